This design comes from an exercise in tuning for small area, a short achievable clock period and few clock cycles per item on the open sky130 flow, not from production work.
At most, simulation tests tie the RTL to the original design; equivalence was not proved.
Order is by start time. A run may have started before the one above it ended, and the first run may already hold edits.
Some runs may be left out. An edit can pass the tests and still lose a function that they never use.
For runs 3 to 6, 9, 10, 18 and 19, only the layout was checked, not whether the RTL still works.
Power figures rest on the tool's default switching activity, not on a simulated workload.

<file path="design/flow/config.mk">
export PLATFORM = sky130hd
export DESIGN_NAME = two_priority_event_queue
export DESIGN_NICKNAME = two_priority_event_queue
export VERILOG_FILES = /design/flow/design.v
export SDC_FILE = /design/flow/constraint.sdc
export NUM_CORES = 4
export LEC_CHECK = 0
export CAP_MARGIN = 20
export CORE_MARGIN = 2
export CORE_UTILIZATION = 40
export SLEW_MARGIN = 20
</file>
<file path="design/flow/constraint.sdc">
create_clock -name core_clock -period 4.2 [get_ports {clock}]
set_input_delay 0.8400 -clock core_clock [delete_from_list [all_inputs] [get_ports {clock}]]
set_output_delay 0.8400 -clock core_clock [all_outputs]
set_load 0.01 [all_outputs]
</file>
<file path="design/flow/design.v">
`timescale 1ns / 1ps
package tpeq_pkg;
   localparam int DEFAULT_QUEUE_DEPTH = 16;
   localparam int ACTION_W   = 2;
   localparam int HANDLER_W  = 16;
   localparam int ARGUMENT_W = 16;
   localparam int ENTRY_W    = HANDLER_W + ARGUMENT_W;
   localparam int TOTAL_W    = 6;
   localparam int REQ_TDATA_W = 32;
   localparam int REQ_TUSER_W = 3;
   localparam int RSP_TDATA_W = 40;
   localparam int RSP_TUSER_W = 4;
   localparam logic [ACTION_W-1:0] ACT_PUSH = 2'd0;
   localparam logic [ACTION_W-1:0] ACT_POP  = 2'd1;
   localparam logic [ACTION_W-1:0] ACT_PEEK = 2'd2;
   typedef struct packed {
      logic accept;
      logic execute;
   } cmd_type;
   typedef struct packed {
      logic rsp_busy;
   } status_type;
endpackage
`timescale 1ns / 1ps
module tpeq_ctrl (
   input  logic                 clock,
   input  logic                 reset,
   input  logic                 req_tvalid,
   output logic                 req_tready,
   input  logic                 rsp_tready,
   input  tpeq_pkg::status_type status,
   output tpeq_pkg::cmd_type    cmd
);
   typedef enum logic {
      ST_IDLE,
      ST_EXEC
   } state_type;
   state_type state_ff;
   state_type state_in;
   logic      exec_ff;
   logic      exec_in;
   assign req_tready = (state_ff == ST_IDLE) && (!status.rsp_busy || rsp_tready);
   always_comb begin
      state_in = state_ff;
      exec_in  = 1'b0;
      unique case (state_ff)
         ST_IDLE: begin
            if (req_tvalid && req_tready) begin
               state_in = ST_EXEC;
               exec_in  = 1'b1;
            end
         end
         ST_EXEC: begin
            state_in = ST_IDLE;
         end
         default: begin
            state_in = ST_IDLE;
         end
      endcase
   end
   always_ff @(posedge clock) begin
      if (reset) begin
         state_ff <= ST_IDLE;
         exec_ff  <= 1'b0;
      end else begin
         state_ff <= state_in;
         exec_ff  <= exec_in;
      end
   end
   assign cmd.accept  = req_tvalid && req_tready;
   assign cmd.execute = exec_ff;
endmodule
`timescale 1ns / 1ps
module tpeq_datapath #(
   parameter int QUEUE_DEPTH = tpeq_pkg::DEFAULT_QUEUE_DEPTH
) (
   input  logic                                clock,
   input  logic                                reset,
   input  tpeq_pkg::cmd_type                   cmd,
   output tpeq_pkg::status_type                status,
   input  logic [tpeq_pkg::REQ_TDATA_W-1:0]    req_tdata,
   input  logic [tpeq_pkg::REQ_TUSER_W-1:0]    req_tuser,
   output logic                                rsp_tvalid,
   input  logic                                rsp_tready,
   output logic [tpeq_pkg::RSP_TDATA_W-1:0]    rsp_tdata,
   output logic [tpeq_pkg::RSP_TUSER_W-1:0]    rsp_tuser
);
   localparam int PTR_W = (QUEUE_DEPTH > 1) ? $clog2(QUEUE_DEPTH) : 1;
   localparam int CNT_W = $clog2(QUEUE_DEPTH + 1);
   localparam int SUM_W = CNT_W + 1;
   localparam int EXT_W = SUM_W + tpeq_pkg::TOTAL_W;
   localparam int ENT_W = tpeq_pkg::ENTRY_W;
   localparam int HID_W = tpeq_pkg::HANDLER_W;
   localparam int ARG_W = tpeq_pkg::ARGUMENT_W;
   logic [ENT_W-1:0] high_mem [QUEUE_DEPTH];
   logic [ENT_W-1:0] low_mem  [QUEUE_DEPTH];
   logic [tpeq_pkg::ACTION_W-1:0] action_ff;
   logic                          prio_ff;
   logic [HID_W-1:0]              hid_ff;
   logic signed [ARG_W-1:0]       arg_ff;
   logic [ENT_W-1:0] high_rd_ff;
   logic [ENT_W-1:0] low_rd_ff;
   logic [PTR_W-1:0] high_head_ff, high_head_in, high_tail_ff, high_tail_in;
   logic [PTR_W-1:0] low_head_ff, low_head_in, low_tail_ff, low_tail_in;
   logic [CNT_W-1:0] high_count_ff, high_count_in, low_count_ff, low_count_in;
   logic             high_wr, low_wr;
   logic             entry_valid, from_high, push_dropped;
   logic [ENT_W-1:0] entry_word;
   logic [SUM_W-1:0] total;
   logic [EXT_W-1:0] total_ext;
   logic                              rsp_tvalid_ff;
   logic [tpeq_pkg::RSP_TDATA_W-1:0]  rsp_tdata_ff;
   logic [tpeq_pkg::RSP_TUSER_W-1:0]  rsp_tuser_ff;
   function automatic [PTR_W-1:0] wrap_next(input [PTR_W-1:0] ptr);
      wrap_next = (ptr == PTR_W'(QUEUE_DEPTH - 1)) ? '0 : ptr + 1'b1;
   endfunction
   always_ff @(posedge clock) begin
      if (cmd.accept) begin
         action_ff  <= req_tuser[1:0];
         prio_ff    <= req_tuser[2];
         hid_ff     <= req_tdata[15:0];
         arg_ff     <= req_tdata[31:16];
         high_rd_ff <= high_mem[high_head_ff];
         low_rd_ff  <= low_mem[low_head_ff];
      end
   end
   always_ff @(posedge clock) begin
      if (high_wr) begin
         high_mem[high_tail_ff] <= {hid_ff, arg_ff};
      end
      if (low_wr) begin
         low_mem[low_tail_ff] <= {hid_ff, arg_ff};
      end
   end
   always_comb begin
      high_head_in  = high_head_ff;
      high_tail_in  = high_tail_ff;
      high_count_in = high_count_ff;
      low_head_in   = low_head_ff;
      low_tail_in   = low_tail_ff;
      low_count_in  = low_count_ff;
      high_wr       = 1'b0;
      low_wr        = 1'b0;
      entry_valid   = 1'b0;
      from_high     = 1'b0;
      push_dropped  = 1'b0;
      entry_word    = '0;
      if (cmd.execute) begin
         unique case (action_ff)
            tpeq_pkg::ACT_PUSH: begin
               if (prio_ff) begin
                  if (high_count_ff == CNT_W'(QUEUE_DEPTH)) begin
                     push_dropped = 1'b1;
                  end else begin
                     high_wr       = 1'b1;
                     high_tail_in  = wrap_next(high_tail_ff);
                     high_count_in = high_count_ff + 1'b1;
                  end
               end else begin
                  if (low_count_ff == CNT_W'(QUEUE_DEPTH)) begin
                     push_dropped = 1'b1;
                  end else begin
                     low_wr       = 1'b1;
                     low_tail_in  = wrap_next(low_tail_ff);
                     low_count_in = low_count_ff + 1'b1;
                  end
               end
            end
            tpeq_pkg::ACT_POP, tpeq_pkg::ACT_PEEK: begin
               if (high_count_ff != '0) begin
                  entry_valid = 1'b1;
                  from_high   = 1'b1;
                  entry_word  = high_rd_ff;
                  if (action_ff == tpeq_pkg::ACT_POP) begin
                     high_head_in  = wrap_next(high_head_ff);
                     high_count_in = high_count_ff - 1'b1;
                  end
               end else if (low_count_ff != '0) begin
                  entry_valid = 1'b1;
                  entry_word  = low_rd_ff;
                  if (action_ff == tpeq_pkg::ACT_POP) begin
                     low_head_in  = wrap_next(low_head_ff);
                     low_count_in = low_count_ff - 1'b1;
                  end
               end
            end
            default: begin
            end
         endcase
      end
   end
   assign total     = SUM_W'(high_count_in) + SUM_W'(low_count_in);
   assign total_ext = EXT_W'(total);
   always_ff @(posedge clock) begin
      if (reset) begin
         high_head_ff  <= '0;
         high_tail_ff  <= '0;
         high_count_ff <= '0;
         low_head_ff   <= '0;
         low_tail_ff   <= '0;
         low_count_ff  <= '0;
         rsp_tvalid_ff <= 1'b0;
      end else begin
         high_head_ff  <= high_head_in;
         high_tail_ff  <= high_tail_in;
         high_count_ff <= high_count_in;
         low_head_ff   <= low_head_in;
         low_tail_ff   <= low_tail_in;
         low_count_ff  <= low_count_in;
         if (cmd.execute) begin
            rsp_tvalid_ff <= 1'b1;
         end else if (rsp_tready) begin
            rsp_tvalid_ff <= 1'b0;
         end
      end
   end
   always_ff @(posedge clock) begin
      if (cmd.execute) begin
         rsp_tdata_ff <= {2'b00, total_ext[tpeq_pkg::TOTAL_W-1:0], entry_word[ARG_W-1:0],
                          entry_word[ENT_W-1:ARG_W]};
         rsp_tuser_ff <= {(high_count_in == '0) && (low_count_in == '0), push_dropped,
                          from_high, entry_valid};
      end
   end
   assign status.rsp_busy = rsp_tvalid_ff;
   assign rsp_tvalid      = rsp_tvalid_ff;
   assign rsp_tdata       = rsp_tdata_ff;
   assign rsp_tuser       = rsp_tuser_ff;
endmodule
`timescale 1ns / 1ps
module two_priority_event_queue #(
   parameter int QUEUE_DEPTH = tpeq_pkg::DEFAULT_QUEUE_DEPTH
) (
   input  logic                             clock,
   input  logic                             reset,
   input  logic                             req_tvalid,
   output logic                             req_tready,
   input  logic [tpeq_pkg::REQ_TDATA_W-1:0] req_tdata,
   input  logic [tpeq_pkg::REQ_TUSER_W-1:0] req_tuser,
   output logic                             rsp_tvalid,
   input  logic                             rsp_tready,
   output logic [tpeq_pkg::RSP_TDATA_W-1:0] rsp_tdata,
   output logic [tpeq_pkg::RSP_TUSER_W-1:0] rsp_tuser
);
   tpeq_pkg::cmd_type    cmd;
   tpeq_pkg::status_type status;
   tpeq_ctrl u_ctrl (
      .clock      (clock),
      .reset      (reset),
      .req_tvalid (req_tvalid),
      .req_tready (req_tready),
      .rsp_tready (rsp_tready),
      .status     (status),
      .cmd        (cmd)
   );
   tpeq_datapath #(
      .QUEUE_DEPTH (QUEUE_DEPTH)
   ) u_datapath (
      .clock      (clock),
      .reset      (reset),
      .cmd        (cmd),
      .status     (status),
      .req_tdata  (req_tdata),
      .req_tuser  (req_tuser),
      .rsp_tvalid (rsp_tvalid),
      .rsp_tready (rsp_tready),
      .rsp_tdata  (rsp_tdata),
      .rsp_tuser  (rsp_tuser)
   );
endmodule
</file>
<file path="design/flow/run.sh">
#!/bin/bash
# synth_recipe.tcl (not shown) runs the flow's synth.tcl, then flattens the netlist and writes it again
# the make line also repeats each setting of config.mk as NAME=value (left out here)
make -C /OpenROAD-flow-scripts/flow DESIGN_CONFIG=/design/flow/config.mk WORK_HOME=/design/flow/orfs CLKGATE_MAP_FILE= SYNTH_SCRIPT=/design/flow/synth_recipe.tcl finish
</file>
==> key figures, run 1 <==
Logic synthesis
  • FFs w/ async S/R, synth: 0
  • Post-synthesis sequential area ratio: 0.787
  • Post-Synthesis Cells: 1911
  • Top cell type by total area after synthesis: edfxtp_1
  • Seq cells post-synth: approximately 1200
  • Mean Syn Cell Area: 23.6 sq um
  • Most used DFF post-synth: edfxtp_1
  • Synth unique cells: 59
  • Cell Area, Synth: ~0.045 sq mm
  • Synth top area share: 0.775
  • Synth area leaders: edfxtp_1, mux4_2, dfxtp_1
  • EDFF count, synth: 1165
  • Synth warnings: 2

Layout
  • Most frequent cells in the layout: edfxtp_1, mux4_2, clkbuf_16
  • Most common cell after layout, fill and taps aside: edfxtp_1
  • Final std cells w/o fill: roughly 3700
  • Area grow syn2layout: 17.0%
  • Total inserted antenna cells: 0
  • Nets@finish: 2175
  • Share of layout cells above drive strength 1: 0.297

Timing
  • Final worst-path cycle share: 0.853
  • RSZ-0062 raised after global routing: false
  • Max Slew Vio Count: 0
  • Hold slack: 0.540 ns
  • Clock skew: 0.0304 ns
  • Final setup violating endpoints: 0
  • Worst Tran Pin Value: 1.12 ns
  • Rel. slew slack: 0.256
  • Min Tclk post-route: ~3.6 ns
  • Fmax: 0.279 GHz
  • Final hold vios: 0
  • Setup TNS: 0 ns

Detailed routing
  • Drt pass-1 iters: 5
  • Detailed Route Iter0 Violations: 2221
  • Total wire length: 101 mm
  • Total number of vias: 20600
  • Remaining DRCs: 0
  • Antenna Nets Post-Route: 0
  • Avg WL per Cell: roughly 27 um
  • Post-DR vias/cell: roughly 5.6

Critical path
  • CP peak stage delay: 0.56 ns
  • Kind of end point of the critical path: flop
  • Critical-path cell list: inv_1 -> ha_1 -> or3b_4 -> nor3_4 -> o21ai_2 -> a222oi_1 -> inv_1 -> ha_1 -> fa_1 -> a21o_1 -> a21oi_1 -> xnor2_1
  • Critical path type: flop to flop
  • CP arrival: 4.01 ns
  • Top Family by Delay on Critical Path: compound AO/OA/AOI/OAI gates
  • Max FO, Critical Path: 11
  • WP buf/inv: 2
  • Crit-path slowest cell: a222oi_1
  • CP startpoint kind: flop
  • Worst endpoint required time: about 4.6 ns

Floorplanning
  • Die W: 340 um
  • Die footprint: 0.116 sq mm
  • Starting Density: 0.403
  • Area of the core: 0.112 sq mm
  • Io pins: 85
  • Chip height: 340 um
  • FP Rows: ~120

Worst hold path
  • Worst Hold Class: flop to flop

Power and ir drop
  • Leak: 16.0 nW
  • Cell area power density: ~460 mW/mm^2
  • Max VDD drop: around 340 uV

Placed design
  • DP HPWL: about 60 mm
  • GPL Wtd Cong: 0.867
  • # port buffers: 82
  • Placed insts: 3475

Clock network
  • CTS tree: built
  • Setup bufs post-CTS: 0
  • Root buf cell: clkbuf_16
  • Clock latency on the worst-skew pair: 0.70 ns
  • # hold bufs at CTS: 0
  • H-tree Lvls: 3
  • Resized cells post-CTS: 0
  • TritonCTS Sinks: 1193
  • Clk slew on worst S/H paths: 0.06 ns
  • Clk buf depth: 3
  • Clock buffer count from CTS: 114

Global routing
  • First-pass GRT wire length: 150 mm
  • Initial antenna violation count: 8
  • Grt ovf: 0
  • Total GRT Usage: 0.177
  • Largest net degree at the start of global routing: 101
  • Vias in the first global route: 21200

Outcome
  • Status: complete, no violations

Job
  • Max Cap Viol: 0
## worst paths after layout
kind	cells past startpoint	to	slack [ns]	start
worst max-delay path	12	u_datapath.rsp_tdata_ff[36]	0.62	u_datapath.high_count_ff[0]
worst min-delay path	1	u_datapath.rsp_tdata_ff[10]	0.54	u_datapath.low_rd_ff[26]
worst max register to register	12	u_datapath.rsp_tdata_ff[36]	0.62	u_datapath.high_count_ff[0]
worst min register to register	1	u_datapath.rsp_tdata_ff[10]	0.54	u_datapath.low_rd_ff[26]
## routing by layer
layer	global-route usage	part of all wire	vias to the layer above	routed length [um]
met2	0.281	0.49	800	49200
met1	0.261	0.43	11100	43900
met5	0	0	-	0
met4	0.0382	0.016	0	1650
li1	-	-	8563	-
met3	0.0276	0.066	126	6690
## logic make-up (layout without fill, tap and decap cells)
| family | Yosys count | count (layout) | synth area share |
|---|---|---|---|
| multiplexers | 327 | 327 | 0.161 |
| AO/OA/AOI/OAI | 92 | 92 | 0.0150 |
| other | 1 | 2 | 0.0000830 |
| AND/OR/NAND/NOR | 145 | 145 | 0.0176 |
| buffers and inverters | 123 | 423 | 0.0113 |
| adder cells (fa/ha/maj) | 23 | 23 | 0.00654 |
| flip-flops | 1193 | 1193 | 0.787 |
| XOR/XNOR | 7 | 7 | 0.00136 |
## registers in the layout (all words and copies together), names as in the netlist, 2 cells and up
| signal | count |
|---|---|
| u_datapath.rsp_tuser_ff | 4 |
| u_datapath.high_mem | 512 |
| u_datapath.high_count_ff | 5 |
| u_datapath.high_rd_ff | 32 |
| u_datapath.high_head_ff | 4 |
| u_datapath.low_rd_ff | 32 |
| u_datapath.action_ff | 2 |
| u_datapath.low_tail_ff | 4 |
| u_datapath.high_tail_ff | 4 |
| u_datapath.low_head_ff | 4 |
| u_datapath.arg_ff | 16 |
| u_datapath.hid_ff | 16 |
| u_datapath.low_mem | 512 |
| u_datapath.low_count_ff | 5 |
| u_datapath.rsp_tdata_ff | 38 |
## metrics by stage
stage                     total power, mW  utilization  cell area (sq um)  worst slack, ns
final                                24.2        0.471              52900            0.616
after global routing                 24.9        0.471              52900            0.360
after CTS                            24.3        0.468              52500            0.640
after detailed placement             13.9        0.433              48600            0.658
after global placement               13.9        0.433              48600            0.765
after floorplan                      13.6            -              45200            0.298
## cell type report
cell class                 count  area [sq um]
timing repair buffer         188          2080
multi-input combinational    596          9390
sequential                  1193         35600
tap                         1500          1880
inverter                      20          75.1
clock buffer                 136          2960
clock inverter                79           912
fill                        8943         59300
## synth_stat cells, types with 3 or more instances
cell      number
edfxtp_1    1165
a311oi_1       3
a31oi_1        3
o211ai_1       3
nand4_1        5
dfxtp_1       28
nor2_1        43
nor2b_1       13
nand2_1       26
nor3b_1        3
xor2_1         5
nor3_1        13
a21boi_0       3
nand3_1        5
clkbuf_1      61
a21oi_1       21
a22o_1        32
nand2b_1       9
inv_1         20
or3_1          4
mux4_2       320
or4_1          3
ha_1          22
o221ai_1       3
buf_1         17
mux2i_1        7
o21ai_0       12
buf_2         21
## where the power goes
group,switching (mW),internal [mW],leakage (nW)
Clock,4.38,6.09,1.89
Sequential,0.0944,13.2,10.8
Combinational,0.279,0.145,3.38
Total,4.75,19.4,16.0
Testbench counts, summed over its fixed seeds: cycles 48,008, items 24,000.
==> run 2: changes to the inputs <==
==> design/flow/design.v (replaced) <==
`timescale 1ns / 1ps
package tpeq_pkg;
   localparam int DEFAULT_QUEUE_DEPTH = 16;
   localparam int ACTION_W   = 2;
   localparam int HANDLER_W  = 16;
   localparam int ARGUMENT_W = 16;
   localparam int ENTRY_W    = HANDLER_W + ARGUMENT_W;
   localparam int TOTAL_W    = 6;
   localparam int REQ_TDATA_W = 32;
   localparam int REQ_TUSER_W = 3;
   localparam int RSP_TDATA_W = 40;
   localparam int RSP_TUSER_W = 4;
   localparam logic [ACTION_W-1:0] ACT_PUSH = 2'd0;
   localparam logic [ACTION_W-1:0] ACT_POP  = 2'd1;
   localparam logic [ACTION_W-1:0] ACT_PEEK = 2'd2;
   typedef struct packed {
      logic accept;
      logic execute;
   } cmd_type;
   typedef struct packed {
      logic rsp_busy;
   } status_type;
endpackage
`timescale 1ns / 1ps
module two_priority_event_queue #(
   parameter int QUEUE_DEPTH = tpeq_pkg::DEFAULT_QUEUE_DEPTH
) (
   input  logic                             clock,
   input  logic                             reset,
   input  logic                             req_tvalid,
   output logic                             req_tready,
   input  logic [tpeq_pkg::REQ_TDATA_W-1:0] req_tdata,
   input  logic [tpeq_pkg::REQ_TUSER_W-1:0] req_tuser,
   output logic                             rsp_tvalid,
   input  logic                             rsp_tready,
   output logic [tpeq_pkg::RSP_TDATA_W-1:0] rsp_tdata,
   output logic [tpeq_pkg::RSP_TUSER_W-1:0] rsp_tuser
);
   localparam int PTR_W = $clog2(QUEUE_DEPTH);
   localparam int CNT_W = $clog2(QUEUE_DEPTH + 1);
   localparam int ENT_W = tpeq_pkg::ENTRY_W;
   localparam int TOT_W = tpeq_pkg::TOTAL_W;
   logic [ENT_W-1:0] high_mem [QUEUE_DEPTH];
   logic [ENT_W-1:0] low_mem  [QUEUE_DEPTH];
   logic [PTR_W-1:0] high_head_ff, high_tail_ff, low_head_ff, low_tail_ff;
   logic [CNT_W-1:0] high_count_ff, low_count_ff;
   logic [TOT_W-1:0] total_ff;
   logic             rsp_tvalid_ff;
   logic [ENT_W-1:0] rsp_entry_ff;
   logic [TOT_W-1:0] rsp_total_ff;
   logic [3:0]       rsp_flags_ff;
   logic       accept;
   logic [1:0] action;
   logic       prio;
   logic       is_push, is_pop, is_read;
   logic       high_full, low_full, high_any, low_any;
   logic       push_ok, push_dropped, pop_ok;
   logic       high_wr, low_wr, high_rd, low_rd;
   logic       entry_valid, from_high;
   logic [ENT_W-1:0] entry_word;
   logic [TOT_W-1:0] total_in;
   assign req_tready = !rsp_tvalid_ff || rsp_tready;
   assign accept     = req_tvalid && req_tready;
   assign action  = req_tuser[1:0];
   assign prio    = req_tuser[2];
   assign is_push = (action == tpeq_pkg::ACT_PUSH);
   assign is_pop  = (action == tpeq_pkg::ACT_POP);
   assign is_read = (action == tpeq_pkg::ACT_POP) || (action == tpeq_pkg::ACT_PEEK);
   assign high_full = (high_count_ff == CNT_W'(QUEUE_DEPTH));
   assign low_full  = (low_count_ff == CNT_W'(QUEUE_DEPTH));
   assign high_any  = (high_count_ff != '0);
   assign low_any   = (low_count_ff != '0);
   assign push_dropped = is_push && (prio ? high_full : low_full);
   assign push_ok      = is_push && !(prio ? high_full : low_full);
   assign pop_ok       = is_pop && (high_any || low_any);
   assign high_wr      = accept && push_ok && prio;
   assign low_wr       = accept && push_ok && !prio;
   assign high_rd      = accept && is_pop && high_any;
   assign low_rd       = accept && is_pop && !high_any && low_any;
   assign entry_valid = is_read && (high_any || low_any);
   assign from_high   = is_read && high_any;
   assign entry_word  = !is_read ? '0 :
                        high_any ? high_mem[high_head_ff] :
                        low_any  ? low_mem[low_head_ff] : '0;
   assign total_in = push_ok ? total_ff + 1'b1 :
                     pop_ok  ? total_ff - 1'b1 : total_ff;
   always_ff @(posedge clock) begin
      if (high_wr) high_mem[high_tail_ff] <= req_tdata;
      if (low_wr)  low_mem[low_tail_ff]   <= req_tdata;
   end
   always_ff @(posedge clock) begin
      if (reset) begin
         high_head_ff  <= '0;
         high_tail_ff  <= '0;
         high_count_ff <= '0;
         low_head_ff   <= '0;
         low_tail_ff   <= '0;
         low_count_ff  <= '0;
         total_ff      <= '0;
         rsp_tvalid_ff <= 1'b0;
      end else begin
         if (high_wr) begin
            high_tail_ff  <= high_tail_ff + 1'b1;
            high_count_ff <= high_count_ff + 1'b1;
         end
         if (low_wr) begin
            low_tail_ff  <= low_tail_ff + 1'b1;
            low_count_ff <= low_count_ff + 1'b1;
         end
         if (high_rd) begin
            high_head_ff  <= high_head_ff + 1'b1;
            high_count_ff <= high_count_ff - 1'b1;
         end
         if (low_rd) begin
            low_head_ff  <= low_head_ff + 1'b1;
            low_count_ff <= low_count_ff - 1'b1;
         end
         if (accept) total_ff <= total_in;
         if (accept) rsp_tvalid_ff <= 1'b1;
         else if (rsp_tready) rsp_tvalid_ff <= 1'b0;
      end
   end
   always_ff @(posedge clock) begin
      if (accept) begin
         rsp_entry_ff <= entry_word;
         rsp_total_ff <= total_in;
         rsp_flags_ff <= {(total_in == '0), push_dropped, from_high, entry_valid};
      end
   end
   assign rsp_tvalid = rsp_tvalid_ff;
   assign rsp_tdata  = {2'b00, rsp_total_ff, rsp_entry_ff};
   assign rsp_tuser  = rsp_flags_ff;
endmodule
==> run 2 against run 1 <==
Compared with the run above:
- combinational power grew 63%
- power shrank 6.1%
- sequential power shrank 8%
- final area shrank 6.1%
- flip-flop and latch count shrank 86
- synthesized area shrank 6.1%
- sequential share of layout area shrank 1.1 points
- first-iteration DRC count shrank 3.7%
==> key figures, run 2 <==
Logic synthesis
  • Most used DFF post-synth: edfxtp_1 (unchanged)
  • Cell Area, Synth: 0.0424 sq mm (was 0.0452 sq mm)
  • Synth top cells by count: edfxtp_1, mux4_2, clkbuf_1, nor2_1, dfxtp_1 (was edfxtp_1, mux4_2, clkbuf_1, nor2_1, a22o_1)
  • Post-Synthesis Cells: 1805 (was 1911)
  • Mean Syn Cell Area: 23.5 sq um (was 23.6 sq um)
  • Top cell type by total area after synthesis: edfxtp_1 (unchanged)
  • FFs w/ async S/R, synth: 0 (unchanged)
  • Post-synthesis sequential area ratio: 0.774 (was 0.787)
  • Synth top area share: 0.755 (was 0.775)
  • Most common cell in the netlist: edfxtp_1 (unchanged)
  • Synth warnings: 1 (was 2)
  • Synth area leaders: edfxtp_1, mux4_2, dfxtp_1 (unchanged)
  • Synth unique cells: 54 (was 59)
  • Seq cells post-synth: 1107 (was 1193)
  • EDFF count, synth: 1066 (was 1165)

Timing
  • Worst Tran Pin Value: 1.02 ns (was 1.12 ns)
  • Final setup violating endpoints: 0 (unchanged)
  • Fmax: 0.325 GHz (was 0.279 GHz)
  • Final worst slack: 1.12 ns (was 0.616 ns)
  • Rel. slew slack: 0.323 (was 0.256)
  • RSZ-0062 raised after global routing: false (unchanged)
  • Hold slack: 0.524 ns (was 0.540 ns)
  • Clock skew: 0.0280 ns (was 0.0304 ns)
  • Max Slew Vio Count: 0 (unchanged)
  • Setup TNS: 0 ns (unchanged)
  • Final hold vios: 0 (unchanged)
  • Final worst-path cycle share: 0.733 (was 0.853)
  • Min Tclk post-route: 3.08 ns (was 3.58 ns)

Detailed routing
  • Post-DR vias/cell: 5.64 (was 5.56)
  • Total wire length: 97.1 mm (was 101 mm)
  • Antenna Nets Post-Route: 0 (unchanged)
  • Drt pass-1 iters: 5 (unchanged)
  • Total number of vias: 19600 (was 20600)
  • Detailed Route Iter0 Violations: 2138 (was 2221)
  • Remaining DRCs: 0 (unchanged)
  • Avg WL per Cell: 27.9 um (was 27.3 um)

Power and ir drop
  • Max VDD drop: 448 uV (was 345 uV)
  • Switching Share: 0.198 (was 0.197)
  • Power Internal: 18.2 mW (was 19.4 mW)
  • NetSw: 4.50 mW (was 4.75 mW)
  • Combinational fraction of design power: 0.031 (was 0.018)
  • Leak: 15.0 nW (was 16.0 nW)
  • Final Power: 22.7 mW (was 24.2 mW)
  • Flop pwr share: 0.537 (was 0.549)
  • Clock Power Share: 0.433 (was 0.434)
  • Cell area power density: 457 mW/mm^2 (about the same)

Global routing
  • Initial antenna violation count: 9 (was 8)
  • Total GRT Usage: 0.180 (was 0.177)
  • Largest net degree at the start of global routing: 57 (was 101)
  • Vias in the first global route: 19800 (was 21200)
  • Grt ovf: 0 (unchanged)
  • First-pass GRT wire length: 142 mm (was 150 mm)

Floorplanning
  • FP Rows: 119 (was 123)
  • Starting Density: 0.403 (about the same)
  • Io pins: 85 (unchanged)
  • Die W: 330 um (was 340 um)
  • Die footprint: 0.109 sq mm (was 0.116 sq mm)
  • Area of the core: 0.105 sq mm (was 0.112 sq mm)
  • Chip height: 330 um (was 340 um)

Clock network
  • Resized cells post-CTS: 0 (unchanged)
  • TritonCTS Sinks: 1107 (was 1193)
  • Clk slew on worst S/H paths: 0.07 ns (was 0.06 ns)
  • Clock buffer count from CTS: 106 (was 114)
  • CTS tree: built (unchanged)
  • Setup bufs post-CTS: 0 (unchanged)
  • H-tree Lvls: 3 (unchanged)
  • # hold bufs at CTS: 0 (unchanged)
  • Clock latency on the worst-skew pair: 0.67 ns (was 0.70 ns)
  • Clk buf depth: 3 (unchanged)
  • Root buf cell: clkbuf_16 (unchanged)

Layout
  • Most common cell after layout, fill and taps aside: edfxtp_1 (unchanged)
  • Seq. cell area: 0.0329 sq mm (was 0.0356 sq mm)
  • FILL cells: 8452 (was 8943)
  • Area of the multi-input gates: 0.00928 sq mm (was 0.00939 sq mm)
  • Area grow syn2layout: 17.1% (was 17.0%)
  • Share of layout cells above drive strength 1: 0.306 (was 0.297)
  • Nets@finish: 2056 (was 2175)
  • Util after Layout: 0.472 (was 0.471)
  • Most frequent cells in the layout: edfxtp_1, mux4_2, clkbuf_16 (unchanged)

Placed design
  • Worst slack at placement: 0.454 ns (was 0.658 ns)
  • DP HPWL: 61.5 mm (was 60.3 mm)
  • # port buffers: 82 (unchanged)
  • GPL Wtd Cong: 0.787 (was 0.867)

Critical path
  • Critical path type: input port to flop (was flop to flop)
  • Worst endpoint required time: 4.74 ns (was 4.63 ns)
  • Critical-path cell list: clkdlybuf4s50_1 -> nand2b_1 -> nand2_1 -> inv_2 -> nand3_1 -> xnor2_1 -> ha_1 -> or4_1 -> o22ai_1 -> mux2_1 (was inv_1 -> ha_1 -> or3b_4 -> nor3_4 -> o21ai_2 -> a222oi_1 -> inv_1 -> ha_1 -> fa_1 -> a21o_1 -> a21oi_1 -> xnor2_1)
  • CP arrival: 3.62 ns (was 4.01 ns)
  • Crit-path slowest cell: clkdlybuf4s50_1 (was a222oi_1)
  • Max FO, Critical Path: 12 (was 11)
  • CP peak stage delay: 0.44 ns (was 0.56 ns)
  • Kind of end point of the critical path: flop (unchanged)
  • CP startpoint kind: input port (was flop)

Outcome
  • Status: complete, no violations (unchanged)

Worst hold path
  • Worst Hold Class: flop to flop (unchanged)

Job
  • Max Cap Viol: 0 (unchanged)
## run 2: kinds of logic after synthesis
group,synth area share
AO/OA/AOI/OAI,0.0154
XOR/XNOR,0.00496
adder cells (fa/ha/maj),0.00578
buffers and inverters,0.0110
flip-flops,0.774
multiplexers,0.171
other,0.0000884
AND/OR/NAND/NOR,0.0171
## run 2: cell type report
| class | instances | area share |
|---|---|---|
| well taps | 1391 | 0.0350 |
| diodes | 1 | 0.0000504 |
| flip-flops and latches | 1107 | 0.662 |
| inverters | 17 | 0.00129 |
| repair buffers | 182 | 0.0423 |
| clock inverters | 59 | 0.0147 |
| clock buffers | 135 | 0.0582 |
| multi-input cells | 584 | 0.187 |
## run 2: stage by stage
step	instance area, sq um	cells
2_1_floorplan	42400	1806
3_3_place_gp	46100	3281
3_5_place_dp	46100	3281
4_1_cts	49700	3475
5_1_grt	49700	3475
6_report	49700	3476
## run 2: final timing paths
kind | startpoint | endpoint | slack [ns] | depth (start not counted)
setup / recovery | rsp_tready | low_count_ff[4] | 1.12 | 10
hold / removal | high_head_ff[3] | flop | 0.52 | 2
setup reg to reg | flop | rsp_entry_ff[2] | 1.22 | 4
hold reg to reg | high_head_ff[3] | flop | 0.52 | 2
## run 2: per-layer routing
| metal | GRT usage | vias up | routed length [um] |
|---|---|---|---|
| li1 | - | 8120 | - |
| met1 | 0.275 | 10600 | 43200 |
| met2 | 0.260 | 754 | 43100 |
| met3 | 0.0494 | 116 | 9050 |
| met4 | 0.0387 | 4 | 1720 |
| met5 | 0 | - | 24 |
## run 2: power groups by stage
stage / Combinational, mW / Sequential, mW / Clock, mW
after detailed placement: 0.701 / 12.4 / 0
final: 0.693 / 12.2 / 9.82
after floorplan: 0.240 / 12.4 / 0
after CTS: 0.703 / 12.2 / 10.0
after global placement: 0.684 / 12.4 / 0
after global routing: 0.742 / 12.2 / 10.4
## run 2: critical path: cells and delay by family
family | cells | cell delay (ns)
AND/OR/NAND/NOR | 4 | 1.08
buffers and inverters | 2 | 0.76
multiplexers | 1 | 0.34
adder cells (fa/ha/maj) | 1 | 0.23
AO/OA/AOI/OAI | 1 | 0.20
XOR/XNOR | 1 | 0.19
Testbench counts for the RTL of run 2, summed over its fixed seeds: cycles 24,008, items 24,000.
==> run 3: changes to the inputs <==
--- a/design/flow/design.v
+++ b/design/flow/design.v
@@ -44,10 +44,9 @@
    logic [ENT_W-1:0] low_mem  [QUEUE_DEPTH];
    logic [PTR_W-1:0] high_head_ff, high_tail_ff, low_head_ff, low_tail_ff;
    logic [CNT_W-1:0] high_count_ff, low_count_ff;
-   logic [TOT_W-1:0] total_ff;
    logic             rsp_tvalid_ff;
    logic [ENT_W-1:0] rsp_entry_ff;
-   logic [TOT_W-1:0] rsp_total_ff;
+   logic [TOT_W-1:0] total_ff;
    logic [3:0]       rsp_flags_ff;
    logic       accept;
    logic [1:0] action;
@@ -55,9 +54,9 @@
    logic       is_push, is_pop, is_read;
    logic       high_full, low_full, high_any, low_any;
    logic       push_ok, push_dropped, pop_ok;
-   logic       high_wr, low_wr, high_rd, low_rd;
+   logic       high_push, low_push, high_pop, low_pop;
    logic       entry_valid, from_high;
-   logic [ENT_W-1:0] entry_word;
+   logic [ENT_W-1:0] high_word, low_word, entry_word;
    logic [TOT_W-1:0] total_in;
    assign req_tready = !rsp_tvalid_ff || rsp_tready;
    assign accept     = req_tvalid && req_tready;
@@ -66,27 +65,35 @@
    assign is_push = (action == tpeq_pkg::ACT_PUSH);
    assign is_pop  = (action == tpeq_pkg::ACT_POP);
    assign is_read = (action == tpeq_pkg::ACT_POP) || (action == tpeq_pkg::ACT_PEEK);
-   assign high_full = (high_count_ff == CNT_W'(QUEUE_DEPTH));
-   assign low_full  = (low_count_ff == CNT_W'(QUEUE_DEPTH));
+   assign high_full = high_count_ff[CNT_W-1];
+   assign low_full  = low_count_ff[CNT_W-1];
    assign high_any  = (high_count_ff != '0);
    assign low_any   = (low_count_ff != '0);
    assign push_dropped = is_push && (prio ? high_full : low_full);
    assign push_ok      = is_push && !(prio ? high_full : low_full);
    assign pop_ok       = is_pop && (high_any || low_any);
-   assign high_wr      = accept && push_ok && prio;
-   assign low_wr       = accept && push_ok && !prio;
-   assign high_rd      = accept && is_pop && high_any;
-   assign low_rd       = accept && is_pop && !high_any && low_any;
+   assign high_push    = accept && push_ok && prio;
+   assign low_push     = accept && push_ok && !prio;
+   assign high_pop     = accept && is_pop && high_any;
+   assign low_pop      = accept && is_pop && !high_any && low_any;
+   always_comb begin
+      high_word = '0;
+      low_word  = '0;
+      for (int i = 0; i < QUEUE_DEPTH; i++) begin
+         high_word = high_word | ({ENT_W{high_head_ff == PTR_W'(i)}} & high_mem[i]);
+         low_word  = low_word  | ({ENT_W{low_head_ff == PTR_W'(i)}} & low_mem[i]);
+      end
+   end
    assign entry_valid = is_read && (high_any || low_any);
    assign from_high   = is_read && high_any;
-   assign entry_word  = !is_read ? '0 :
-                        high_any ? high_mem[high_head_ff] :
-                        low_any  ? low_mem[low_head_ff] : '0;
+   assign entry_word  = high_any ? high_word : low_any ? low_word : '0;
    assign total_in = push_ok ? total_ff + 1'b1 :
                      pop_ok  ? total_ff - 1'b1 : total_ff;
    always_ff @(posedge clock) begin
-      if (high_wr) high_mem[high_tail_ff] <= req_tdata;
-      if (low_wr)  low_mem[low_tail_ff]   <= req_tdata;
+      for (int i = 0; i < QUEUE_DEPTH; i++) begin
+         if (!high_full && high_tail_ff == PTR_W'(i)) high_mem[i] <= req_tdata;
+         if (!low_full && low_tail_ff == PTR_W'(i))   low_mem[i]  <= req_tdata;
+      end
    end
    always_ff @(posedge clock) begin
       if (reset) begin
@@ -99,22 +106,14 @@
          total_ff      <= '0;
          rsp_tvalid_ff <= 1'b0;
       end else begin
-         if (high_wr) begin
-            high_tail_ff  <= high_tail_ff + 1'b1;
-            high_count_ff <= high_count_ff + 1'b1;
-         end
-         if (low_wr) begin
-            low_tail_ff  <= low_tail_ff + 1'b1;
-            low_count_ff <= low_count_ff + 1'b1;
-         end
-         if (high_rd) begin
-            high_head_ff  <= high_head_ff + 1'b1;
-            high_count_ff <= high_count_ff - 1'b1;
-         end
-         if (low_rd) begin
-            low_head_ff  <= low_head_ff + 1'b1;
-            low_count_ff <= low_count_ff - 1'b1;
-         end
+         if (high_push) high_tail_ff <= high_tail_ff + 1'b1;
+         if (low_push)  low_tail_ff  <= low_tail_ff + 1'b1;
+         if (high_pop)  high_head_ff <= high_head_ff + 1'b1;
+         if (low_pop)   low_head_ff  <= low_head_ff + 1'b1;
+         if (high_push)     high_count_ff <= high_count_ff + 1'b1;
+         else if (high_pop) high_count_ff <= high_count_ff - 1'b1;
+         if (low_push)      low_count_ff <= low_count_ff + 1'b1;
+         else if (low_pop)  low_count_ff <= low_count_ff - 1'b1;
          if (accept) total_ff <= total_in;
          if (accept) rsp_tvalid_ff <= 1'b1;
          else if (rsp_tready) rsp_tvalid_ff <= 1'b0;
@@ -122,12 +121,11 @@
    end
    always_ff @(posedge clock) begin
       if (accept) begin
-         rsp_entry_ff <= entry_word;
-         rsp_total_ff <= total_in;
+         rsp_entry_ff <= is_read ? entry_word : '0;
          rsp_flags_ff <= {(total_in == '0), push_dropped, from_high, entry_valid};
       end
    end
    assign rsp_tvalid = rsp_tvalid_ff;
-   assign rsp_tdata  = {2'b00, rsp_total_ff, rsp_entry_ff};
+   assign rsp_tdata  = {2'b00, total_ff, rsp_entry_ff};
    assign rsp_tuser  = rsp_flags_ff;
 endmodule
--- a/design/flow/config.mk
+++ b/design/flow/config.mk
@@ -7,5 +7,8 @@
 export LEC_CHECK = 0
 export CAP_MARGIN = 20
 export CORE_MARGIN = 2
-export CORE_UTILIZATION = 40
+export CORE_UTILIZATION = 55
+export CTS_BUF_LIST = sky130_fd_sc_hd__clkbuf_8
+export CTS_CLUSTER_SIZE = 30
+export SETUP_SLACK_MARGIN = 2.5
 export SLEW_MARGIN = 20
==> run 3 against run 2 <==
Compared with the run above:
- combinational power up 100%
- power down 4.1%
- clock skew up 0.0037 ns
- flip-flop and latch count down 14
- sequential share of layout area down 5.4 points
- final area up 7.9%
- critical path type is now flop to flop
- largest cell class unchanged
==> key figures, run 3 <==
Floorplanning
  • Starting Density: 0.553 (was 0.403)
  • Die footprint: 0.0782 sq mm (was 0.109 sq mm)
  • Io pins: 85 (unchanged)
  • Area of the core: 0.0756 sq mm (was 0.105 sq mm)
  • Die W: 280 um (was 330 um)
  • FP Rows: 101 (was 119)
  • Chip height: 280 um (was 330 um)

Clock network
  • Root buf cell: clkbuf_8 (was clkbuf_16)
  • Clk buf depth: 3 (unchanged)
  • Clk slew on worst S/H paths: 0.06 ns (was 0.07 ns)
  • Clock latency on the worst-skew pair: 0.82 ns (was 0.67 ns)
  • H-tree Lvls: 4 (was 3)
  • TritonCTS Sinks: 1093 (was 1107)
  • # hold bufs at CTS: 0 (unchanged)
  • CTS tree: built (unchanged)
  • Clock buffer count from CTS: 174 (was 106)

Logic synthesis
  • Most common cell in the netlist: edfxtp_1 (unchanged)
  • Synth unique cells: 67 (was 54)
  • Synth area leaders: edfxtp_1, a22oi_1, dfxtp_1 (was edfxtp_1, mux4_2, dfxtp_1)
  • Post-Synthesis Cells: 2455 (was 1805)
  • Mean Syn Cell Area: 17.0 sq um (was 23.5 sq um)
  • Top cell type by total area after synthesis: edfxtp_1 (unchanged)
  • Cell Area, Synth: 0.0418 sq mm (was 0.0424 sq mm)
  • EDFF count, synth: 1060 (was 1066)
  • Seq cells post-synth: 1093 (was 1107)
  • Synth top cells by count: edfxtp_1, a22oi_1, nand2_1, clkbuf_1, o21ai_0 (was edfxtp_1, mux4_2, clkbuf_1, nor2_1, dfxtp_1)
  • Most used DFF post-synth: edfxtp_1 (unchanged)
  • Synth warnings: 3 (was 1)
  • Synth top area share: 0.762 (was 0.755)
  • Post-synthesis sequential area ratio: 0.778 (was 0.774)
  • FFs w/ async S/R, synth: 0 (unchanged)

Timing
  • Min Tclk post-route: 2.59 ns (was 3.08 ns)
  • RSZ-0062 raised after global routing: true (was false)
  • Rel. slew slack: 0.335 (was 0.323)
  • Clock skew: 0.0317 ns (was 0.0280 ns)
  • Final worst-path cycle share: 0.616 (was 0.733)
  • Worst Tran Pin Value: 0.995 ns (was 1.02 ns)
  • Max Slew Vio Count: 0 (unchanged)
  • Fmax: 0.387 GHz (was 0.325 GHz)
  • Final setup violating endpoints: 0 (unchanged)
  • Setup TNS: 0 ns (unchanged)
  • Hold slack: 0.498 ns (was 0.524 ns)
  • Final hold vios: 0 (unchanged)

Layout
  • Most common cell after layout, fill and taps aside: edfxtp_1 (unchanged)
  • Nets@finish: 3136 (was 2056)
  • Post-route cell area: 0.0536 sq mm (was 0.0497 sq mm)
  • Share of layout cells above drive strength 1: 0.353 (was 0.306)
  • Most frequent cells in the layout: edfxtp_1, buf_4, clkbuf_8 (was edfxtp_1, mux4_2, clkbuf_16)
  • Area grow syn2layout: 28.2% (was 17.1%)
  • Util after Layout: 0.709 (was 0.472)

Detailed routing
  • Total wire length: 150 mm (was 97.1 mm)
  • Drt pass-1 iters: 8 (was 5)
  • Post-DR vias/cell: 6.81 (was 5.64)
  • Avg WL per Cell: 35.9 um (was 27.9 um)
  • Detailed Route Iter0 Violations: 4737 (was 2138)
  • Total number of vias: 28500 (was 19600)
  • Antenna Nets Post-Route: 0 (unchanged)
  • Remaining DRCs: 0 (unchanged)

Power and ir drop
  • Max VDD drop: 334 uV (was 448 uV)
  • Cell area power density: 406 mW/mm^2 (was 457 mW/mm^2)
  • Leak: 18.3 nW (was 15.0 nW)

Critical path
  • CP arrival: 3.13 ns (was 3.62 ns)
  • Worst endpoint required time: 4.74 ns (about the same)
  • CP startpoint kind: flop (was input port)
  • Critical path type: flop to flop (was input port to flop)
  • Max FO, Critical Path: 17 (was 12)
  • Kind of end point of the critical path: flop (unchanged)

Worst hold path
  • Worst Hold Class: input port to flop (was flop to flop)

Global routing
  • Initial antenna violation count: 5 (was 9)
  • Largest net degree at the start of global routing: 49 (was 57)
  • First-pass GRT wire length: 196 mm (was 142 mm)
  • Total GRT Usage: 0.361 (was 0.180)
  • Grt ovf: 0 (unchanged)
  • Vias in the first global route: 26400 (was 19800)

Placed design
  • DP HPWL: 71.6 mm (was 61.5 mm)
  • # port buffers: 82 (unchanged)
  • Post-DP Area: 0.0443 sq mm (was 0.0461 sq mm)
  • GPL Wtd Cong: 0.889 (was 0.787)

Job
  • Max Cap Viol: 0 (unchanged)

Outcome
  • Status: complete, no violations (unchanged)
run 3: cell count changes in the layout (fill, tap and decap cells not counted), moves of 54 or more:
cell / change
clkdlybuf4s50_1: -71
clkbuf_16: -102
a222oi_1: +65
mux4_2: -316
clkbuf_8: +174
and2_4: +59
nand2_1: +72
inv_1: +54
a22o_1: +59
a22oi_1: +142
buf_2: +56
buf_4: +210
buf_6: +98
run 3: timing repair:
action,CTS,global route
pin swaps,106,123
cloned,23,22
gates resized for setup,514,223
setup endpoints to repair,1137,923
setup buffers,179,203
run 3: power by group:
group / leakage [nW] / internal (mW) / switching, mW
Clock: 1.76 / 3.96 / 4.21
Sequential: 9.95 / 12.1 / 0.0723
Combinational: 6.58 / 0.551 / 0.852
run 3: worst paths after layout:
kind / from / end / slack, ns / cells past startpoint
worst max-delay path: high_head_ff[0] / rsp_entry_ff[19] / 1.61 / 11
worst min-delay path: req_tvalid / rsp_tvalid_ff / 0.50 / 3
worst max register to register: high_head_ff[0] / rsp_entry_ff[19] / 1.61 / 11
worst min register to register: total_ff[4] / total_ff[4] / 0.55 / 2
run 3: cells by family (layout without fill, tap and decap cells):
logic type | Yosys count | after routing | synth area share
adder cells (fa/ha/maj) | 28 | 28 | 0.00874
buffers and inverters | 192 | 914 | 0.0208
flip-flops | 1093 | 1093 | 0.778
AO/OA/AOI/OAI | 624 | 624 | 0.113
multiplexers | 101 | 101 | 0.0267
AND/OR/NAND/NOR | 392 | 421 | 0.0480
other | 1 | 6 | 0.0000897
XOR/XNOR | 24 | 24 | 0.00503
run 3: metal layers:
layer,routed length [um],GRT usage,part of all wire
met5,23,0,0.00015
met4,9940,0.170,0.066
met1,52300,0.476,0.35
met2,71000,0.588,0.47
met3,17000,0.0646,0.11
run 3: cell type report:
class | count | area [sq um]
sequential | 1093 | 32600
fill | 4842 | 22000
antenna | 4 | 10.0
inverter | 27 | 158
clock buffer | 176 | 2420
multi-input combinational | 1200 | 10300
tap | 978 | 1220
timing repair buffer | 573 | 6310
clock inverter | 138 | 614
run 3: metrics by stage:
stage                     setup slack [ns]  power, mW  std cells
after floorplan                      0.994       12.9       2456
after global placement               0.426       13.4       3444
after detailed placement             0.412       13.4       3444
after CTS                             1.80       21.6       3960
after global routing                  1.60       22.3       4187
final                                 1.61       21.8       4189
run 3: worst max-delay path, stage by stage (launching register included):
cell	delay [ns]
dfxtp_4	0.36
buf_6	0.12
ha_4	0.19
buf_4	0.21
buf_4	0.16
buf_12	0.15
a22oi_1	0.16
nor2_1	0.06
a31oi_1	0.20
o211ai_1	0.14
a211oi_2	0.40
o22ai_1	0.13
==> run 4: changes to the inputs <==
--- a/design/flow/config.mk
+++ b/design/flow/config.mk
@@ -7,8 +7,6 @@
 export LEC_CHECK = 0
 export CAP_MARGIN = 20
 export CORE_MARGIN = 2
-export CORE_UTILIZATION = 55
-export CTS_BUF_LIST = sky130_fd_sc_hd__clkbuf_8
-export CTS_CLUSTER_SIZE = 30
+export CORE_UTILIZATION = 40
 export SETUP_SLACK_MARGIN = 2.5
 export SLEW_MARGIN = 20
==> run 4 against run 3 <==
Compared with the run above:
- largest power group unchanged
- die area rose by 37%
- clock skew increased by 0.0013 ns
- power is 8.3% higher
- synthesized area stayed put
==> key figures, run 4 <==
Power and ir drop
  • Cell area power density: 426 mW/mm^2 (was 406 mW/mm^2)
  • Final Power: 23.6 mW (was 21.8 mW)
  • Leak: 18.6 nW (was 18.3 nW)
  • Max VDD drop: 317 uV (was 334 uV)

Detailed routing
  • Remaining DRCs: 0 (unchanged)
  • Drt pass-1 iters: 9 (was 8)
  • Post-DR vias/cell: 6.29 (was 6.81)
  • Total number of vias: 28400 (was 28500)
  • Total wire length: 153 mm (was 150 mm)
  • Antenna Nets Post-Route: 0 (unchanged)
  • Detailed Route Iter0 Violations: 5178 (was 4737)
  • Avg WL per Cell: 33.9 um (was 35.9 um)

Timing
  • Setup TNS: 0 ns (unchanged)
  • Rel. slew slack: 0.287 (was 0.335)
  • Clock skew: 0.0329 ns (was 0.0317 ns)
  • Worst Tran Pin Value: 1.07 ns (was 0.995 ns)
  • Final hold vios: 0 (unchanged)
  • RSZ-0062 raised after global routing: true (unchanged)
  • Max Slew Vio Count: 0 (unchanged)
  • Fmax: 0.409 GHz (was 0.387 GHz)
  • Final worst-path cycle share: 0.582 (was 0.616)
  • Final setup violating endpoints: 0 (unchanged)
  • Min Tclk post-route: 2.45 ns (was 2.59 ns)

Clock network
  • Clk slew on worst S/H paths: 0.06 ns (about the same)
  • Clk buf depth: 3 (unchanged)
  • Root buf cell: clkbuf_16 (was clkbuf_8)
  • Clock latency on the worst-skew pair: 0.68 ns (was 0.82 ns)
  • Clock buffer count from CTS: 110 (was 174)
  • # hold bufs at CTS: 0 (unchanged)
  • H-tree Lvls: 3 (was 4)
  • TritonCTS Sinks: 1093 (unchanged)
  • CTS tree: built (unchanged)

Job
  • Max Cap Viol: 0 (unchanged)

Critical path
  • CP startpoint kind: flop (unchanged)
  • Worst endpoint required time: 4.60 ns (was 4.74 ns)
  • Critical path type: flop to flop (unchanged)
  • Setup crit start: high_head_ff[0] (unchanged)
  • CP arrival: 2.85 ns (was 3.13 ns)
  • Max FO, Critical Path: 6 (was 17)
  • Depth of the worst register-to-register path: 10 (was 11)
  • Worst r2r src: high_head_ff[0] (unchanged)
  • R2R Setup Slk: 1.75 ns (was 1.61 ns)
  • FF-to-FF End: rsp_entry_ff[28] (was rsp_entry_ff[19])
  • Kind of end point of the critical path: flop (unchanged)
  • End of the critical path: rsp_entry_ff[28] (was rsp_entry_ff[19])

Placed design
  • Placed insts: 3854 (was 3444)
  • GPL Wtd Cong: 0.825 (was 0.889)
  • DP HPWL: 74.0 mm (was 71.6 mm)
  • # port buffers: 82 (unchanged)

Logic synthesis
  • Post-Synthesis Cells: 2455 (unchanged)
  • Post-synthesis sequential area ratio: 0.778 (unchanged)
  • EDFF count, synth: 1060 (unchanged)
  • Mean Syn Cell Area: 17.0 sq um (unchanged)
  • Seq cells post-synth: 1093 (unchanged)
  • Most common cell in the netlist: edfxtp_1 (unchanged)
  • Cell Area, Synth: 0.0418 sq mm (unchanged)
  • Synth area leaders: edfxtp_1, a22oi_1, dfxtp_1 (unchanged)
  • Synth top area share: 0.762 (unchanged)
  • Most used DFF post-synth: edfxtp_1 (unchanged)
  • Synth top cells by count: edfxtp_1, a22oi_1, nand2_1, clkbuf_1, o21ai_0 (unchanged)
  • Synth warnings: 3 (unchanged)
  • Synth unique cells: 67 (unchanged)
  • Top cell type by total area after synthesis: edfxtp_1 (unchanged)
  • FFs w/ async S/R, synth: 0 (unchanged)

Layout
  • Util after Layout: 0.535 (was 0.709)
  • Nets@finish: 3101 (was 3136)
  • Total inserted antenna cells: 0 (was 4)
  • Area of the multi-input gates: 0.0106 sq mm (was 0.0103 sq mm)
  • Share of layout cells above drive strength 1: 0.382 (was 0.353)
  • FILL cells: 7941 (was 4842)
  • Area grow syn2layout: 32.5% (was 28.2%)
  • Final std cells w/o fill: 4508 (was 4189)
  • Most common cell after layout, fill and taps aside: edfxtp_1 (unchanged)
  • Seq. cell area: 0.0326 sq mm (unchanged)
  • Most frequent cells in the layout: edfxtp_1, buf_4, a22oi_1 (was edfxtp_1, buf_4, clkbuf_8)

Floorplanning
  • Die W: 327 um (was 280 um)
  • Io pins: 85 (unchanged)
  • Chip height: 327 um (was 280 um)
  • Die footprint: 0.107 sq mm (was 0.0782 sq mm)
  • Starting Density: 0.404 (was 0.553)
  • Area of the core: 0.103 sq mm (was 0.0756 sq mm)
  • FP Rows: 118 (was 101)

Global routing
  • Largest net degree at the start of global routing: 41 (was 49)
  • Grt ovf: 0 (unchanged)
  • Vias in the first global route: 26300 (was 26400)
  • Total GRT Usage: 0.263 (was 0.361)
  • Initial antenna violation count: 1 (was 5)
  • First-pass GRT wire length: 200 mm (was 196 mm)

Outcome
  • Status: complete, no violations (unchanged)

Worst hold path
  • Worst Hold Class: input port to flop (unchanged)
[run 4: cell counts after synthesis]
No cell type changed its count.
[run 4: logic make-up (layout without fill, tap and decap cells)]
family	count (synthesis)	count (layout)	share of synthesized area
simple gates	392	413	0.0480
other cells	1	2	0.0000897
buf+inv	192	843	0.0208
fa+ha+maj	28	28	0.00874
mux	101	101	0.0267
xor+xnor	24	24	0.00503
compound gates	624	624	0.113
flops	1093	1093	0.778
[run 4: power by group]
group	internal (mW)	switching, mW	total (mW)
sequential	12.1	0.0765	12.2
clock	5.74	4.22	9.95
combinational	0.553	0.881	1.43
[run 4: cell type report]
class                           count  area share
Clock inverter                     67      0.0130
Sequential cell                  1093       0.588
Clock buffer                      139      0.0528
Inverter                           27     0.00269
Tap cell                         1380      0.0312
Multi-Input combinational cell   1192       0.192
Timing Repair Buffer              610       0.120
[run 4: worst min-delay path by stage]
stage / from / to / slack [ns] / cells past startpoint
finish: req_tvalid / rsp_tvalid_ff / 0.50 / 3
global route: req_tvalid / rsp_tvalid_ff / 0.52 / 3
CTS: rsp_tready / rsp_tvalid_ff / 0.59 / 4
detailed placement: rsp_tvalid_ff / rsp_tvalid_ff / 0.54 / 2
global placement: low_count_ff[3] / low_count_ff[3] / 0.51 / 2
floorplan: low_count_ff[3] / low_count_ff[3] / 0.49 / 2
[run 4: worst max-delay path, stage by stage, from the launching register on]
cell,delay [ns]
dfxtp_4,0.38
inv_4,0.05
ha_4,0.20
buf_8,0.17
buf_6,0.11
a222oi_1,0.29
nor3_1,0.13
a221oi_2,0.24
o221ai_2,0.17
a21oi_4,0.27
o22ai_4,0.14
[run 4: repair_timing]
action / 4_1_cts / 5_1_grt
resized for setup: 647 / 249
setup endpoints to repair: 1981 / 657
setup buffers: 229 / 169
pin swaps: 136 / 179
cloned: 22 / 28
[run 4: stage by stage]
| step | hold WS (ns) | setup slack, ns | cell area (sq um) |
|---|---|---|---|
| 4_1_cts | 0.594 | 1.79 | 52400 |
| 6_report | 0.503 | 1.75 | 55400 |
| 3_5_place_dp | 0.541 | 0.434 | 44900 |
| 3_3_place_gp | 0.507 | 0.397 | 44900 |
| 2_1_floorplan | 0.495 | 0.994 | 42800 |
| 5_1_grt | 0.517 | 1.67 | 55400 |
[run 4: routing by layer]
metal	track usage	vias up	share of wire	routed length, um
met5	0.00266	-	0	0
met1	0.346	14400	0.35	53200
met2	0.422	2243	0.47	71500
met3	0.0566	427	0.12	19000
li1	-	11300	-	-
met4	0.118	0	0.060	9240
==> run 5: changes to the inputs <==
--- a/design/flow/design.v
+++ b/design/flow/design.v
@@ -56,7 +56,6 @@
    logic       push_ok, push_dropped, pop_ok;
    logic       high_push, low_push, high_pop, low_pop;
    logic       entry_valid, from_high;
-   logic [ENT_W-1:0] high_word, low_word, entry_word;
    logic [TOT_W-1:0] total_in;
    assign req_tready = !rsp_tvalid_ff || rsp_tready;
    assign accept     = req_tvalid && req_tready;
@@ -76,17 +75,29 @@
    assign low_push     = accept && push_ok && !prio;
    assign high_pop     = accept && is_pop && high_any;
    assign low_pop      = accept && is_pop && !high_any && low_any;
+   logic [2*QUEUE_DEPTH-1:0] head_sel;
+   logic [ENT_W-1:0]         entry_word;
    always_comb begin
-      high_word = '0;
-      low_word  = '0;
       for (int i = 0; i < QUEUE_DEPTH; i++) begin
-         high_word = high_word | ({ENT_W{high_head_ff == PTR_W'(i)}} & high_mem[i]);
-         low_word  = low_word  | ({ENT_W{low_head_ff == PTR_W'(i)}} & low_mem[i]);
+         head_sel[i]               = high_any && (high_head_ff == PTR_W'(i));
+         head_sel[QUEUE_DEPTH + i] = !high_any && low_any && (low_head_ff == PTR_W'(i));
       end
+   end
+   for (genvar b = 0; b < ENT_W; b++) begin : g_rd
+      logic [2*QUEUE_DEPTH-1:0] column;
+      for (genvar i = 0; i < QUEUE_DEPTH; i++) begin : g_col
+         assign column[i]               = high_mem[i][b];
+         assign column[QUEUE_DEPTH + i] = low_mem[i][b];
+      end
+      tpeq_read_bit #(.N(2*QUEUE_DEPTH)) u_rd (
+         .sel  (head_sel),
+         .data (column),
+         .en   (is_read),
+         .bit_o(entry_word[b])
+      );
    end
    assign entry_valid = is_read && (high_any || low_any);
    assign from_high   = is_read && high_any;
-   assign entry_word  = high_any ? high_word : low_any ? low_word : '0;
    assign total_in = push_ok ? total_ff + 1'b1 :
                      pop_ok  ? total_ff - 1'b1 : total_ff;
    always_ff @(posedge clock) begin
@@ -121,7 +132,7 @@
    end
    always_ff @(posedge clock) begin
       if (accept) begin
-         rsp_entry_ff <= is_read ? entry_word : '0;
+         rsp_entry_ff <= entry_word;
          rsp_flags_ff <= {(total_in == '0), push_dropped, from_high, entry_valid};
       end
    end
@@ -129,3 +140,32 @@
    assign rsp_tdata  = {2'b00, total_ff, rsp_entry_ff};
    assign rsp_tuser  = rsp_flags_ff;
 endmodule
+module tpeq_read_bit #(
+   parameter int N = 32
+) (
+   input  logic [N-1:0] sel,
+   input  logic [N-1:0] data,
+   input  logic         en,
+   output logic         bit_o
+);
+   localparam int G = (N + 2) / 3;
+   logic [3*G-1:0] s_ext, d_ext;
+   logic [G-1:0]   none;
+   assign s_ext = (3*G)'(sel);
+   assign d_ext = (3*G)'(data);
+   for (genvar g = 0; g < G; g++) begin : g_aoi
+      tpeq_aoi222 u_aoi (
+         .a1(s_ext[3*g]),   .a2(d_ext[3*g]),
+         .b1(s_ext[3*g+1]), .b2(d_ext[3*g+1]),
+         .c1(s_ext[3*g+2]), .c2(d_ext[3*g+2]),
+         .y (none[g])
+      );
+   end
+   assign bit_o = en && !(&none);
+endmodule
+module tpeq_aoi222 (
+   input  logic a1, a2, b1, b2, c1, c2,
+   output logic y
+);
+   assign y = !((a1 && a2) || (b1 && b2) || (c1 && c2));
+endmodule
--- a/design/flow/config.mk
+++ b/design/flow/config.mk
@@ -8,5 +8,6 @@
 export CAP_MARGIN = 20
 export CORE_MARGIN = 2
 export CORE_UTILIZATION = 40
-export SETUP_SLACK_MARGIN = 2.5
+export SETUP_SLACK_MARGIN = 2.0
 export SLEW_MARGIN = 20
+export SYNTH_HIERARCHICAL = 1
==> run 5 against run 4 <==
Compared with the run above:
- highest routed layer is now met5
- count of clock-buffer cells in the layout fell by 2
- still clean on timing, DRC and antenna
- hold slack better by 0.011 ns
- utilization fell by 5.0 points
==> key figures, run 5 <==
Layout
  • Area grow syn2layout: 20.2% (was 32.5%)
  • Most frequent cells in the layout: edfxtp_1, a222oi_1, clkbuf_16 (was edfxtp_1, buf_4, a22oi_1)
  • Post-route cell area: 0.0468 sq mm (was 0.0554 sq mm)
  • Share of layout cells above drive strength 1: 0.199 (was 0.382)
  • FILL cells: 7826 (was 7941)
  • Most common cell after layout, fill and taps aside: edfxtp_1 (unchanged)
  • Nets@finish: 2360 (was 3101)
  • Total inserted antenna cells: 0 (unchanged)
  • Final std cells w/o fill: 3648 (was 4508)

Critical path
  • CP arrival: 3.41 ns (was 2.85 ns)
  • Critical path type: flop to flop (unchanged)
  • Max FO, Critical Path: 8 (was 6)
  • CP startpoint kind: flop (unchanged)
  • Critical-path cell list: or4_4 -> or2_4 -> nand2_8 -> nor2_4 -> and2_4 -> a222oi_1 -> nand4_1 -> o31a_1 (was inv_4 -> ha_4 -> buf_8 -> buf_6 -> a222oi_1 -> nor3_1 -> a221oi_2 -> o221ai_2 -> a21oi_4 -> o22ai_4)
  • Kind of end point of the critical path: flop (unchanged)
  • CP peak stage delay: 0.53 ns (was 0.38 ns)
  • Top Family by Delay on Critical Path: simple AND/OR/NAND/NOR gates (was compound AO/OA/AOI/OAI gates)
  • WP buf/inv: 0 (was 3)
  • Worst endpoint required time: 4.63 ns (was 4.60 ns)
  • Crit-path slowest cell: or4_4 (was dfxtp_4)

Detailed routing
  • Top Layer Used: met5 (was met4)
  • Total number of vias: 22800 (was 28400)
  • Post-DR vias/cell: 6.26 (was 6.29)
  • Antenna Nets Post-Route: 0 (unchanged)
  • WL met2: 51.5 mm (was 71.5 mm)
  • Avg WL per Cell: 31.7 um (was 33.9 um)
  • Detailed Route Iter0 Violations: 4390 (was 5178)
  • Metal-1 WL: 44.7 mm (was 53.2 mm)
  • Drt pass-1 iters: 9 (unchanged)
  • Remaining DRCs: 0 (unchanged)
  • Total wire length: 116 mm (was 153 mm)
  • Routed met3 length: 14.6 mm (was 19.0 mm)

Logic synthesis
  • Mean Syn Cell Area: 20.4 sq um (was 17.0 sq um)
  • Synth warnings: 9 (was 3)
  • EDFF count, synth: 1060 (unchanged)
  • Synth unique cells: 47 (was 67)
  • Seq cells post-synth: 1093 (unchanged)
  • Post-synthesis sequential area ratio: 0.834 (was 0.778)
  • Post-Synthesis Cells: 1914 (was 2455)
  • Synth top area share: 0.817 (was 0.762)
  • Synth top cells by count: edfxtp_1, a222oi_1, nand4_1, nor2_1, nand3_1 (was edfxtp_1, a22oi_1, nand2_1, clkbuf_1, o21ai_0)
  • Most used DFF post-synth: edfxtp_1 (unchanged)
  • Top cell type by total area after synthesis: edfxtp_1 (unchanged)
  • Most common cell in the netlist: edfxtp_1 (unchanged)
  • Synth area leaders: edfxtp_1, a222oi_1, dfxtp_1 (was edfxtp_1, a22oi_1, dfxtp_1)
  • FFs w/ async S/R, synth: 0 (unchanged)
  • Cell Area, Synth: 0.0390 sq mm (was 0.0418 sq mm)

Placed design
  • GPL Wtd Cong: 0.777 (was 0.825)
  • Post-DP Area: 0.0425 sq mm (was 0.0449 sq mm)
  • Placed insts: 3360 (was 3854)
  • Worst slack at placement: 0.444 ns (was 0.434 ns)
  • DP HPWL: 59.9 mm (was 74.0 mm)
  • # port buffers: 82 (unchanged)

Job
  • Max Cap Viol: 0 (unchanged)

Timing
  • Clock skew: 0.0374 ns (was 0.0329 ns)
  • Fmax: 0.336 GHz (was 0.409 GHz)
  • Worst Tran Pin Value: 1.12 ns (was 1.07 ns)
  • Final worst-path cycle share: 0.709 (was 0.582)
  • Rel. slew slack: 0.250 (was 0.287)
  • Final hold vios: 0 (unchanged)
  • Final setup violating endpoints: 0 (unchanged)
  • Max Slew Vio Count: 0 (unchanged)
  • RSZ-0062 raised after global routing: true (unchanged)
  • Final worst slack: 1.22 ns (was 1.75 ns)
  • Min Tclk post-route: 2.98 ns (was 2.45 ns)
  • Setup TNS: 0 ns (unchanged)

Power and ir drop
  • Max VDD drop: 343 uV (was 317 uV)
  • Final Power: 22.2 mW (was 23.6 mW)
  • Switching Share: 0.213 (was 0.219)
  • Cell area power density: 475 mW/mm^2 (was 426 mW/mm^2)
  • NetSw: 4.75 mW (was 5.17 mW)
  • Leak: 15.0 nW (was 18.6 nW)
  • Combinational fraction of design power: 0.049 (was 0.061)
  • Clock Power Share: 0.403 (was 0.422)
  • Power Internal: 17.5 mW (was 18.4 mW)
  • Flop pwr share: 0.549 (was 0.517)

Floorplanning
  • Io pins: 85 (unchanged)
  • Starting Density: 0.403 (was 0.404)
  • Chip height: 316 um (was 327 um)
  • Die footprint: 0.0999 sq mm (was 0.107 sq mm)
  • FP Rows: 114 (was 118)
  • Area of the core: 0.0966 sq mm (was 0.103 sq mm)
  • Die W: 316 um (was 327 um)

Global routing
  • Largest net degree at the start of global routing: 41 (unchanged)
  • Vias in the first global route: 22400 (was 26300)
  • First-pass GRT wire length: 160 mm (was 200 mm)
  • Total GRT Usage: 0.227 (was 0.263)
  • Grt ovf: 0 (unchanged)
  • Initial antenna violation count: 2 (was 1)

Clock network
  • H-tree Lvls: 3 (unchanged)
  • Clk slew on worst S/H paths: 0.06 ns (about the same)
  • Clk buf depth: 3 (unchanged)
  • CTS tree: built (unchanged)
  • Clock latency on the worst-skew pair: 0.69 ns (was 0.68 ns)
  • # hold bufs at CTS: 0 (unchanged)
  • Clock buffer count from CTS: 107 (was 110)
  • Root buf cell: clkbuf_16 (unchanged)
  • TritonCTS Sinks: 1093 (unchanged)

Worst hold path
  • Worst Hold Class: flop to flop (was input port to flop)

Outcome
  • Status: complete, no violations (unchanged)
## run 5: worst paths after layout
| kind | start | end | slack, ns | cells past startpoint |
|---|---|---|---|---|
| max | high_count_ff[2] | rsp_entry_ff[11] | 1.22 | 8 |
| min | high_tail_ff[1] | high_tail_ff[1] | 0.51 | 2 |
| max reg2reg | high_count_ff[2] | rsp_entry_ff[11] | 1.22 | 8 |
| min reg2reg | high_tail_ff[1] | high_tail_ff[1] | 0.51 | 2 |
## run 5: logic make-up (layout without fill, tap and decap cells)
group / after synthesis / in the layout / synth area share
DFF: 1093 / 1093 / 0.834
AOI/OAI and AO/OA: 418 / 418 / 0.104
xor gates and xnor gates: 26 / 26 / 0.00585
buffers and inverters: 39 / 443 / 0.00440
muxes: 8 / 8 / 0.00206
adders and majority gates: 28 / 28 / 0.00938
and+or+nand+nor: 269 / 290 / 0.0372
other: 33 / 66 / 0.00318
## run 5: metrics by stage
stage               hold WS, ns   util
floorplan                 0.482      -
global placement          0.505  0.440
global route              0.536  0.485
finish                    0.514  0.485
detailed placement        0.503  0.440
CTS                       0.511  0.481
## run 5: final cells by class
| class | count | area [sq um] | area share |
|---|---|---|---|
| sequential | 1093 | 32500 | 0.695 |
| inverter | 22 | 90.1 | 0.00192 |
| clock buffer | 137 | 2810 | 0.0600 |
| tap | 1276 | 1600 | 0.0341 |
| multi-input combinational | 836 | 7230 | 0.154 |
| clock inverter | 51 | 458 | 0.00978 |
| timing repair buffer | 233 | 2120 | 0.0452 |
## run 5: worst register-to-register path, delay by kind of cell, from the launching register on
family / cells / cell delay (ns)
AND/OR/NAND/NOR: 6 / 1.61
AO/OA/AOI/OAI: 2 / 0.79
flip-flops: 1 / 0.34
## run 5: per-layer routing
metal,vias up,GRT usage
met5,-,0
met4,4,0.0820
met3,233,0.0487
met2,1549,0.348
met1,11700,0.321
li1,9366,-
## run 5: what timing repair did
action / CTS / global route
pin swaps: 101 / 105
setup buffers: 58 / 21
endpoints found under the setup margin: 420 / 231
gates resized for setup: 255 / 63
gates cloned: 16 / 5
## run 5: power by group through the flow
| stage | combinational (mW) | clock (mW) | sequential (mW) |
|---|---|---|---|
| 2_1_floorplan | 0.448 | 0 | 12.4 |
| 3_3_place_gp | 0.973 | 0 | 12.4 |
| 3_5_place_dp | 0.995 | 0 | 12.4 |
| 4_1_cts | 1.03 | 9.05 | 12.2 |
| 5_1_grt | 1.15 | 9.47 | 12.2 |
| 6_report | 1.08 | 8.95 | 12.2 |
## run 5: Yosys stat by module (local to each module, per instance), a selection
module,cell area (sq um),cells inside
tpeq_aoi222,10.0,1
two_priority_event_queue,34500,1402
==> run 6: changes to the inputs <==
--- a/design/flow/config.mk
+++ b/design/flow/config.mk
@@ -8,6 +8,5 @@
 export CAP_MARGIN = 20
 export CORE_MARGIN = 2
 export CORE_UTILIZATION = 40
-export SETUP_SLACK_MARGIN = 2.0
 export SLEW_MARGIN = 20
 export SYNTH_HIERARCHICAL = 1
==> run 6 against run 5 <==
Compared with the run above:
- still clean on timing, DRC and antenna
- first-iteration DRC count fell by 3.4%
- flip-flop and latch count did not move
- sequential power barely moved
- sequential share of layout area rose by 1.4 points
- via count fell by 3.5%
- hold slack got worse by 0.0077 ns
- final cell count fell by 2.4%
- clock skew fell by 0.018 ns
- global-route usage fell by 0.84 points
- combinational power barely moved
- clock power rose by 7.4%
- fmax fell by 20%
- critical endpoint is now rsp_entry_ff[26]
==> key figures, run 6 <==
Critical path
  • Critical-path cell list: or4_4 -> or2_0 -> nand2_1 -> nor2_1 -> and2_1 -> buf_4 -> a222oi_1 -> nand4_1 -> o31a_1 (was or4_4 -> or2_4 -> nand2_8 -> nor2_4 -> and2_4 -> a222oi_1 -> nand4_1 -> o31a_1)
  • CP peak stage delay: 0.56 ns (was 0.53 ns)
  • Max FO, Critical Path: 19 (was 8)
  • R2R Setup Slk: 0.47 ns (was 1.22 ns)
  • Kind of end point of the critical path: flop (unchanged)
  • Crit-path slowest cell: or4_4 (unchanged)
  • Critical path type: flop to flop (unchanged)
  • CP startpoint kind: flop (unchanged)
  • CP arrival: 4.14 ns (was 3.41 ns)
  • Worst endpoint required time: 4.61 ns (was 4.63 ns)

Logic synthesis
  • Cell Area, Synth: 0.0390 sq mm (unchanged)
  • Post-Synthesis Cells: 1914 (unchanged)
  • Synth warnings: 9 (unchanged)
  • Most used DFF post-synth: edfxtp_1 (unchanged)
  • Seq cells post-synth: 1093 (unchanged)
  • FFs w/ async S/R, synth: 0 (unchanged)
  • Post-synthesis sequential area ratio: 0.834 (unchanged)
  • Synth top cells by count: edfxtp_1, a222oi_1, nand4_1, nor2_1, nand3_1 (unchanged)
  • Mean Syn Cell Area: 20.4 sq um (unchanged)
  • Synth top area share: 0.817 (unchanged)
  • Top cell type by total area after synthesis: edfxtp_1 (unchanged)
  • EDFF count, synth: 1060 (unchanged)
  • Synth area leaders: edfxtp_1, a222oi_1, dfxtp_1 (unchanged)
  • Synth unique cells: 47 (unchanged)
  • Most common cell in the netlist: edfxtp_1 (unchanged)

Layout
  • Nets@finish: 2256 (was 2360)
  • Util after Layout: 0.475 (was 0.485)
  • Area grow syn2layout: 17.7% (was 20.2%)
  • Most common cell after layout, fill and taps aside: edfxtp_1 (unchanged)
  • Most frequent cells in the layout: edfxtp_1, a222oi_1, clkbuf_16 (unchanged)
  • Share of layout cells above drive strength 1: 0.135 (was 0.199)

Clock network
  • Clk buf depth: 3 (unchanged)
  • Resized cells post-CTS: 0 (was 255)
  • Clock buffer count from CTS: 108 (was 107)
  • # hold bufs at CTS: 0 (unchanged)
  • CTS tree: built (unchanged)
  • TritonCTS Sinks: 1093 (unchanged)
  • H-tree Lvls: 3 (unchanged)
  • Setup bufs post-CTS: 0 (was 58)
  • Clk slew on worst S/H paths: 0.06 ns (about the same)
  • Root buf cell: clkbuf_16 (unchanged)
  • Clock latency on the worst-skew pair: 0.67 ns (was 0.69 ns)

Power and ir drop
  • Cell area power density: 498 mW/mm^2 (was 475 mW/mm^2)
  • Max VDD drop: 384 uV (was 343 uV)
  • Leak: 14.5 nW (was 15.0 nW)
  • Final Power: 22.9 mW (was 22.2 mW)

Timing
  • Final hold vios: 0 (unchanged)
  • Setup TNS: 0 ns (unchanged)
  • Hold slack: 0.506 ns (was 0.514 ns)
  • Fmax: 0.268 GHz (was 0.336 GHz)
  • Max Slew Vio Count: 0 (unchanged)
  • Clock skew: 0.0196 ns (was 0.0374 ns)
  • RSZ-0062 raised after global routing: false (was true)
  • Worst Tran Pin Value: 1.18 ns (was 1.12 ns)
  • Rel. slew slack: 0.215 (was 0.250)
  • Final worst-path cycle share: 0.888 (was 0.709)
  • Min Tclk post-route: 3.73 ns (was 2.98 ns)
  • Final setup violating endpoints: 0 (unchanged)

Job
  • Max Cap Viol: 0 (unchanged)

Floorplanning
  • Area of the core: 0.0966 sq mm (unchanged)
  • Die footprint: 0.0999 sq mm (unchanged)
  • Io pins: 85 (unchanged)
  • Die W: 316 um (unchanged)
  • Chip height: 316 um (unchanged)
  • FP Rows: 114 (unchanged)
  • Starting Density: 0.403 (unchanged)

Global routing
  • Largest net degree at the start of global routing: 41 (unchanged)
  • Initial antenna violation count: 6 (was 2)
  • First-pass GRT wire length: 155 mm (was 160 mm)
  • Vias in the first global route: 21800 (was 22400)
  • Total GRT Usage: 0.218 (was 0.227)
  • Grt ovf: 0 (unchanged)

Detailed routing
  • Total wire length: 110 mm (was 116 mm)
  • Avg WL per Cell: 31.0 um (was 31.7 um)
  • Post-DR vias/cell: 6.19 (was 6.26)
  • Drt pass-1 iters: 6 (was 9)
  • Remaining DRCs: 0 (unchanged)
  • Detailed Route Iter0 Violations: 4242 (was 4390)
  • Total number of vias: 22000 (was 22800)
  • Antenna Nets Post-Route: 0 (unchanged)

Placed design
  • GPL Wtd Cong: 0.789 (was 0.777)
  • # port buffers: 82 (unchanged)
  • DP HPWL: 62.5 mm (was 59.9 mm)

Outcome
  • Status: complete, no violations (unchanged)

Worst hold path
  • Worst Hold Class: flop to flop (unchanged)
## run 6: logic make-up (layout without fill, tap and decap cells)
kind of cell,Yosys count,in the layout,synth area share
multiplexers,8,8,0.00206
AO/OA/AOI/OAI,418,418,0.104
other,33,68,0.00318
flip-flops,1093,1093,0.834
buffers and inverters,39,373,0.00440
XOR/XNOR,26,26,0.00585
AND/OR/NAND/NOR,269,269,0.0372
adder cells (fa/ha/maj),28,28,0.00938
## run 6: worst paths after layout
kind                     from               end  depth (start not counted)
max          high_count_ff[1]  rsp_entry_ff[26]                          9
min           high_tail_ff[1]   high_tail_ff[1]                          2
max reg2reg  high_count_ff[1]  rsp_entry_ff[26]                          9
min reg2reg   high_tail_ff[1]   high_tail_ff[1]                          2
## run 6: worst max-delay path, delay by kind of cell (launching register included)
family	cells	cell delay (ns)
simple gates	6	1.94
compound gates	2	0.75
buf+inv	1	0.42
flops	1	0.36
## run 6: area by class of cell
class / count / area (sq um)
Clock buffer: 125 / 2810
Clock inverter: 77 / 746
Multi-Input combinational cell: 815 / 6650
Timing Repair Buffer: 149 / 1480
Tap cell: 1276 / 1600
Inverter: 22 / 82.6
Sequential cell: 1093 / 32500
Antenna cell: 2 / 5.00
Fill cell: 7935 / 50700
## run 6: report_power, final
group	total (mW)	switching (mW)	internal (mW)
Clock	9.61	4.06	5.55
Combinational	1.05	0.706	0.345
Sequential	12.2	0.0775	12.1
Total	22.9	4.84	18.0
## run 6: routing by layer
| metal | up-vias | wire length [um] | global-route usage |
|---|---|---|---|
| met1 | 11400 | 43400 | 0.303 |
| met2 | 1324 | 52400 | 0.350 |
| met4 | 4 | 2930 | 0.0692 |
| li1 | 9144 | - | - |
| met5 | - | 21 | 0 |
| met3 | 146 | 11600 | 0.0423 |
## run 6: through the flow
step | setup WS, ns | instances | cell area (sq um)
finish | 0.471 | 3559 | 45900
floorplan | 0.313 | 1947 | 39100
global route | 0.313 | 3559 | 45900
global placement | 0.449 | 3353 | 42300
detailed placement | 0.486 | 3353 | 42300
CTS | 0.491 | 3555 | 45900
## run 6: modules after synthesis, one instance, submodules excluded, a selection
module | cells | area [sq um] | flops+latches
tpeq_aoi222 | 1 | 10.0 | 0
two_priority_event_queue | 1402 | 34500 | 1093
==> run 7: changes to the inputs <==
--- a/design/flow/design.v
+++ b/design/flow/design.v
@@ -42,8 +42,11 @@
    localparam int TOT_W = tpeq_pkg::TOTAL_W;
    logic [ENT_W-1:0] high_mem [QUEUE_DEPTH];
    logic [ENT_W-1:0] low_mem  [QUEUE_DEPTH];
-   logic [PTR_W-1:0] high_head_ff, high_tail_ff, low_head_ff, low_tail_ff;
-   logic [CNT_W-1:0] high_count_ff, low_count_ff;
+   logic [QUEUE_DEPTH-1:0] high_head_ff, low_head_ff;    
+   logic [PTR_W-1:0]       high_tail_ff, low_tail_ff;
+   logic [CNT_W-1:0]       high_count_ff, low_count_ff;
+   logic                   high_any_ff;                   
+   logic                   low_sel_ff;                    
    logic             rsp_tvalid_ff;
    logic [ENT_W-1:0] rsp_entry_ff;
    logic [TOT_W-1:0] total_ff;
@@ -52,11 +55,14 @@
    logic [1:0] action;
    logic       prio;
    logic       is_push, is_pop, is_read;
-   logic       high_full, low_full, high_any, low_any;
+   logic       high_full, low_full, high_one, low_one;
    logic       push_ok, push_dropped, pop_ok;
    logic       high_push, low_push, high_pop, low_pop;
+   logic       high_any_in, low_any_in;
    logic       entry_valid, from_high;
    logic [TOT_W-1:0] total_in;
+   logic [2*QUEUE_DEPTH-1:0] head_sel;
+   logic [ENT_W-1:0]         entry_word;
    assign req_tready = !rsp_tvalid_ff || rsp_tready;
    assign accept     = req_tvalid && req_tready;
    assign action  = req_tuser[1:0];
@@ -66,23 +72,19 @@
    assign is_read = (action == tpeq_pkg::ACT_POP) || (action == tpeq_pkg::ACT_PEEK);
    assign high_full = high_count_ff[CNT_W-1];
    assign low_full  = low_count_ff[CNT_W-1];
-   assign high_any  = (high_count_ff != '0);
-   assign low_any   = (low_count_ff != '0);
+   assign high_one  = (high_count_ff == CNT_W'(1));
+   assign low_one   = (low_count_ff == CNT_W'(1));
    assign push_dropped = is_push && (prio ? high_full : low_full);
    assign push_ok      = is_push && !(prio ? high_full : low_full);
-   assign pop_ok       = is_pop && (high_any || low_any);
+   assign pop_ok       = is_pop && (high_any_ff || low_sel_ff);
    assign high_push    = accept && push_ok && prio;
    assign low_push     = accept && push_ok && !prio;
-   assign high_pop     = accept && is_pop && high_any;
-   assign low_pop      = accept && is_pop && !high_any && low_any;
-   logic [2*QUEUE_DEPTH-1:0] head_sel;
-   logic [ENT_W-1:0]         entry_word;
-   always_comb begin
-      for (int i = 0; i < QUEUE_DEPTH; i++) begin
-         head_sel[i]               = high_any && (high_head_ff == PTR_W'(i));
-         head_sel[QUEUE_DEPTH + i] = !high_any && low_any && (low_head_ff == PTR_W'(i));
-      end
-   end
+   assign high_pop     = accept && is_pop && high_any_ff;
+   assign low_pop      = accept && is_pop && low_sel_ff;
+   assign high_any_in = high_push || (high_any_ff && !(high_pop && high_one));
+   assign low_any_in  = low_push || ((low_count_ff != '0) && !(low_pop && low_one));
+   assign head_sel = {low_head_ff & {QUEUE_DEPTH{low_sel_ff}},
+                      high_head_ff & {QUEUE_DEPTH{high_any_ff}}};
    for (genvar b = 0; b < ENT_W; b++) begin : g_rd
       logic [2*QUEUE_DEPTH-1:0] column;
       for (genvar i = 0; i < QUEUE_DEPTH; i++) begin : g_col
@@ -96,8 +98,8 @@
          .bit_o(entry_word[b])
       );
    end
-   assign entry_valid = is_read && (high_any || low_any);
-   assign from_high   = is_read && high_any;
+   assign entry_valid = is_read && (high_any_ff || low_sel_ff);
+   assign from_high   = is_read && high_any_ff;
    assign total_in = push_ok ? total_ff + 1'b1 :
                      pop_ok  ? total_ff - 1'b1 : total_ff;
    always_ff @(posedge clock) begin
@@ -108,23 +110,27 @@
    end
    always_ff @(posedge clock) begin
       if (reset) begin
-         high_head_ff  <= '0;
+         high_head_ff  <= QUEUE_DEPTH'(1);
+         low_head_ff   <= QUEUE_DEPTH'(1);
          high_tail_ff  <= '0;
+         low_tail_ff   <= '0;
          high_count_ff <= '0;
-         low_head_ff   <= '0;
-         low_tail_ff   <= '0;
          low_count_ff  <= '0;
+         high_any_ff   <= 1'b0;
+         low_sel_ff    <= 1'b0;
          total_ff      <= '0;
          rsp_tvalid_ff <= 1'b0;
       end else begin
          if (high_push) high_tail_ff <= high_tail_ff + 1'b1;
          if (low_push)  low_tail_ff  <= low_tail_ff + 1'b1;
-         if (high_pop)  high_head_ff <= high_head_ff + 1'b1;
-         if (low_pop)   low_head_ff  <= low_head_ff + 1'b1;
+         if (high_pop)  high_head_ff <= {high_head_ff[QUEUE_DEPTH-2:0], high_head_ff[QUEUE_DEPTH-1]};
+         if (low_pop)   low_head_ff  <= {low_head_ff[QUEUE_DEPTH-2:0], low_head_ff[QUEUE_DEPTH-1]};
          if (high_push)     high_count_ff <= high_count_ff + 1'b1;
          else if (high_pop) high_count_ff <= high_count_ff - 1'b1;
          if (low_push)      low_count_ff <= low_count_ff + 1'b1;
          else if (low_pop)  low_count_ff <= low_count_ff - 1'b1;
+         high_any_ff <= high_any_in;
+         low_sel_ff  <= !high_any_in && low_any_in;
          if (accept) total_ff <= total_in;
          if (accept) rsp_tvalid_ff <= 1'b1;
          else if (rsp_tready) rsp_tvalid_ff <= 1'b0;
--- a/design/flow/config.mk
+++ b/design/flow/config.mk
@@ -7,6 +7,7 @@
 export LEC_CHECK = 0
 export CAP_MARGIN = 20
 export CORE_MARGIN = 2
-export CORE_UTILIZATION = 40
+export CORE_UTILIZATION = 60
+export SETUP_SLACK_MARGIN = 2.1
 export SLEW_MARGIN = 20
 export SYNTH_HIERARCHICAL = 1
==> run 7 against run 6 <==
Compared with the run above:
- still clean
- sequential power about the same
- non-clock buffer count rose by 124
- clock skew rose by 0.0065 ns
- fmax up 67%
- utilization grew 26 points
- combinational power is 48% lower
- via count grew 10%
- setup slack improved by 1.5 ns
- hold slack worse by 0.044 ns
- final area is 4.5% higher
- critical endpoint is now rsp_tdata[27]
- largest power group unchanged
==> key figures, run 7 <==
Outcome
  • Status: complete, no violations (unchanged)

Detailed routing
  • Remaining DRCs: 0 (unchanged)
  • Total wire length: 125 mm (was 110 mm)
  • Avg WL per Cell: 37.4 um (was 31.0 um)
  • Detailed Route Iter0 Violations: 5234 (was 4242)
  • Post-DR vias/cell: 7.24 (was 6.19)
  • Drt pass-1 iters: 9 (was 6)
  • Total number of vias: 24300 (was 22000)
  • Antenna Nets Post-Route: 0 (unchanged)

Critical path
  • Critical-path cell list: buf_2 (was or4_4 -> or2_0 -> nand2_1 -> nor2_1 -> and2_1 -> buf_4 -> a222oi_1 -> nand4_1 -> o31a_1)
  • Kind of end point of the critical path: primary output (was flop)
  • Critical path type: flop to primary output (was flop to flop)
  • Max FO, Critical Path: 2 (was 19)
  • CP peak stage delay: 0.53 ns (was 0.56 ns)
  • CP arrival: 1.39 ns (was 4.14 ns)
  • Crit-path slowest cell: edfxtp_1 (was or4_4)
  • Top Family by Delay on Critical Path: flip-flops (was simple AND/OR/NAND/NOR gates)
  • Worst endpoint required time: 3.36 ns (was 4.61 ns)
  • WP buf/inv: 1 (unchanged)
  • CP startpoint kind: flop (unchanged)

Timing
  • Clock skew: 0.0261 ns (was 0.0196 ns)
  • Fmax: 0.448 GHz (was 0.268 GHz)
  • Setup TNS: 0 ns (unchanged)
  • Max Slew Vio Count: 0 (unchanged)
  • Worst Tran Pin Value: 1.16 ns (was 1.18 ns)
  • Final hold vios: 0 (unchanged)
  • Min Tclk post-route: 2.23 ns (was 3.73 ns)
  • Final worst-path cycle share: 0.531 (was 0.888)
  • Final setup violating endpoints: 0 (unchanged)
  • Rel. slew slack: 0.223 (was 0.215)
  • RSZ-0062 raised after global routing: true (was false)

Floorplanning
  • Io pins: 85 (unchanged)
  • Die footprint: 0.0683 sq mm (was 0.0999 sq mm)
  • Starting Density: 0.605 (was 0.403)
  • Chip height: 261 um (was 316 um)
  • FP Rows: 94 (was 114)
  • Area of the core: 0.0656 sq mm (was 0.0966 sq mm)
  • Die W: 261 um (was 316 um)

Layout
  • Seq. cell area: 0.0331 sq mm (was 0.0325 sq mm)
  • Most common cell after layout, fill and taps aside: edfxtp_1 (unchanged)
  • FILL cells: 3946 (was 7935)
  • Most frequent cells in the layout: edfxtp_1, a222oi_1, clkbuf_16 (unchanged)
  • Area of the multi-input gates: 0.00710 sq mm (was 0.00665 sq mm)
  • Nets@finish: 2461 (was 2256)
  • Util after Layout: 0.730 (was 0.475)
  • Area grow syn2layout: 20.6% (was 17.7%)
  • Share of layout cells above drive strength 1: 0.203 (was 0.135)

Clock network
  • H-tree Lvls: 3 (unchanged)
  • Root buf cell: clkbuf_16 (unchanged)
  • Clk slew on worst S/H paths: 0.06 ns (about the same)
  • Clock latency on the worst-skew pair: 0.67 ns (about the same)
  • Clk buf depth: 3 (unchanged)
  • CTS tree: built (unchanged)
  • Clock buffer count from CTS: 106 (was 108)
  • TritonCTS Sinks: 1119 (was 1093)

Power and ir drop
  • Clock Power Share: 0.426 (was 0.420)
  • Switching Share: 0.198 (was 0.212)
  • Flop pwr share: 0.550 (was 0.534)
  • NetSw: 4.45 mW (was 4.84 mW)
  • Power Internal: 18.0 mW (about the same)
  • Cell area power density: 469 mW/mm^2 (was 498 mW/mm^2)
  • Combinational fraction of design power: 0.024 (was 0.046)
  • Max VDD drop: 347 uV (was 384 uV)
  • Leak: 15.7 nW (was 14.5 nW)
  • Final Power: 22.5 mW (was 22.9 mW)

Global routing
  • Largest net degree at the start of global routing: 44 (was 41)
  • Grt ovf: 0 (unchanged)
  • Vias in the first global route: 23000 (was 21800)
  • First-pass GRT wire length: 167 mm (was 155 mm)
  • Initial antenna violation count: 3 (was 6)
  • Total GRT Usage: 0.356 (was 0.218)

Logic synthesis
  • Most common cell in the netlist: edfxtp_1 (unchanged)
  • Synth unique cells: 55 (was 47)
  • Synth top cells by count: edfxtp_1, a222oi_1, nand2_1, nand4_1, dfxtp_1 (was edfxtp_1, a222oi_1, nand4_1, nor2_1, nand3_1)
  • Top cell type by total area after synthesis: edfxtp_1 (unchanged)
  • Most used DFF post-synth: edfxtp_1 (unchanged)
  • Synth top area share: 0.801 (was 0.817)
  • Post-Synthesis Cells: 2011 (was 1914)
  • Synth warnings: 9 (unchanged)
  • Synth area leaders: edfxtp_1, a222oi_1, dfxtp_1 (unchanged)
  • Seq cells post-synth: 1119 (was 1093)
  • EDFF count, synth: 1060 (unchanged)
  • Post-synthesis sequential area ratio: 0.831 (was 0.834)
  • Cell Area, Synth: 0.0397 sq mm (was 0.0390 sq mm)
  • FFs w/ async S/R, synth: 0 (unchanged)
  • Mean Syn Cell Area: 19.8 sq um (was 20.4 sq um)

Worst hold path
  • Worst Hold Class: flop to flop (unchanged)

Placed design
  • DP HPWL: 60.9 mm (was 62.5 mm)
  • GPL Wtd Cong: 0.821 (was 0.789)
  • # port buffers: 82 (unchanged)

Job
  • Max Cap Viol: 0 (unchanged)
==> run 7: cell count changes in the layout (fill, tap and decap cells not counted), moves of 21 or more <==
cell             change
a21oi_1             +29
nand2_1             +46
clkdlybuf4s50_1     -44
buf_12              +22
and2_4              +24
buf_6               +37
buf_2               +21
buf_4               +54
==> run 7: final timing paths <==
path                    startpoint               end  slack [ns]  cells after the start
setup / recovery  rsp_entry_ff[27]     rsp_tdata[27]        1.97                      1
hold / removal     low_head_ff[11]   low_head_ff[12]        0.46                      2
setup reg to reg        low_sel_ff  rsp_entry_ff[17]        1.99                      5
hold reg to reg    low_head_ff[11]   low_head_ff[12]        0.46                      2
==> run 7: what timing repair did <==
| item | in CTS | in global routing |
|---|---|---|
| cloned | 17 | 16 |
| pin swaps | 117 | 134 |
| setup buffers | 61 | 26 |
| endpoints found under the setup margin | 685 | 369 |
| hold buffers | 0 | 0 |
| gates resized for setup | 339 | 61 |
==> run 7: layout make-up <==
cell class,count,area share
repair buffers,273,0.0657
inverters,17,0.00141
clock inverters,65,0.0144
multi-input cells,886,0.148
flip-flops and latches,1119,0.690
repair inverters,1,0.000104
well taps,864,0.0226
clock buffers,128,0.0580
diodes,4,0.000209
==> run 7: through the flow <==
stage | cell area (sq um) | cells | setup slack (ns) | hold WS (ns)
3_3_place_gp | 42400 | 3038 | 0.779 | 0.448
4_1_cts | 47200 | 3310 | 1.56 | 0.466
2_1_floorplan | 40000 | 2044 | 1.52 | 0.440
5_1_grt | 47900 | 3353 | 1.95 | 0.484
3_5_place_dp | 42500 | 3039 | 0.721 | 0.457
6_report | 47900 | 3357 | 1.97 | 0.462
==> run 7: Yosys stat by module, one instance, submodules excluded, excerpt <==
| module | copies in the design | flops+latches | cells inside | cell area [sq um] |
|---|---|---|---|---|
| two_priority_event_queue | 1 | 1119 | 1499 | 35200 |
| tpeq_aoi222 | 352 | 0 | 1 | 10.0 |
==> run 7: kinds of logic (layout without fill, tap and decap cells) <==
family / after synthesis / after routing / synth area share
buffers and inverters: 47 / 484 / 0.00504
AND/OR/NAND/NOR: 320 / 328 / 0.0436
AO/OA/AOI/OAI: 447 / 447 / 0.105
multiplexers: 15 / 15 / 0.00435
XOR/XNOR: 12 / 12 / 0.00265
adder cells (fa/ha/maj): 18 / 18 / 0.00567
other: 33 / 70 / 0.00312
flip-flops: 1119 / 1119 / 0.831
==> run 7: per-layer routing <==
metal,routed length [um],vias up,track usage
met5,54,-,0
met4,5630,2,0.151
met3,18000,305,0.0862
met2,57700,1973,0.554
met1,44000,12300,0.489
li1,-,9734,-
==> run 7: power by group through the flow <==
stage / registers (mW) / logic (mW) / clock network [mW]
after floorplan: 12.6 / 0.167 / 0
after global placement: 12.6 / 0.477 / 0
after detailed placement: 12.6 / 0.495 / 0
after CTS: 12.4 / 0.503 / 9.62
after global routing: 12.4 / 0.573 / 10.1
final: 12.4 / 0.541 / 9.58
==> run 7: tightest hold or removal path: cells and delay by family, from the launching register on <==
| kind | cells | cell delay (ns) |
|---|---|---|
| flops | 1 | 0.31 |
| simple gates | 1 | 0.05 |
| compound gates | 1 | 0.05 |
Testbench counts for the RTL of run 7, summed over its fixed seeds: cycles 24,008, items 24,000.
==> run 8: changes to the inputs <==
--- a/design/flow/config.mk
+++ b/design/flow/config.mk
@@ -7,7 +7,7 @@
 export LEC_CHECK = 0
 export CAP_MARGIN = 20
 export CORE_MARGIN = 2
-export CORE_UTILIZATION = 60
-export SETUP_SLACK_MARGIN = 2.1
+export CORE_UTILIZATION = 40
+export SETUP_SLACK_MARGIN = 2.0
 export SLEW_MARGIN = 20
 export SYNTH_HIERARCHICAL = 1
==> run 8 against run 7 <==
Compared with the run above:
- still clean
- power fell by 0.71%
- global-route usage fell by 12 points
- hold slack got worse by 0.0038 ns
- die area rose by 49%
- sequential share of layout area rose by 0.47 points
- fmax fell by 3.6%
- combinational power fell by 1%
- register-to-register slack got worse by 0.10 ns
- final cell count rose by 11%
- setup slack got worse by 0.084 ns
- via count fell by 2.5%
- clock skew rose by 0.019 ns
==> key figures, run 8 <==
Outcome
  • Status: complete, no violations (unchanged)

Logic synthesis
  • Synth top area share: 0.801 (unchanged)
  • Synth area leaders: edfxtp_1, a222oi_1, dfxtp_1 (unchanged)
  • Post-Synthesis Cells: 2011 (unchanged)
  • FFs w/ async S/R, synth: 0 (unchanged)
  • Synth warnings: 9 (unchanged)
  • Most used DFF post-synth: edfxtp_1 (unchanged)
  • Synth top cells by count: edfxtp_1, a222oi_1, nand2_1, nand4_1, dfxtp_1 (unchanged)
  • Most common cell in the netlist: edfxtp_1 (unchanged)
  • Mean Syn Cell Area: 19.8 sq um (unchanged)
  • Post-synthesis sequential area ratio: 0.831 (unchanged)
  • Seq cells post-synth: 1119 (unchanged)
  • Synth unique cells: 55 (unchanged)
  • EDFF count, synth: 1060 (unchanged)
  • Top cell type by total area after synthesis: edfxtp_1 (unchanged)
  • Cell Area, Synth: 0.0397 sq mm (unchanged)

Detailed routing
  • Post-DR vias/cell: 6.35 (was 7.24)
  • Drt pass-1 iters: 8 (was 9)
  • Total wire length: 126 mm (was 125 mm)
  • Detailed Route Iter0 Violations: 5000 (was 5234)
  • Remaining DRCs: 0 (unchanged)
  • Avg WL per Cell: 33.8 um (was 37.4 um)
  • Antenna Nets Post-Route: 0 (unchanged)
  • Total number of vias: 23700 (was 24300)

Critical path
  • Critical-path cell list: and2_4 -> buf_6 -> clkbuf_16 -> a222oi_1 -> nand4_1 -> o31a_1 (was buf_2)
  • Critical path type: flop to flop (was flop to primary output)
  • WP buf/inv: 2 (was 1)
  • CP arrival: 2.71 ns (was 1.39 ns)
  • Worst endpoint required time: 4.60 ns (was 3.36 ns)
  • Crit-path slowest cell: o31a_1 (was edfxtp_1)
  • CP startpoint kind: flop (unchanged)
  • Setup crit start: low_sel_ff (was rsp_entry_ff[27])
  • Max FO, Critical Path: 6 (was 2)
  • Worst r2r src: low_sel_ff (unchanged)
  • Top Family by Delay on Critical Path: compound AO/OA/AOI/OAI gates (was flip-flops)
  • CP peak stage delay: 0.41 ns (was 0.53 ns)
  • Kind of end point of the critical path: flop (was primary output)

Floorplanning
  • Chip height: 319 um (was 261 um)
  • FP Rows: 115 (was 94)
  • Die W: 319 um (was 261 um)
  • Starting Density: 0.404 (was 0.605)
  • Io pins: 85 (unchanged)
  • Die footprint: 0.102 sq mm (was 0.0683 sq mm)
  • Area of the core: 0.0984 sq mm (was 0.0656 sq mm)

Global routing
  • Vias in the first global route: 22700 (was 23000)
  • Initial antenna violation count: 5 (was 3)
  • Largest net degree at the start of global routing: 34 (was 44)
  • Total GRT Usage: 0.235 (was 0.356)
  • Grt ovf: 0 (unchanged)
  • First-pass GRT wire length: 168 mm (was 167 mm)

Layout
  • Share of layout cells above drive strength 1: 0.182 (was 0.203)
  • Most common cell after layout, fill and taps aside: edfxtp_1 (unchanged)
  • Nets@finish: 2411 (was 2461)
  • FILL cells: 8044 (was 3946)
  • Util after Layout: 0.484 (was 0.730)
  • Area grow syn2layout: 19.8% (was 20.6%)
  • Most frequent cells in the layout: edfxtp_1, a222oi_1, clkbuf_16 (unchanged)
  • Final std cells w/o fill: 3730 (was 3357)

Timing
  • RSZ-0062 raised after global routing: true (unchanged)
  • Worst Tran Pin Value: 1.14 ns (was 1.16 ns)
  • Clock skew: 0.0450 ns (was 0.0261 ns)
  • Final setup violating endpoints: 0 (unchanged)
  • Min Tclk post-route: 2.31 ns (was 2.23 ns)
  • Max Slew Vio Count: 0 (unchanged)
  • Final worst-path cycle share: 0.551 (was 0.531)
  • Setup TNS: 0 ns (unchanged)
  • Final hold vios: 0 (unchanged)
  • Fmax: 0.432 GHz (was 0.448 GHz)
  • Rel. slew slack: 0.234 (was 0.223)
  • Hold slack: 0.458 ns (was 0.462 ns)

Clock network
  • CTS tree: built (unchanged)
  • Clock buffer count from CTS: 109 (was 106)
  • H-tree Lvls: 3 (unchanged)
  • Clock latency on the worst-skew pair: 0.70 ns (was 0.67 ns)
  • # hold bufs at CTS: 0 (unchanged)
  • Clk slew on worst S/H paths: 0.06 ns (about the same)
  • Root buf cell: clkbuf_16 (unchanged)
  • TritonCTS Sinks: 1119 (unchanged)
  • Clk buf depth: 3 (unchanged)

Job
  • Max Cap Viol: 0 (unchanged)

Placed design
  • GPL Wtd Cong: 0.780 (was 0.821)
  • # port buffers: 82 (unchanged)
  • Placed insts: 3448 (was 3039)
  • DP HPWL: 60.8 mm (was 60.9 mm)

Power and ir drop
  • Max VDD drop: 313 uV (was 347 uV)
  • Cell area power density: 469 mW/mm^2 (about the same)
  • Final Power: 22.3 mW (was 22.5 mW)
  • Leak: 15.3 nW (was 15.7 nW)

Worst hold path
  • Worst Hold Class: flop to flop (unchanged)
  • Min-delay src: high_head_ff[5] (was low_head_ff[11])
-- run 8: modules after synthesis, one instance, submodules excluded, a selection --
module                    flip-flops and latches  cell area [sq um]
two_priority_event_queue                    1119              35200
tpeq_aoi222                                    0               10.0
-- run 8: cell families (layout without fill, tap and decap cells) --
kind of cell,Yosys count,count (layout),share of synthesized area
DFF,1119,1119,0.831
AOI/OAI and AO/OA,447,447,0.105
and+or+nand+nor,320,332,0.0436
buffers and inverters,47,430,0.00504
other,33,70,0.00312
adders and majority gates,18,18,0.00567
muxes,15,15,0.00435
xor gates and xnor gates,12,12,0.00265
-- run 8: per-layer routing --
| layer | GRT usage | vias to the layer above | share of wire |
|---|---|---|---|
| met3 | 0.0614 | 241 | 0.14 |
| met2 | 0.353 | 1773 | 0.45 |
| met1 | 0.327 | 12100 | 0.37 |
| met4 | 0.0917 | 0 | 0.038 |
| met5 | 0 | - | 0 |
| li1 | - | 9611 | - |
-- run 8: path summary, 6_finish.rpt --
| kind | cells past startpoint | slack (ns) | end |
|---|---|---|---|
| setup / recovery | 6 | 1.89 | rsp_entry_ff[4] |
| hold / removal | 2 | 0.46 | high_head_ff[6] |
| setup reg to reg | 6 | 1.89 | rsp_entry_ff[4] |
| hold reg to reg | 2 | 0.46 | high_head_ff[6] |
-- run 8: layout make-up --
type	instances	area, sq um	area share
Antenna cell	4	10.0	0.000210
Clock buffer	137	2880	0.0604
Clock inverter	59	554	0.0116
Inverter	17	67.6	0.00142
Multi-Input combinational cell	890	7110	0.149
Sequential cell	1119	33000	0.694
Tap cell	1287	1610	0.0338
Timing Repair Buffer	217	2320	0.0488
-- run 8: repair_timing --
action | in CTS | in global routing
endpoints found under the setup margin | 527 | 226
pin swaps | 74 | 80
gates resized for setup | 266 | 64
cloned | 16 | 11
setup buffers | 36 | 19
-- run 8: per-stage QoR --
step	area, sq um	setup slack, ns
4_1_cts	47100	1.59
3_3_place_gp	42900	0.825
6_report	47600	1.89
3_5_place_dp	42900	0.731
5_1_grt	47600	1.84
2_1_floorplan	40000	1.45
-- run 8: power breakdown --
part	switching, mW	internal [mW]	total [mW]
registers	0.0512	12.3	12.4
logic	0.385	0.149	0.534
clock network	4.10	5.33	9.43
total	4.53	17.8	22.3
-- run 8: worst register-to-register path, cell delays in order (launching register included) --
cell and delay [ns]:
dfxtp_4 0.37, and2_4 0.19, buf_6 0.14, clkbuf_16 0.17, a222oi_1 0.37, nand4_1 0.38
o31a_1 0.41
==> run 9: changes to the inputs <==
--- a/design/flow/design.v
+++ b/design/flow/design.v
@@ -61,6 +61,7 @@
    logic       high_any_in, low_any_in;
    logic       entry_valid, from_high;
    logic [TOT_W-1:0] total_in;
+   logic             all_empty;
    logic [2*QUEUE_DEPTH-1:0] head_sel;
    logic [ENT_W-1:0]         entry_word;
    assign req_tready = !rsp_tvalid_ff || rsp_tready;
@@ -102,6 +103,7 @@
    assign from_high   = is_read && high_any_ff;
    assign total_in = push_ok ? total_ff + 1'b1 :
                      pop_ok  ? total_ff - 1'b1 : total_ff;
+   assign all_empty = !push_ok && (pop_ok ? (total_ff == TOT_W'(1)) : (total_ff == '0));
    always_ff @(posedge clock) begin
       for (int i = 0; i < QUEUE_DEPTH; i++) begin
          if (!high_full && high_tail_ff == PTR_W'(i)) high_mem[i] <= req_tdata;
@@ -139,7 +141,7 @@
    always_ff @(posedge clock) begin
       if (accept) begin
          rsp_entry_ff <= entry_word;
-         rsp_flags_ff <= {(total_in == '0), push_dropped, from_high, entry_valid};
+         rsp_flags_ff <= {all_empty, push_dropped, from_high, entry_valid};
       end
    end
    assign rsp_tvalid = rsp_tvalid_ff;
@@ -154,18 +156,26 @@
    input  logic         en,
    output logic         bit_o
 );
-   localparam int G = (N + 2) / 3;
-   logic [3*G-1:0] s_ext, d_ext;
-   logic [G-1:0]   none;
-   assign s_ext = (3*G)'(sel);
-   assign d_ext = (3*G)'(data);
-   for (genvar g = 0; g < G; g++) begin : g_aoi
+   localparam int G3 = N / 3;
+   localparam int R  = N - 3 * G3;
+   localparam int G  = G3 + ((R != 0) ? 1 : 0);
+   logic [G-1:0] none;
+   for (genvar g = 0; g < G3; g++) begin : g_aoi
       tpeq_aoi222 u_aoi (
-         .a1(s_ext[3*g]),   .a2(d_ext[3*g]),
-         .b1(s_ext[3*g+1]), .b2(d_ext[3*g+1]),
-         .c1(s_ext[3*g+2]), .c2(d_ext[3*g+2]),
+         .a1(sel[3*g]),   .a2(data[3*g]),
+         .b1(sel[3*g+1]), .b2(data[3*g+1]),
+         .c1(sel[3*g+2]), .c2(data[3*g+2]),
          .y (none[g])
       );
+   end
+   if (R == 2) begin : g_r2
+      tpeq_aoi22 u_aoi (
+         .a1(sel[N-2]), .a2(data[N-2]),
+         .b1(sel[N-1]), .b2(data[N-1]),
+         .y (none[G-1])
+      );
+   end else if (R == 1) begin : g_r1
+      assign none[G-1] = !(sel[N-1] && data[N-1]);
    end
    assign bit_o = en && !(&none);
 endmodule
@@ -175,3 +185,9 @@
 );
    assign y = !((a1 && a2) || (b1 && b2) || (c1 && c2));
 endmodule
+module tpeq_aoi22 (
+   input  logic a1, a2, b1, b2,
+   output logic y
+);
+   assign y = !((a1 && a2) || (b1 && b2));
+endmodule
--- a/design/flow/config.mk
+++ b/design/flow/config.mk
@@ -7,7 +7,9 @@
 export LEC_CHECK = 0
 export CAP_MARGIN = 20
 export CORE_MARGIN = 2
-export CORE_UTILIZATION = 40
-export SETUP_SLACK_MARGIN = 2.0
+export CORE_UTILIZATION = 60
+export CTS_CLUSTER_DIAMETER = 100
+export CTS_CLUSTER_SIZE = 28
+export SETUP_SLACK_MARGIN = 2.1
 export SLEW_MARGIN = 20
 export SYNTH_HIERARCHICAL = 1
==> run 9 against run 8 <==
Compared with the run above:
- still clean
- global-route usage is 13 points higher
- via count is 2.2% lower
- setup slack improved by 0.012 ns
- final cell count is 17% lower
- critical path depth increased by 1
- combinational power shrank 13%
- critical path type unchanged
- critical endpoint is now rsp_entry_ff[16]
==> key figures, run 9 <==
Outcome
  • Status: complete, no violations (unchanged)

Critical path
  • Critical path type: flop to flop (unchanged)
  • Critical-path cell list: buf_12 -> and2_4 -> buf_12 -> buf_12 -> a222oi_1 -> nand4_1 -> o31a_1 (was and2_4 -> buf_6 -> clkbuf_16 -> a222oi_1 -> nand4_1 -> o31a_1)
  • Crit-path slowest cell: dfxtp_4 (was o31a_1)
  • CP startpoint kind: flop (unchanged)
  • Kind of end point of the critical path: flop (unchanged)
  • Worst endpoint required time: 4.59 ns (was 4.60 ns)
  • R2R Setup Slk: 1.90 ns (was 1.89 ns)
  • Max FO, Critical Path: 7 (was 6)
  • CP arrival: 2.70 ns (was 2.71 ns)
  • Most frequent cell on the critical path: buf_12
  • CP peak stage delay: 0.41 ns (about the same)

Floorplanning
  • Die W: 261 um (was 319 um)
  • Starting Density: 0.604 (was 0.404)
  • Die footprint: 0.0681 sq mm (was 0.102 sq mm)
  • Chip height: 261 um (was 319 um)
  • Io pins: 85 (unchanged)
  • Area of the core: 0.0655 sq mm (was 0.0984 sq mm)
  • FP Rows: 94 (was 115)

Logic synthesis
  • Mean Syn Cell Area: 20.1 sq um (was 19.8 sq um)
  • Top cell type by total area after synthesis: edfxtp_1 (unchanged)
  • Post-synthesis sequential area ratio: 0.834 (was 0.831)
  • Synth top area share: 0.804 (was 0.801)
  • Seq cells post-synth: 1119 (unchanged)
  • Synth area leaders: edfxtp_1, a222oi_1, dfxtp_1 (unchanged)
  • Cell Area, Synth: 0.0396 sq mm (was 0.0397 sq mm)
  • Post-Synthesis Cells: 1967 (was 2011)
  • EDFF count, synth: 1060 (unchanged)
  • Most used DFF post-synth: edfxtp_1 (unchanged)
  • Synth unique cells: 53 (was 55)
  • FFs w/ async S/R, synth: 0 (unchanged)
  • Most common cell in the netlist: edfxtp_1 (unchanged)
  • Synth warnings: 9 (unchanged)
  • Synth top cells by count: edfxtp_1, a222oi_1, nand2_1, nand4_1, dfxtp_1 (unchanged)

Layout
  • Most frequent cells in the layout: edfxtp_1, a222oi_1, nand2_1 (was edfxtp_1, a222oi_1, clkbuf_16)
  • Nets@finish: 2264 (was 2411)
  • Area grow syn2layout: 11.7% (was 19.8%)
  • Seq. cell area: 0.0330 sq mm (about the same)
  • Area of the multi-input gates: 0.00691 sq mm (was 0.00711 sq mm)
  • Most common cell after layout, fill and taps aside: edfxtp_1 (unchanged)
  • Final std cells w/o fill: 3085 (was 3730)
  • Share of layout cells above drive strength 1: 0.168 (was 0.182)
  • FILL cells: 4248 (was 8044)

Timing
  • Setup TNS: 0 ns (unchanged)
  • RSZ-0062 raised after global routing: true (unchanged)
  • Max Slew Vio Count: 0 (unchanged)
  • Worst Tran Pin Value: 1.12 ns (was 1.14 ns)
  • Final worst-path cycle share: 0.548 (was 0.551)
  • Final setup violating endpoints: 0 (unchanged)
  • Clock skew: 0.0314 ns (was 0.0450 ns)
  • Rel. slew slack: 0.250 (was 0.234)
  • Final hold vios: 0 (unchanged)
  • Min Tclk post-route: 2.30 ns (was 2.31 ns)
  • Fmax: 0.434 GHz (was 0.432 GHz)

Clock network
  • TritonCTS Sinks: 1119 (unchanged)
  • Root buf cell: clkbuf_16 (unchanged)
  • Clock buffer count from CTS: 45 (was 109)
  • CTS tree: built (unchanged)
  • # hold bufs at CTS: 0 (unchanged)
  • Clock latency on the worst-skew pair: 0.66 ns (was 0.70 ns)
  • Clk buf depth: 3 (unchanged)
  • H-tree Lvls: 2 (was 3)
  • Clk slew on worst S/H paths: 0.11 ns (was 0.06 ns)

Detailed routing
  • Drt pass-1 iters: 6 (was 8)
  • Total number of vias: 23200 (was 23700)
  • Avg WL per Cell: 40.6 um (was 33.8 um)
  • Antenna Nets Post-Route: 0 (unchanged)
  • Total wire length: 125 mm (was 126 mm)
  • Remaining DRCs: 0 (unchanged)
  • Detailed Route Iter0 Violations: 5120 (was 5000)
  • Post-DR vias/cell: 7.51 (was 6.35)

Job
  • Max Cap Viol: 0 (unchanged)

Power and ir drop
  • Switching Share: 0.198 (was 0.203)
  • Flop pwr share: 0.683 (was 0.554)
  • NetSw: 3.57 mW (was 4.53 mW)
  • Leak: 13.8 nW (was 15.3 nW)
  • Power Internal: 14.5 mW (was 17.8 mW)
  • Cell area power density: 408 mW/mm^2 (was 469 mW/mm^2)
  • Combinational fraction of design power: 0.026 (was 0.024)
  • Clock Power Share: 0.292 (was 0.422)
  • Max VDD drop: 415 uV (was 313 uV)

Placed design
  • GPL Wtd Cong: 0.820 (was 0.780)
  • Placed insts: 2935 (was 3448)
  • # port buffers: 82 (unchanged)
  • DP HPWL: 59.4 mm (was 60.8 mm)

Global routing
  • Total GRT Usage: 0.362 (was 0.235)
  • First-pass GRT wire length: 166 mm (was 168 mm)
  • Initial antenna violation count: 8 (was 5)
  • Largest net degree at the start of global routing: 61 (was 34)
  • Vias in the first global route: 21600 (was 22700)
  • Grt ovf: 0 (unchanged)

Worst hold path
  • Worst Hold Class: flop to flop (unchanged)
==> run 9: cell types whose count changed after synthesis, sizes merged, moves of 7 or more <==
cell    before  now
a222oi     352  320
a22oi        1   32
and2        45   58
conb        33    1
mux2         8    1
nand2       72   80
nand2b       7    0
nor2        37   20
==> run 9: logic make-up after synthesis <==
kind of cell | synth area share
simple gates | 0.0435
compound gates | 0.108
fa+ha+maj | 0.00632
mux | 0.00104
other cells | 0.0000947
flops | 0.834
buf+inv | 0.00471
xor+xnor | 0.00288
==> run 9: layer usage <==
metal  up-vias  global-route usage  wire length [um]
met1     11800               0.508             44600
li1       9247                   -                 -
met4        10               0.144              5280
met3       280              0.0914             17600
met5         -                   0               173
met2      1781               0.551             57500
==> run 9: area by class of cell <==
| cell class | instances | area share |
|---|---|---|
| sequential | 1119 | 0.747 |
| multi-input combinational | 836 | 0.156 |
| timing repair buffer | 188 | 0.0421 |
| clock buffer | 54 | 0.0272 |
| tap | 864 | 0.0245 |
| inverter | 15 | 0.00147 |
| clock inverter | 2 | 0.000594 |
| antenna | 7 | 0.000396 |
==> run 9: repair_timing <==
item	4_1_cts	5_1_grt
gates cloned	29	5
endpoints found under the setup margin	607	209
pin swaps	118	105
resized for setup	325	35
setup buffers	45	7
==> run 9: Yosys stat by module, one instance, submodules excluded, excerpt <==
module                    cell area (sq um)  flip-flops and latches
tpeq_aoi22                             12.5                       0
two_priority_event_queue              35100                    1119
tpeq_aoi222                            10.0                       0
==> run 9: metrics by stage <==
step	instance area (sq um)	hold WS [ns]	worst slack (ns)	total power, mW	util
after floorplan	39700	0.440	1.66	12.7	-
after global placement	41800	0.454	1.04	13.0	0.639
after detailed placement	41800	0.456	0.973	13.0	0.639
after CTS	44100	0.477	1.83	18.0	0.673
after global routing	44200	0.497	1.91	18.4	0.675
final	44200	0.477	1.90	18.1	0.675
==> run 9: worst max-delay path: cells and delay by family, from the launching register on <==
kind,cells,cell delay (ns)
AOI/OAI and AO/OA,2,0.69
buffers and inverters,3,0.45
DFF,1,0.41
and+or+nand+nor,2,0.45
==> run 9: power by group through the flow <==
stage	sequential, mW	combinational [mW]	clock, mW
after detailed placement	12.6	0.425	0
after global routing	12.3	0.488	5.59
after CTS	12.3	0.453	5.26
after global placement	12.6	0.409	0
after floorplan	12.6	0.124	0
final	12.3	0.464	5.26
==> run 9: worst paths after layout <==
check / start / to / depth (start not counted)
max: low_sel_ff / rsp_entry_ff[16] / 7
min reg2reg: high_head_ff[1] / high_head_ff[2] / 2
min: high_head_ff[1] / high_head_ff[2] / 2
max reg2reg: low_sel_ff / rsp_entry_ff[16] / 7
==> run 10: changes to the inputs <==
--- a/design/flow/config.mk
+++ b/design/flow/config.mk
@@ -10,6 +10,6 @@
 export CORE_UTILIZATION = 60
 export CTS_CLUSTER_DIAMETER = 100
 export CTS_CLUSTER_SIZE = 28
-export SETUP_SLACK_MARGIN = 2.1
+export SETUP_SLACK_MARGIN = 2.3
 export SLEW_MARGIN = 20
 export SYNTH_HIERARCHICAL = 1
==> run 10 against run 9 <==
Compared with the run above:
- fmax rose by 2.1%
- sequential power hardly changed
- register-to-register slack better by 0.07 ns
- die area stayed put
- combinational power up 16%
- final cell count is 3.9% higher
- flip-flop and latch count unchanged
- via count rose by 6.6%
- synthesized cell count is the same
- non-clock buffer count rose by 87
- setup slack better by 0.047 ns
- clock power decreased by 1%
==> key figures, run 10 <==
Critical path
  • Critical path type: flop to primary output (was flop to flop)
  • Cell depth of the worst setup path: 1 (was 7)
  • Critical-path cell list: buf_2 (was buf_12 -> and2_4 -> buf_12 -> buf_12 -> a222oi_1 -> nand4_1 -> o31a_1)
  • CP arrival: 1.42 ns (was 2.70 ns)
  • WP buf/inv: 1 (was 3)
  • Max FO, Critical Path: 1 (was 7)
  • Top Family by Delay on Critical Path: flip-flops (was compound AO/OA/AOI/OAI gates)
  • Worst endpoint required time: 3.36 ns (was 4.59 ns)
  • CP peak stage delay: 0.55 ns (was 0.41 ns)
  • Kind of end point of the critical path: primary output (was flop)
  • Depth of the worst register-to-register path: 6 (was 7)
  • Crit-path slowest cell: edfxtp_1 (was dfxtp_4)
  • CP startpoint kind: flop (unchanged)

Logic synthesis
  • Synth area leaders: edfxtp_1, a222oi_1, dfxtp_1 (unchanged)
  • Synth unique cells: 53 (unchanged)
  • EDFF count, synth: 1060 (unchanged)
  • Post-Synthesis Cells: 1967 (unchanged)
  • Most common cell in the netlist: edfxtp_1 (unchanged)
  • Synth top cells by count: edfxtp_1, a222oi_1, nand2_1, nand4_1, dfxtp_1 (unchanged)
  • Post-synthesis sequential area ratio: 0.834 (unchanged)
  • FFs w/ async S/R, synth: 0 (unchanged)
  • Mean Syn Cell Area: 20.1 sq um (unchanged)
  • Top cell type by total area after synthesis: edfxtp_1 (unchanged)
  • Seq cells post-synth: 1119 (unchanged)
  • Synth warnings: 9 (unchanged)
  • Cell Area, Synth: 0.0396 sq mm (unchanged)
  • Most used DFF post-synth: edfxtp_1 (unchanged)
  • Synth top area share: 0.804 (unchanged)

Layout
  • Share of layout cells above drive strength 1: 0.222 (was 0.168)
  • FILL cells: 4145 (was 4248)
  • Area grow syn2layout: 14.9% (was 11.7%)
  • Most common cell after layout, fill and taps aside: edfxtp_1 (unchanged)
  • Area of the multi-input gates: 0.00729 sq mm (was 0.00691 sq mm)
  • Nets@finish: 2384 (was 2264)
  • Util after Layout: 0.694 (was 0.675)
  • Most frequent cells in the layout: edfxtp_1, a222oi_1, and2_4, buf_4, nand2_1 (was edfxtp_1, a222oi_1, nand2_1)
  • Seq. cell area: 0.0331 sq mm (was 0.0330 sq mm)

Power and ir drop
  • Combinational fraction of design power: 0.030 (was 0.026)
  • Max VDD drop: 304 uV (was 415 uV)
  • Flop pwr share: 0.682 (was 0.683)
  • Clock Power Share: 0.288 (was 0.292)
  • Power Internal: 14.5 mW (about the same)
  • Leak: 14.5 nW (was 13.8 nW)
  • Cell area power density: 397 mW/mm^2 (was 408 mW/mm^2)
  • NetSw: 3.62 mW (was 3.57 mW)
  • Switching Share: 0.200 (was 0.198)

Timing
  • Setup TNS: 0 ns (unchanged)
  • RSZ-0062 raised after global routing: true (unchanged)
  • Min Tclk post-route: 2.26 ns (was 2.30 ns)
  • Rel. slew slack: 0.241 (was 0.250)
  • Final setup violating endpoints: 0 (unchanged)
  • Fmax: 0.443 GHz (was 0.434 GHz)
  • Hold slack: 0.480 ns (was 0.477 ns)
  • Clock skew: 0.0393 ns (was 0.0314 ns)
  • Final hold vios: 0 (unchanged)
  • Worst Tran Pin Value: 1.14 ns (was 1.12 ns)
  • Max Slew Vio Count: 0 (unchanged)
  • Final worst-path cycle share: 0.537 (was 0.548)

Clock network
  • TritonCTS Sinks: 1119 (unchanged)
  • Clk slew on worst S/H paths: 0.11 ns (about the same)
  • # hold bufs at CTS: 0 (unchanged)
  • H-tree Lvls: 2 (unchanged)
  • Clock buffer count from CTS: 45 (unchanged)
  • Clock latency on the worst-skew pair: 0.66 ns (about the same)
  • Clk buf depth: 3 (unchanged)
  • Root buf cell: clkbuf_16 (unchanged)
  • CTS tree: built (unchanged)

Detailed routing
  • Total wire length: 139 mm (was 125 mm)
  • Drt pass-1 iters: 7 (was 6)
  • Remaining DRCs: 0 (unchanged)
  • Detailed Route Iter0 Violations: 5974 (was 5120)
  • Avg WL per Cell: 43.4 um (was 40.6 um)
  • Antenna Nets Post-Route: 0 (unchanged)
  • Post-DR vias/cell: 7.71 (was 7.51)
  • Total number of vias: 24700 (was 23200)

Worst hold path
  • Hold depth: 2 (unchanged)
  • Worst Hold Class: flop to flop (unchanged)

Floorplanning
  • Io pins: 85 (unchanged)
  • Chip height: 261 um (unchanged)
  • Die footprint: 0.0681 sq mm (unchanged)
  • Area of the core: 0.0655 sq mm (unchanged)
  • Starting Density: 0.604 (unchanged)
  • FP Rows: 94 (unchanged)
  • Die W: 261 um (unchanged)

Global routing
  • Vias in the first global route: 22700 (was 21600)
  • First-pass GRT wire length: 183 mm (was 166 mm)
  • Largest net degree at the start of global routing: 61 (unchanged)
  • Total GRT Usage: 0.405 (was 0.362)
  • Initial antenna violation count: 11 (was 8)
  • Grt ovf: 0 (unchanged)

Placed design
  • DP HPWL: 57.5 mm (was 59.4 mm)
  • GPL Wtd Cong: 0.811 (was 0.820)
  • # port buffers: 82 (unchanged)

Outcome
  • Status: complete, no violations (unchanged)

Job
  • Max Cap Viol: 0 (unchanged)
run 10: cell types whose count changed in the layout (fill, tap and decap cells not counted), sizes merged, moves of 2 or more:
cell and delta:
and2 +31, clkdlybuf4s15 -3, and3 +2, dlymetal6s2s +2, clkdlybuf4s50 -2, buf +89, diode +2
run 10: repair_timing:
item | 4_1_cts | 5_1_grt
gates cloned | 61 | 6
setup buffers | 88 | 52
endpoints found under the setup margin | 805 | 572
pin swaps | 201 | 92
gates resized for setup | 396 | 40
run 10: power by group through the flow:
stage          clock (mW)  sequential (mW)  combinational (mW)
3_5_place_dp            0             12.6               0.427
6_report             5.21             12.3               0.536
4_1_cts              5.18             12.3               0.508
3_3_place_gp            0             12.6               0.410
2_1_floorplan           0             12.6               0.130
5_1_grt              5.52             12.3               0.556
run 10: per-stage QoR:
stage / cells / cell area [sq um] / total power, mW / setup slack [ns]
after floorplan: 1968 / 39800 / 12.7 / 1.66
after global placement: 2934 / 41900 / 13.0 / 1.17
after detailed placement: 2934 / 41900 / 13.0 / 1.15
after CTS: 3137 / 44900 / 18.0 / 1.99
after global routing: 3197 / 45500 / 18.4 / 1.97
final: 3205 / 45500 / 18.1 / 1.94
run 10: cell type report:
type / instances / share of cell area
Sequential cell: 1119 / 0.727
Multi-Input combinational cell: 869 / 0.160
Timing Repair Buffer: 275 / 0.0609
Clock buffer: 53 / 0.0259
Tap cell: 864 / 0.0238
Inverter: 15 / 0.00154
Antenna cell: 9 / 0.000495
Clock inverter: 1 / 0.000358
run 10: final timing paths:
kind | from | to | slack (ns)
worst max register to register | high_any_ff | rsp_entry_ff[6] | 1.97
worst min register to register | high_head_ff[1] | high_head_ff[2] | 0.48
worst max-delay path | rsp_entry_ff[19] | rsp_tdata[19] | 1.94
worst min-delay path | high_head_ff[1] | high_head_ff[2] | 0.48
run 10: Yosys stat by module, one instance, submodules excluded, excerpt:
module	area (sq um)	times used	flops+latches	cells inside
two_priority_event_queue	35100	1	1119	1487
tpeq_aoi22	12.5	32	0	1
tpeq_aoi222	10.0	320	0	1
run 10: layer usage:
| metal | vias to the layer above | GRT usage | share of wire |
|---|---|---|---|
| li1 | 9508 | - | - |
| met4 | 4 | 0.209 | 0.067 |
| met1 | 12400 | 0.562 | 0.34 |
| met2 | 2334 | 0.573 | 0.42 |
| met5 | - | 0 | 0.00016 |
| met3 | 426 | 0.140 | 0.17 |
run 10: logic make-up after synthesis:
logic type / count (synthesis) / share of synthesized area
mux: 4 / 0.00104
compound gates: 448 / 0.108
buf+inv: 42 / 0.00471
flops: 1119 / 0.834
other cells: 1 / 0.0000947
xor+xnor: 13 / 0.00288
simple gates: 320 / 0.0435
fa+ha+maj: 20 / 0.00632
==> run 11: changes to the inputs <==
--- a/design/flow/design.v
+++ b/design/flow/design.v
@@ -42,7 +42,9 @@
    localparam int TOT_W = tpeq_pkg::TOTAL_W;
    logic [ENT_W-1:0] high_mem [QUEUE_DEPTH];
    logic [ENT_W-1:0] low_mem  [QUEUE_DEPTH];
-   logic [QUEUE_DEPTH-1:0] high_head_ff, low_head_ff;    
+   logic [QUEUE_DEPTH-1:0] high_sel_ff;                   
+   logic [QUEUE_DEPTH-1:0] low_head_ff;                   
+   logic [QUEUE_DEPTH-1:0] low_sel_vec_ff;                
    logic [PTR_W-1:0]       high_tail_ff, low_tail_ff;
    logic [CNT_W-1:0]       high_count_ff, low_count_ff;
    logic                   high_any_ff;                   
@@ -84,8 +86,21 @@
    assign low_pop      = accept && is_pop && low_sel_ff;
    assign high_any_in = high_push || (high_any_ff && !(high_pop && high_one));
    assign low_any_in  = low_push || ((low_count_ff != '0) && !(low_pop && low_one));
-   assign head_sel = {low_head_ff & {QUEUE_DEPTH{low_sel_ff}},
-                      high_head_ff & {QUEUE_DEPTH{high_any_ff}}};
+   assign head_sel = {low_sel_vec_ff, high_sel_ff};
+   logic [QUEUE_DEPTH-1:0] high_sel_in, low_head_in, high_tail_dec;
+   logic                   low_sel_in;
+   always_comb begin
+      for (int i = 0; i < QUEUE_DEPTH; i++) high_tail_dec[i] = (high_tail_ff == PTR_W'(i));
+      if (high_pop)
+         high_sel_in = high_one ? '0 : {high_sel_ff[QUEUE_DEPTH-2:0], high_sel_ff[QUEUE_DEPTH-1]};
+      else if (high_push && !high_any_ff)
+         high_sel_in = high_tail_dec;    
+      else
+         high_sel_in = high_sel_ff;
+   end
+   assign low_head_in = low_pop ? {low_head_ff[QUEUE_DEPTH-2:0], low_head_ff[QUEUE_DEPTH-1]}
+                                : low_head_ff;
+   assign low_sel_in  = !high_any_in && low_any_in;
    for (genvar b = 0; b < ENT_W; b++) begin : g_rd
       logic [2*QUEUE_DEPTH-1:0] column;
       for (genvar i = 0; i < QUEUE_DEPTH; i++) begin : g_col
@@ -112,8 +127,9 @@
    end
    always_ff @(posedge clock) begin
       if (reset) begin
-         high_head_ff  <= QUEUE_DEPTH'(1);
-         low_head_ff   <= QUEUE_DEPTH'(1);
+         high_sel_ff    <= '0;
+         low_head_ff    <= QUEUE_DEPTH'(1);
+         low_sel_vec_ff <= '0;
          high_tail_ff  <= '0;
          low_tail_ff   <= '0;
          high_count_ff <= '0;
@@ -125,14 +141,15 @@
       end else begin
          if (high_push) high_tail_ff <= high_tail_ff + 1'b1;
          if (low_push)  low_tail_ff  <= low_tail_ff + 1'b1;
-         if (high_pop)  high_head_ff <= {high_head_ff[QUEUE_DEPTH-2:0], high_head_ff[QUEUE_DEPTH-1]};
-         if (low_pop)   low_head_ff  <= {low_head_ff[QUEUE_DEPTH-2:0], low_head_ff[QUEUE_DEPTH-1]};
+         high_sel_ff    <= high_sel_in;
+         low_head_ff    <= low_head_in;
+         low_sel_vec_ff <= low_head_in & {QUEUE_DEPTH{low_sel_in}};
          if (high_push)     high_count_ff <= high_count_ff + 1'b1;
          else if (high_pop) high_count_ff <= high_count_ff - 1'b1;
          if (low_push)      low_count_ff <= low_count_ff + 1'b1;
          else if (low_pop)  low_count_ff <= low_count_ff - 1'b1;
          high_any_ff <= high_any_in;
-         low_sel_ff  <= !high_any_in && low_any_in;
+         low_sel_ff  <= low_sel_in;
          if (accept) total_ff <= total_in;
          if (accept) rsp_tvalid_ff <= 1'b1;
          else if (rsp_tready) rsp_tvalid_ff <= 1'b0;
--- a/design/flow/config.mk
+++ b/design/flow/config.mk
@@ -10,6 +10,6 @@
 export CORE_UTILIZATION = 60
 export CTS_CLUSTER_DIAMETER = 100
 export CTS_CLUSTER_SIZE = 28
-export SETUP_SLACK_MARGIN = 2.3
+export SETUP_SLACK_MARGIN = 2.2
 export SLEW_MARGIN = 20
 export SYNTH_HIERARCHICAL = 1
==> run 11 against run 10 <==
Compared with the run above:
- still clean
- setup slack improved by 0.058 ns
- hold slack gained 0.0078 ns
- synthesized cell count grew 1.1%
- sequential power barely moved
- register-to-register slack better by 0.06 ns
- flip-flop and latch count up 16
- clock power increased by 1%
- critical path depth unchanged
- count of clock-buffer cells in the layout up 2
- via count down 8.1%
- final area is 1.9% lower
- largest cell class unchanged
- largest power group unchanged
==> key figures, run 11 <==
Timing
  • Final worst-path cycle share: 0.523 (was 0.537)
  • Fmax: 0.455 GHz (was 0.443 GHz)
  • Final setup violating endpoints: 0 (unchanged)
  • Hold slack: 0.488 ns (was 0.480 ns)
  • Final hold vios: 0 (unchanged)
  • Worst Tran Pin Value: 1.13 ns (was 1.14 ns)
  • Setup TNS: 0 ns (unchanged)
  • Rel. slew slack: 0.247 (was 0.241)
  • Clock skew: 0.0263 ns (was 0.0393 ns)
  • RSZ-0062 raised after global routing: true (unchanged)
  • Max Slew Vio Count: 0 (unchanged)
  • Min Tclk post-route: 2.20 ns (was 2.26 ns)

Layout
  • Area of the multi-input gates: 0.00698 sq mm (was 0.00729 sq mm)
  • Nets@finish: 2274 (was 2384)
  • FILL cells: 4291 (was 4145)
  • Area grow syn2layout: 11.5% (was 14.9%)
  • Most frequent cells in the layout: edfxtp_1, a222oi_1, nand4_1 (was edfxtp_1, a222oi_1, and2_4, buf_4, nand2_1)
  • Share of layout cells above drive strength 1: 0.168 (was 0.222)
  • Most common cell after layout, fill and taps aside: edfxtp_1 (unchanged)
  • Seq. cell area: 0.0334 sq mm (was 0.0331 sq mm)

Critical path
  • Critical path type: flop to primary output (unchanged)
  • FF-to-FF End: low_mem[13][15] (was rsp_entry_ff[6])
  • CP startpoint kind: flop (unchanged)
  • CP peak stage delay: 0.53 ns (was 0.55 ns)
  • Max FO, Critical Path: 1 (unchanged)
  • Critical-path cell list: buf_2 (unchanged)
  • Worst endpoint required time: 3.36 ns (about the same)
  • Crit-path slowest cell: edfxtp_1 (unchanged)
  • Cell depth of the worst setup path: 1 (unchanged)
  • Setup crit start: rsp_entry_ff[0] (was rsp_entry_ff[19])
  • Kind of end point of the critical path: primary output (unchanged)
  • R2R Setup Slk: 2.03 ns (was 1.97 ns)
  • Worst r2r src: low_tail_ff[2] (was high_any_ff)
  • Depth of the worst register-to-register path: 3 (was 6)
  • WP buf/inv: 1 (unchanged)
  • Top Family by Delay on Critical Path: flip-flops (unchanged)
  • End of the critical path: rsp_tdata[0] (was rsp_tdata[19])
  • CP arrival: 1.36 ns (was 1.42 ns)

Detailed routing
  • Total wire length: 112 mm (was 139 mm)
  • Post-DR vias/cell: 7.35 (was 7.71)
  • Avg WL per Cell: 36.3 um (was 43.4 um)
  • Remaining DRCs: 0 (unchanged)
  • Drt pass-1 iters: 8 (was 7)
  • Antenna Nets Post-Route: 0 (unchanged)
  • Detailed Route Iter0 Violations: 4184 (was 5974)
  • Total number of vias: 22700 (was 24700)

Logic synthesis
  • EDFF count, synth: 1060 (unchanged)
  • Cell Area, Synth: 0.0400 sq mm (was 0.0396 sq mm)
  • Synth top area share: 0.796 (was 0.804)
  • Synth top cells by count: edfxtp_1, a222oi_1, dfxtp_1, nand4_1, a21oi_1 (was edfxtp_1, a222oi_1, nand2_1, nand4_1, dfxtp_1)
  • Synth unique cells: 55 (was 53)
  • FFs w/ async S/R, synth: 0 (unchanged)
  • Seq cells post-synth: 1135 (was 1119)
  • Most common cell in the netlist: edfxtp_1 (unchanged)
  • Synth warnings: 9 (unchanged)
  • Post-Synthesis Cells: 1989 (was 1967)
  • Top cell type by total area after synthesis: edfxtp_1 (unchanged)
  • Synth area leaders: edfxtp_1, a222oi_1, dfxtp_1 (unchanged)
  • Mean Syn Cell Area: 20.1 sq um (about the same)
  • Post-synthesis sequential area ratio: 0.833 (was 0.834)
  • Most used DFF post-synth: edfxtp_1 (unchanged)

Clock network
  • CTS tree: built (unchanged)
  • Clock buffer count from CTS: 46 (was 45)
  • Clock latency on the worst-skew pair: 0.65 ns (was 0.66 ns)
  • TritonCTS Sinks: 1135 (was 1119)
  • Root buf cell: clkbuf_16 (unchanged)
  • Clk slew on worst S/H paths: 0.11 ns (about the same)
  • Clk buf depth: 3 (unchanged)
  • H-tree Lvls: 2 (unchanged)

Power and ir drop
  • Final Power: 18.6 mW (was 18.1 mW)
  • Leak: 13.9 nW (was 14.5 nW)
  • Max VDD drop: 468 uV (was 304 uV)
  • Cell area power density: 417 mW/mm^2 (was 397 mW/mm^2)

Worst hold path
  • Worst Hold Class: flop to flop (unchanged)

Placed design
  • GPL Wtd Cong: 0.789 (was 0.811)
  • # port buffers: 82 (unchanged)
  • DP HPWL: 60.1 mm (was 57.5 mm)

Global routing
  • Largest net degree at the start of global routing: 46 (was 61)
  • Grt ovf: 0 (unchanged)
  • Vias in the first global route: 22500 (was 22700)
  • First-pass GRT wire length: 158 mm (was 183 mm)
  • Total GRT Usage: 0.322 (was 0.405)
  • Initial antenna violation count: 3 (was 11)

Floorplanning
  • Starting Density: 0.607 (was 0.604)
  • Io pins: 85 (unchanged)
  • FP Rows: 94 (unchanged)
  • Die W: 262 um (was 261 um)
  • Chip height: 262 um (was 261 um)
  • Die footprint: 0.0688 sq mm (was 0.0681 sq mm)
  • Area of the core: 0.0659 sq mm (was 0.0655 sq mm)

Outcome
  • Status: complete, no violations (unchanged)

Job
  • Max Cap Viol: 0 (unchanged)
[run 11: through the flow]
step / utilization / setup slack (ns) / cell area [sq um] / std cells
floorplan: - / 1.77 / 40300 / 1990
global placement: 0.648 / 0.910 / 42700 / 2979
finish: 0.677 / 2.00 / 44600 / 3089
CTS: 0.674 / 1.99 / 44400 / 3076
global route: 0.677 / 2.00 / 44600 / 3089
detailed placement: 0.648 / 0.881 / 42700 / 2979
[run 11: worst reg2reg max path: stages (launching register included)]
cell and delay [ns]:
dfxtp_1 0.58, and3b_1 0.46, and2_4 0.41, buf_6 0.36
[run 11: repair_timing]
action | CTS | global route
endpoints found under the setup margin | 914 | 379
hold buffers | 0 | 0
gates resized for setup | 285 | 39
pin swaps | 32 | 22
setup buffers | 35 | 11
gates cloned | 5 | 1
[run 11: cell type report]
class,count,share of cell area
sequential,1135,0.749
multi-input combinational,817,0.157
timing repair buffer,199,0.0406
clock buffer,55,0.0275
tap,864,0.0242
inverter,15,0.00157
clock inverter,2,0.000449
timing repair inverter,1,0.000168
antenna,1,0.0000561
[run 11: kinds of logic after synthesis]
group           share of synthesized area
simple gates                       0.0435
buf+inv                           0.00497
compound gates                      0.108
other cells                     0.0000937
fa+ha+maj                         0.00626
flops                               0.833
xor+xnor                          0.00197
mux                               0.00188
[run 11: worst min path at each step]
stage / slack, ns / end / from / cells past startpoint
3_3_place_gp: 0.46 / low_head_ff[5] / low_head_ff[4] / 2
3_5_place_dp: 0.47 / low_head_ff[6] / low_head_ff[6] / 2
5_1_grt: 0.51 / low_head_ff[5] / low_head_ff[4] / 2
2_1_floorplan: 0.44 / low_head_ff[1] / low_head_ff[0] / 2
6_report: 0.49 / low_head_ff[6] / low_head_ff[6] / 2
4_1_cts: 0.49 / low_head_ff[6] / low_head_ff[6] / 2
[run 11: power by group]
group          total [mW]  switching [mW]  internal, mW
logic               0.790           0.527         0.263
clock network        5.28            3.19          2.09
registers            12.5          0.0803          12.5
total                18.6            3.80          14.8
[run 11: per-layer routing]
metal | track usage | wire [um]
met1 | 0.444 | 41400
met2 | 0.523 | 54100
met3 | 0.0619 | 13200
met4 | 0.105 | 3560
met5 | 0 | 0
[run 11: modules after synthesis, one instance, submodules excluded, a selection]
module | cells inside | flops+latches | copies in the design | area (sq um)
tpeq_aoi22 | 1 | 0 | 32 | 12.5
tpeq_aoi222 | 1 | 0 | 320 | 10.0
two_priority_event_queue | 1509 | 1135 | 1 | 35600
Testbench counts for the RTL of run 11, summed over its fixed seeds: cycles 24,008, items 24,000.
==> run 12: changes to the inputs <==
--- a/design/flow/design.v
+++ b/design/flow/design.v
@@ -45,7 +45,7 @@
    logic [QUEUE_DEPTH-1:0] high_sel_ff;                   
    logic [QUEUE_DEPTH-1:0] low_head_ff;                   
    logic [QUEUE_DEPTH-1:0] low_sel_vec_ff;                
-   logic [PTR_W-1:0]       high_tail_ff, low_tail_ff;
+   logic [QUEUE_DEPTH-1:0] high_wr_ff, low_wr_ff;        
    logic [CNT_W-1:0]       high_count_ff, low_count_ff;
    logic                   high_any_ff;                   
    logic                   low_sel_ff;                    
@@ -57,7 +57,7 @@
    logic [1:0] action;
    logic       prio;
    logic       is_push, is_pop, is_read;
-   logic       high_full, low_full, high_one, low_one;
+   logic       high_full, low_full, high_one, low_one, high_nearly, low_nearly;
    logic       push_ok, push_dropped, pop_ok;
    logic       high_push, low_push, high_pop, low_pop;
    logic       high_any_in, low_any_in;
@@ -76,6 +76,8 @@
    assign high_full = high_count_ff[CNT_W-1];
    assign low_full  = low_count_ff[CNT_W-1];
    assign high_one  = (high_count_ff == CNT_W'(1));
+   assign high_nearly = (high_count_ff == CNT_W'(QUEUE_DEPTH - 1));
+   assign low_nearly  = (low_count_ff == CNT_W'(QUEUE_DEPTH - 1));
    assign low_one   = (low_count_ff == CNT_W'(1));
    assign push_dropped = is_push && (prio ? high_full : low_full);
    assign push_ok      = is_push && !(prio ? high_full : low_full);
@@ -87,16 +89,27 @@
    assign high_any_in = high_push || (high_any_ff && !(high_pop && high_one));
    assign low_any_in  = low_push || ((low_count_ff != '0) && !(low_pop && low_one));
    assign head_sel = {low_sel_vec_ff, high_sel_ff};
-   logic [QUEUE_DEPTH-1:0] high_sel_in, low_head_in, high_tail_dec;
+   logic [QUEUE_DEPTH-1:0] high_sel_in, low_head_in, high_wr_in, low_wr_in;
    logic                   low_sel_in;
    always_comb begin
-      for (int i = 0; i < QUEUE_DEPTH; i++) high_tail_dec[i] = (high_tail_ff == PTR_W'(i));
       if (high_pop)
          high_sel_in = high_one ? '0 : {high_sel_ff[QUEUE_DEPTH-2:0], high_sel_ff[QUEUE_DEPTH-1]};
       else if (high_push && !high_any_ff)
-         high_sel_in = high_tail_dec;    
+         high_sel_in = high_wr_ff;       
       else
          high_sel_in = high_sel_ff;
+      if (high_push)
+         high_wr_in = high_nearly ? '0 : {high_wr_ff[QUEUE_DEPTH-2:0], high_wr_ff[QUEUE_DEPTH-1]};
+      else if (high_pop && high_full)
+         high_wr_in = high_sel_ff;
+      else
+         high_wr_in = high_wr_ff;
+      if (low_push)
+         low_wr_in = low_nearly ? '0 : {low_wr_ff[QUEUE_DEPTH-2:0], low_wr_ff[QUEUE_DEPTH-1]};
+      else if (low_pop && low_full)
+         low_wr_in = low_head_ff;
+      else
+         low_wr_in = low_wr_ff;
    end
    assign low_head_in = low_pop ? {low_head_ff[QUEUE_DEPTH-2:0], low_head_ff[QUEUE_DEPTH-1]}
                                 : low_head_ff;
@@ -121,8 +134,8 @@
    assign all_empty = !push_ok && (pop_ok ? (total_ff == TOT_W'(1)) : (total_ff == '0));
    always_ff @(posedge clock) begin
       for (int i = 0; i < QUEUE_DEPTH; i++) begin
-         if (!high_full && high_tail_ff == PTR_W'(i)) high_mem[i] <= req_tdata;
-         if (!low_full && low_tail_ff == PTR_W'(i))   low_mem[i]  <= req_tdata;
+         if (high_wr_ff[i]) high_mem[i] <= req_tdata;
+         if (low_wr_ff[i])  low_mem[i]  <= req_tdata;
       end
    end
    always_ff @(posedge clock) begin
@@ -130,8 +143,8 @@
          high_sel_ff    <= '0;
          low_head_ff    <= QUEUE_DEPTH'(1);
          low_sel_vec_ff <= '0;
-         high_tail_ff  <= '0;
-         low_tail_ff   <= '0;
+         high_wr_ff    <= QUEUE_DEPTH'(1);
+         low_wr_ff     <= QUEUE_DEPTH'(1);
          high_count_ff <= '0;
          low_count_ff  <= '0;
          high_any_ff   <= 1'b0;
@@ -139,8 +152,8 @@
          total_ff      <= '0;
          rsp_tvalid_ff <= 1'b0;
       end else begin
-         if (high_push) high_tail_ff <= high_tail_ff + 1'b1;
-         if (low_push)  low_tail_ff  <= low_tail_ff + 1'b1;
+         high_wr_ff <= high_wr_in;
+         low_wr_ff  <= low_wr_in;
          high_sel_ff    <= high_sel_in;
          low_head_ff    <= low_head_in;
          low_sel_vec_ff <= low_head_in & {QUEUE_DEPTH{low_sel_in}};
@@ -155,11 +168,15 @@
          else if (rsp_tready) rsp_tvalid_ff <= 1'b0;
       end
    end
+   logic [ENT_W+3:0] rsp_in;
+   tpeq_hold #(.W(ENT_W + 4)) u_rsp_hold (
+      .load (accept),
+      .d    ({all_empty, push_dropped, from_high, entry_valid, entry_word}),
+      .q    ({rsp_flags_ff, rsp_entry_ff}),
+      .d_out(rsp_in)
+   );
    always_ff @(posedge clock) begin
-      if (accept) begin
-         rsp_entry_ff <= entry_word;
-         rsp_flags_ff <= {all_empty, push_dropped, from_high, entry_valid};
-      end
+      {rsp_flags_ff, rsp_entry_ff} <= rsp_in;
    end
    assign rsp_tvalid = rsp_tvalid_ff;
    assign rsp_tdata  = {2'b00, total_ff, rsp_entry_ff};
@@ -208,3 +225,13 @@
 );
    assign y = !((a1 && a2) || (b1 && b2));
 endmodule
+module tpeq_hold #(
+   parameter int W = 1
+) (
+   input  logic         load,
+   input  logic [W-1:0] d,
+   input  logic [W-1:0] q,
+   output logic [W-1:0] d_out
+);
+   assign d_out = load ? d : q;
+endmodule
==> run 12 against run 11 <==
Compared with the run above:
- critical path depth unchanged
- final area increased by 3.8%
- largest power group unchanged
- setup slack improved by 0.17 ns
- via count increased by 5.8%
- synthesized area increased by 2.9%
- count of clock-buffer cells in the layout increased by 27
- first-iteration DRC count increased by 9.1%
- routed wire length increased by 8.1%
- sequential share of layout area decreased by 2.2 points
- largest cell class unchanged
==> key figures, run 12 <==
Outcome
  • Status: complete, no violations (unchanged)

Floorplanning
  • Starting Density: 0.603 (was 0.607)
  • Chip height: 266 um (was 262 um)
  • FP Rows: 96 (was 94)
  • Io pins: 85 (unchanged)
  • Area of the core: 0.0682 sq mm (was 0.0659 sq mm)
  • Die W: 266 um (was 262 um)
  • Die footprint: 0.0707 sq mm (was 0.0688 sq mm)

Logic synthesis
  • Synth unique cells: 60 (was 55)
  • Synth top cells by count: edfxtp_1, a222oi_1, dfxtp_1, nand4_1, nor2_1 (was edfxtp_1, a222oi_1, dfxtp_1, nand4_1, a21oi_1)
  • Mean Syn Cell Area: 19.5 sq um (was 20.1 sq um)
  • Synth top area share: 0.747 (was 0.796)
  • Seq cells post-synth: 1159 (was 1135)
  • EDFF count, synth: 1024 (was 1060)
  • FFs w/ async S/R, synth: 0 (unchanged)
  • Post-Synthesis Cells: 2112 (was 1989)
  • Most common cell in the netlist: edfxtp_1 (unchanged)
  • Post-synthesis sequential area ratio: 0.813 (was 0.833)
  • Top cell type by total area after synthesis: edfxtp_1 (unchanged)
  • Synth area leaders: edfxtp_1, a222oi_1, dfxtp_1 (unchanged)
  • Synth warnings: 9 (unchanged)
  • Cell Area, Synth: 0.0412 sq mm (was 0.0400 sq mm)
  • Most used DFF post-synth: edfxtp_1 (unchanged)

Detailed routing
  • Detailed Route Iter0 Violations: 4566 (was 4184)
  • Total wire length: 121 mm (was 112 mm)
  • Total number of vias: 24000 (was 22700)
  • Remaining DRCs: 0 (unchanged)
  • Avg WL per Cell: 37.1 um (was 36.3 um)
  • Drt pass-1 iters: 9 (was 8)
  • Antenna Nets Post-Route: 0 (unchanged)
  • Post-DR vias/cell: 7.34 (was 7.35)

Power and ir drop
  • Cell area power density: 431 mW/mm^2 (was 417 mW/mm^2)
  • Leak: 14.6 nW (was 13.9 nW)
  • Final Power: 20.0 mW (was 18.6 mW)
  • Max VDD drop: 375 uV (was 468 uV)

Placed design
  • DP HPWL: 62.6 mm (was 60.1 mm)
  • Placed insts: 3098 (was 2979)
  • # port buffers: 82 (unchanged)
  • Worst slack at placement: 0.979 ns (was 0.881 ns)
  • GPL Wtd Cong: 0.783 (was 0.789)

Global routing
  • Largest net degree at the start of global routing: 59 (was 46)
  • Total GRT Usage: 0.339 (was 0.322)
  • Initial antenna violation count: 3 (unchanged)
  • Grt ovf: 0 (unchanged)
  • Vias in the first global route: 22900 (was 22500)
  • First-pass GRT wire length: 167 mm (was 158 mm)

Critical path
  • Critical-path cell list: buf_6 (was buf_2)
  • CP arrival: 1.19 ns (was 1.36 ns)
  • Depth of the worst register-to-register path: 5 (was 3)
  • FF-to-FF End: rsp_entry_ff[14] (was low_mem[13][15])
  • WP buf/inv: 1 (unchanged)
  • Max FO, Critical Path: 2 (was 1)
  • CP startpoint kind: flop (unchanged)
  • Worst endpoint required time: 3.36 ns (about the same)
  • CP peak stage delay: 0.41 ns (was 0.53 ns)
  • Crit-path slowest cell: dfxtp_4 (was edfxtp_1)
  • Critical path type: flop to primary output (unchanged)
  • Top Family by Delay on Critical Path: flip-flops (unchanged)
  • Worst r2r src: high_sel_ff[6] (was low_tail_ff[2])
  • R2R Setup Slk: 2.18 ns (was 2.03 ns)
  • Kind of end point of the critical path: primary output (unchanged)

Timing
  • Hold slack: 0.486 ns (was 0.488 ns)
  • Final setup violating endpoints: 0 (unchanged)
  • Final worst-path cycle share: 0.483 (was 0.523)
  • Fmax: 0.493 GHz (was 0.455 GHz)
  • RSZ-0062 raised after global routing: true (unchanged)
  • Setup TNS: 0 ns (unchanged)
  • Clock skew: 0.0377 ns (was 0.0263 ns)
  • Worst Tran Pin Value: 1.17 ns (was 1.13 ns)
  • Final hold vios: 0 (unchanged)
  • Final worst slack: 2.17 ns (was 2.00 ns)
  • Min Tclk post-route: 2.03 ns (was 2.20 ns)
  • Rel. slew slack: 0.218 (was 0.247)
  • Max Slew Vio Count: 0 (unchanged)

Clock network
  • CTS tree: built (unchanged)
  • TritonCTS Sinks: 1159 (was 1135)
  • H-tree Lvls: 2 (unchanged)
  • Clock buffer count from CTS: 47 (was 46)
  • Clk slew on worst S/H paths: 0.11 ns (about the same)
  • Clock latency on the worst-skew pair: 0.68 ns (was 0.65 ns)
  • Clk buf depth: 3 (unchanged)
  • # hold bufs at CTS: 0 (unchanged)
  • Root buf cell: clkbuf_16 (unchanged)

Layout
  • Seq. cell area: 0.0337 sq mm (was 0.0334 sq mm)
  • Final std cells w/o fill: 3271 (was 3089)
  • Nets@finish: 2404 (was 2274)
  • Area grow syn2layout: 12.5% (was 11.5%)
  • Most common cell after layout, fill and taps aside: edfxtp_1 (unchanged)
  • Area of the multi-input gates: 0.00769 sq mm (was 0.00698 sq mm)
  • Total inserted antenna cells: 0 (was 1)
  • Share of layout cells above drive strength 1: 0.215 (was 0.168)
  • Most frequent cells in the layout: edfxtp_1, a222oi_1, buf_4 (was edfxtp_1, a222oi_1, nand4_1)
  • FILL cells: 4510 (was 4291)

Worst hold path
  • Hold depth: 1 (was 2)
  • Endpoint, Worst Hold: rsp_entry_ff[0] (was low_head_ff[6])
  • Worst Hold Class: flop to flop (unchanged)
  • Min-delay src: rsp_entry_ff[0] (was low_head_ff[6])

Job
  • Max Cap Viol: 0 (unchanged)
## run 12: per-module statistics from Yosys, one instance, submodules excluded, a selection
module	cells	flip-flops and latches
tpeq_aoi222	1	0
tpeq_aoi22	1	0
two_priority_event_queue	1592	1159
## run 12: worst max path at each step
stage	startpoint	endpoint	slack, ns	depth (start not counted)
2_1_floorplan	req_tuser[1]	high_sel_ff[14]	2.07	9
3_3_place_gp	rsp_tready	req_tready	1.02	3
3_5_place_dp	req_tuser[1]	low_wr_ff[15]	0.98	9
4_1_cts	rsp_tready	req_tready	2.04	3
5_1_grt	high_sel_ff[0]	rsp_entry_ff[21]	2.13	5
6_report	rsp_entry_ff[13]	rsp_tdata[13]	2.17	1
## run 12: area by class of cell
class	count	area share
timing repair buffer	233	0.0508
tap	882	0.0238
sequential	1159	0.727
inverter	14	0.00151
clock buffer	82	0.0287
clock inverter	5	0.00157
multi-input combinational	896	0.166
## run 12: metrics by stage
step	utilization	area (sq um)
after floorplan	-	41500
after global placement	0.639	43600
after detailed placement	0.639	43600
after CTS	0.671	45800
after global routing	0.678	46300
final	0.678	46300
## run 12: cells by family (layout without fill, tap and decap cells)
logic type	after synthesis	in the layout	synth area share
xor+xnor	5	5	0.00106
simple gates	333	335	0.0446
flops	1159	1159	0.813
fa+ha+maj	14	14	0.00426
mux	46	46	0.0152
other cells	1	2	0.0000911
compound gates	494	494	0.113
buf+inv	60	334	0.00863
## run 12: where the power goes
part / leakage (nW) / switching [mW] / internal [mW]
clock network: 0.666 / 3.38 / 2.27
logic: 3.41 / 0.727 / 0.458
registers: 10.5 / 0.230 / 12.9
total: 14.6 / 4.34 / 15.6
## run 12: what timing repair did
action | 4_1_cts | 5_1_grt
pin swaps | 39 | 54
endpoints found under the setup margin | 168 | 101
gates resized for setup | 324 | 34
setup buffers | 53 | 23
cloned | 4 | 4
## run 12: per-layer routing
metal / vias up / share of wire / track usage / wire (um)
met2: 1535 / 0.48 / 0.560 / 58700
met5: - / 0.00011 / 0 / 13
li1: 9795 / - / - / -
met4: 2 / 0.038 / 0.119 / 4560
met3: 251 / 0.11 / 0.0544 / 13200
met1: 12400 / 0.37 / 0.463 / 44800
Testbench counts for the RTL of run 12, summed over its fixed seeds: cycles 24,008, items 24,000.
==> run 13: changes to the inputs <==
--- a/design/flow/config.mk
+++ b/design/flow/config.mk
@@ -10,6 +10,6 @@
 export CORE_UTILIZATION = 60
 export CTS_CLUSTER_DIAMETER = 100
 export CTS_CLUSTER_SIZE = 28
-export SETUP_SLACK_MARGIN = 2.2
+export SETUP_SLACK_MARGIN = 2.35
 export SLEW_MARGIN = 20
 export SYNTH_HIERARCHICAL = 1
==> run 13 against run 12 <==
Compared with the run above:
- sequential share of layout area down 1.3 points
- global-route usage grew 1.0 points
- still clean on timing, DRC and antenna
- count of clock-buffer cells in the layout rose by 1
==> key figures, run 13 <==
Outcome
  • Status: complete, no violations (unchanged)

Clock network
  • H-tree Lvls: 2 (unchanged)
  • Root buf cell: clkbuf_16 (unchanged)
  • # hold bufs at CTS: 0 (unchanged)
  • Clock latency on the worst-skew pair: 0.64 ns (was 0.68 ns)
  • Clock buffer count from CTS: 47 (unchanged)
  • Clk buf depth: 3 (unchanged)
  • TritonCTS Sinks: 1159 (unchanged)
  • Clk slew on worst S/H paths: 0.11 ns (about the same)
  • CTS tree: built (unchanged)

Placed design
  • Worst slack at placement: 0.755 ns (was 0.979 ns)
  • # port buffers: 82 (unchanged)
  • GPL Wtd Cong: 0.814 (was 0.783)
  • DP HPWL: 61.2 mm (was 62.6 mm)

Global routing
  • First-pass GRT wire length: 172 mm (was 167 mm)
  • Initial antenna violation count: 6 (was 3)
  • Vias in the first global route: 23200 (was 22900)
  • Grt ovf: 0 (unchanged)
  • Total GRT Usage: 0.349 (was 0.339)
  • Largest net degree at the start of global routing: 60 (was 59)

Floorplanning
  • Io pins: 85 (unchanged)
  • Chip height: 266 um (unchanged)
  • FP Rows: 96 (unchanged)
  • Area of the core: 0.0682 sq mm (unchanged)
  • Die W: 266 um (unchanged)
  • Die footprint: 0.0707 sq mm (unchanged)
  • Starting Density: 0.603 (unchanged)

Timing
  • Fmax: 0.485 GHz (was 0.493 GHz)
  • Min Tclk post-route: 2.06 ns (was 2.03 ns)
  • Final setup violating endpoints: 0 (unchanged)
  • RSZ-0062 raised after global routing: true (unchanged)
  • Worst Tran Pin Value: 1.09 ns (was 1.17 ns)
  • Hold slack: 0.504 ns (was 0.486 ns)
  • Final worst slack: 2.14 ns (was 2.17 ns)
  • Setup TNS: 0 ns (unchanged)
  • Rel. slew slack: 0.272 (was 0.218)
  • Final hold vios: 0 (unchanged)
  • Clock skew: 0.0255 ns (was 0.0377 ns)
  • Max Slew Vio Count: 0 (unchanged)
  • Final worst-path cycle share: 0.491 (was 0.483)

Layout
  • Area grow syn2layout: 14.5% (was 12.5%)
  • Util after Layout: 0.691 (was 0.678)
  • Most frequent cells in the layout: edfxtp_1, a222oi_1, buf_4 (unchanged)
  • Most common cell after layout, fill and taps aside: edfxtp_1 (unchanged)
  • Nets@finish: 2438 (was 2404)
  • Share of layout cells above drive strength 1: 0.232 (was 0.215)

Critical path
  • Max FO, Critical Path: 5 (was 2)
  • WP buf/inv: 1 (unchanged)
  • Critical-path cell list: buf_12 -> a222oi_1 -> nand4_1 -> o31a_1 -> mux2_4 (was buf_6)
  • CP peak stage delay: 0.44 ns (was 0.41 ns)
  • Depth of the worst register-to-register path: 5 (unchanged)
  • Top Family by Delay on Critical Path: compound AO/OA/AOI/OAI gates (was flip-flops)
  • Worst endpoint required time: 4.73 ns (was 3.36 ns)
  • CP startpoint kind: flop (unchanged)
  • CP arrival: 2.59 ns (was 1.19 ns)
  • Critical path type: flop to flop (was flop to primary output)
  • Cell depth of the worst setup path: 5 (was 1)
  • Kind of end point of the critical path: flop (was primary output)
  • Crit-path slowest cell: dfxtp_4 (unchanged)

Detailed routing
  • Detailed Route Iter0 Violations: 4782 (was 4566)
  • Total number of vias: 24400 (was 24000)
  • Post-DR vias/cell: 7.39 (was 7.34)
  • Total wire length: 124 mm (was 121 mm)
  • Remaining DRCs: 0 (unchanged)
  • Avg WL per Cell: 37.6 um (was 37.1 um)
  • Drt pass-1 iters: 7 (was 9)
  • Antenna Nets Post-Route: 0 (unchanged)

Worst hold path
  • Hold depth: 1 (unchanged)
  • Worst Hold Class: flop to flop (unchanged)

Logic synthesis
  • Synth top area share: 0.747 (unchanged)
  • Most common cell in the netlist: edfxtp_1 (unchanged)
  • Synth unique cells: 60 (unchanged)
  • FFs w/ async S/R, synth: 0 (unchanged)
  • Synth warnings: 9 (unchanged)
  • Mean Syn Cell Area: 19.5 sq um (unchanged)
  • Cell Area, Synth: 0.0412 sq mm (unchanged)
  • Most used DFF post-synth: edfxtp_1 (unchanged)
  • Post-Synthesis Cells: 2112 (unchanged)
  • Post-synthesis sequential area ratio: 0.813 (unchanged)
  • Top cell type by total area after synthesis: edfxtp_1 (unchanged)
  • Seq cells post-synth: 1159 (unchanged)
  • Synth area leaders: edfxtp_1, a222oi_1, dfxtp_1 (unchanged)
  • EDFF count, synth: 1024 (unchanged)
  • Synth top cells by count: edfxtp_1, a222oi_1, dfxtp_1, nand4_1, nor2_1 (unchanged)

Power and ir drop
  • Cell area power density: 422 mW/mm^2 (was 431 mW/mm^2)
  • Leak: 14.9 nW (was 14.6 nW)
  • Max VDD drop: 338 uV (was 375 uV)

Job
  • Max Cap Viol: 0 (unchanged)
==> run 13: cell count changes in the layout (fill, tap and decap cells not counted), moves of 3 or more <==
cell | previous run | this run
buf_4 | 101 | 104
buf_8 | 12 | 2
buf_12 | 24 | 49
dfxtp_4 | 31 | 37
diode_2 | 0 | 3
buf_16 | 2 | 8
buf_6 | 27 | 58
dfxtp_2 | 75 | 71
buf_2 | 29 | 14
clkdlybuf4s50_1 | 29 | 23
==> run 13: stage by stage <==
| step | cells | total power, mW | cell area [sq um] |
|---|---|---|---|
| 2_1_floorplan | 2113 | 13.8 | 41500 |
| 3_3_place_gp | 3087 | 14.4 | 43600 |
| 3_5_place_dp | 3087 | 14.5 | 43600 |
| 4_1_cts | 3280 | 19.9 | 46800 |
| 5_1_grt | 3305 | 20.4 | 47100 |
| 6_report | 3306 | 19.9 | 47100 |
==> run 13: layout make-up <==
| cell class | count | area [sq um] |
|---|---|---|
| repair buffers | 266 | 3160 |
| well taps | 882 | 1100 |
| fillers | 4358 | 21100 |
| flip-flops and latches | 1159 | 33700 |
| inverters | 14 | 77.6 |
| multi-input cells | 897 | 7770 |
| clock buffers | 83 | 1310 |
| clock inverters | 2 | 28.8 |
| diodes | 3 | 7.51 |
==> run 13: metal layers <==
metal	routed length, um	up-vias	GRT usage
met2	60100	1746	0.573
met5	0	-	0
met1	44400	12500	0.479
met3	14800	264	0.0612
met4	4960	0	0.115
li1	-	9893	-
==> run 13: worst paths after layout <==
| path | slack [ns] | end | startpoint |
|---|---|---|---|
| setup / recovery | 2.14 | rsp_entry_ff[29] | high_sel_ff[12] |
| hold / removal | 0.50 | rsp_entry_ff[29] | rsp_entry_ff[29] |
| setup reg to reg | 2.14 | rsp_entry_ff[29] | high_sel_ff[12] |
| hold reg to reg | 0.50 | rsp_entry_ff[29] | rsp_entry_ff[29] |
==> run 13: repair_timing <==
| action | in CTS | in global routing |
|---|---|---|
| endpoints found under the setup margin | 173 | 137 |
| resized for setup | 392 | 23 |
| hold endpoints to repair | 0 | 0 |
| pin swaps | 149 | 58 |
| setup buffers | 95 | 18 |
| cloned | 13 | 5 |
==> run 13: Yosys stat by module, one instance, submodules excluded, excerpt <==
module                    cells inside  area (sq um)  copies in the design
two_priority_event_queue          1592         36100                     1
tpeq_aoi22                           1          12.5                    32
tpeq_aoi222                          1          10.0                   320
==> run 13: kinds of logic (layout without fill, tap and decap cells) <==
kind of cell	after synthesis	count (layout)	synth area share
AND/OR/NAND/NOR	333	335	0.0446
XOR/XNOR	5	5	0.00106
multiplexers	46	46	0.0152
other	1	5	0.0000911
flip-flops	1159	1159	0.813
adder cells (fa/ha/maj)	14	14	0.00426
buffers and inverters	60	365	0.00863
AO/OA/AOI/OAI	494	495	0.113
==> run 13: worst register-to-register path, delay by kind of cell (launching register included) <==
family / cells / cell delay, ns
muxes: 1 / 0.27
buffers and inverters: 1 / 0.19
AOI/OAI and AO/OA: 2 / 0.75
and+or+nand+nor: 1 / 0.29
DFF: 1 / 0.44
==> run 13: report_power, final <==
group / switching, mW / total [mW] / internal, mW
clock: 3.32 / 5.49 / 2.17
combinational: 0.756 / 1.29 / 0.531
sequential: 0.229 / 13.1 / 12.9
==> run 14: changes to the inputs <==
--- a/design/flow/config.mk
+++ b/design/flow/config.mk
@@ -10,6 +10,7 @@
 export CORE_UTILIZATION = 60
 export CTS_CLUSTER_DIAMETER = 100
 export CTS_CLUSTER_SIZE = 28
-export SETUP_SLACK_MARGIN = 2.35
+export PLACE_DENSITY = 0.75
+export SETUP_SLACK_MARGIN = 2.2
 export SLEW_MARGIN = 20
 export SYNTH_HIERARCHICAL = 1
==> run 14 against run 13 <==
Compared with the run above:
- register-to-register slack worse by 0.04 ns
- critical path type unchanged
- die area stayed put
- fmax is 2.1% lower
- clock skew is 0.0074 ns lower
- combinational power is 8% lower
- sequential power hardly changed
- critical path depth stayed put
- final area is 0.81% lower
- hold slack worse by 0.014 ns
- first-iteration DRC count is 5.0% higher
- largest power group unchanged
- non-clock buffer count is 11 lower
==> key figures, run 14 <==
Outcome
  • Status: complete, no violations (unchanged)

Timing
  • Final setup violating endpoints: 0 (unchanged)
  • Worst Tran Pin Value: 1.14 ns (was 1.09 ns)
  • Clock skew: 0.0181 ns (was 0.0255 ns)
  • Max Slew Vio Count: 0 (unchanged)
  • RSZ-0062 raised after global routing: true (unchanged)
  • Fmax: 0.475 GHz (was 0.485 GHz)
  • Final hold vios: 0 (unchanged)
  • Rel. slew slack: 0.241 (was 0.272)
  • Setup TNS: 0 ns (unchanged)
  • Final worst-path cycle share: 0.501 (was 0.491)
  • Min Tclk post-route: 2.11 ns (was 2.06 ns)
  • Final worst slack: 2.09 ns (was 2.14 ns)

Layout
  • Final std cells w/o fill: 3295 (was 3306)
  • Most frequent cells in the layout: edfxtp_1, a222oi_1, buf_4 (unchanged)
  • Most common cell after layout, fill and taps aside: edfxtp_1 (unchanged)
  • Nets@finish: 2428 (was 2438)
  • Post-route cell area: 0.0468 sq mm (was 0.0471 sq mm)
  • Util after Layout: 0.685 (was 0.691)
  • FILL cells: 4127 (was 4358)
  • Share of layout cells above drive strength 1: 0.219 (was 0.232)
  • Area grow syn2layout: 13.6% (was 14.5%)

Detailed routing
  • Total number of vias: 24600 (was 24400)
  • Antenna Nets Post-Route: 0 (unchanged)
  • Drt pass-1 iters: 10 (was 7)
  • Total wire length: 118 mm (was 124 mm)
  • Remaining DRCs: 0 (unchanged)
  • Detailed Route Iter0 Violations: 5021 (was 4782)
  • Post-DR vias/cell: 7.48 (was 7.39)
  • Avg WL per Cell: 35.7 um (was 37.6 um)

Worst hold path
  • Worst Hold Class: flop to flop (unchanged)

Placed design
  • Worst slack at placement: 0.795 ns (was 0.755 ns)
  • Placed insts: 3092 (was 3087)
  • DP HPWL: 57.4 mm (was 61.2 mm)
  • GPL Wtd Cong: 0.788 (was 0.814)
  • # port buffers: 82 (unchanged)
  • Post-DP Area: 0.0436 sq mm (about the same)

Logic synthesis
  • Post-Synthesis Cells: 2112 (unchanged)
  • Multiplexer share of the synthesized area: 0.0152 (unchanged)
  • Most common cell in the netlist: edfxtp_1 (unchanged)
  • Synth top cells by count: edfxtp_1, a222oi_1, dfxtp_1, nand4_1, nor2_1 (unchanged)
  • Seq cells post-synth: 1159 (unchanged)
  • Largest family of logic cells by synthesized area: compound AO/OA/AOI/OAI gates (unchanged)
  • EDFF count, synth: 1024 (unchanged)
  • Synth top area share: 0.747 (unchanged)
  • Post-synthesis sequential area ratio: 0.813 (unchanged)
  • FFs w/ async S/R, synth: 0 (unchanged)
  • Adder-cell share of the synthesized area: 0.00426 (unchanged)
  • Mean Syn Cell Area: 19.5 sq um (unchanged)
  • Most used DFF post-synth: edfxtp_1 (unchanged)
  • Xor/xnor cell area share of the yosys netlist: 0.00106 (unchanged)
  • Synth warnings: 9 (unchanged)
  • Compound-gate portion of the synthesized area: 0.113 (unchanged)
  • Post-synthesis simple-gate area fraction: 0.0446 (unchanged)
  • Top cell type by total area after synthesis: edfxtp_1 (unchanged)
  • Synth unique cells: 60 (unchanged)
  • Synth area leaders: edfxtp_1, a222oi_1, dfxtp_1 (unchanged)
  • Cell Area, Synth: 0.0412 sq mm (unchanged)

Global routing
  • Total GRT Usage: 0.320 (was 0.349)
  • Largest net degree at the start of global routing: 52 (was 60)
  • Grt ovf: 0 (unchanged)
  • Initial antenna violation count: 4 (was 6)
  • First-pass GRT wire length: 161 mm (was 172 mm)
  • Vias in the first global route: 23700 (was 23200)

Clock network
  • H-tree Lvls: 2 (unchanged)
  • # hold bufs at CTS: 0 (unchanged)
  • CTS tree: built (unchanged)
  • Root buf cell: clkbuf_16 (unchanged)
  • Clock latency on the worst-skew pair: 0.64 ns (about the same)
  • Clock buffer count from CTS: 47 (unchanged)
  • Clk slew on worst S/H paths: 0.11 ns (about the same)
  • Clk buf depth: 3 (unchanged)
  • TritonCTS Sinks: 1159 (unchanged)

Floorplanning
  • Die W: 266 um (unchanged)
  • Io pins: 85 (unchanged)
  • Die footprint: 0.0707 sq mm (unchanged)
  • Area of the core: 0.0682 sq mm (unchanged)
  • Starting Density: 0.603 (unchanged)
  • Chip height: 266 um (unchanged)
  • FP Rows: 96 (unchanged)

Critical path
  • Critical path type: flop to flop (unchanged)
  • Top Family by Delay on Critical Path: compound AO/OA/AOI/OAI gates (unchanged)
  • WP buf/inv: 1 (unchanged)
  • Max FO, Critical Path: 32 (was 5)
  • Crit-path slowest cell: a222oi_1 (was dfxtp_4)
  • CP arrival: 2.64 ns (was 2.59 ns)
  • CP peak stage delay: 0.41 ns (was 0.44 ns)
  • CP startpoint kind: flop (unchanged)
  • Worst endpoint required time: 4.74 ns (was 4.73 ns)
  • Kind of end point of the critical path: flop (unchanged)
  • Critical-path cell list: buf_6 -> a222oi_1 -> nand4_1 -> o31a_1 -> mux2_4 (was buf_12 -> a222oi_1 -> nand4_1 -> o31a_1 -> mux2_4)

Power and ir drop
  • Cell area power density: 422 mW/mm^2 (about the same)
  • Max VDD drop: 253 uV (was 338 uV)
  • Leak: 14.8 nW (was 14.9 nW)

Job
  • Max Cap Viol: 0 (unchanged)
-- run 14: area by class of cell --
| cell class | count | area, sq um | area share |
|---|---|---|---|
| multi-input cells | 898 | 7740 | 0.166 |
| diodes | 3 | 7.51 | 0.000161 |
| well taps | 882 | 1100 | 0.0236 |
| clock inverters | 3 | 26.3 | 0.000562 |
| flip-flops and latches | 1159 | 33600 | 0.720 |
| inverters | 14 | 75.1 | 0.00161 |
| clock buffers | 81 | 1300 | 0.0279 |
| repair buffers | 255 | 2850 | 0.0610 |
-- run 14: stage by stage --
step | hold WS, ns | total power [mW]
floorplan | 0.456 | 13.8
global placement | 0.473 | 14.4
detailed placement | 0.479 | 14.4
CTS | 0.487 | 19.7
global route | 0.501 | 20.2
finish | 0.490 | 19.7
-- run 14: power by group --
group	total [mW]	leakage [nW]	internal (mW)	switching [mW]
registers	13.1	10.5	12.9	0.229
clock network	5.44	0.633	2.16	3.28
logic	1.19	3.67	0.450	0.736
total	19.7	14.8	15.5	4.25
-- run 14: final timing paths --
kind                     start                to  slack, ns  cells after the start
max reg2reg  low_sel_vec_ff[0]  rsp_entry_ff[15]       2.09                      5
max          low_sel_vec_ff[0]  rsp_entry_ff[15]       2.09                      5
min reg2reg    rsp_entry_ff[2]   rsp_entry_ff[2]       0.49                      1
min            rsp_entry_ff[2]   rsp_entry_ff[2]       0.49                      1
-- run 14: metal layers --
metal / up-vias / track usage / share of wire
li1: 9858 / - / -
met1: 12300 / 0.420 / 0.33
met2: 2173 / 0.515 / 0.47
met3: 354 / 0.0672 / 0.14
met4: 0 / 0.159 / 0.051
met5: - / 0 / 0
-- run 14: kinds of logic after synthesis --
logic type,count (synthesis)
muxes,46
DFF,1159
adders and majority gates,14
AOI/OAI and AO/OA,494
other,1
buffers and inverters,60
xor gates and xnor gates,5
and+or+nand+nor,333
-- run 14: worst reg2reg max path, stage by stage (launching register included) --
cell,delay [ns]
dfxtp_1,0.32
buf_6,0.22
a222oi_1,0.46
nand4_1,0.32
o31a_1,0.42
mux2_4,0.27
-- run 14: per-module statistics from Yosys (local to each module, per instance), a selection --
module / cells / flip-flops and latches / cell area (sq um)
tpeq_aoi22: 1 / 0 / 12.5
tpeq_aoi222: 1 / 0 / 10.0
two_priority_event_queue: 1592 / 1159 / 36100
-- run 14: repair_timing --
item | 4_1_cts | 5_1_grt
setup buffers | 61 | 33
gates cloned | 10 | 11
setup endpoints to repair | 159 | 105
pin swaps | 74 | 75
gates resized for setup | 320 | 56
==> run 15: changes to the inputs <==
--- a/design/flow/config.mk
+++ b/design/flow/config.mk
@@ -7,10 +7,9 @@
 export LEC_CHECK = 0
 export CAP_MARGIN = 20
 export CORE_MARGIN = 2
-export CORE_UTILIZATION = 60
+export CORE_UTILIZATION = 70
 export CTS_CLUSTER_DIAMETER = 100
 export CTS_CLUSTER_SIZE = 28
-export PLACE_DENSITY = 0.75
 export SETUP_SLACK_MARGIN = 2.2
 export SLEW_MARGIN = 20
 export SYNTH_HIERARCHICAL = 1
==> run 15 against run 14 <==
Compared with the run above:
- still clean on timing, DRC and antenna
- power rose by 0.39%
- routed wire length down 3.1%
- fmax is 2.1% higher
- first-iteration DRC count is 5.1% lower
- clock power grew 2%
- flip-flop and latch count is the same
- combinational power about the same
- via count shrank 1.8%
- hold slack improved by 0.0018 ns
- global-route usage increased by 5.3 points
- sequential share of layout area is 1.2 points higher
- setup slack better by 0.044 ns
- largest power group unchanged
==> key figures, run 15 <==
Outcome
  • Status: complete, no violations (unchanged)

Logic synthesis
  • EDFF count, synth: 1024 (unchanged)
  • Multiplexer share of the synthesized area: 0.0152 (unchanged)
  • Seq cells post-synth: 1159 (unchanged)
  • Post-synthesis simple-gate area fraction: 0.0446 (unchanged)
  • Compound-gate portion of the synthesized area: 0.113 (unchanged)
  • Synth top cells by count: edfxtp_1, a222oi_1, dfxtp_1, nand4_1, nor2_1 (unchanged)
  • Mean Syn Cell Area: 19.5 sq um (unchanged)
  • Xor/xnor cell area share of the yosys netlist: 0.00106 (unchanged)
  • Synth area leaders: edfxtp_1, a222oi_1, dfxtp_1 (unchanged)
  • Post-Synthesis Cells: 2112 (unchanged)
  • Post-synthesis sequential area ratio: 0.813 (unchanged)
  • Largest family of logic cells by synthesized area: compound AO/OA/AOI/OAI gates (unchanged)
  • Most common cell in the netlist: edfxtp_1 (unchanged)
  • Top cell type by total area after synthesis: edfxtp_1 (unchanged)
  • FFs w/ async S/R, synth: 0 (unchanged)
  • Synth top area share: 0.747 (unchanged)
  • Synth unique cells: 60 (unchanged)
  • Adder-cell share of the synthesized area: 0.00426 (unchanged)
  • Cell Area, Synth: 0.0412 sq mm (unchanged)
  • Synth warnings: 9 (unchanged)
  • Most used DFF post-synth: edfxtp_1 (unchanged)

Power and ir drop
  • Switching Share: 0.214 (was 0.215)
  • Power Internal: 15.6 mW (was 15.5 mW)
  • NetSw: 4.24 mW (was 4.25 mW)
  • Flop pwr share: 0.663 (was 0.664)
  • Combinational fraction of design power: 0.058 (was 0.060)
  • Clock Power Share: 0.279 (was 0.275)
  • Max VDD drop: 560 uV (was 253 uV)
  • Cell area power density: 431 mW/mm^2 (was 422 mW/mm^2)
  • Leak: 14.5 nW (was 14.8 nW)

Clock network
  • CTS tree: built (unchanged)
  • H-tree Lvls: 2 (unchanged)
  • Clock latency on the worst-skew pair: 0.66 ns (was 0.64 ns)
  • Clk buf depth: 3 (unchanged)
  • # hold bufs at CTS: 0 (unchanged)
  • TritonCTS Sinks: 1159 (unchanged)
  • Root buf cell: clkbuf_16 (unchanged)
  • Clk slew on worst S/H paths: 0.10 ns (was 0.11 ns)
  • Clock buffer count from CTS: 47 (unchanged)

Timing
  • RSZ-0062 raised after global routing: true (unchanged)
  • Max Slew Vio Count: 0 (unchanged)
  • Setup TNS: 0 ns (unchanged)
  • Clock skew: 0.0358 ns (was 0.0181 ns)
  • Final hold vios: 0 (unchanged)
  • Min Tclk post-route: 2.06 ns (was 2.11 ns)
  • Final setup violating endpoints: 0 (unchanged)
  • Fmax: 0.485 GHz (was 0.475 GHz)
  • Worst Tran Pin Value: 1.09 ns (was 1.14 ns)
  • Rel. slew slack: 0.274 (was 0.241)
  • Hold slack: 0.492 ns (was 0.490 ns)
  • Final worst-path cycle share: 0.491 (was 0.501)
  • Final worst slack: 2.14 ns (was 2.09 ns)

Placed design
  • DP HPWL: 59.4 mm (was 57.4 mm)
  • Placed insts: 2975 (was 3092)
  • GPL Wtd Cong: 0.821 (was 0.788)
  • Worst slack at placement: 0.810 ns (was 0.795 ns)
  • # port buffers: 82 (unchanged)

Critical path
  • Critical path type: flop to flop (unchanged)
  • WP buf/inv: 1 (unchanged)
  • Top Family by Delay on Critical Path: compound AO/OA/AOI/OAI gates (unchanged)
  • CP peak stage delay: 0.40 ns (was 0.41 ns)
  • Max FO, Critical Path: 12 (was 32)
  • CP startpoint kind: flop (unchanged)
  • Worst endpoint required time: 4.75 ns (was 4.74 ns)
  • Crit-path slowest cell: a222oi_1 (unchanged)
  • Critical-path cell list: buf_4 -> a222oi_1 -> nand4_1 -> o31a_1 -> mux2_2 (was buf_6 -> a222oi_1 -> nand4_1 -> o31a_1 -> mux2_4)
  • Kind of end point of the critical path: flop (unchanged)
  • CP arrival: 2.61 ns (was 2.64 ns)

Layout
  • Most frequent cells in the layout: edfxtp_1, a222oi_1, buf_4 (unchanged)
  • Nets@finish: 2390 (was 2428)
  • Most common cell after layout, fill and taps aside: edfxtp_1 (unchanged)
  • Area grow syn2layout: 11.8% (was 13.6%)
  • Share of layout cells above drive strength 1: 0.207 (was 0.219)
  • Util after Layout: 0.794 (was 0.685)
  • Final std cells w/o fill: 3143 (was 3295)

Global routing
  • Initial antenna violation count: 5 (was 4)
  • Total GRT Usage: 0.373 (was 0.320)
  • First-pass GRT wire length: 159 mm (was 161 mm)
  • Largest net degree at the start of global routing: 49 (was 52)
  • Vias in the first global route: 23300 (was 23700)
  • Grt ovf: 0 (unchanged)

Detailed routing
  • Avg WL per Cell: 36.3 um (was 35.7 um)
  • Drt pass-1 iters: 8 (was 10)
  • Post-DR vias/cell: 7.70 (was 7.48)
  • Antenna Nets Post-Route: 0 (unchanged)
  • Remaining DRCs: 0 (unchanged)
  • Detailed Route Iter0 Violations: 4766 (was 5021)
  • Total number of vias: 24200 (was 24600)
  • Total wire length: 114 mm (was 118 mm)

Floorplanning
  • Die W: 246 um (was 266 um)
  • Chip height: 246 um (was 266 um)
  • Io pins: 85 (unchanged)
  • Die footprint: 0.0607 sq mm (was 0.0707 sq mm)
  • FP Rows: 88 (was 96)
  • Starting Density: 0.711 (was 0.603)
  • Area of the core: 0.0579 sq mm (was 0.0682 sq mm)

Job
  • Max Cap Viol: 0 (unchanged)

Worst hold path
  • Worst Hold Class: flop to flop (unchanged)
-- run 15: final cells by class --
cell class	instances	area, sq um
antenna	4	10.0
clock buffer	85	1360
clock inverter	1	20.0
fill	3022	11900
inverter	14	77.6
multi-input combinational	897	7720
sequential	1159	33600
tap	765	957
timing repair buffer	218	2220
-- run 15: routing by layer --
| metal | GRT usage | share of wire | vias up |
|---|---|---|---|
| li1 | - | - | 9774 |
| met1 | 0.508 | 0.34 | 12000 |
| met2 | 0.600 | 0.47 | 2036 |
| met3 | 0.0624 | 0.14 | 365 |
| met4 | 0.175 | 0.052 | 2 |
| met5 | 0.00327 | 0.000070 | - |
-- run 15: stage by stage --
step / total power, mW / area (sq um)
floorplan: 13.8 / 41500
global placement: 14.4 / 43400
detailed placement: 14.4 / 43400
CTS: 19.8 / 45600
global route: 20.2 / 46000
finish: 19.8 / 46000
-- run 15: power groups by stage --
stage               combinational, mW  sequential (mW)  clock, mW
global route                     1.20             13.2       5.89
detailed placement               1.02             13.4          0
floorplan                       0.400             13.4          0
global placement                0.991             13.4          0
CTS                              1.08             13.1       5.53
finish                           1.16             13.1       5.53
-- run 15: final timing paths --
path | from | end | slack [ns] | cells after the start
worst max register to register | low_sel_vec_ff[5] | rsp_entry_ff[1] | 2.14 | 5
worst min register to register | rsp_entry_ff[29] | rsp_entry_ff[29] | 0.49 | 1
worst max-delay path | low_sel_vec_ff[5] | rsp_entry_ff[1] | 2.14 | 5
worst min-delay path | rsp_entry_ff[29] | rsp_entry_ff[29] | 0.49 | 1
-- run 15: worst reg2reg max path, cell delays in order (launching register included) --
cell and delay, ns:
dfxtp_4 0.38, buf_4 0.20, a222oi_1 0.40, nand4_1 0.29, o31a_1 0.40, mux2_2 0.29
-- run 15: cells by family after synthesis --
kind of cell	Yosys count
other	1
AND/OR/NAND/NOR	333
adder cells (fa/ha/maj)	14
AO/OA/AOI/OAI	494
XOR/XNOR	5
multiplexers	46
flip-flops	1159
buffers and inverters	60
-- run 15: Yosys stat by module, one instance, submodules excluded, excerpt --
module                    cells  times used  flops+latches  cell area, sq um
tpeq_aoi222                   1         320              0              10.0
two_priority_event_queue   1592           1           1159             36100
tpeq_aoi22                    1          32              0              12.5
-- run 15: what timing repair did --
action,4_1_cts,5_1_grt
gates resized for setup,316,37
cloned,6,1
setup endpoints to repair,159,110
setup buffers,48,21
pin swaps,24,75
==> run 16: changes to the inputs <==
--- a/design/flow/config.mk
+++ b/design/flow/config.mk
@@ -5,11 +5,11 @@
 export SDC_FILE = /design/flow/constraint.sdc
 export NUM_CORES = 4
 export LEC_CHECK = 0
-export CAP_MARGIN = 20
+export CAP_MARGIN = 5
 export CORE_MARGIN = 2
-export CORE_UTILIZATION = 70
+export CORE_UTILIZATION = 60
 export CTS_CLUSTER_DIAMETER = 100
 export CTS_CLUSTER_SIZE = 28
 export SETUP_SLACK_MARGIN = 2.2
-export SLEW_MARGIN = 20
+export SLEW_MARGIN = 5
 export SYNTH_HIERARCHICAL = 1
==> run 16 against run 15 <==
Compared with the run above:
- largest cell class unchanged
- combinational power barely moved
- count of clock-buffer cells in the layout fell by 3
- final area rose by 0.48%
- sequential power barely moved
- hold slack got worse by 0.0071 ns
- synthesized cell count did not move
- highest routed layer is now met4
- critical path type is now flop to primary output
- routed wire length rose by 5.9%
==> key figures, run 16 <==
Clock network
  • Clk slew on worst S/H paths: 0.11 ns (was 0.10 ns)
  • Clk buf depth: 3 (unchanged)
  • TritonCTS Sinks: 1159 (unchanged)
  • H-tree Lvls: 2 (unchanged)
  • Clock latency on the worst-skew pair: 0.68 ns (was 0.66 ns)
  • CTS tree: built (unchanged)
  • # hold bufs at CTS: 0 (unchanged)
  • Clock buffer count from CTS: 47 (unchanged)
  • Root buf cell: clkbuf_16 (unchanged)

Power and ir drop
  • Max VDD drop: 378 uV (was 560 uV)
  • Cell area power density: 432 mW/mm^2 (was 431 mW/mm^2)
  • Leak: 14.6 nW (was 14.5 nW)
  • Final Power: 20.0 mW (was 19.8 mW)

Logic synthesis
  • Post-synthesis simple-gate area fraction: 0.0446 (unchanged)
  • Synth top area share: 0.747 (unchanged)
  • Synth unique cells: 60 (unchanged)
  • Cell Area, Synth: 0.0412 sq mm (unchanged)
  • Synth top cells by count: edfxtp_1, a222oi_1, dfxtp_1, nand4_1, nor2_1 (unchanged)
  • Top cell type by total area after synthesis: edfxtp_1 (unchanged)
  • Mean Syn Cell Area: 19.5 sq um (unchanged)
  • Most common cell in the netlist: edfxtp_1 (unchanged)
  • Largest family of logic cells by synthesized area: compound AO/OA/AOI/OAI gates (unchanged)
  • Synth warnings: 9 (unchanged)
  • Synth area leaders: edfxtp_1, a222oi_1, dfxtp_1 (unchanged)
  • Seq cells post-synth: 1159 (unchanged)
  • Most used DFF post-synth: edfxtp_1 (unchanged)
  • Compound-gate portion of the synthesized area: 0.113 (unchanged)
  • Post-Synthesis Cells: 2112 (unchanged)
  • EDFF count, synth: 1024 (unchanged)
  • Multiplexer share of the synthesized area: 0.0152 (unchanged)
  • Post-synthesis sequential area ratio: 0.813 (unchanged)
  • Adder-cell share of the synthesized area: 0.00426 (unchanged)
  • Xor/xnor cell area share of the yosys netlist: 0.00106 (unchanged)
  • FFs w/ async S/R, synth: 0 (unchanged)

Timing
  • RSZ-0062 raised after global routing: true (unchanged)
  • Clock skew: 0.0355 ns (was 0.0358 ns)
  • Worst Tran Pin Value: 1.16 ns (was 1.09 ns)
  • Final setup violating endpoints: 0 (unchanged)
  • Fmax: 0.494 GHz (was 0.485 GHz)
  • Setup TNS: 0 ns (unchanged)
  • Hold slack: 0.485 ns (was 0.492 ns)
  • Min Tclk post-route: 2.02 ns (was 2.06 ns)
  • Rel. slew slack: 0.227 (was 0.274)
  • Final hold vios: 0 (unchanged)
  • Final worst-path cycle share: 0.482 (was 0.491)
  • Max Slew Vio Count: 0 (unchanged)
  • Final worst slack: 2.18 ns (was 2.14 ns)

Detailed routing
  • Drt pass-1 iters: 8 (unchanged)
  • Post-DR vias/cell: 7.33 (was 7.70)
  • Remaining DRCs: 0 (unchanged)
  • Total wire length: 121 mm (was 114 mm)
  • Detailed Route Iter0 Violations: 4590 (was 4766)
  • Total number of vias: 24000 (was 24200)
  • Avg WL per Cell: 37.0 um (was 36.3 um)
  • Antenna Nets Post-Route: 0 (unchanged)

Layout
  • FILL cells: 4513 (was 3022)
  • Nets@finish: 2399 (was 2390)
  • Most frequent cells in the layout: edfxtp_1, a222oi_1, buf_4 (unchanged)
  • Post-route cell area: 0.0462 sq mm (was 0.0460 sq mm)
  • Util after Layout: 0.678 (was 0.794)
  • Share of layout cells above drive strength 1: 0.214 (was 0.207)
  • Final std cells w/o fill: 3267 (was 3143)
  • Area grow syn2layout: 12.3% (was 11.8%)
  • Most common cell after layout, fill and taps aside: edfxtp_1 (unchanged)

Placed design
  • Worst slack at placement: 0.979 ns (was 0.810 ns)
  • GPL Wtd Cong: 0.783 (was 0.821)
  • Post-DP Area: 0.0436 sq mm (was 0.0434 sq mm)
  • Placed insts: 3098 (was 2975)
  • # port buffers: 82 (unchanged)
  • DP HPWL: 62.6 mm (was 59.4 mm)

Floorplanning
  • FP Rows: 96 (was 88)
  • Chip height: 266 um (was 246 um)
  • Die footprint: 0.0707 sq mm (was 0.0607 sq mm)
  • Io pins: 85 (unchanged)
  • Starting Density: 0.603 (was 0.711)
  • Die W: 266 um (was 246 um)
  • Area of the core: 0.0682 sq mm (was 0.0579 sq mm)

Critical path
  • CP arrival: 1.18 ns (was 2.61 ns)
  • Depth of the worst register-to-register path: 5 (unchanged)
  • CP startpoint kind: flop (unchanged)
  • Max FO, Critical Path: 2 (was 12)
  • R2R Setup Slk: 2.18 ns (was 2.14 ns)
  • FF-to-FF End: rsp_entry_ff[0] (was rsp_entry_ff[1])
  • Worst endpoint required time: 3.36 ns (was 4.75 ns)
  • Kind of end point of the critical path: primary output (was flop)
  • Worst r2r src: high_sel_ff[12] (was low_sel_vec_ff[5])
  • Critical path type: flop to primary output (was flop to flop)

Outcome
  • Status: complete, no violations (unchanged)

Global routing
  • First-pass GRT wire length: 167 mm (was 159 mm)
  • Vias in the first global route: 22900 (was 23300)
  • Largest net degree at the start of global routing: 59 (was 49)
  • Initial antenna violation count: 1 (was 5)
  • Grt ovf: 0 (unchanged)
  • Total GRT Usage: 0.339 (was 0.373)

Worst hold path
  • Endpoint, Worst Hold: rsp_entry_ff[3] (was rsp_entry_ff[29])
  • Min-delay src: rsp_entry_ff[3] (was rsp_entry_ff[29])
  • Worst Hold Class: flop to flop (unchanged)
  • Hold depth: 1 (unchanged)

Job
  • Max Cap Viol: 0 (unchanged)
[run 16: worst max path at each step]
stage	cells after the start	startpoint	slack (ns)	to
4_1_cts	3	rsp_tready	2.04	req_tready
6_report	2	rsp_tvalid_ff	2.18	req_tready
3_5_place_dp	9	req_tuser[1]	0.98	low_wr_ff[15]
3_3_place_gp	3	rsp_tready	1.02	req_tready
5_1_grt	5	high_sel_ff[0]	2.13	rsp_entry_ff[21]
2_1_floorplan	9	req_tuser[1]	2.07	high_sel_ff[14]
[run 16: layout make-up]
type	instances	area, sq um	area share
tap	882	1100	0.0239
sequential	1159	33700	0.728
inverter	14	70.1	0.00152
antenna	1	2.50	0.0000541
timing repair buffer	228	2270	0.0491
clock inverter	5	72.6	0.00157
multi-input combinational	896	7720	0.167
clock buffer	82	1330	0.0287
[run 16: worst max-delay path, cell delays in order (launching register included)]
cell	delay, ns
dfxtp_2	0.36
nand2b_4	0.06
buf_6	0.12
[run 16: cell families (layout without fill, tap and decap cells)]
group | Yosys count | after routing
DFF | 1159 | 1159
adders and majority gates | 14 | 14
other | 1 | 3
buffers and inverters | 60 | 329
AOI/OAI and AO/OA | 494 | 494
and+or+nand+nor | 333 | 335
muxes | 46 | 46
xor gates and xnor gates | 5 | 5
[run 16: repair_timing]
| action | CTS | global route |
|---|---|---|
| resized for setup | 324 | 39 |
| setup buffers | 53 | 21 |
| hold endpoints to repair | 0 | 0 |
| pin swaps | 39 | 46 |
| endpoints found under the setup margin | 168 | 105 |
| cloned | 4 | 3 |
[run 16: Yosys stat by module, one instance, submodules excluded, a selection]
module,copies in the design,cells inside,flops+latches
tpeq_aoi22,32,1,0
two_priority_event_queue,1,1592,1159
tpeq_aoi222,320,1,0
[run 16: per-layer routing]
metal	GRT usage	up-vias	share of wire
met5	0	-	0
li1	-	9791	-
met4	0.119	0	0.037
met3	0.0544	241	0.10
met1	0.463	12400	0.37
met2	0.560	1492	0.49
[run 16: report_power, final]
| part | leakage, nW | switching [mW] | internal (mW) |
|---|---|---|---|
| clock | 0.666 | 3.39 | 2.27 |
| combinational | 3.38 | 0.725 | 0.456 |
| sequential | 10.5 | 0.229 | 12.9 |
| total | 14.6 | 4.34 | 15.6 |
==> run 17: changes to the inputs <==
--- a/design/flow/config.mk
+++ b/design/flow/config.mk
@@ -5,11 +5,11 @@
 export SDC_FILE = /design/flow/constraint.sdc
 export NUM_CORES = 4
 export LEC_CHECK = 0
-export CAP_MARGIN = 5
+export CAP_MARGIN = 0
 export CORE_MARGIN = 2
 export CORE_UTILIZATION = 60
 export CTS_CLUSTER_DIAMETER = 100
 export CTS_CLUSTER_SIZE = 28
 export SETUP_SLACK_MARGIN = 2.2
-export SLEW_MARGIN = 5
+export SLEW_MARGIN = 0
 export SYNTH_HIERARCHICAL = 1
==> run 17 against run 16 <==
Compared with the run above:
- utilization is the same
- non-clock buffer count stayed put
- setup slack is the same
- power stayed put
- final area is the same
- fmax unchanged
- clock skew unchanged
- routed wire length unchanged
- first-iteration DRC count stayed put
- final cell count unchanged
- clock power is essentially flat
- largest power group unchanged
==> key figures, run 17 <==
Detailed routing
  • Routed met3 length: 12.6 mm (unchanged)
  • Antenna Nets Post-Route: 0 (unchanged)
  • Avg WL per Cell: 37.0 um (unchanged)
  • Remaining DRCs: 0 (unchanged)
  • Top Layer Used: met4 (unchanged)
  • WL met2: 58.8 mm (unchanged)
  • Drt pass-1 iters: 8 (unchanged)
  • Post-DR vias/cell: 7.33 (unchanged)
  • Detailed Route Iter0 Violations: 4590 (unchanged)
  • Total wire length: 121 mm (unchanged)
  • Metal-1 WL: 44.9 mm (unchanged)
  • Total number of vias: 24000 (unchanged)

Timing
  • Final worst slack: 2.18 ns (unchanged)
  • Fmax: 0.494 GHz (unchanged)
  • Hold slack: 0.485 ns (unchanged)
  • Rel. slew slack: 0.227 (unchanged)
  • Clock skew: 0.0355 ns (unchanged)
  • Final setup violating endpoints: 0 (unchanged)
  • RSZ-0062 raised after global routing: true (unchanged)
  • Final worst-path cycle share: 0.482 (unchanged)
  • Worst Tran Pin Value: 1.16 ns (unchanged)
  • Final hold vios: 0 (unchanged)
  • Max Slew Vio Count: 0 (unchanged)
  • Min Tclk post-route: 2.02 ns (unchanged)
  • Setup TNS: 0 ns (unchanged)

Logic synthesis
  • Most used DFF post-synth: edfxtp_1 (unchanged)
  • Top cell type by total area after synthesis: edfxtp_1 (unchanged)
  • FFs w/ async S/R, synth: 0 (unchanged)
  • Synth warnings: 9 (unchanged)
  • Most common cell in the netlist: edfxtp_1 (unchanged)
  • Synth area leaders: edfxtp_1, a222oi_1, dfxtp_1 (unchanged)
  • EDFF count, synth: 1024 (unchanged)
  • Seq cells post-synth: 1159 (unchanged)
  • Mean Syn Cell Area: 19.5 sq um (unchanged)
  • Post-Synthesis Cells: 2112 (unchanged)
  • Synth unique cells: 60 (unchanged)
  • Cell Area, Synth: 0.0412 sq mm (unchanged)
  • Synth top area share: 0.747 (unchanged)
  • Post-synthesis sequential area ratio: 0.813 (unchanged)
  • Synth top cells by count: edfxtp_1, a222oi_1, dfxtp_1, nand4_1, nor2_1 (unchanged)

Floorplanning
  • Die footprint: 0.0707 sq mm (unchanged)
  • Io pins: 85 (unchanged)
  • Chip height: 266 um (unchanged)
  • Area of the core: 0.0682 sq mm (unchanged)
  • Die W: 266 um (unchanged)
  • Starting Density: 0.603 (unchanged)
  • FP Rows: 96 (unchanged)

Power and ir drop
  • Final Power: 20.0 mW (unchanged)
  • Leak: 14.6 nW (unchanged)
  • Power Internal: 15.6 mW (unchanged)
  • Clock Power Share: 0.283 (about the same)
  • Combinational fraction of design power: 0.059 (about the same)
  • Max VDD drop: 378 uV (unchanged)
  • NetSw: 4.34 mW (unchanged)
  • Cell area power density: 432 mW/mm^2 (unchanged)
  • Flop pwr share: 0.657 (about the same)
  • Switching Share: 0.218 (unchanged)

Worst hold path
  • Endpoint, Worst Hold: rsp_entry_ff[3] (unchanged)
  • Worst Hold Class: flop to flop (unchanged)
  • Hold depth: 1 (unchanged)
  • Min-delay src: rsp_entry_ff[3] (unchanged)

Critical path
  • CP arrival: 1.18 ns (about the same)
  • Critical-path cell list: nand2b_4 -> buf_6 (unchanged)
  • Kind of end point of the critical path: primary output (unchanged)
  • CP startpoint kind: flop (unchanged)
  • Crit-path slowest cell: dfxtp_2 (unchanged)
  • Worst r2r src: high_sel_ff[12] (unchanged)
  • R2R Setup Slk: 2.18 ns (about the same)
  • Setup crit start: rsp_tvalid_ff (unchanged)
  • CP peak stage delay: 0.36 ns (about the same)
  • Max FO, Critical Path: 2 (unchanged)
  • Depth of the worst register-to-register path: 5 (unchanged)
  • Critical path type: flop to primary output (unchanged)
  • Worst endpoint required time: 3.36 ns (about the same)
  • FF-to-FF End: rsp_entry_ff[0] (unchanged)

Placed design
  • DP HPWL: 62.6 mm (unchanged)
  • Worst slack at placement: 0.979 ns (unchanged)
  • GPL Wtd Cong: 0.783 (unchanged)
  • # port buffers: 82 (unchanged)

Layout
  • Area grow syn2layout: 12.3% (unchanged)
  • Share of layout cells above drive strength 1: 0.214 (unchanged)
  • Nets@finish: 2399 (unchanged)
  • Most common cell after layout, fill and taps aside: edfxtp_1 (unchanged)
  • Most frequent cells in the layout: edfxtp_1, a222oi_1, buf_4 (unchanged)

Outcome
  • Status: complete, no violations (unchanged)

Global routing
  • Grt ovf: 0 (unchanged)
  • Initial antenna violation count: 1 (unchanged)
  • Largest net degree at the start of global routing: 59 (unchanged)
  • Total GRT Usage: 0.339 (unchanged)
  • Vias in the first global route: 22900 (unchanged)
  • First-pass GRT wire length: 167 mm (unchanged)

Clock network
  • Clk buf depth: 3 (unchanged)
  • Clk slew on worst S/H paths: 0.11 ns (about the same)
  • Clock latency on the worst-skew pair: 0.68 ns (about the same)
  • CTS tree: built (unchanged)
  • Clock buffer count from CTS: 47 (unchanged)
  • H-tree Lvls: 2 (unchanged)
  • Root buf cell: clkbuf_16 (unchanged)
  • TritonCTS Sinks: 1159 (unchanged)

Job
  • Max Cap Viol: 0 (unchanged)
[run 17: cell counts in the layout (fill, tap and decap cells not counted)]
No cell type changed its count.
[run 17: per-layer routing]
metal,track usage,vias to the layer above
li1,-,9791
met1,0.463,12400
met2,0.560,1492
met3,0.0544,241
met4,0.119,0
met5,0,-
[run 17: through the flow]
stage               cell area (sq um)  cells  utilization
floorplan                       41500   2113            -
global placement                43600   3098        0.639
detailed placement              43600   3098        0.639
CTS                             45800   3242        0.671
global route                    46200   3266        0.678
finish                          46200   3267        0.678
[run 17: worst max-delay path by stage]
stage	endpoint	slack (ns)
2_1_floorplan	high_sel_ff[14]	2.07
3_3_place_gp	req_tready	1.02
3_5_place_dp	low_wr_ff[15]	0.98
4_1_cts	req_tready	2.04
5_1_grt	rsp_entry_ff[21]	2.13
6_report	req_tready	2.18
[run 17: kinds of logic (layout without fill, tap and decap cells)]
logic type | count (synthesis) | in the layout | synth area share
other cells | 1 | 3 | 0.0000911
simple gates | 333 | 335 | 0.0446
mux | 46 | 46 | 0.0152
xor+xnor | 5 | 5 | 0.00106
fa+ha+maj | 14 | 14 | 0.00426
compound gates | 494 | 494 | 0.113
buf+inv | 60 | 329 | 0.00863
flops | 1159 | 1159 | 0.813
[run 17: worst max-delay path: cells and delay by family, from the launching register on]
| family | cells | cell delay [ns] |
|---|---|---|
| buf+inv | 1 | 0.12 |
| flops | 1 | 0.36 |
| simple gates | 1 | 0.06 |
[run 17: per-module statistics from Yosys (local to each module, per instance), a selection]
module,flip-flops and latches,cells inside
tpeq_aoi222,0,1
tpeq_aoi22,0,1
two_priority_event_queue,1159,1592
[run 17: layout make-up]
cell class,count,area [sq um]
Tap cell,882,1100
Clock inverter,5,72.6
Clock buffer,82,1330
Multi-Input combinational cell,896,7720
Antenna cell,1,2.50
Sequential cell,1159,33700
Fill cell,4513,22000
Inverter,14,70.1
Timing Repair Buffer,228,2270
[run 17: power by group through the flow]
stage / combinational [mW] / clock (mW) / sequential (mW)
2_1_floorplan: 0.400 / 0 / 13.4
4_1_cts: 1.15 / 5.68 / 13.1
6_report: 1.18 / 5.65 / 13.1
3_3_place_gp: 1.06 / 0 / 13.4
5_1_grt: 1.24 / 6.05 / 13.1
3_5_place_dp: 1.08 / 0 / 13.4
[run 17: repair_timing]
item / in CTS / in global routing
hold buffers: 0 / 0
gates cloned: 4 / 3
pin swaps: 39 / 46
setup buffers: 53 / 21
setup endpoints to repair: 168 / 105
resized for setup: 324 / 39
==> run 18: changes to the inputs <==
--- a/design/flow/design.v
+++ b/design/flow/design.v
@@ -168,13 +168,17 @@
          else if (rsp_tready) rsp_tvalid_ff <= 1'b0;
       end
    end
-   logic [ENT_W+3:0] rsp_in;
-   tpeq_hold #(.W(ENT_W + 4)) u_rsp_hold (
-      .load (accept),
-      .d    ({all_empty, push_dropped, from_high, entry_valid, entry_word}),
-      .q    ({rsp_flags_ff, rsp_entry_ff}),
-      .d_out(rsp_in)
-   );
+   logic [ENT_W+3:0] rsp_in, rsp_new, rsp_q;
+   assign rsp_new = {all_empty, push_dropped, from_high, entry_valid, entry_word};
+   assign rsp_q   = {rsp_flags_ff, rsp_entry_ff};
+   for (genvar b = 0; b < ENT_W + 4; b++) begin : g_hold
+      tpeq_hold u_rsp_hold (
+         .load (accept),
+         .d    (rsp_new[b]),
+         .q    (rsp_q[b]),
+         .d_out(rsp_in[b])
+      );
+   end
    always_ff @(posedge clock) begin
       {rsp_flags_ff, rsp_entry_ff} <= rsp_in;
    end
@@ -192,7 +196,7 @@
 );
    localparam int G3 = N / 3;
    localparam int R  = N - 3 * G3;
-   localparam int G  = G3 + ((R != 0) ? 1 : 0);
+   localparam int G  = G3 + R;
    logic [G-1:0] none;
    for (genvar g = 0; g < G3; g++) begin : g_aoi
       tpeq_aoi222 u_aoi (
@@ -202,14 +206,8 @@
          .y (none[g])
       );
    end
-   if (R == 2) begin : g_r2
-      tpeq_aoi22 u_aoi (
-         .a1(sel[N-2]), .a2(data[N-2]),
-         .b1(sel[N-1]), .b2(data[N-1]),
-         .y (none[G-1])
-      );
-   end else if (R == 1) begin : g_r1
-      assign none[G-1] = !(sel[N-1] && data[N-1]);
+   for (genvar r = 0; r < R; r++) begin : g_rest
+      assign none[G3 + r] = !(sel[3*G3 + r] && data[3*G3 + r]);
    end
    assign bit_o = en && !(&none);
 endmodule
@@ -219,19 +217,11 @@
 );
    assign y = !((a1 && a2) || (b1 && b2) || (c1 && c2));
 endmodule
-module tpeq_aoi22 (
-   input  logic a1, a2, b1, b2,
-   output logic y
-);
-   assign y = !((a1 && a2) || (b1 && b2));
-endmodule
-module tpeq_hold #(
-   parameter int W = 1
-) (
-   input  logic         load,
-   input  logic [W-1:0] d,
-   input  logic [W-1:0] q,
-   output logic [W-1:0] d_out
+module tpeq_hold (
+   input  logic load,
+   input  logic d,
+   input  logic q,
+   output logic d_out
 );
    assign d_out = load ? d : q;
 endmodule
--- a/design/flow/config.mk
+++ b/design/flow/config.mk
@@ -5,11 +5,11 @@
 export SDC_FILE = /design/flow/constraint.sdc
 export NUM_CORES = 4
 export LEC_CHECK = 0
-export CAP_MARGIN = 0
+export CAP_MARGIN = 5
 export CORE_MARGIN = 2
 export CORE_UTILIZATION = 60
 export CTS_CLUSTER_DIAMETER = 100
 export CTS_CLUSTER_SIZE = 28
 export SETUP_SLACK_MARGIN = 2.2
-export SLEW_MARGIN = 0
+export SLEW_MARGIN = 5
 export SYNTH_HIERARCHICAL = 1
==> run 18 against run 17 <==
Compared with the run above:
- still clean
- synthesized area shrank 0.64%
- utilization up 0.93 points
- setup slack worse by 0.12 ns
- first-iteration DRC count up 1.4%
- power down 0.35%
- combinational power about the same
- non-clock buffer count down 2
- synthesized cell count shrank 0.14%
- final cell count shrank 0.24%
- register-to-register slack worse by 0.12 ns
- highest routed layer is now met5
==> key figures, run 18 <==
Layout
  • Most frequent cells in the layout: edfxtp_1, a222oi_1, nor2_1 (was edfxtp_1, a222oi_1, buf_4)
  • Share of layout cells above drive strength 1: 0.191 (was 0.214)
  • Nets@finish: 2399 (unchanged)
  • Post-route cell area: 0.0462 sq mm (about the same)
  • Most common cell after layout, fill and taps aside: edfxtp_1 (unchanged)
  • Util after Layout: 0.687 (was 0.678)
  • Area grow syn2layout: 13.0% (was 12.3%)

Floorplanning
  • FP Rows: 95 (was 96)
  • Starting Density: 0.608 (was 0.603)
  • Chip height: 265 um (was 266 um)
  • Io pins: 85 (unchanged)
  • Die footprint: 0.0703 sq mm (was 0.0707 sq mm)
  • Area of the core: 0.0673 sq mm (was 0.0682 sq mm)
  • Die W: 265 um (was 266 um)

Global routing
  • Initial antenna violation count: 4 (was 1)
  • Grt ovf: 0 (unchanged)
  • First-pass GRT wire length: 165 mm (was 167 mm)
  • Largest net degree at the start of global routing: 100 (was 59)
  • Total GRT Usage: 0.333 (was 0.339)
  • Vias in the first global route: 22700 (was 22900)

Placed design
  • Worst slack at placement: 0.689 ns (was 0.979 ns)
  • GPL Wtd Cong: 0.795 (was 0.783)
  • Post-DP Area: 0.0434 sq mm (was 0.0436 sq mm)
  • # port buffers: 82 (unchanged)
  • DP HPWL: 60.6 mm (was 62.6 mm)

Detailed routing
  • Avg WL per Cell: 36.3 um (was 37.0 um)
  • Detailed Route Iter0 Violations: 4653 (was 4590)
  • Antenna Nets Post-Route: 0 (unchanged)
  • Remaining DRCs: 0 (unchanged)
  • Total wire length: 118 mm (was 121 mm)
  • Post-DR vias/cell: 7.31 (was 7.33)
  • Total number of vias: 23800 (was 24000)
  • Drt pass-1 iters: 7 (was 8)

Critical path
  • WP buf/inv: 2 (was 1)
  • Worst r2r src: high_count_ff[1] (was high_sel_ff[12])
  • R2R Setup Slk: 2.05 ns (was 2.18 ns)
  • Crit-path slowest cell: or4b_4 (was dfxtp_2)
  • CP arrival: 2.71 ns (was 1.18 ns)
  • Critical-path cell list: inv_4 -> ha_4 -> or4b_4 -> or4_4 -> a21boi_4 -> o21ai_4 -> clkbuf_16 -> nor3_2 (was nand2b_4 -> buf_6)
  • Depth of the worst register-to-register path: 8 (was 5)
  • Top Family by Delay on Critical Path: simple AND/OR/NAND/NOR gates (was flip-flops)
  • Worst endpoint required time: 4.76 ns (was 3.36 ns)
  • Kind of end point of the critical path: flop (was primary output)
  • Max FO, Critical Path: 8 (was 2)
  • CP startpoint kind: flop (unchanged)
  • FF-to-FF End: low_sel_vec_ff[12] (was rsp_entry_ff[0])
  • CP peak stage delay: 0.47 ns (was 0.36 ns)
  • Critical path type: flop to flop (was flop to primary output)

Clock network
  • CTS tree: built (unchanged)
  • TritonCTS Sinks: 1159 (unchanged)
  • Root buf cell: clkbuf_16 (unchanged)
  • Clk buf depth: 3 (unchanged)
  • Clk slew on worst S/H paths: 0.11 ns (about the same)
  • Clock latency on the worst-skew pair: 0.64 ns (was 0.68 ns)
  • Clock buffer count from CTS: 47 (unchanged)
  • H-tree Lvls: 2 (unchanged)

Power and ir drop
  • Max VDD drop: 489 uV (was 378 uV)
  • Cell area power density: 430 mW/mm^2 (was 432 mW/mm^2)
  • Leak: 14.9 nW (was 14.6 nW)

Timing
  • Clock skew: 0.0272 ns (was 0.0355 ns)
  • Max Slew Vio Count: 0 (unchanged)
  • Fmax: 0.466 GHz (was 0.494 GHz)
  • Setup TNS: 0 ns (unchanged)
  • RSZ-0062 raised after global routing: true (unchanged)
  • Final worst-path cycle share: 0.511 (was 0.482)
  • Final worst slack: 2.05 ns (was 2.18 ns)
  • Final hold vios: 0 (unchanged)
  • Final setup violating endpoints: 0 (unchanged)
  • Rel. slew slack: 0.103 (was 0.227)
  • Hold slack: 0.485 ns (about the same)
  • Min Tclk post-route: 2.15 ns (was 2.02 ns)
  • Worst Tran Pin Value: 1.34 ns (was 1.16 ns)

Logic synthesis
  • Synth top cells by count: edfxtp_1, a222oi_1, dfxtp_1, nor2_1, nand4_1 (was edfxtp_1, a222oi_1, dfxtp_1, nand4_1, nor2_1)
  • Post-synthesis sequential area ratio: 0.818 (was 0.813)
  • EDFF count, synth: 1024 (unchanged)
  • Mean Syn Cell Area: 19.4 sq um (was 19.5 sq um)
  • Post-Synthesis Cells: 2109 (was 2112)
  • Most used DFF post-synth: edfxtp_1 (unchanged)
  • Most common cell in the netlist: edfxtp_1 (unchanged)
  • Top cell type by total area after synthesis: edfxtp_1 (unchanged)
  • FFs w/ async S/R, synth: 0 (unchanged)
  • Seq cells post-synth: 1159 (unchanged)
  • Synth warnings: 9 (unchanged)
  • Synth top area share: 0.752 (was 0.747)
  • Cell Area, Synth: 0.0409 sq mm (was 0.0412 sq mm)
  • Synth unique cells: 52 (was 60)
  • Synth area leaders: edfxtp_1, a222oi_1, dfxtp_1 (unchanged)

Worst hold path
  • Hold depth: 1 (unchanged)
  • Min-delay src: rsp_entry_ff[4] (was rsp_entry_ff[3])
  • Endpoint, Worst Hold: rsp_entry_ff[4] (was rsp_entry_ff[3])
  • Worst Hold Class: flop to flop (unchanged)

Job
  • Max Cap Viol: 0 (unchanged)

Outcome
  • Status: complete, no violations (unchanged)
## run 18: cell families after synthesis
| group | Yosys count | synth area share |
|---|---|---|
| DFF | 1159 | 0.818 |
| and+or+nand+nor | 346 | 0.0436 |
| adders and majority gates | 14 | 0.00428 |
| buffers and inverters | 60 | 0.00606 |
| muxes | 59 | 0.0189 |
| xor gates and xnor gates | 9 | 0.00193 |
| other | 1 | 0.0000917 |
| AOI/OAI and AO/OA | 461 | 0.107 |
## run 18: repair_timing
item,4_1_cts,5_1_grt
pin swaps,90,55
endpoints found under the setup margin,174,108
resized for setup,383,39
setup buffers,57,3
hold buffers,0,0
cloned,9,4
## run 18: Yosys stat by module, one instance, submodules excluded, excerpt
module	cells inside	times used	flip-flops and latches	area, sq um
tpeq_aoi222	1	320	0	10.0
two_priority_event_queue	1593	1	1159	36000
tpeq_hold	1	36	0	15.0
## run 18: worst max-delay path by stage
| stage | end | depth (start not counted) | startpoint | slack (ns) |
|---|---|---|---|---|
| finish | low_sel_vec_ff[12] | 8 | high_count_ff[1] | 2.05 |
| global route | req_tready | 3 | rsp_tvalid_ff | 2.01 |
| CTS | req_tready | 3 | rsp_tvalid_ff | 2.03 |
| detailed placement | high_wr_ff[0] | 9 | req_tuser[1] | 0.69 |
| global placement | high_wr_ff[4] | 9 | req_tuser[1] | 0.80 |
| floorplan | low_sel_vec_ff[10] | 9 | rsp_tready | 1.41 |
## run 18: final cells by class
cell class	instances	area [sq um]
antenna	2	5.00
inverter	19	96.3
tap	873	1090
fill	4356	21100
clock inverter	1	16.3
sequential	1159	33600
multi-input combinational	893	7580
timing repair buffer	226	2390
clock buffer	86	1390
## run 18: metrics by stage
stage | power [mW] | std cells
after detailed placement | 14.5 | 3097
after floorplan | 13.8 | 2110
after CTS | 19.9 | 3250
after global placement | 14.4 | 3097
final | 19.9 | 3259
after global routing | 20.4 | 3257
## run 18: where the power goes
group          internal, mW  switching (mW)
Clock                  2.27            3.33
Sequential             12.9           0.210
Combinational         0.449           0.722
Total                  15.6            4.26
## run 18: per-layer routing
| layer | share of wire | global-route usage | vias to the layer above |
|---|---|---|---|
| li1 | - | - | 9798 |
| met1 | 0.38 | 0.479 | 12200 |
| met2 | 0.47 | 0.537 | 1584 |
| met3 | 0.11 | 0.0563 | 206 |
| met4 | 0.031 | 0.0936 | 6 |
| met5 | 0.00032 | 0 | - |
==> run 19: changes to the inputs <==
--- a/design/flow/config.mk
+++ b/design/flow/config.mk
@@ -10,6 +10,6 @@
 export CORE_UTILIZATION = 60
 export CTS_CLUSTER_DIAMETER = 100
 export CTS_CLUSTER_SIZE = 28
-export SETUP_SLACK_MARGIN = 2.2
+export SETUP_SLACK_MARGIN = 2.25
 export SLEW_MARGIN = 5
 export SYNTH_HIERARCHICAL = 1
==> run 19 against run 18 <==
Compared with the run above:
- critical path type is now flop to primary output
- utilization increased by 0.68 points
- clock skew about the same
- power about the same
- critical endpoint is now req_tready
==> key figures, run 19 <==
Logic synthesis
  • EDFF count, synth: 1024 (unchanged)
  • Seq cells post-synth: 1159 (unchanged)
  • Most used DFF post-synth: edfxtp_1 (unchanged)
  • Synth top area share: 0.752 (unchanged)
  • Cell Area, Synth: 0.0409 sq mm (unchanged)
  • Post-Synthesis Cells: 2109 (unchanged)
  • Post-synthesis sequential area ratio: 0.818 (unchanged)
  • Synth top cells by count: edfxtp_1, a222oi_1, dfxtp_1, nor2_1, nand4_1 (unchanged)
  • Top cell type by total area after synthesis: edfxtp_1 (unchanged)
  • FFs w/ async S/R, synth: 0 (unchanged)
  • Most common cell in the netlist: edfxtp_1 (unchanged)
  • Mean Syn Cell Area: 19.4 sq um (unchanged)
  • Synth area leaders: edfxtp_1, a222oi_1, dfxtp_1 (unchanged)
  • Synth warnings: 9 (unchanged)
  • Synth unique cells: 52 (unchanged)

Global routing
  • Busiest grt layer: met2 (unchanged)
  • Grt ovf: 0 (unchanged)
  • Vias in the first global route: 23300 (was 22700)
  • Total GRT Usage: 0.329 (was 0.333)
  • Initial antenna violation count: 2 (was 4)
  • First-pass GRT wire length: 164 mm (was 165 mm)
  • Largest net degree at the start of global routing: 100 (unchanged)
  • Met3 usage: 0.0624 (was 0.0563)
  • Grt met1 use: 0.472 (was 0.479)
  • M2 GR Usage: 0.523 (was 0.537)

Detailed routing
  • Remaining DRCs: 0 (unchanged)
  • Avg WL per Cell: 36.9 um (was 36.3 um)
  • Detailed Route Iter0 Violations: 4540 (was 4653)
  • Total wire length: 121 mm (was 118 mm)
  • Drt pass-1 iters: 8 (was 7)
  • Post-DR vias/cell: 7.39 (was 7.31)
  • Antenna Nets Post-Route: 0 (unchanged)
  • Total number of vias: 24200 (was 23800)

Critical path
  • CP arrival: 1.29 ns (was 2.71 ns)
  • Kind of end point of the critical path: primary output (was flop)
  • Critical path type: flop to primary output (was flop to flop)
  • CP startpoint kind: flop (unchanged)
  • Worst endpoint required time: 3.36 ns (was 4.76 ns)
  • Setup crit start: rsp_tvalid_ff (was high_count_ff[1])
  • Worst r2r src: low_sel_vec_ff[8] (was high_count_ff[1])
  • Max FO, Critical Path: 2 (was 8)

Power and ir drop
  • Leak: 15.1 nW (was 14.9 nW)
  • Max VDD drop: 477 uV (was 489 uV)
  • Final Power: 19.9 mW (about the same)
  • Cell area power density: 426 mW/mm^2 (was 430 mW/mm^2)

Layout
  • Area grow syn2layout: 14.1% (was 13.0%)
  • Most frequent cells in the layout: edfxtp_1, a222oi_1, buf_4 (was edfxtp_1, a222oi_1, nor2_1)
  • Most common cell after layout, fill and taps aside: edfxtp_1 (unchanged)
  • Share of layout cells above drive strength 1: 0.202 (was 0.191)
  • Nets@finish: 2422 (was 2399)

Job
  • Max Cap Viol: 0 (unchanged)

Placed design
  • # port buffers: 82 (unchanged)
  • DP HPWL: 61.1 mm (was 60.6 mm)
  • GPL Wtd Cong: 0.812 (was 0.795)

Timing
  • Worst Tran Pin Value: 1.28 ns (was 1.34 ns)
  • Clock skew: 0.0268 ns (was 0.0272 ns)
  • Setup TNS: 0 ns (unchanged)
  • Fmax: 0.470 GHz (was 0.466 GHz)
  • Hold slack: 0.488 ns (was 0.485 ns)
  • Min Tclk post-route: 2.13 ns (was 2.15 ns)
  • Final hold vios: 0 (unchanged)
  • RSZ-0062 raised after global routing: true (unchanged)
  • Final worst-path cycle share: 0.506 (was 0.511)
  • Final setup violating endpoints: 0 (unchanged)
  • Max Slew Vio Count: 0 (unchanged)
  • Rel. slew slack: 0.147 (was 0.103)

Worst hold path
  • Min-delay src: rsp_flags_ff[0] (was rsp_entry_ff[4])
  • Worst Hold Class: flop to flop (unchanged)

Clock network
  • CTS tree: built (unchanged)
  • # hold bufs at CTS: 0 (unchanged)
  • Root buf cell: clkbuf_16 (unchanged)
  • Clock latency on the worst-skew pair: 0.65 ns (was 0.64 ns)
  • Clk slew on worst S/H paths: 0.11 ns (about the same)
  • Clock buffer count from CTS: 47 (unchanged)
  • TritonCTS Sinks: 1159 (unchanged)
  • H-tree Lvls: 2 (unchanged)
  • Clk buf depth: 3 (unchanged)

Floorplanning
  • Die footprint: 0.0703 sq mm (unchanged)
  • Die W: 265 um (unchanged)
  • Chip height: 265 um (unchanged)
  • Starting Density: 0.608 (unchanged)
  • Area of the core: 0.0673 sq mm (unchanged)
  • Io pins: 85 (unchanged)
  • FP Rows: 95 (unchanged)

Outcome
  • Status: complete, no violations (unchanged)
run 19: cell count changes in the layout (fill, tap and decap cells not counted), sizes merged:
cell / change
o21ai: -1
inv: +2
buf: +26
clkbuf: +1
bufbuf: -2
diode: -1
clkinv: -1
clkdlybuf4s15: -3
dlygate4sd2: -1
run 19: stage by stage:
stage          cells  cell area [sq um]  utilization  setup WS [ns]
2_1_floorplan   2110              41100            -           1.41
3_3_place_gp    3095              43300        0.644          0.728
3_5_place_dp    3095              43300        0.644          0.564
4_1_cts         3238              45800        0.681           2.05
5_1_grt         3278              46700        0.694           2.00
6_report        3279              46700        0.694           2.07
run 19: kinds of logic after synthesis:
| kind of cell | share of synthesized area |
|---|---|
| XOR/XNOR | 0.00193 |
| adder cells (fa/ha/maj) | 0.00428 |
| buffers and inverters | 0.00606 |
| multiplexers | 0.0189 |
| AND/OR/NAND/NOR | 0.0436 |
| flip-flops | 0.818 |
| other | 0.0000917 |
| AO/OA/AOI/OAI | 0.107 |
run 19: path summary, 6_finish.rpt:
| path | to | slack [ns] | depth (start not counted) |
|---|---|---|---|
| max | req_tready | 2.07 | 3 |
| min reg2reg | rsp_flags_ff[0] | 0.49 | 1 |
| min | rsp_flags_ff[0] | 0.49 | 1 |
| max reg2reg | rsp_entry_ff[21] | 2.09 | 6 |
run 19: Yosys stat by module (local to each module, per instance), excerpt:
module / times used / flops+latches
two_priority_event_queue: 1 / 1159
tpeq_hold: 36 / 0
tpeq_aoi222: 320 / 0
run 19: routing by layer:
metal | up-vias | part of all wire
met2 | 1637 | 0.47
met1 | 12500 | 0.37
met5 | - | 0.00024
li1 | 9842 | -
met4 | 4 | 0.034
met3 | 213 | 0.12
run 19: repair_timing:
action / CTS / global route
cloned: 7 / 11
setup buffers: 51 / 29
resized for setup: 399 / 66
endpoints found under the setup margin: 175 / 130
pin swaps: 113 / 85
run 19: layout make-up:
cell class              count  area, sq um
clock inverters             2         28.8
diodes                      1         2.50
well taps                 873         1090
inverters                  19         93.8
clock buffers              83         1310
fillers                  4280        20600
multi-input cells         892         7630
repair buffers            250         2860
flip-flops and latches   1159        33700
run 19: report_power, final:
group          switching, mW  total [mW]  internal, mW
registers              0.232        13.1          12.9
clock network           3.35        5.52          2.17
logic                  0.735        1.24         0.510
run 19: worst max-delay path, cell delays in order (launching register included):
cell and delay, ns:
dfxtp_2 0.34, nor2b_4 0.16, inv_4 0.04, buf_6 0.11

==> static timing again, ports no longer ideal <==
The flow's constraints put no driver on any port. The routed layouts listed below were extracted and timed again, unchanged, in two steps.
Step 1, drivers: a clkbuf_16 drives clock and a buf_2 each remaining input, both assumed.
Step 2 times the ports against the registers' clock, not the clock port: input delays grow and output delays shrink by t, the midpoint of the rising clock arrivals with the driver on.
a / b / c = ideal / step 1 / step 2; a / b = the first two.
run | t, ns | slack for setup (ns) | worst setup path after step 2 | worst register clock-pin slew, ns | pins driven straight from the clock port
run 1 | 0.750 | 0.616 / 0.616 / 0.616 | register to register | 0.07 / 0.07 | 1
run 2 | 0.722 | 1.120 / 1.156 / 0.434 | input to register | 0.07 / 0.07 | 1
run 3 | 0.877 | 1.613 / 1.613 / 1.002 | input to register | 0.07 / 0.07 | 1
run 4 | 0.730 | 1.754 / 1.754 / 1.097 | input to register | 0.07 / 0.07 | 1
run 5 | 0.740 | 1.222 / 1.222 / 1.068 | input to register | 0.06 / 0.06 | 1
run 6 | 0.731 | 0.471 / 0.471 / 0.471 | register to register | 0.07 / 0.07 | 1
run 7 | 0.723 | 1.970 / 1.902 / 1.411 | input to register | 0.07 / 0.07 | 1
run 8 | 0.751 | 1.886 / 1.872 / 1.309 | input to register | 0.07 / 0.07 | 1
run 9 | 0.707 | 1.897 / 1.897 / 1.421 | input to register | 0.11 / 0.11 | 1
run 10 | 0.705 | 1.944 / 1.879 / 1.734 | input to register | 0.11 / 0.11 | 1
run 11 | 0.698 | 2.002 / 1.937 / 1.556 | input to register | 0.11 / 0.11 | 1
run 12 | 0.725 | 2.171 / 2.100 / 1.563 | input to register | 0.11 / 0.11 | 1
run 13 | 0.687 | 2.138 / 2.117 / 1.717 | input to register | 0.11 / 0.11 | 1
run 14 | 0.694 | 2.095 / 2.092 / 1.514 | input to register | 0.11 / 0.11 | 1
run 15 | 0.703 | 2.139 / 2.074 / 1.540 | input to register | 0.12 / 0.12 | 1
run 16 | 0.726 | 2.176 / 2.105 / 1.551 | input to register | 0.11 / 0.11 | 1
run 17 | 0.726 | 2.176 / 2.105 / 1.551 | input to register | 0.11 / 0.11 | 1
run 18 | 0.698 | 2.054 / 1.988 / 1.464 | input to register | 0.11 / 0.11 | 1
run 19 | 0.703 | 2.074 / 2.004 / 1.518 | input to register | 0.11 / 0.11 | 1
After both steps setup and hold are still met in every run listed. The setup slack of run 2, which loses most, moves by +0.036 ns with the drivers and by -0.686 ns with both steps.
